This design comes from an exercise in tuning for small area, a short achievable clock period and few clock cycles on the open sky130 flow, not from production work.
Where RTL was checked, it was by simulation tests only, not by an equivalence proof against the original.
Runs are listed by start time; runs that overlapped did not see each other's results, and the first one shown may already differ from the original design.
Some runs may be left out. An edit can pass the tests and still lose a function that they never use.
Function not checked in runs 3, 8 and 9: the RTL went through the layout flow alone.
Power and IR drop assume default switching activity.

**flow/config.mk**
```make
export PLATFORM = sky130hd
export DESIGN_NAME = julia_escape_time_iterator_top
export DESIGN_NICKNAME = julia_escape_time_iterator_top
export VERILOG_FILES = /design/flow/design.v
export SDC_FILE = /design/flow/constraint.sdc
export NUM_CORES = 4
export LEC_CHECK = 0
export CAP_MARGIN = 20
export CORE_MARGIN = 2
export CORE_UTILIZATION = 40
export SLEW_MARGIN = 20
```
**flow/constraint.sdc**
```tcl
create_clock -name core_clock -period 13.0 [get_ports {clk}]
set_input_delay 2.6000 -clock core_clock [delete_from_list [all_inputs] [get_ports {clk}]]
set_output_delay 2.6000 -clock core_clock [all_outputs]
set_load 0.01 [all_outputs]
```
**flow/design.v**
```verilog
`timescale 1ns / 1ps
`default_nettype none
package jeti_pkg;
  localparam int IMAGE_WIDTH  = 1024;
  localparam int IMAGE_HEIGHT = 1024;
  localparam int FRAC_BITS = 24;
  localparam logic signed [47:0] IMAGE_WIDTH_S  = 48'(IMAGE_WIDTH);
  localparam logic signed [47:0] IMAGE_HEIGHT_S = 48'(IMAGE_HEIGHT);
  localparam logic signed [47:0] TWO_Q24        = 48'sd2 <<< FRAC_BITS;
  localparam logic [64:0]        ESCAPE_Q48     = 65'd4 << 48;
  typedef enum logic [2:0] {
    REG_INVERSE_ZOOM     = 3'd0,
    REG_HORIZONTAL_SHIFT = 3'd1,
    REG_VERTICAL_SHIFT   = 3'd2,
    REG_CONSTANT_REAL    = 3'd3,
    REG_CONSTANT_IMAG    = 3'd4,
    REG_ITERATION_LIMIT  = 3'd5,
    REG_POWER_MODE       = 3'd6
  } reg_index_t;
  localparam logic [1:0] MODE_SQUARE = 2'd0;
  localparam logic [1:0] MODE_CUBE   = 2'd1;
  localparam logic [1:0] MODE_FOURTH = 2'd2;
  typedef struct packed {
    logic        [30:0] inverse_zoom;
    logic signed [20:0] horizontal_shift;
    logic signed [20:0] vertical_shift;
    logic signed [31:0] constant_real;
    logic signed [31:0] constant_imag;
    logic        [15:0] iteration_limit;
    logic        [1:0]  power_mode;
  } cfg_t;
  function automatic logic signed [31:0] sat32(input logic signed [47:0] v);
    logic signed [31:0] r;
    if (v > 48'sh0000_7FFF_FFFF) begin
      r = 32'sh7FFF_FFFF;
    end else if (v < -48'sh0000_8000_0000) begin
      r = -32'sh8000_0000;
    end else begin
      r = v[31:0];
    end
    sat32 = r;
  endfunction
endpackage
`default_nettype wire
`timescale 1ns / 1ps
`default_nettype none
module jeti_cfg (
  input  wire logic          clk,
  input  wire logic          rst,
  input  wire logic          cfg_write,
  input  wire logic [2:0]    cfg_index,
  input  wire logic [31:0]   cfg_data,
  output jeti_pkg::cfg_t     cfg
);
  always_ff @(posedge clk) begin
    if (rst) begin
      cfg.inverse_zoom     <= 31'd16777216;
      cfg.horizontal_shift <= '0;
      cfg.vertical_shift   <= '0;
      cfg.constant_real    <= '0;
      cfg.constant_imag    <= '0;
      cfg.iteration_limit  <= 16'd64;
      cfg.power_mode       <= jeti_pkg::MODE_SQUARE;
    end else if (cfg_write) begin
      case (cfg_index)
        jeti_pkg::REG_INVERSE_ZOOM:     cfg.inverse_zoom     <= cfg_data[30:0];
        jeti_pkg::REG_HORIZONTAL_SHIFT: cfg.horizontal_shift <= cfg_data[20:0];
        jeti_pkg::REG_VERTICAL_SHIFT:   cfg.vertical_shift   <= cfg_data[20:0];
        jeti_pkg::REG_CONSTANT_REAL:    cfg.constant_real    <= cfg_data;
        jeti_pkg::REG_CONSTANT_IMAG:    cfg.constant_imag    <= cfg_data;
        jeti_pkg::REG_ITERATION_LIMIT:  cfg.iteration_limit  <= cfg_data[15:0];
        jeti_pkg::REG_POWER_MODE:       cfg.power_mode       <= cfg_data[1:0];
        default: begin
        end
      endcase
    end
  end
endmodule
`default_nettype wire
`timescale 1ns / 1ps
`default_nettype none
module jeti_mul (
  input  wire logic               clk,
  input  wire logic signed [31:0] op_a,
  input  wire logic signed [31:0] op_b,
  output      logic signed [63:0] prod
);
  always_ff @(posedge clk) begin
    prod <= op_a * op_b;
  end
endmodule
`default_nettype wire
`timescale 1ns / 1ps
`default_nettype none
module julia_escape_time_iterator_top (
  input  wire logic        clk,
  input  wire logic        rst,
  input  wire logic        start,
  output      logic        busy,
  input  wire logic [9:0]  pixel_col,
  input  wire logic [9:0]  pixel_row,
  output      logic        done,
  output      logic [15:0] iteration_count,
  input  wire logic        cfg_write,
  input  wire logic [2:0]  cfg_index,
  input  wire logic [31:0] cfg_data
);
  typedef enum logic [16:0] {
    S_IDLE = 17'h00001,
    S_MAPX = 17'h00002,
    S_MAPY = 17'h00004,
    S_MAPW = 17'h00008,
    S_LOOP = 17'h00010,
    S_XX   = 17'h00020,
    S_YY   = 17'h00040,
    S_XY   = 17'h00080,
    S_CHK  = 17'h00100,
    S_C1   = 17'h00200,
    S_C2   = 17'h00400,
    S_C3   = 17'h00800,
    S_Q1   = 17'h01000,
    S_Q2   = 17'h02000,
    S_Q3   = 17'h04000,
    S_Q4   = 17'h08000,
    S_Q5   = 17'h10000
  } state_t;
  jeti_pkg::cfg_t cfg;
  state_t             state, state_next;
  logic        [9:0]  col, row;
  logic signed [31:0] x, y;
  logic signed [63:0] xx, yy;
  logic        [25:0] x2, y2;
  logic signed [31:0] xy;
  logic signed [63:0] acc;
  logic        [15:0] count;
  logic signed [31:0] op_a, op_b;
  logic signed [63:0] prod;
  logic        [35:0] tx_q, ty_q;
  logic signed [31:0] tx, ty;
  logic signed [47:0] sx, sy;
  logic signed [31:0] izs;
  logic signed [31:0] cube_a, cube_b, four_d;
  logic signed [31:0] x2s, y2s;
  logic        [64:0] mag;
  logic               escaped;
  logic signed [47:0] cr, ci;
  logic signed [63:0] prod6;
  jeti_cfg u_cfg (
    .clk       (clk),
    .rst       (rst),
    .cfg_write (cfg_write),
    .cfg_index (cfg_index),
    .cfg_data  (cfg_data),
    .cfg       (cfg)
  );
  jeti_mul u_mul (
    .clk  (clk),
    .op_a (op_a),
    .op_b (op_b),
    .prod (prod)
  );
  assign busy = (state != S_IDLE);
  always_comb begin
    tx_q = 36'({col, 26'b0} / 36'(jeti_pkg::IMAGE_WIDTH));
    ty_q = 36'({row, 26'b0} / 36'(jeti_pkg::IMAGE_HEIGHT));
    tx   = jeti_pkg::sat32($signed({12'b0, tx_q}) - jeti_pkg::TWO_Q24);
    ty   = jeti_pkg::sat32($signed({12'b0, ty_q}) - jeti_pkg::TWO_Q24);
    sx   = 48'((48'(cfg.horizontal_shift) <<< jeti_pkg::FRAC_BITS)
               / jeti_pkg::IMAGE_WIDTH_S);
    sy   = 48'((48'(cfg.vertical_shift) <<< jeti_pkg::FRAC_BITS)
               / jeti_pkg::IMAGE_HEIGHT_S);
    izs  = $signed({1'b0, cfg.inverse_zoom});
    x2s  = $signed({6'b0, x2});
    y2s  = $signed({6'b0, y2});
    cube_a = x2s - 32'(3 * y2s);
    cube_b = 32'(3 * x2s) - y2s;
    four_d = x2s - y2s;
    mag     = {1'b0, xx} + {1'b0, yy};
    escaped = (mag >= jeti_pkg::ESCAPE_Q48);
    cr    = 48'(cfg.constant_real);
    ci    = 48'(cfg.constant_imag);
    prod6 = (prod <<< 2) + (prod <<< 1);
  end
  always_comb begin
    op_a = x;
    op_b = x;
    case (state)
      S_MAPX: begin
        op_a = tx;
        op_b = izs;
      end
      S_MAPY: begin
        op_a = ty;
        op_b = izs;
      end
      S_YY: begin
        op_a = y;
        op_b = y;
      end
      S_XY: begin
        op_a = x;
        op_b = y;
      end
      S_C1: begin
        op_a = x;
        op_b = cube_a;
      end
      S_C2: begin
        op_a = y;
        op_b = cube_b;
      end
      S_Q1: begin
        op_a = x2s;
        op_b = x2s;
      end
      S_Q2: begin
        op_a = y2s;
        op_b = y2s;
      end
      S_Q3: begin
        op_a = x2s;
        op_b = y2s;
      end
      S_Q4: begin
        op_a = xy;
        op_b = four_d;
      end
      default: begin
      end
    endcase
  end
  always_comb begin
    state_next = state;
    case (state)
      S_IDLE: if (start) state_next = S_MAPX;
      S_MAPX: state_next = S_MAPY;
      S_MAPY: state_next = S_MAPW;
      S_MAPW: state_next = S_LOOP;
      S_LOOP: state_next = (count >= cfg.iteration_limit) ? S_IDLE : S_XX;
      S_XX:   state_next = S_YY;
      S_YY:   state_next = S_XY;
      S_XY:   state_next = S_CHK;
      S_CHK: begin
        if (escaped) begin
          state_next = S_IDLE;
        end else if (cfg.power_mode == jeti_pkg::MODE_CUBE) begin
          state_next = S_C1;
        end else if (cfg.power_mode == jeti_pkg::MODE_FOURTH) begin
          state_next = S_Q1;
        end else begin
          state_next = S_LOOP;
        end
      end
      S_C1:   state_next = S_C2;
      S_C2:   state_next = S_C3;
      S_C3:   state_next = S_LOOP;
      S_Q1:   state_next = S_Q2;
      S_Q2:   state_next = S_Q3;
      S_Q3:   state_next = S_Q4;
      S_Q4:   state_next = S_Q5;
      S_Q5:   state_next = S_LOOP;
      default: state_next = S_IDLE;
    endcase
  end
  always_ff @(posedge clk) begin
    if (rst) begin
      state <= S_IDLE;
      done  <= 1'b0;
    end else begin
      state <= state_next;
      done  <= ((state == S_LOOP) && (count >= cfg.iteration_limit)) ||
               ((state == S_CHK) && escaped);
    end
  end
  always_ff @(posedge clk) begin
    case (state)
      S_IDLE: begin
        if (start) begin
          col   <= pixel_col;
          row   <= pixel_row;
          count <= '0;
        end
      end
      S_MAPY: x <= jeti_pkg::sat32(48'(prod >>> jeti_pkg::FRAC_BITS) + sx);
      S_MAPW: y <= jeti_pkg::sat32(48'(prod >>> jeti_pkg::FRAC_BITS) + sy);
      S_YY:   xx <= prod;
      S_XY:   yy <= prod;
      S_CHK: begin
        x2 <= xx[49:24];
        y2 <= yy[49:24];
        xy <= 32'(prod >>> jeti_pkg::FRAC_BITS);
        if (!escaped && cfg.power_mode != jeti_pkg::MODE_CUBE &&
            cfg.power_mode != jeti_pkg::MODE_FOURTH) begin
          x     <= jeti_pkg::sat32(48'((xx - yy) >>> jeti_pkg::FRAC_BITS) + cr);
          y     <= jeti_pkg::sat32(48'(prod >>> (jeti_pkg::FRAC_BITS - 1)) + ci);
          count <= count + 16'd1;
        end
      end
      S_C2: acc <= prod;
      S_C3: begin
        x     <= jeti_pkg::sat32(48'(acc >>> jeti_pkg::FRAC_BITS) + cr);
        y     <= jeti_pkg::sat32(48'(prod >>> jeti_pkg::FRAC_BITS) + ci);
        count <= count + 16'd1;
      end
      S_Q2: acc <= prod;
      S_Q3: acc <= acc + prod;
      S_Q4: acc <= acc - prod6;
      S_Q5: begin
        x     <= jeti_pkg::sat32(48'(acc >>> jeti_pkg::FRAC_BITS) + cr);
        y     <= jeti_pkg::sat32(48'(prod >>> (jeti_pkg::FRAC_BITS - 2)) + ci);
        count <= count + 16'd1;
      end
      default: begin
      end
    endcase
  end
  assign iteration_count = count;
endmodule
`default_nettype wire
```
**flow/run.sh**
```bash
#!/bin/bash
# synth_recipe.tcl (not shown) runs the flow's synth.tcl, then flattens the netlist and writes it again
# the make line also repeats each setting of config.mk as NAME=value (left out here)
make -C /OpenROAD-flow-scripts/flow DESIGN_CONFIG=/design/flow/config.mk WORK_HOME=/design/flow/orfs CLKGATE_MAP_FILE= SYNTH_SCRIPT=/design/flow/synth_recipe.tcl finish
```
==> out/metrics.cfg, run 1 <==
[die]
initial_core_util_pct = 40.1
dieWidth_um = 487
core_mm2 = 0.232
num_io_pins = 77
die_h_um = 487
rows = 177
dieArea_mm2 = 0.237

[finish]
register_area_mm2 = 0.0160
drive_above_1_share_pct = 5.83
area_growth_pct = 9.68
fin_nets = 13000
finalNonFillerCells = 14100
nFillCells = 22900
multi_input_area_mm2 = 0.0695

[yosys]
synth_top_flop_cell = edfxtp_1
post-synth-top-area-cell = fa_1
syn_avg_cell_area_um2 = 8.53
synth_top_area_share_pct = 25.9
synth_area_leaders = fa_1 26%, edfxtp_1 12%, ha_1 11%, inv_1 6.6%, nand2_1 5.5%
synth_seq_cells = 613
yosys.cell_types.count = 102
synth.most_common_cell = inv_1
synth-async-reset-ratio_pct = 0
yosysWarnings = 3
synthTopCellsByCount = 1647 x inv_1, 1353 x nand2_1, 1205 x fa_1
yosysSeqAreaShare_pct = 17.2
netlist_instances = 10900
synth-edff-count = 376
synthesis.area_mm2 = 0.0932
syn-num-nets = 13000

[clock_network]
clock_sinks = 613
clk_pin_slew_ps = 60
cts_buffers = 80
insertion_delay_ps = 720
clockBufferDepth = 3
cts_tree = built
clockRootBuffer = clkbuf_16
h-tree-depth = 3

[sta]
worst_slew_pin_slew_ps = 1230
fmax_mhz = 80.1
setup_viol = 0
hold_viol = 0
period_needed_ps = 12480
skew_ps = 37.0
fin_crit_sh_pct = 96.0
slew_viol_final = 0
tns_ps = 0
max_slew_margin_pct = 17.5

[placed_design]
io_buffer_count = 76
placed_cells = 13900
hpwlAfterDp_mm = 300
gp_congestion = 1.02

[detailed_routing]
via_count = 82100
drt_iter0_markers = 8145
final_antenna_net_count = 0
wl_per_cell_um = 26.1
vias_per_cell = 5.83
met2_length_mm = 161
routed-wl-met3_mm = 29.3
highest_layer = met5
drt-total-wl_mm = 368
drcViolationCount = 0
m1WireLength_mm = 155
dr.pass1.iters = 13

[worst_setup_path]
end_kind = flop
crit_arrival_ps = 13120
cp_max_fo = 12
max_stage_delay_ps = 570
required_ps = 13640
path_class = reg2reg
cpMostUsedCell = fa_1
critical-path-slowest-cell = fa_1
startpoint_type = flop

[outcome]
status = finished clean

[global_routing]
track_usage_pct = 31.0
overflow = 0
grt_max_degree = 90
grt_antenna_before_repair = 26
grt_pass1_wl_mm = 545
grt_pass1_vias = 81700

[worst_hold_path]
hold_path.class = reg2reg

[run]
cap_violations = 0

==> final timing paths <==
check                                 start                        end  slack, ps  depth (start not counted)
hold reg to reg   u_cfg.cfg[5]$_SDFFE_PP0P_  u_cfg.cfg[5]$_SDFFE_PP0P_        460                          2
setup reg to reg            x2[0]$_DFFE_PP_     u_mul.prod[63]$_DFF_P_        520                         44
setup / recovery            x2[0]$_DFFE_PP_     u_mul.prod[63]$_DFF_P_        520                         44
hold / removal    u_cfg.cfg[5]$_SDFFE_PP0P_  u_cfg.cfg[5]$_SDFFE_PP0P_        460                          2
==> kinds of logic after synthesis <==
group	Yosys count	share of synthesized area (%)
adders and majority gates	1991	36.5
and+or+nand+nor	3170	15.2
AOI/OAI and AO/OA	2504	17.5
xor gates and xnor gates	514	4.83
DFF	613	17.2
buffers and inverters	2103	8.55
muxes	21	0.228
==> cells in the final DEF, fill, tap and decap left out, types with 237 or more instances in the layout <==
cell type  instances
nor2_1           845
dfxtp_1          237
o21ai_0          409
buf_4            335
a21o_1           275
a21oi_1          759
edfxtp_1         376
fa_1            1205
inv_1           1644
ha_1             786
xnor2_1          327
nand2_1         1351
==> timing repair <==
action / in CTS / in global routing
setup buffers: 0 / 1
setup endpoints to repair: 0 / 10
gates resized for setup: 0 / 24
hold buffers: 0 / 0
==> cell type report <==
| class | count | share of cell area [%] |
|---|---|---|
| multi-input cells | 8200 | 68.1 |
| clock inverters | 48 | 0.595 |
| clock buffers | 102 | 2.23 |
| well taps | 3043 | 3.73 |
| diodes | 8 | 0.0196 |
| inverters | 1649 | 6.06 |
| repair buffers | 433 | 3.62 |
| flip-flops and latches | 613 | 15.7 |
==> critical path, delay by kind of cell (launching register included) <==
kind            cells  cell delay [ps]
simple gates        5              870
fa+ha+maj          11             5150
buf+inv             9             1060
flops               1              390
compound gates     17             4590
xor+xnor            2              320
==> routing by layer <==
metal | up-vias | global-route usage, %
met5 | - | 0
met4 | 10 | 16.1
met3 | 742 | 5.10
met2 | 3527 | 47.5
met1 | 41100 | 42.0
li1 | 36700 | -
==> registers in the layout, summed over array words and instances (netlist names) <==
signal      flops
u_cfg.cfg     155
acc            64
u_mul.prod     64
xx             64
yy             64
x              32
xy             32
y              32
x2             26
y2             26
state          17
count          16
col            10
row            10
done            1
==> through the flow <==
stage	hold WS, ps	setup slack [ps]	area, um^2	utilization (%)
global route	478	-11.7	102000	44.0
detailed placement	447	193	99100	42.7
floorplan	434	584	93200	-
global placement	443	-33.4	99100	42.7
CTS	455	65.2	102000	44.0
finish	455	517	102000	44.0
Testbench counts, summed over its fixed seeds: cycles 130,719.
Power of run 1 is left out: the tool's default activity adds up to more than one toggle a clock period on the data nets, which glitch-free logic cannot reach.
==> run 2: too many edits to list; what changed since run 1 <==
flow/design.v: 319 -> 3840 lines; modules unchanged: 1
  jeti_sq: new, 908 lines, not shown
  jeti_gm: new, 1105 lines, shown in part
  jeti_mu: new, 445 lines, not shown
  jeti_cx: new, 533 lines, not shown
  jeti_cy: new, 185 lines
  jeti_esc: new, 321 lines, not shown
  julia_escape_time_iterator_top: edited, 224 -> 258 lines
  removed: jeti_mul
==> module jeti_gm as of run 2, first 50 of 1105 lines <==
module jeti_gm (
  input  wire [25:0] r,
  input  wire [28:0] m,
  output wire [57:0] s,
  output wire [57:0] c
);
  wire g_bn0, g_bo0, g_bt0;
  assign g_bn0 = r[1];
  assign g_bo0 = r[0] ^ 1'b0;
  assign g_bt0 = (r[1] & ~r[0] & ~1'b0) | (~r[1] & r[0] & 1'b0);
  wire g_bn1, g_bo1, g_bt1;
  assign g_bn1 = r[3];
  assign g_bo1 = r[2] ^ r[1];
  assign g_bt1 = (r[3] & ~r[2] & ~r[1]) | (~r[3] & r[2] & r[1]);
  wire g_bn2, g_bo2, g_bt2;
  assign g_bn2 = r[5];
  assign g_bo2 = r[4] ^ r[3];
  assign g_bt2 = (r[5] & ~r[4] & ~r[3]) | (~r[5] & r[4] & r[3]);
  wire g_bn3, g_bo3, g_bt3;
  assign g_bn3 = r[7];
  assign g_bo3 = r[6] ^ r[5];
  assign g_bt3 = (r[7] & ~r[6] & ~r[5]) | (~r[7] & r[6] & r[5]);
  wire g_bn4, g_bo4, g_bt4;
  assign g_bn4 = r[9];
  assign g_bo4 = r[8] ^ r[7];
  assign g_bt4 = (r[9] & ~r[8] & ~r[7]) | (~r[9] & r[8] & r[7]);
  wire g_bn5, g_bo5, g_bt5;
  assign g_bn5 = r[11];
  assign g_bo5 = r[10] ^ r[9];
  assign g_bt5 = (r[11] & ~r[10] & ~r[9]) | (~r[11] & r[10] & r[9]);
  wire g_bn6, g_bo6, g_bt6;
  assign g_bn6 = r[13];
  assign g_bo6 = r[12] ^ r[11];
  assign g_bt6 = (r[13] & ~r[12] & ~r[11]) | (~r[13] & r[12] & r[11]);
  wire g_bn7, g_bo7, g_bt7;
  assign g_bn7 = r[15];
  assign g_bo7 = r[14] ^ r[13];
  assign g_bt7 = (r[15] & ~r[14] & ~r[13]) | (~r[15] & r[14] & r[13]);
  wire g_bn8, g_bo8, g_bt8;
  assign g_bn8 = r[17];
  assign g_bo8 = r[16] ^ r[15];
  assign g_bt8 = (r[17] & ~r[16] & ~r[15]) | (~r[17] & r[16] & r[15]);
  wire g_bn9, g_bo9, g_bt9;
  assign g_bn9 = r[19];
  assign g_bo9 = r[18] ^ r[17];
  assign g_bt9 = (r[19] & ~r[18] & ~r[17]) | (~r[19] & r[18] & r[17]);
  wire g_bn10, g_bo10, g_bt10;
  assign g_bn10 = r[21];
  assign g_bo10 = r[20] ^ r[19];
  assign g_bt10 = (r[21] & ~r[20] & ~r[19]) | (~r[21] & r[20] & r[19]);
==> module jeti_cy as of run 2 <==
module jeti_cy (
  input  wire [57:0] x0,
  input  wire [57:0] x1,
  input  wire [57:0] x2,
  output wire [33:0] v
);
  wire k_s0, k_c0;
  assign k_s0 = x0[0] ^ x1[0];
  assign k_c0 = x0[0] & x1[0];
  wire k_s1, k_c1;
  assign k_s1 = x0[1] ^ x1[1] ^ x2[1];
  assign k_c1 = (x0[1] & x1[1]) | (x0[1] & x2[1]) | (x1[1] & x2[1]);
  wire k_s2, k_c2;
  assign k_s2 = x0[2] ^ x1[2] ^ x2[2];
  assign k_c2 = (x0[2] & x1[2]) | (x0[2] & x2[2]) | (x1[2] & x2[2]);
  wire k_s3, k_c3;
  assign k_s3 = x0[3] ^ x1[3] ^ x2[3];
  assign k_c3 = (x0[3] & x1[3]) | (x0[3] & x2[3]) | (x1[3] & x2[3]);
  wire k_s4, k_c4;
  assign k_s4 = x0[4] ^ x1[4] ^ x2[4];
  assign k_c4 = (x0[4] & x1[4]) | (x0[4] & x2[4]) | (x1[4] & x2[4]);
  wire k_s5, k_c5;
  assign k_s5 = x0[5] ^ x1[5] ^ x2[5];
  assign k_c5 = (x0[5] & x1[5]) | (x0[5] & x2[5]) | (x1[5] & x2[5]);
  wire k_s6, k_c6;
  assign k_s6 = x0[6] ^ x1[6] ^ x2[6];
  assign k_c6 = (x0[6] & x1[6]) | (x0[6] & x2[6]) | (x1[6] & x2[6]);
  wire k_s7, k_c7;
  assign k_s7 = x0[7] ^ x1[7] ^ x2[7];
  assign k_c7 = (x0[7] & x1[7]) | (x0[7] & x2[7]) | (x1[7] & x2[7]);
  wire k_s8, k_c8;
  assign k_s8 = x0[8] ^ x1[8] ^ x2[8];
  assign k_c8 = (x0[8] & x1[8]) | (x0[8] & x2[8]) | (x1[8] & x2[8]);
  wire k_s9, k_c9;
  assign k_s9 = x0[9] ^ x1[9] ^ x2[9];
  assign k_c9 = (x0[9] & x1[9]) | (x0[9] & x2[9]) | (x1[9] & x2[9]);
  wire k_s10, k_c10;
  assign k_s10 = x0[10] ^ x1[10] ^ x2[10];
  assign k_c10 = (x0[10] & x1[10]) | (x0[10] & x2[10]) | (x1[10] & x2[10]);
  wire k_s11, k_c11;
  assign k_s11 = x0[11] ^ x1[11] ^ x2[11];
  assign k_c11 = (x0[11] & x1[11]) | (x0[11] & x2[11]) | (x1[11] & x2[11]);
  wire k_s12, k_c12;
  assign k_s12 = x0[12] ^ x1[12] ^ x2[12];
  assign k_c12 = (x0[12] & x1[12]) | (x0[12] & x2[12]) | (x1[12] & x2[12]);
  wire k_s13, k_c13;
  assign k_s13 = x0[13] ^ x1[13] ^ x2[13];
  assign k_c13 = (x0[13] & x1[13]) | (x0[13] & x2[13]) | (x1[13] & x2[13]);
  wire k_s14, k_c14;
  assign k_s14 = x0[14] ^ x1[14] ^ x2[14];
  assign k_c14 = (x0[14] & x1[14]) | (x0[14] & x2[14]) | (x1[14] & x2[14]);
  wire k_s15, k_c15;
  assign k_s15 = x0[15] ^ x1[15] ^ x2[15];
  assign k_c15 = (x0[15] & x1[15]) | (x0[15] & x2[15]) | (x1[15] & x2[15]);
  wire k_s16, k_c16;
  assign k_s16 = x0[16] ^ x1[16] ^ x2[16];
  assign k_c16 = (x0[16] & x1[16]) | (x0[16] & x2[16]) | (x1[16] & x2[16]);
  wire k_s17, k_c17;
  assign k_s17 = x0[17] ^ x1[17] ^ x2[17];
  assign k_c17 = (x0[17] & x1[17]) | (x0[17] & x2[17]) | (x1[17] & x2[17]);
  wire k_s18, k_c18;
  assign k_s18 = x0[18] ^ x1[18] ^ x2[18];
  assign k_c18 = (x0[18] & x1[18]) | (x0[18] & x2[18]) | (x1[18] & x2[18]);
  wire k_s19, k_c19;
  assign k_s19 = x0[19] ^ x1[19] ^ x2[19];
  assign k_c19 = (x0[19] & x1[19]) | (x0[19] & x2[19]) | (x1[19] & x2[19]);
  wire k_s20, k_c20;
  assign k_s20 = x0[20] ^ x1[20] ^ x2[20];
  assign k_c20 = (x0[20] & x1[20]) | (x0[20] & x2[20]) | (x1[20] & x2[20]);
  wire k_s21, k_c21;
  assign k_s21 = x0[21] ^ x1[21] ^ x2[21];
  assign k_c21 = (x0[21] & x1[21]) | (x0[21] & x2[21]) | (x1[21] & x2[21]);
  wire k_s22, k_c22;
  assign k_s22 = x0[22] ^ x1[22] ^ x2[22];
  assign k_c22 = (x0[22] & x1[22]) | (x0[22] & x2[22]) | (x1[22] & x2[22]);
  wire k_s23, k_c23;
  assign k_s23 = x0[23] ^ x1[23] ^ x2[23];
  assign k_c23 = (x0[23] & x1[23]) | (x0[23] & x2[23]) | (x1[23] & x2[23]);
  wire k_s24, k_c24;
  assign k_s24 = x0[24] ^ x1[24] ^ x2[24];
  assign k_c24 = (x0[24] & x1[24]) | (x0[24] & x2[24]) | (x1[24] & x2[24]);
  wire k_s25, k_c25;
  assign k_s25 = x0[25] ^ x1[25] ^ x2[25];
  assign k_c25 = (x0[25] & x1[25]) | (x0[25] & x2[25]) | (x1[25] & x2[25]);
  wire k_s26, k_c26;
  assign k_s26 = x0[26] ^ x1[26] ^ x2[26];
  assign k_c26 = (x0[26] & x1[26]) | (x0[26] & x2[26]) | (x1[26] & x2[26]);
  wire k_s27, k_c27;
  assign k_s27 = x0[27] ^ x1[27] ^ x2[27];
  assign k_c27 = (x0[27] & x1[27]) | (x0[27] & x2[27]) | (x1[27] & x2[27]);
  wire k_s28, k_c28;
  assign k_s28 = x0[28] ^ x1[28] ^ x2[28];
  assign k_c28 = (x0[28] & x1[28]) | (x0[28] & x2[28]) | (x1[28] & x2[28]);
  wire k_s29, k_c29;
  assign k_s29 = x0[29] ^ x1[29] ^ x2[29];
  assign k_c29 = (x0[29] & x1[29]) | (x0[29] & x2[29]) | (x1[29] & x2[29]);
  wire k_s30, k_c30;
  assign k_s30 = x0[30] ^ x1[30] ^ x2[30];
  assign k_c30 = (x0[30] & x1[30]) | (x0[30] & x2[30]) | (x1[30] & x2[30]);
  wire k_s31, k_c31;
  assign k_s31 = x0[31] ^ x1[31] ^ x2[31];
  assign k_c31 = (x0[31] & x1[31]) | (x0[31] & x2[31]) | (x1[31] & x2[31]);
  wire k_s32, k_c32;
  assign k_s32 = x0[32] ^ x1[32] ^ x2[32];
  assign k_c32 = (x0[32] & x1[32]) | (x0[32] & x2[32]) | (x1[32] & x2[32]);
  wire k_s33, k_c33;
  assign k_s33 = x0[33] ^ x1[33] ^ x2[33];
  assign k_c33 = (x0[33] & x1[33]) | (x0[33] & x2[33]) | (x1[33] & x2[33]);
  wire k_s34, k_c34;
  assign k_s34 = x0[34] ^ x1[34] ^ x2[34];
  assign k_c34 = (x0[34] & x1[34]) | (x0[34] & x2[34]) | (x1[34] & x2[34]);
  wire k_s35, k_c35;
  assign k_s35 = x0[35] ^ x1[35] ^ x2[35];
  assign k_c35 = (x0[35] & x1[35]) | (x0[35] & x2[35]) | (x1[35] & x2[35]);
  wire k_s36, k_c36;
  assign k_s36 = x0[36] ^ x1[36] ^ x2[36];
  assign k_c36 = (x0[36] & x1[36]) | (x0[36] & x2[36]) | (x1[36] & x2[36]);
  wire k_s37, k_c37;
  assign k_s37 = x0[37] ^ x1[37] ^ x2[37];
  assign k_c37 = (x0[37] & x1[37]) | (x0[37] & x2[37]) | (x1[37] & x2[37]);
  wire k_s38, k_c38;
  assign k_s38 = x0[38] ^ x1[38] ^ x2[38];
  assign k_c38 = (x0[38] & x1[38]) | (x0[38] & x2[38]) | (x1[38] & x2[38]);
  wire k_s39, k_c39;
  assign k_s39 = x0[39] ^ x1[39] ^ x2[39];
  assign k_c39 = (x0[39] & x1[39]) | (x0[39] & x2[39]) | (x1[39] & x2[39]);
  wire k_s40, k_c40;
  assign k_s40 = x0[40] ^ x1[40] ^ x2[40];
  assign k_c40 = (x0[40] & x1[40]) | (x0[40] & x2[40]) | (x1[40] & x2[40]);
  wire k_s41, k_c41;
  assign k_s41 = x0[41] ^ x1[41] ^ x2[41];
  assign k_c41 = (x0[41] & x1[41]) | (x0[41] & x2[41]) | (x1[41] & x2[41]);
  wire k_s42, k_c42;
  assign k_s42 = x0[42] ^ x1[42] ^ x2[42];
  assign k_c42 = (x0[42] & x1[42]) | (x0[42] & x2[42]) | (x1[42] & x2[42]);
  wire k_s43, k_c43;
  assign k_s43 = x0[43] ^ x1[43] ^ x2[43];
  assign k_c43 = (x0[43] & x1[43]) | (x0[43] & x2[43]) | (x1[43] & x2[43]);
  wire k_s44, k_c44;
  assign k_s44 = x0[44] ^ x1[44] ^ x2[44];
  assign k_c44 = (x0[44] & x1[44]) | (x0[44] & x2[44]) | (x1[44] & x2[44]);
  wire k_s45, k_c45;
  assign k_s45 = x0[45] ^ x1[45] ^ x2[45];
  assign k_c45 = (x0[45] & x1[45]) | (x0[45] & x2[45]) | (x1[45] & x2[45]);
  wire k_s46, k_c46;
  assign k_s46 = x0[46] ^ x1[46] ^ x2[46];
  assign k_c46 = (x0[46] & x1[46]) | (x0[46] & x2[46]) | (x1[46] & x2[46]);
  wire k_s47, k_c47;
  assign k_s47 = x0[47] ^ x1[47] ^ x2[47];
  assign k_c47 = (x0[47] & x1[47]) | (x0[47] & x2[47]) | (x1[47] & x2[47]);
  wire k_s48, k_c48;
  assign k_s48 = x0[48] ^ x1[48] ^ x2[48];
  assign k_c48 = (x0[48] & x1[48]) | (x0[48] & x2[48]) | (x1[48] & x2[48]);
  wire k_s49, k_c49;
  assign k_s49 = x0[49] ^ x1[49] ^ x2[49];
  assign k_c49 = (x0[49] & x1[49]) | (x0[49] & x2[49]) | (x1[49] & x2[49]);
  wire k_s50, k_c50;
  assign k_s50 = x0[50] ^ x1[50] ^ x2[50];
  assign k_c50 = (x0[50] & x1[50]) | (x0[50] & x2[50]) | (x1[50] & x2[50]);
  wire k_s51, k_c51;
  assign k_s51 = x0[51] ^ x1[51] ^ x2[51];
  assign k_c51 = (x0[51] & x1[51]) | (x0[51] & x2[51]) | (x1[51] & x2[51]);
  wire k_s52, k_c52;
  assign k_s52 = x0[52] ^ x1[52] ^ x2[52];
  assign k_c52 = (x0[52] & x1[52]) | (x0[52] & x2[52]) | (x1[52] & x2[52]);
  wire k_s53, k_c53;
  assign k_s53 = x0[53] ^ x1[53] ^ x2[53];
  assign k_c53 = (x0[53] & x1[53]) | (x0[53] & x2[53]) | (x1[53] & x2[53]);
  wire k_s54, k_c54;
  assign k_s54 = x0[54] ^ x1[54] ^ x2[54];
  assign k_c54 = (x0[54] & x1[54]) | (x0[54] & x2[54]) | (x1[54] & x2[54]);
  wire k_s55, k_c55;
  assign k_s55 = x0[55] ^ x1[55] ^ x2[55];
  assign k_c55 = (x0[55] & x1[55]) | (x0[55] & x2[55]) | (x1[55] & x2[55]);
  wire k_s56, k_c56;
  assign k_s56 = x0[56] ^ x1[56] ^ x2[56];
  assign k_c56 = (x0[56] & x1[56]) | (x0[56] & x2[56]) | (x1[56] & x2[56]);
  wire k_s57, k_c57;
  assign k_s57 = x0[57] ^ x1[57] ^ x2[57];
  assign k_c57 = (x0[57] & x1[57]) | (x0[57] & x2[57]) | (x1[57] & x2[57]);
  wire [57:0] s0 = {k_c56, k_c55, k_c54, k_c53, k_c52, k_c51, k_c50, k_c49, k_c48, k_c47, k_c46, k_c45, k_c44, k_c43, k_c42, k_c41, k_c40, k_c39, k_c38, k_c37, k_c36, k_c35, k_c34, k_c33, k_c32, k_c31, k_c30, k_c29, k_c28, k_c27, k_c26, k_c25, k_c24, k_c23, k_c22, k_c21, k_c20, k_c19, k_c18, k_c17, k_c16, k_c15, k_c14, k_c13, k_c12, k_c11, k_c10, k_c9, k_c8, k_c7, k_c6, k_c5, k_c4, k_c3, k_c2, k_c1, k_c0, x2[0]};
  wire [57:0] s1 = {k_s57, k_s56, k_s55, k_s54, k_s53, k_s52, k_s51, k_s50, k_s49, k_s48, k_s47, k_s46, k_s45, k_s44, k_s43, k_s42, k_s41, k_s40, k_s39, k_s38, k_s37, k_s36, k_s35, k_s34, k_s33, k_s32, k_s31, k_s30, k_s29, k_s28, k_s27, k_s26, k_s25, k_s24, k_s23, k_s22, k_s21, k_s20, k_s19, k_s18, k_s17, k_s16, k_s15, k_s14, k_s13, k_s12, k_s11, k_s10, k_s9, k_s8, k_s7, k_s6, k_s5, k_s4, k_s3, k_s2, k_s1, k_s0};
  wire [57:0] sum = s0 + s1;
  assign v = sum[57:24];
endmodule
==> module julia_escape_time_iterator_top as of run 2 <==
module julia_escape_time_iterator_top (
  input  wire logic        clk,
  input  wire logic        rst,
  input  wire logic        start,
  output      logic        busy,
  input  wire logic [9:0]  pixel_col,
  input  wire logic [9:0]  pixel_row,
  output      logic        done,
  output      logic [15:0] iteration_count,
  input  wire logic        cfg_write,
  input  wire logic [2:0]  cfg_index,
  input  wire logic [31:0] cfg_data
);
  jeti_pkg::cfg_t cfg;
  jeti_cfg u_cfg (
    .clk       (clk),
    .rst       (rst),
    .cfg_write (cfg_write),
    .cfg_index (cfg_index),
    .cfg_data  (cfg_data),
    .cfg       (cfg)
  );
  logic        busy_r;
  logic        m_v, m_ph;
  logic [9:0]  m_col, m_row;
  logic [25:0] m_x;
  logic        m_xb;
  logic [9:0]  mu_cp;
  logic [20:0] mu_sh;
  logic [35:0] mu_v;
  logic        mu_big;
  assign mu_cp = m_ph ? {~m_row[9], m_row[8:0]} : {~m_col[9], m_col[8:0]};
  assign mu_sh = m_ph ? cfg.vertical_shift : cfg.horizontal_shift;
  jeti_mu u_mu (
    .cp (mu_cp),
    .iz ({1'b0, cfg.inverse_zoom}),
    .sh (mu_sh),
    .v  (mu_v)
  );
  assign mu_big = !((&mu_v[35:25]) || !(|mu_v[35:25]));
  logic        it_v, first;
  logic [1:0]  ph;
  logic [25:0] xs, ys;
  logic        xb, yb;
  logic [28:0] r1, r2;
  logic [25:0] r3;
  logic [15:0] count;
  logic        done_r;
  logic k3, k4, k2;
  assign k3 = (cfg.power_mode == jeti_pkg::MODE_CUBE);
  assign k4 = (cfg.power_mode == jeti_pkg::MODE_FOURTH);
  assign k2 = !k3 && !k4;
  logic k3p2, k3p3, k4p1, k4p2;
  assign k3p2 = k3 && (ph == 2'd2);
  assign k3p3 = k3 && (ph == 2'd3);
  assign k4p1 = k4 && (ph == 2'd1);
  assign k4p2 = k4 && (ph == 2'd2);
  logic [26:0] sq1_a, sq2_a;
  logic [57:0] sq1_s, sq1_c, sq2_s, sq2_c;
  logic [25:0] gm_r;
  logic [28:0] gm_m;
  logic [57:0] gm_s, gm_c;
  assign sq1_a = k4p2 ? r1[26:0] : {xs[25], xs};
  assign sq2_a = k4p2 ? r2[26:0] : {ys[25], ys};
  assign gm_r  = k3p3 ? ys : (k4p2 ? r3 : xs);
  assign gm_m  = k3p2 ? r1 : (k3p3 ? r2 : (k4p2 ? r1 : {{3{ys[25]}}, ys}));
  jeti_sq u_sq1 (.a(sq1_a), .s(sq1_s), .c(sq1_c));
  jeti_sq u_sq2 (.a(sq2_a), .s(sq2_s), .c(sq2_c));
  jeti_gm u_gm  (.r(gm_r), .m(gm_m), .s(gm_s), .c(gm_c));
  logic [1:0] esc_v;
  logic       esc;
  jeti_esc u_esc (
    .x0 (sq1_s[51:0]),
    .x1 (sq1_c[51:0]),
    .x2 (sq2_s[51:0]),
    .x3 (sq2_c[51:0]),
    .v  (esc_v)
  );
  assign esc = xb || yb || (|esc_v);
  logic [57:0] cx0, cx1, cx2, cx3, cx4;
  logic        cx_neg;
  logic [33:0] cx_v;
  logic [57:0] cr_row, ci_row;
  assign cr_row = {{2{cfg.constant_real[31]}}, cfg.constant_real, 24'b0};
  assign ci_row = {{2{cfg.constant_imag[31]}}, cfg.constant_imag, 24'b0};
  always_comb begin
    if (k3p2) begin
      cx0 = gm_s;
      cx1 = gm_c;
    end else if (k4p2) begin
      cx0 = {sq1_s[56:0], 1'b0};
      cx1 = {sq1_c[56:0], 1'b0};
    end else begin
      cx0 = sq1_s;
      cx1 = sq1_c;
    end
    cx_neg = k2 || k4p2;
    cx2 = cx_neg ? ~sq2_s : '0;
    cx3 = cx_neg ? ~sq2_c : '0;
    cx4 = (k2 || k3p2 || k4p2) ? cr_row : '0;
  end
  jeti_cx u_cx (
    .x0 (cx0),
    .x1 (cx1),
    .x2 (cx2),
    .x3 (cx3),
    .x4 (cx4),
    .e  (cx_neg),
    .v  (cx_v)
  );
  logic [57:0] cy0, cy1, cy2;
  logic [33:0] cy_v;
  always_comb begin
    if (k2) begin
      cy0 = {gm_s[56:0], 1'b0};
      cy1 = {gm_c[56:0], 1'b0};
    end else if (k4p2) begin
      cy0 = {gm_s[55:0], 2'b0};
      cy1 = {gm_c[55:0], 2'b0};
    end else if (k3p3 || k4p1) begin
      cy0 = gm_s;
      cy1 = gm_c;
    end else begin
      cy0 = sq2_s;
      cy1 = sq2_c;
    end
    cy2 = (k2 || k3p3 || k4p2) ? ci_row : '0;
  end
  jeti_cy u_cy (
    .x0 (cy0),
    .x1 (cy1),
    .x2 (cy2),
    .v  (cy_v)
  );
  logic cx_big, cy_big;
  assign cx_big = !((&cx_v[33:25]) || !(|cx_v[33:25]));
  assign cy_big = !((&cy_v[33:25]) || !(|cy_v[33:25]));
  logic [28:0] p1, p2;
  assign p1 = r1 - r2 - (k3 ? {r2[27:0], 1'b0} : 29'd0);
  assign p2 = r1 + (k3 ? {r1[27:0], 1'b0} : 29'd0) + (k3 ? -r2 : r2);
  logic [15:0] base, base1;
  logic        zl, lim1, stop0, fin, ld, accept;
  assign base  = first ? 16'd0 : count;
  assign base1 = base + 16'd1;
  assign zl    = first && (cfg.iteration_limit == 16'd0);
  assign lim1  = (base1 == cfg.iteration_limit);
  assign stop0 = zl || esc;
  always_comb begin
    fin = 1'b0;
    if (it_v) begin
      if (k2)              fin = stop0 || lim1;
      else if (ph == 2'd0) fin = stop0;
      else if (k3p3 || k4p2) fin = lim1;
    end
  end
  assign ld     = m_v && m_ph && (!it_v || fin);
  assign accept = start && !busy_r;
  logic m_v_n, m_ph_n, it_v_n;
  always_comb begin
    m_v_n  = m_v;
    m_ph_n = m_ph;
    if (ld) m_v_n = 1'b0;
    else if (m_v) m_ph_n = 1'b1;
    if (accept) begin
      m_v_n  = 1'b1;
      m_ph_n = 1'b0;
    end
    it_v_n = ld || (it_v && !fin);
  end
  always_ff @(posedge clk) begin
    if (rst) begin
      m_v    <= 1'b0;
      m_ph   <= 1'b0;
      it_v   <= 1'b0;
      done_r <= 1'b0;
      busy_r <= 1'b0;
    end else begin
      m_v    <= m_v_n;
      m_ph   <= m_ph_n;
      it_v   <= it_v_n;
      done_r <= fin;
      busy_r <= m_v_n && !(m_ph_n && !it_v_n);
    end
  end
  always_ff @(posedge clk) begin
    if (!busy_r) begin
      m_col <= pixel_col;
      m_row <= pixel_row;
    end
    if (m_v && !m_ph) begin
      m_x  <= mu_v[25:0];
      m_xb <= mu_big;
    end
  end
  always_ff @(posedge clk) begin
    if (ld) begin
      xs    <= m_x;
      xb    <= m_xb;
      ys    <= mu_v[25:0];
      yb    <= mu_big;
      first <= 1'b1;
      ph    <= 2'd0;
    end else if (it_v) begin
      if (k2) begin
        xs    <= cx_v[25:0];
        xb    <= cx_big;
        ys    <= cy_v[25:0];
        yb    <= cy_big;
        first <= 1'b0;
      end else begin
        case (ph)
          2'd0: begin
            r1    <= {3'b0, cx_v[25:0]};
            r2    <= {3'b0, cy_v[25:0]};
            first <= 1'b0;
            ph    <= 2'd1;
          end
          2'd1: begin
            r1 <= p1;
            r2 <= p2;
            r3 <= cy_v[25:0];
            ph <= 2'd2;
          end
          2'd2: begin
            xs <= cx_v[25:0];
            xb <= cx_big;
            if (k4) begin
              ys <= cy_v[25:0];
              yb <= cy_big;
              ph <= 2'd0;
            end else begin
              ph <= 2'd3;
            end
          end
          default: begin
            ys <= cy_v[25:0];
            yb <= cy_big;
            ph <= 2'd0;
          end
        endcase
      end
    end
  end
  always_ff @(posedge clk) begin
    if (it_v) begin
      if (k2) begin
        count <= stop0 ? base : base1;
      end else if (ph == 2'd0) begin
        count <= base;
      end else if (k3p3 || k4p2) begin
        count <= base1;
      end
    end
  end
  assign busy            = busy_r;
  assign done            = done_r;
  assign iteration_count = count;
endmodule
==> out/metrics.cfg, run 2 <==
[sta]
fin_crit_sh_pct = 96.8  ; was 96.0%
slew_viol_final = 0  ; unchanged
period_needed_ps = 12580  ; was 12480 ps
setup_viol = 0  ; unchanged
hold_viol = 0  ; unchanged
worst_slew_pin_slew_ps = 1220  ; was 1230 ps
max_slew_margin_pct = 18.3  ; was 17.5%
skew_ps = 33.7  ; was 37.0 ps
setup_ws_ps = 415  ; was 517 ps
tns_ps = 0  ; unchanged
fmax_mhz = 79.5  ; was 80.1 MHz
rsz0062_at_grt = no

[worst_setup_path]
required_ps = 13480  ; was 13640 ps
path_class = reg2reg  ; unchanged
cpMostUsedCell = fa_1  ; unchanged
cp_max_fo = 25  ; was 12
end_kind = flop  ; unchanged
startpoint_type = flop  ; unchanged
max_stage_delay_ps = 840  ; was 570 ps
critical-path-slowest-cell = a211oi_1  ; was fa_1
crit_arrival_ps = 13070  ; was 13120 ps

[placed_design]
place_ws_ps = 706  ; was 193 ps
gp_congestion = 1.02  ; about the same
hpwlAfterDp_mm = 310  ; was 300 mm
io_buffer_count = 76  ; unchanged
dpl_cell_area_mm2 = 0.0904  ; was 0.0991 mm^2

[clock_network]
cts_hold_buffers = 0  ; unchanged
insertion_delay_ps = 640  ; was 720 ps
clock_sinks = 364  ; was 613
clockRootBuffer = clkbuf_16  ; unchanged
h-tree-depth = 2  ; was 3
cts.repair.resized = 0  ; unchanged
clk_pin_slew_ps = 60  ; about the same
clockBufferDepth = 3  ; unchanged
cts_buffers = 47  ; was 80
cts_tree = built  ; unchanged
post-cts-setup-buffers = 0  ; unchanged

[global_routing]
grt_pass1_vias = 84000  ; was 81700
grt_max_degree = 90  ; unchanged
track_usage_pct = 36.0  ; was 31.0%
overflow = 0  ; unchanged
grt_pass1_wl_mm = 581  ; was 545 mm
grt_antenna_before_repair = 16  ; was 26

[die]
rows = 170  ; was 177
die_h_um = 467  ; was 487 um
core_mm2 = 0.214  ; was 0.232 mm^2
initial_core_util_pct = 40.2  ; was 40.1%
num_io_pins = 77  ; unchanged
dieWidth_um = 467  ; was 487 um
dieArea_mm2 = 0.219  ; was 0.237 mm^2

[yosys]
yosysSeqAreaShare_pct = 10.8  ; was 17.2%
syn_avg_cell_area_um2 = 7.65  ; was 8.53 um^2
post-synth-top-area-cell = fa_1  ; unchanged
synthesis.area_mm2 = 0.0859  ; was 0.0932 mm^2
synth_area_leaders = fa_1 29%, edfxtp_1 7.0%, nand2_1 7.0%, inv_1 6.7%, ha_1 6.5%  ; was fa_1 26%, edfxtp_1 12%, ha_1 11%, inv_1 6.6%, nand2_1 5.5%
netlist_instances = 11200  ; was 10900
syn-num-nets = 13000  ; about the same
synth_top_area_share_pct = 29.4  ; was 25.9%
synth-async-reset-ratio_pct = 0  ; unchanged
synth_top_flop_cell = edfxtp_1  ; unchanged
yosysWarnings = 2  ; was 3
yosys.cell_types.count = 97  ; was 102
synthTopCellsByCount = 1604 x nand2_1, 1538 x inv_1, 1260 x fa_1  ; was 1647 x inv_1, 1353 x nand2_1, 1205 x fa_1
synth-edff-count = 201  ; was 376
synth.most_common_cell = nand2_1  ; was inv_1
synth_seq_cells = 364  ; was 613

[finish]
largest_reg_flops = 155  ; unchanged
final_area_mm2 = 0.0921  ; was 0.102 mm^2
layout_commonest_cell = nand2_1  ; was inv_1
fin_nets = 12600  ; was 13000
area_growth_pct = 7.21  ; was 9.68%
final_cell_mix = 1600 x nand2_1, 1537 x inv_1, 1260 x fa_1, 1020 x a21oi_1, 845 x nor2_1  ; was 1644 x inv_1, 1351 x nand2_1, 1205 x fa_1, 845 x nor2_1, 786 x ha_1
reg_top3 = u_cfg.cfg x155, r1 x29, r2 x29
drive_above_1_share_pct = 6.53  ; was 5.83%
nFillCells = 22000  ; was 22900
top_register = u_cfg.cfg  ; unchanged

[run]
cap_violations = 0  ; unchanged

[detailed_routing]
via_count = 85300  ; was 82100
drt_iter0_markers = 10800  ; was 8145
vias_per_cell = 6.23  ; was 5.83
wl_per_cell_um = 29.1  ; was 26.1 um
drt-total-wl_mm = 399  ; was 368 mm
m1WireLength_mm = 157  ; was 155 mm
final_antenna_net_count = 0  ; unchanged
dr.pass1.iters = 9  ; was 13
drcViolationCount = 0  ; unchanged
routed-wl-met3_mm = 42.2  ; was 29.3 mm
met2_length_mm = 172  ; was 161 mm
highest_layer = met5  ; unchanged

[outcome]
status = finished clean  ; unchanged

[worst_hold_path]
hold_path.class = reg2reg  ; unchanged

run 2: area by class of cell:
| cell class | instances | area (um^2) | share of cell area (%) |
|---|---|---|---|
| inverters | 1564 | 5870 | 6.37 |
| repair buffers | 461 | 3740 | 4.06 |
| well taps | 2838 | 3550 | 3.85 |
| multi-input cells | 8362 | 68000 | 73.8 |
| clock buffers | 65 | 1360 | 1.47 |
| clock inverters | 21 | 260 | 0.283 |
| flip-flops and latches | 364 | 9300 | 10.1 |
| diodes | 13 | 32.5 | 0.0353 |
run 2: final timing paths:
| kind | startpoint | endpoint | slack (ps) | cells after the start |
|---|---|---|---|---|
| min | u_cfg.cfg[120]$_SDFFE_PP0P_ | u_cfg.cfg[120]$_SDFFE_PP0P_ | 450 | 2 |
| max | ph[1]$_SDFFE_PP0P_ | xb$_DFFE_PP_ | 420 | 39 |
| max reg2reg | ph[1]$_SDFFE_PP0P_ | xb$_DFFE_PP_ | 420 | 39 |
| min reg2reg | u_cfg.cfg[120]$_SDFFE_PP0P_ | u_cfg.cfg[120]$_SDFFE_PP0P_ | 450 | 2 |
run 2: critical path, delay by kind of cell, from the launching register on:
family	cells	cell delay, ps
flops	1	830
simple gates	8	1940
fa+ha+maj	10	4390
compound gates	14	4330
buf+inv	6	730
xor+xnor	1	170
run 2: per-stage QoR:
stage	utilization, %	instances	hold WS, ps
floorplan	-	11200	432
global placement	42.2	13600	437
detailed placement	42.3	13600	445
CTS	43.0	13700	453
global route	43.0	13700	467
finish	43.1	13700	452
run 2: logic make-up (layout without fill, tap and decap cells):
family          count (synthesis)  in the layout  synth area share, %
fa+ha+maj                    1713           1713                 35.9
mux                           114            114                 1.46
buf+inv                      2504           2111                 11.0
other cells                     0             13                    0
flops                         364            364                 10.8
compound gates               3296           3296                 23.7
simple gates                 2958           2958                 14.2
xor+xnor                      281            281                 2.88
run 2: routing by layer:
metal,up-vias,global-route usage (%)
met5,-,0
met4,4,21.0
met3,937,8.43
met2,5198,53.9
met1,42400,47.4
li1,36700,-
Testbench counts for the RTL of run 2, summed over its fixed seeds: cycles 32,542.
Power of run 2 is left out for the same reason.
==> run 3, diff against run 2 <==
--- a/flow/design.v
+++ b/flow/design.v
@@ -3601,9 +3601,14 @@
     .cfg_data  (cfg_data),
     .cfg       (cfg)
   );
+  logic k3, k4, k2;
+  assign k3 = (cfg.power_mode == jeti_pkg::MODE_CUBE);
+  assign k4 = (cfg.power_mode == jeti_pkg::MODE_FOURTH);
+  assign k2 = !k3 && !k4;
   logic        busy_r;
   logic        m_v, m_ph;
   logic [9:0]  m_col, m_row;
+  logic [3:0]  m_tag;
   logic [25:0] m_x;
   logic        m_xb;
   logic [9:0]  mu_cp;
@@ -3619,45 +3624,73 @@
     .v  (mu_v)
   );
   assign mu_big = !((&mu_v[35:25]) || !(|mu_v[35:25]));
-  logic        it_v, first;
-  logic [1:0]  ph;
-  logic [25:0] xs, ys;
-  logic        xb, yb;
-  logic [28:0] r1, r2;
-  logic [25:0] r3;
-  logic [15:0] count;
-  logic        done_r;
-  logic k3, k4, k2;
-  assign k3 = (cfg.power_mode == jeti_pkg::MODE_CUBE);
-  assign k4 = (cfg.power_mode == jeti_pkg::MODE_FOURTH);
-  assign k2 = !k3 && !k4;
-  logic k3p2, k3p3, k4p1, k4p2;
-  assign k3p2 = k3 && (ph == 2'd2);
-  assign k3p3 = k3 && (ph == 2'd3);
-  assign k4p1 = k4 && (ph == 2'd1);
-  assign k4p2 = k4 && (ph == 2'd2);
+  logic        a_v, a_first;
+  logic [1:0]  a_ph;
+  logic [25:0] a_x, a_y;
+  logic        a_xb, a_yb;
+  logic [28:0] a_r1, a_r2;
+  logic [25:0] a_r3;
+  logic [15:0] a_cnt;
+  logic [3:0]  a_tag;
+  logic a_k3p2, a_k3p3, a_k4p2;
+  assign a_k3p2 = k3 && (a_ph == 2'd2);
+  assign a_k3p3 = k3 && (a_ph == 2'd3);
+  assign a_k4p2 = k4 && (a_ph == 2'd2);
   logic [26:0] sq1_a, sq2_a;
   logic [57:0] sq1_s, sq1_c, sq2_s, sq2_c;
   logic [25:0] gm_r;
   logic [28:0] gm_m;
   logic [57:0] gm_s, gm_c;
-  assign sq1_a = k4p2 ? r1[26:0] : {xs[25], xs};
-  assign sq2_a = k4p2 ? r2[26:0] : {ys[25], ys};
-  assign gm_r  = k3p3 ? ys : (k4p2 ? r3 : xs);
-  assign gm_m  = k3p2 ? r1 : (k3p3 ? r2 : (k4p2 ? r1 : {{3{ys[25]}}, ys}));
+  assign sq1_a = a_k4p2 ? a_r1[26:0] : {a_x[25], a_x};
+  assign sq2_a = a_k4p2 ? a_r2[26:0] : {a_y[25], a_y};
+  assign gm_r  = a_k3p3 ? a_y : (a_k4p2 ? a_r3 : a_x);
+  assign gm_m  = a_k3p2 ? a_r1 : (a_k3p3 ? a_r2 : (a_k4p2 ? a_r1 : {{3{a_y[25]}}, a_y}));
   jeti_sq u_sq1 (.a(sq1_a), .s(sq1_s), .c(sq1_c));
   jeti_sq u_sq2 (.a(sq2_a), .s(sq2_s), .c(sq2_c));
   jeti_gm u_gm  (.r(gm_r), .m(gm_m), .s(gm_s), .c(gm_c));
+  logic        b_v, b_first;
+  logic [1:0]  b_ph;
+  logic [25:0] b_x, b_y;
+  logic        b_xb, b_yb;
+  logic [28:0] b_r1, b_r2;
+  logic [25:0] b_r3;
+  logic [15:0] b_cnt;
+  logic [3:0]  b_tag;
+  logic [57:0] b_sq1s, b_sq1c, b_sq2s, b_sq2c, b_gms, b_gmc;
+  always_ff @(posedge clk) begin
+    b_first <= a_first;
+    b_ph    <= a_ph;
+    b_x     <= a_x;
+    b_y     <= a_y;
+    b_xb    <= a_xb;
+    b_yb    <= a_yb;
+    b_r1    <= a_r1;
+    b_r2    <= a_r2;
+    b_r3    <= a_r3;
+    b_cnt   <= a_cnt;
+    b_tag   <= a_tag;
+    b_sq1s  <= sq1_s;
+    b_sq1c  <= sq1_c;
+    b_sq2s  <= sq2_s;
+    b_sq2c  <= sq2_c;
+    b_gms   <= gm_s;
+    b_gmc   <= gm_c;
+  end
+  logic b_k3p2, b_k3p3, b_k4p1, b_k4p2;
+  assign b_k3p2 = k3 && (b_ph == 2'd2);
+  assign b_k3p3 = k3 && (b_ph == 2'd3);
+  assign b_k4p1 = k4 && (b_ph == 2'd1);
+  assign b_k4p2 = k4 && (b_ph == 2'd2);
   logic [1:0] esc_v;
   logic       esc;
   jeti_esc u_esc (
-    .x0 (sq1_s[51:0]),
-    .x1 (sq1_c[51:0]),
-    .x2 (sq2_s[51:0]),
-    .x3 (sq2_c[51:0]),
+    .x0 (b_sq1s[51:0]),
+    .x1 (b_sq1c[51:0]),
+    .x2 (b_sq2s[51:0]),
+    .x3 (b_sq2c[51:0]),
     .v  (esc_v)
   );
-  assign esc = xb || yb || (|esc_v);
+  assign esc = b_xb || b_yb || (|esc_v);
   logic [57:0] cx0, cx1, cx2, cx3, cx4;
   logic        cx_neg;
   logic [33:0] cx_v;
@@ -3665,20 +3698,20 @@
   assign cr_row = {{2{cfg.constant_real[31]}}, cfg.constant_real, 24'b0};
   assign ci_row = {{2{cfg.constant_imag[31]}}, cfg.constant_imag, 24'b0};
   always_comb begin
-    if (k3p2) begin
-      cx0 = gm_s;
-      cx1 = gm_c;
-    end else if (k4p2) begin
-      cx0 = {sq1_s[56:0], 1'b0};
-      cx1 = {sq1_c[56:0], 1'b0};
+    if (b_k3p2) begin
+      cx0 = b_gms;
+      cx1 = b_gmc;
+    end else if (b_k4p2) begin
+      cx0 = {b_sq1s[56:0], 1'b0};
+      cx1 = {b_sq1c[56:0], 1'b0};
     end else begin
-      cx0 = sq1_s;
-      cx1 = sq1_c;
+      cx0 = b_sq1s;
+      cx1 = b_sq1c;
     end
-    cx_neg = k2 || k4p2;
-    cx2 = cx_neg ? ~sq2_s : '0;
-    cx3 = cx_neg ? ~sq2_c : '0;
-    cx4 = (k2 || k3p2 || k4p2) ? cr_row : '0;
+    cx_neg = k2 || b_k4p2;
+    cx2 = cx_neg ? ~b_sq2s : '0;
+    cx3 = cx_neg ? ~b_sq2c : '0;
+    cx4 = (k2 || b_k3p2 || b_k4p2) ? cr_row : '0;
   end
   jeti_cx u_cx (
     .x0 (cx0),
@@ -3693,19 +3726,19 @@
   logic [33:0] cy_v;
   always_comb begin
     if (k2) begin
-      cy0 = {gm_s[56:0], 1'b0};
-      cy1 = {gm_c[56:0], 1'b0};
-    end else if (k4p2) begin
-      cy0 = {gm_s[55:0], 2'b0};
-      cy1 = {gm_c[55:0], 2'b0};
-    end else if (k3p3 || k4p1) begin
-      cy0 = gm_s;
-      cy1 = gm_c;
+      cy0 = {b_gms[56:0], 1'b0};
+      cy1 = {b_gmc[56:0], 1'b0};
+    end else if (b_k4p2) begin
+      cy0 = {b_gms[55:0], 2'b0};
+      cy1 = {b_gmc[55:0], 2'b0};
+    end else if (b_k3p3 || b_k4p1) begin
+      cy0 = b_gms;
+      cy1 = b_gmc;
     end else begin
-      cy0 = sq2_s;
-      cy1 = sq2_c;
+      cy0 = b_sq2s;
+      cy1 = b_sq2c;
     end
-    cy2 = (k2 || k3p3 || k4p2) ? ci_row : '0;
+    cy2 = (k2 || b_k3p3 || b_k4p2) ? ci_row : '0;
   end
   jeti_cy u_cy (
     .x0 (cy0),
@@ -3717,26 +3750,127 @@
   assign cx_big = !((&cx_v[33:25]) || !(|cx_v[33:25]));
   assign cy_big = !((&cy_v[33:25]) || !(|cy_v[33:25]));
   logic [28:0] p1, p2;
-  assign p1 = r1 - r2 - (k3 ? {r2[27:0], 1'b0} : 29'd0);
-  assign p2 = r1 + (k3 ? {r1[27:0], 1'b0} : 29'd0) + (k3 ? -r2 : r2);
+  assign p1 = b_r1 - b_r2 - (k3 ? {b_r2[27:0], 1'b0} : 29'd0);
+  assign p2 = b_r1 + (k3 ? {b_r1[27:0], 1'b0} : 29'd0) + (k3 ? -b_r2 : b_r2);
   logic [15:0] base, base1;
-  logic        zl, lim1, stop0, fin, ld, accept;
-  assign base  = first ? 16'd0 : count;
+  logic        zl, lim1, stop0;
+  assign base  = b_first ? 16'd0 : b_cnt;
   assign base1 = base + 16'd1;
-  assign zl    = first && (cfg.iteration_limit == 16'd0);
+  assign zl    = b_first && (cfg.iteration_limit == 16'd0);
   assign lim1  = (base1 == cfg.iteration_limit);
   assign stop0 = zl || esc;
+  logic        n_first;
+  logic [1:0]  n_ph;
+  logic [25:0] n_x, n_y;
+  logic        n_xb, n_yb;
+  logic [28:0] n_r1, n_r2;
+  logic [25:0] n_r3;
+  logic [15:0] n_cnt;
+  logic        fin;
   always_comb begin
-    fin = 1'b0;
-    if (it_v) begin
-      if (k2)              fin = stop0 || lim1;
-      else if (ph == 2'd0) fin = stop0;
-      else if (k3p3 || k4p2) fin = lim1;
+    n_first = 1'b0;
+    n_ph    = b_ph;
+    n_x     = b_x;
+    n_xb    = b_xb;
+    n_y     = b_y;
+    n_yb    = b_yb;
+    n_r1    = b_r1;
+    n_r2    = b_r2;
+    n_r3    = b_r3;
+    n_cnt   = b_cnt;
+    fin     = 1'b0;
+    if (k2) begin
+      n_x   = cx_v[25:0];
+      n_xb  = cx_big;
+      n_y   = cy_v[25:0];
+      n_yb  = cy_big;
+      n_ph  = 2'd0;
+      n_cnt = stop0 ? base : base1;
+      fin   = stop0 || lim1;
+    end else begin
+      case (b_ph)
+        2'd0: begin
+          n_r1  = {3'b0, cx_v[25:0]};
+          n_r2  = {3'b0, cy_v[25:0]};
+          n_cnt = base;
+          n_ph  = 2'd1;
+          fin   = stop0;
+        end
+        2'd1: begin
+          n_r1 = p1;
+          n_r2 = p2;
+          n_r3 = cy_v[25:0];
+          n_ph = 2'd2;
+        end
+        2'd2: begin
+          n_x  = cx_v[25:0];
+          n_xb = cx_big;
+          if (k4) begin
+            n_y   = cy_v[25:0];
+            n_yb  = cy_big;
+            n_ph  = 2'd0;
+            n_cnt = base1;
+            fin   = lim1;
+          end else begin
+            n_ph = 2'd3;
+          end
+        end
+        default: begin
+          n_y   = cy_v[25:0];
+          n_yb  = cy_big;
+          n_ph  = 2'd0;
+          n_cnt = base1;
+          fin   = lim1;
+        end
+      endcase
     end
+    if (!b_v) fin = 1'b0;
   end
-  assign ld     = m_v && m_ph && (!it_v || fin);
+  logic ld, accept, free_b;
+  assign free_b = !b_v || fin;
+  assign ld     = m_v && m_ph && free_b;
   assign accept = start && !busy_r;
-  logic m_v_n, m_ph_n, it_v_n;
+  always_ff @(posedge clk) begin
+    if (ld) begin
+      a_x     <= m_x;
+      a_xb    <= m_xb;
+      a_y     <= mu_v[25:0];
+      a_yb    <= mu_big;
+      a_first <= 1'b1;
+      a_ph    <= 2'd0;
+      a_tag   <= m_tag;
+    end else begin
+      a_x     <= n_x;
+      a_xb    <= n_xb;
+      a_y     <= n_y;
+      a_yb    <= n_yb;
+      a_first <= n_first;
+      a_ph    <= n_ph;
+      a_tag   <= b_tag;
+    end
+    a_r1  <= n_r1;
+    a_r2  <= n_r2;
+    a_r3  <= n_r3;
+    a_cnt <= n_cnt;
+  end
+  logic [15:0] rob [16];
+  logic [15:0] rv;
+  logic [3:0]  head, tail;
+  logic [4:0]  nout;
+  logic        done_r;
+  logic [15:0] out_cnt;
+  logic        out_rob, out_now, to_rob;
+  assign out_rob = rv[head];
+  assign out_now = out_rob || (fin && (b_tag == head));
+  assign to_rob  = fin && (b_tag != head);
+  always_ff @(posedge clk) begin
+    for (int i = 0; i < 16; i++) begin
+      if (to_rob && (b_tag == 4'(i))) rob[i] <= n_cnt;
+    end
+    out_cnt <= out_rob ? rob[head] : n_cnt;
+  end
+  logic m_v_n, m_ph_n, a_v_n;
+  logic [4:0] nout_n;
   always_comb begin
     m_v_n  = m_v;
     m_ph_n = m_ph;
@@ -3746,95 +3880,50 @@
       m_v_n  = 1'b1;
       m_ph_n = 1'b0;
     end
-    it_v_n = ld || (it_v && !fin);
+    a_v_n  = ld || (b_v && !fin);
+    nout_n = nout + 5'(accept) - 5'(out_now);
   end
   always_ff @(posedge clk) begin
     if (rst) begin
       m_v    <= 1'b0;
       m_ph   <= 1'b0;
-      it_v   <= 1'b0;
+      a_v    <= 1'b0;
+      b_v    <= 1'b0;
       done_r <= 1'b0;
       busy_r <= 1'b0;
+      rv     <= '0;
+      head   <= '0;
+      tail   <= '0;
+      nout   <= '0;
     end else begin
       m_v    <= m_v_n;
       m_ph   <= m_ph_n;
-      it_v   <= it_v_n;
-      done_r <= fin;
-      busy_r <= m_v_n && !(m_ph_n && !it_v_n);
+      a_v    <= a_v_n;
+      b_v    <= a_v;
+      done_r <= out_now;
+      busy_r <= (m_v_n && !(m_ph_n && !a_v)) || (nout_n == 5'd16);
+      for (int i = 0; i < 16; i++) begin
+        if (to_rob && (b_tag == 4'(i))) rv[i] <= 1'b1;
+        else if (out_rob && (head == 4'(i))) rv[i] <= 1'b0;
+      end
+      if (out_now) head <= head + 4'd1;
+      if (accept)  tail <= tail + 4'd1;
+      nout <= nout_n;
     end
   end
   always_ff @(posedge clk) begin
     if (!busy_r) begin
       m_col <= pixel_col;
       m_row <= pixel_row;
+      m_tag <= tail;
     end
     if (m_v && !m_ph) begin
       m_x  <= mu_v[25:0];
       m_xb <= mu_big;
     end
   end
-  always_ff @(posedge clk) begin
-    if (ld) begin
-      xs    <= m_x;
-      xb    <= m_xb;
-      ys    <= mu_v[25:0];
-      yb    <= mu_big;
-      first <= 1'b1;
-      ph    <= 2'd0;
-    end else if (it_v) begin
-      if (k2) begin
-        xs    <= cx_v[25:0];
-        xb    <= cx_big;
-        ys    <= cy_v[25:0];
-        yb    <= cy_big;
-        first <= 1'b0;
-      end else begin
-        case (ph)
-          2'd0: begin
-            r1    <= {3'b0, cx_v[25:0]};
-            r2    <= {3'b0, cy_v[25:0]};
-            first <= 1'b0;
-            ph    <= 2'd1;
-          end
-          2'd1: begin
-            r1 <= p1;
-            r2 <= p2;
-            r3 <= cy_v[25:0];
-            ph <= 2'd2;
-          end
-          2'd2: begin
-            xs <= cx_v[25:0];
-            xb <= cx_big;
-            if (k4) begin
-              ys <= cy_v[25:0];
-              yb <= cy_big;
-              ph <= 2'd0;
-            end else begin
-              ph <= 2'd3;
-            end
-          end
-          default: begin
-            ys <= cy_v[25:0];
-            yb <= cy_big;
-            ph <= 2'd0;
-          end
-        endcase
-      end
-    end
-  end
-  always_ff @(posedge clk) begin
-    if (it_v) begin
-      if (k2) begin
-        count <= stop0 ? base : base1;
-      end else if (ph == 2'd0) begin
-        count <= base;
-      end else if (k3p3 || k4p2) begin
-        count <= base1;
-      end
-    end
-  end
   assign busy            = busy_r;
   assign done            = done_r;
-  assign iteration_count = count;
+  assign iteration_count = out_cnt;
 endmodule
 `default_nettype wire
--- a/flow/config.mk
+++ b/flow/config.mk
@@ -8,4 +8,5 @@
 export CAP_MARGIN = 20
 export CORE_MARGIN = 2
 export CORE_UTILIZATION = 40
+export SETUP_SLACK_MARGIN = 5
 export SLEW_MARGIN = 20
==> out/metrics.cfg, run 3 <==
[yosys]
yosysWarnings = 3  ; was 2
synth-edff-count = 307  ; was 201
yosysSeqAreaShare_pct = 23.9  ; was 10.8%
netlist_instances = 13100  ; was 11200
synth_top_area_share_pct = 23.4  ; was 29.4%
synth_top_flop_cell = dfxtp_1  ; was edfxtp_1
synth_seq_cells = 1146  ; was 364
synthTopCellsByCount = 1697 x nand2_1, 1370 x inv_1, 1270 x fa_1  ; was 1604 x nand2_1, 1538 x inv_1, 1260 x fa_1
synth-async-reset-ratio_pct = 0  ; unchanged
synthesis.area_mm2 = 0.109  ; was 0.0859 mm^2
yosys.cell_types.count = 96  ; was 97
synth_area_leaders = fa_1 23%, dfxtp_1 15%, edfxtp_1 8.5%, nand2_1 5.9%, a21oi_1 5.6%  ; was fa_1 29%, edfxtp_1 7.0%, nand2_1 7.0%, inv_1 6.7%, ha_1 6.5%
syn-num-nets = 14900  ; was 13000
post-synth-top-area-cell = fa_1  ; unchanged
syn_avg_cell_area_um2 = 8.30  ; was 7.65 um^2
synth.most_common_cell = nand2_1  ; unchanged

[global_routing]
grt_max_degree = 209  ; was 90
track_usage_pct = 30.9  ; was 36.0%
grt_antenna_before_repair = 14  ; was 16
grt_pass1_vias = 91500  ; was 84000
overflow = 0  ; unchanged
grt_pass1_wl_mm = 636  ; was 581 mm

[sta]
max_slew_margin_pct = 14.5  ; was 18.3%
fmax_mhz = 129  ; was 79.5 MHz
skew_ps = 68.8  ; was 33.7 ps
worst_slew_pin_slew_ps = 1270  ; was 1220 ps
slew_viol_final = 0  ; unchanged
setup_ws_ps = 5270  ; was 415 ps
rsz0062_at_grt = yes  ; was no
tns_ps = 0  ; unchanged
fin_crit_sh_pct = 59.5  ; was 96.8%
hold_viol = 0  ; unchanged
setup_viol = 0  ; unchanged
period_needed_ps = 7730  ; was 12580 ps

[worst_setup_path]
cp_max_fo = 208  ; was 25
startpoint_type = flop  ; unchanged
startpoint = u_cfg.cfg[1]$_SDFFE_PP0P_  ; was ph[1]$_SDFFE_PP0P_
path_class = reg2reg  ; unchanged
required_ps = 13670  ; was 13480 ps
ff2ff_setup_slack_ps = 5270  ; was 420 ps
end_kind = flop  ; unchanged
r2r-start = u_cfg.cfg[1]$_SDFFE_PP0P_  ; was ph[1]$_SDFFE_PP0P_
crit_arrival_ps = 8400  ; was 13070 ps

[detailed_routing]
drt-total-wl_mm = 437  ; was 399 mm
drt_iter0_markers = 13200  ; was 10800
vias_per_cell = 6.03  ; was 6.23
dr.pass1.iters = 7  ; was 9
wl_per_cell_um = 27.0  ; was 29.1 um
final_antenna_net_count = 0  ; unchanged
via_count = 97700  ; was 85300
drcViolationCount = 0  ; unchanged

[finish]
fin_nets = 14300  ; was 12600
drive_above_1_share_pct = 6.50  ; was 6.53%
area_growth_pct = 8.37  ; was 7.21%
layout_commonest_cell = nand2_1  ; unchanged
reg_top3 = rob x256, u_cfg.cfg x155, b_gms x54  ; was u_cfg.cfg x155, r1 x29, r2 x29
final_cell_mix = 1688 x nand2_1, 1365 x inv_1, 1270 x fa_1, 1180 x a21oi_1, 1024 x o21ai_0  ; was 1600 x nand2_1, 1537 x inv_1, 1260 x fa_1, 1020 x a21oi_1, 845 x nor2_1
largest_reg_flops = 256  ; was 155
final_area_mm2 = 0.118  ; was 0.0921 mm^2
top_register = rob  ; was u_cfg.cfg

[die]
dieWidth_um = 525  ; was 467 um
core_mm2 = 0.271  ; was 0.214 mm^2
num_io_pins = 77  ; unchanged
dieArea_mm2 = 0.276  ; was 0.219 mm^2
die_h_um = 525  ; was 467 um
initial_core_util_pct = 40.2  ; about the same
rows = 191  ; was 170

[placed_design]
io_buffer_count = 76  ; unchanged
dpl_cell_area_mm2 = 0.113  ; was 0.0904 mm^2
place_ws_ps = 4630  ; was 706 ps
gp_congestion = 1.03  ; was 1.02
hpwlAfterDp_mm = 316  ; was 310 mm

[clock_network]
clockRootBuffer = clkbuf_16  ; unchanged
clockBufferDepth = 3  ; unchanged
insertion_delay_ps = 850  ; was 640 ps
cts_tree = built  ; unchanged
clk_pin_slew_ps = 60  ; about the same
h-tree-depth = 4  ; was 2
clock_sinks = 1146  ; was 364
cts_buffers = 138  ; was 47

[worst_hold_path]
hold_path.class = reg2reg  ; unchanged
hp-start = a_cnt[4]$_DFF_P_  ; was u_cfg.cfg[120]$_SDFFE_PP0P_

[outcome]
status = finished clean  ; unchanged

[run]
cap_violations = 0  ; unchanged

-- run 3: layout make-up --
type / count / area [um^2]
fill: 26900 / 153000
multi-input combinational: 9426 / 73900
sequential: 1146 / 26000
inverter: 1404 / 5290
tap: 3570 / 4470
clock buffer: 174 / 3780
timing repair buffer: 387 / 3160
clock inverter: 77 / 1140
antenna: 12 / 30.0
-- run 3: timing repair --
| item | CTS | global route |
|---|---|---|
| resized for setup | 6 | 29 |
| cloned | 0 | 1 |
| pin swaps | 0 | 1 |
| setup buffers | 0 | 5 |
| hold buffers | 0 | 0 |
| endpoints found under the setup margin | 2 | 57 |
-- run 3: layer usage --
| layer | up-vias | GRT usage (%) | share of wire, % |
|---|---|---|---|
| li1 | 43100 | - | - |
| met1 | 47900 | 40.9 | 39 |
| met2 | 5582 | 46.2 | 43 |
| met3 | 1068 | 7.12 | 11 |
| met4 | 0 | 17.9 | 7.0 |
| met5 | - | 0 | 0 |
-- run 3: metrics by stage --
step,cells,hold slack [ps],utilization (%)
after floorplan,13100,310,-
after global placement,15900,311,41.6
after CTS,16200,301,43.4
after global routing,16200,308,43.5
final,16200,306,43.5
after detailed placement,15900,312,41.6
-- run 3: kinds of logic (layout without fill, tap and decap cells) --
kind of cell,Yosys count,in the layout,synth area share [%]
simple gates,3450,3451,13.3
compound gates,3771,3771,21.2
mux,206,206,1.99
buf+inv,2517,2042,8.72
fa+ha+maj,1736,1736,28.7
other cells,0,12,0
flops,1146,1146,23.9
xor+xnor,262,262,2.11
-- run 3: path summary, 6_finish.rpt --
check / endpoint / cells past startpoint
setup reg to reg: a_r1[18]$_DFF_P_ / 23
hold reg to reg: b_cnt[4]$_DFF_P_ / 0
setup / recovery: a_r1[18]$_DFF_P_ / 23
hold / removal: b_cnt[4]$_DFF_P_ / 0
-- run 3: critical path, stage by stage (launching register included) --
cell      delay, ps
dfxtp_1         340
inv_1            70
ha_2            460
nand2_1         310
nor2_4          180
buf_12          440
nor2_1          250
a22o_1          270
fa_1            460
ha_1            310
fa_1            440
ha_1            320
and3_1          180
o2111a_1        170
o211a_1         230
a211o_1         350
a21oi_2         540
a21oi_1         370
a21o_1          290
a21o_1          220
xnor2_1         700
o21ai_0         170
a21oi_1         160
a21oi_1          50
Power of run 3 is left out for the same reason.
==> run 4, diff against run 3 <==
--- a/flow/design.v
+++ b/flow/design.v
@@ -3606,11 +3606,10 @@
   assign k4 = (cfg.power_mode == jeti_pkg::MODE_FOURTH);
   assign k2 = !k3 && !k4;
   logic        busy_r;
-  logic        m_v, m_ph;
+  logic        m_v, m_ph, m_rdy;
   logic [9:0]  m_col, m_row;
-  logic [3:0]  m_tag;
-  logic [25:0] m_x;
-  logic        m_xb;
+  logic [25:0] m_x, m_y;
+  logic        m_xb, m_yb;
   logic [9:0]  mu_cp;
   logic [20:0] mu_sh;
   logic [35:0] mu_v;
@@ -3624,73 +3623,42 @@
     .v  (mu_v)
   );
   assign mu_big = !((&mu_v[35:25]) || !(|mu_v[35:25]));
-  logic        a_v, a_first;
-  logic [1:0]  a_ph;
-  logic [25:0] a_x, a_y;
-  logic        a_xb, a_yb;
-  logic [28:0] a_r1, a_r2;
-  logic [25:0] a_r3;
-  logic [15:0] a_cnt;
-  logic [3:0]  a_tag;
-  logic a_k3p2, a_k3p3, a_k4p2;
-  assign a_k3p2 = k3 && (a_ph == 2'd2);
-  assign a_k3p3 = k3 && (a_ph == 2'd3);
-  assign a_k4p2 = k4 && (a_ph == 2'd2);
+  logic        it_v, use_m;
+  logic        s_k2, s_p0, s_3p1, s_3p2, s_3p3, s_4p1, s_4p2;
+  logic [25:0] xs, ys;
+  logic [8:0]  xu, yu;
+  logic [28:0] r1, r2;
+  logic [25:0] r3;
+  logic [15:0] count;
+  logic        done_r;
+  logic [25:0] xin, yin;
+  logic        big_in;
+  assign xin    = use_m ? m_x : xs;
+  assign yin    = use_m ? m_y : ys;
+  assign big_in = use_m ? (m_xb || m_yb)
+                        : (!((&xu) || !(|xu)) || !((&yu) || !(|yu)));
   logic [26:0] sq1_a, sq2_a;
   logic [57:0] sq1_s, sq1_c, sq2_s, sq2_c;
   logic [25:0] gm_r;
   logic [28:0] gm_m;
   logic [57:0] gm_s, gm_c;
-  assign sq1_a = a_k4p2 ? a_r1[26:0] : {a_x[25], a_x};
-  assign sq2_a = a_k4p2 ? a_r2[26:0] : {a_y[25], a_y};
-  assign gm_r  = a_k3p3 ? a_y : (a_k4p2 ? a_r3 : a_x);
-  assign gm_m  = a_k3p2 ? a_r1 : (a_k3p3 ? a_r2 : (a_k4p2 ? a_r1 : {{3{a_y[25]}}, a_y}));
+  assign sq1_a = s_4p2 ? r1[26:0] : {xin[25], xin};
+  assign sq2_a = s_4p2 ? r2[26:0] : {yin[25], yin};
+  assign gm_r  = s_3p3 ? ys : (s_4p2 ? r3 : xin);
+  assign gm_m  = (s_3p2 || s_4p2) ? r1 : (s_3p3 ? r2 : {{3{yin[25]}}, yin});
   jeti_sq u_sq1 (.a(sq1_a), .s(sq1_s), .c(sq1_c));
   jeti_sq u_sq2 (.a(sq2_a), .s(sq2_s), .c(sq2_c));
   jeti_gm u_gm  (.r(gm_r), .m(gm_m), .s(gm_s), .c(gm_c));
-  logic        b_v, b_first;
-  logic [1:0]  b_ph;
-  logic [25:0] b_x, b_y;
-  logic        b_xb, b_yb;
-  logic [28:0] b_r1, b_r2;
-  logic [25:0] b_r3;
-  logic [15:0] b_cnt;
-  logic [3:0]  b_tag;
-  logic [57:0] b_sq1s, b_sq1c, b_sq2s, b_sq2c, b_gms, b_gmc;
-  always_ff @(posedge clk) begin
-    b_first <= a_first;
-    b_ph    <= a_ph;
-    b_x     <= a_x;
-    b_y     <= a_y;
-    b_xb    <= a_xb;
-    b_yb    <= a_yb;
-    b_r1    <= a_r1;
-    b_r2    <= a_r2;
-    b_r3    <= a_r3;
-    b_cnt   <= a_cnt;
-    b_tag   <= a_tag;
-    b_sq1s  <= sq1_s;
-    b_sq1c  <= sq1_c;
-    b_sq2s  <= sq2_s;
-    b_sq2c  <= sq2_c;
-    b_gms   <= gm_s;
-    b_gmc   <= gm_c;
-  end
-  logic b_k3p2, b_k3p3, b_k4p1, b_k4p2;
-  assign b_k3p2 = k3 && (b_ph == 2'd2);
-  assign b_k3p3 = k3 && (b_ph == 2'd3);
-  assign b_k4p1 = k4 && (b_ph == 2'd1);
-  assign b_k4p2 = k4 && (b_ph == 2'd2);
   logic [1:0] esc_v;
   logic       esc;
   jeti_esc u_esc (
-    .x0 (b_sq1s[51:0]),
-    .x1 (b_sq1c[51:0]),
-    .x2 (b_sq2s[51:0]),
-    .x3 (b_sq2c[51:0]),
+    .x0 (sq1_s[51:0]),
+    .x1 (sq1_c[51:0]),
+    .x2 (sq2_s[51:0]),
+    .x3 (sq2_c[51:0]),
     .v  (esc_v)
   );
-  assign esc = b_xb || b_yb || (|esc_v);
+  assign esc = big_in || (|esc_v);
   logic [57:0] cx0, cx1, cx2, cx3, cx4;
   logic        cx_neg;
   logic [33:0] cx_v;
@@ -3698,20 +3666,20 @@
   assign cr_row = {{2{cfg.constant_real[31]}}, cfg.constant_real, 24'b0};
   assign ci_row = {{2{cfg.constant_imag[31]}}, cfg.constant_imag, 24'b0};
   always_comb begin
-    if (b_k3p2) begin
-      cx0 = b_gms;
-      cx1 = b_gmc;
-    end else if (b_k4p2) begin
-      cx0 = {b_sq1s[56:0], 1'b0};
-      cx1 = {b_sq1c[56:0], 1'b0};
+    if (s_3p2) begin
+      cx0 = gm_s;
+      cx1 = gm_c;
+    end else if (s_4p2) begin
+      cx0 = {sq1_s[56:0], 1'b0};
+      cx1 = {sq1_c[56:0], 1'b0};
     end else begin
-      cx0 = b_sq1s;
-      cx1 = b_sq1c;
+      cx0 = sq1_s;
+      cx1 = sq1_c;
     end
-    cx_neg = k2 || b_k4p2;
-    cx2 = cx_neg ? ~b_sq2s : '0;
-    cx3 = cx_neg ? ~b_sq2c : '0;
-    cx4 = (k2 || b_k3p2 || b_k4p2) ? cr_row : '0;
+    cx_neg = s_k2 || s_4p2;
+    cx2 = cx_neg ? ~sq2_s : '0;
+    cx3 = cx_neg ? ~sq2_c : '0;
+    cx4 = (s_k2 || s_3p2 || s_4p2) ? cr_row : '0;
   end
   jeti_cx u_cx (
     .x0 (cx0),
@@ -3725,20 +3693,20 @@
   logic [57:0] cy0, cy1, cy2;
   logic [33:0] cy_v;
   always_comb begin
-    if (k2) begin
-      cy0 = {b_gms[56:0], 1'b0};
-      cy1 = {b_gmc[56:0], 1'b0};
-    end else if (b_k4p2) begin
-      cy0 = {b_gms[55:0], 2'b0};
-      cy1 = {b_gmc[55:0], 2'b0};
-    end else if (b_k3p3 || b_k4p1) begin
-      cy0 = b_gms;
-      cy1 = b_gmc;
+    if (s_k2) begin
+      cy0 = {gm_s[56:0], 1'b0};
+      cy1 = {gm_c[56:0], 1'b0};
+    end else if (s_4p2) begin
+      cy0 = {gm_s[55:0], 2'b0};
+      cy1 = {gm_c[55:0], 2'b0};
+    end else if (s_3p3 || s_4p1) begin
+      cy0 = gm_s;
+      cy1 = gm_c;
     end else begin
-      cy0 = b_sq2s;
-      cy1 = b_sq2c;
+      cy0 = sq2_s;
+      cy1 = sq2_c;
     end
-    cy2 = (k2 || b_k3p3 || b_k4p2) ? ci_row : '0;
+    cy2 = (s_k2 || s_3p3 || s_4p2) ? ci_row : '0;
   end
   jeti_cy u_cy (
     .x0 (cy0),
@@ -3746,184 +3714,132 @@
     .x2 (cy2),
     .v  (cy_v)
   );
-  logic cx_big, cy_big;
-  assign cx_big = !((&cx_v[33:25]) || !(|cx_v[33:25]));
-  assign cy_big = !((&cy_v[33:25]) || !(|cy_v[33:25]));
   logic [28:0] p1, p2;
-  assign p1 = b_r1 - b_r2 - (k3 ? {b_r2[27:0], 1'b0} : 29'd0);
-  assign p2 = b_r1 + (k3 ? {b_r1[27:0], 1'b0} : 29'd0) + (k3 ? -b_r2 : b_r2);
+  assign p1 = r1 - r2 - (s_3p1 ? {r2[27:0], 1'b0} : 29'd0);
+  assign p2 = r1 + (s_3p1 ? {r1[27:0], 1'b0} : 29'd0) + (s_3p1 ? -r2 : r2);
   logic [15:0] base, base1;
-  logic        zl, lim1, stop0;
-  assign base  = b_first ? 16'd0 : b_cnt;
+  logic        zl, lim1, stop0, fin, go;
+  assign base  = use_m ? 16'd0 : count;
   assign base1 = base + 16'd1;
-  assign zl    = b_first && (cfg.iteration_limit == 16'd0);
+  assign zl    = use_m && (cfg.iteration_limit == 16'd0);
   assign lim1  = (base1 == cfg.iteration_limit);
   assign stop0 = zl || esc;
-  logic        n_first;
-  logic [1:0]  n_ph;
-  logic [25:0] n_x, n_y;
-  logic        n_xb, n_yb;
-  logic [28:0] n_r1, n_r2;
-  logic [25:0] n_r3;
-  logic [15:0] n_cnt;
-  logic        fin;
   always_comb begin
-    n_first = 1'b0;
-    n_ph    = b_ph;
-    n_x     = b_x;
-    n_xb    = b_xb;
-    n_y     = b_y;
-    n_yb    = b_yb;
-    n_r1    = b_r1;
-    n_r2    = b_r2;
-    n_r3    = b_r3;
-    n_cnt   = b_cnt;
-    fin     = 1'b0;
-    if (k2) begin
-      n_x   = cx_v[25:0];
-      n_xb  = cx_big;
-      n_y   = cy_v[25:0];
-      n_yb  = cy_big;
-      n_ph  = 2'd0;
-      n_cnt = stop0 ? base : base1;
-      fin   = stop0 || lim1;
-    end else begin
-      case (b_ph)
-        2'd0: begin
-          n_r1  = {3'b0, cx_v[25:0]};
-          n_r2  = {3'b0, cy_v[25:0]};
-          n_cnt = base;
-          n_ph  = 2'd1;
-          fin   = stop0;
-        end
-        2'd1: begin
-          n_r1 = p1;
-          n_r2 = p2;
-          n_r3 = cy_v[25:0];
-          n_ph = 2'd2;
-        end
-        2'd2: begin
-          n_x  = cx_v[25:0];
-          n_xb = cx_big;
-          if (k4) begin
-            n_y   = cy_v[25:0];
-            n_yb  = cy_big;
-            n_ph  = 2'd0;
-            n_cnt = base1;
-            fin   = lim1;
-          end else begin
-            n_ph = 2'd3;
-          end
-        end
-        default: begin
-          n_y   = cy_v[25:0];
-          n_yb  = cy_big;
-          n_ph  = 2'd0;
-          n_cnt = base1;
-          fin   = lim1;
-        end
-      endcase
+    fin = 1'b0;
+    if (it_v) begin
+      if (s_k2)               fin = stop0 || lim1;
+      else if (s_p0)          fin = stop0;
+      else if (s_3p3 || s_4p2) fin = lim1;
     end
-    if (!b_v) fin = 1'b0;
   end
-  logic ld, accept, free_b;
-  assign free_b = !b_v || fin;
-  assign ld     = m_v && m_ph && free_b;
-  assign accept = start && !busy_r;
+  assign go = m_rdy && (!it_v || fin);
   always_ff @(posedge clk) begin
-    if (ld) begin
-      a_x     <= m_x;
-      a_xb    <= m_xb;
-      a_y     <= mu_v[25:0];
-      a_yb    <= mu_big;
-      a_first <= 1'b1;
-      a_ph    <= 2'd0;
-      a_tag   <= m_tag;
+    if (rst) begin
+      it_v  <= 1'b0;
+      use_m <= 1'b0;
+      s_k2  <= 1'b0;
+      s_p0  <= 1'b0;
+      s_3p1 <= 1'b0;
+      s_3p2 <= 1'b0;
+      s_3p3 <= 1'b0;
+      s_4p1 <= 1'b0;
+      s_4p2 <= 1'b0;
     end else begin
-      a_x     <= n_x;
-      a_xb    <= n_xb;
-      a_y     <= n_y;
-      a_yb    <= n_yb;
-      a_first <= n_first;
-      a_ph    <= n_ph;
-      a_tag   <= b_tag;
-    end
-    a_r1  <= n_r1;
-    a_r2  <= n_r2;
-    a_r3  <= n_r3;
-    a_cnt <= n_cnt;
+      it_v  <= go || (it_v && !fin);
+      use_m <= go;
+      if (go) begin
+        s_k2  <= k2;
+        s_p0  <= !k2;
+        s_3p1 <= 1'b0;
+        s_3p2 <= 1'b0;
+        s_3p3 <= 1'b0;
+        s_4p1 <= 1'b0;
+        s_4p2 <= 1'b0;
+      end else if (it_v) begin
+        s_p0  <= s_3p3 || s_4p2;
+        s_3p1 <= s_p0 && k3;
+        s_4p1 <= s_p0 && k4;
+        s_3p2 <= s_3p1;
+        s_4p2 <= s_4p1;
+        s_3p3 <= s_3p2;
+      end
+    end
   end
-  logic [15:0] rob [16];
-  logic [15:0] rv;
-  logic [3:0]  head, tail;
-  logic [4:0]  nout;
-  logic        done_r;
-  logic [15:0] out_cnt;
-  logic        out_rob, out_now, to_rob;
-  assign out_rob = rv[head];
-  assign out_now = out_rob || (fin && (b_tag == head));
-  assign to_rob  = fin && (b_tag != head);
   always_ff @(posedge clk) begin
-    for (int i = 0; i < 16; i++) begin
-      if (to_rob && (b_tag == 4'(i))) rob[i] <= n_cnt;
+    if (s_k2 || s_3p2 || s_4p2) begin
+      xs <= cx_v[25:0];
+      xu <= cx_v[33:25];
+    end else if (s_p0 && use_m) begin
+      xs <= m_x;
+      xu <= {m_xb ^ m_x[25], {8{m_x[25]}}};
+    end
+    if (s_k2 || s_3p3 || s_4p2) begin
+      ys <= cy_v[25:0];
+      yu <= cy_v[33:25];
+    end else if (s_p0 && use_m) begin
+      ys <= m_y;
+      yu <= {m_yb ^ m_y[25], {8{m_y[25]}}};
+    end
+    if (s_p0) begin
+      r1 <= {3'b0, cx_v[25:0]};
+      r2 <= {3'b0, cy_v[25:0]};
+    end else if (s_3p1 || s_4p1) begin
+      r1 <= p1;
+      r2 <= p2;
+    end
+    if (s_4p1) r3 <= cy_v[25:0];
+    if (it_v) begin
+      if (s_k2)                 count <= stop0 ? base : base1;
+      else if (s_p0)            count <= base;
+      else if (s_3p3 || s_4p2)  count <= base1;
     end
-    out_cnt <= out_rob ? rob[head] : n_cnt;
   end
-  logic m_v_n, m_ph_n, a_v_n;
-  logic [4:0] nout_n;
+  always_ff @(posedge clk) begin
+    if (rst) done_r <= 1'b0;
+    else     done_r <= fin;
+  end
+  logic accept;
+  assign accept = start && !busy_r;
+  logic m_v_n, m_ph_n, m_rdy_n, m_adv;
   always_comb begin
-    m_v_n  = m_v;
-    m_ph_n = m_ph;
-    if (ld) m_v_n = 1'b0;
-    else if (m_v) m_ph_n = 1'b1;
+    m_adv   = m_v && (m_ph || !m_rdy);
+    m_v_n   = m_v && !(m_adv && m_ph);
+    m_ph_n  = m_v && m_adv && !m_ph ? 1'b1 : m_ph;
+    m_rdy_n = (m_rdy && !go) || (m_adv && m_ph);
     if (accept) begin
       m_v_n  = 1'b1;
       m_ph_n = 1'b0;
     end
-    a_v_n  = ld || (b_v && !fin);
-    nout_n = nout + 5'(accept) - 5'(out_now);
   end
   always_ff @(posedge clk) begin
     if (rst) begin
       m_v    <= 1'b0;
       m_ph   <= 1'b0;
-      a_v    <= 1'b0;
-      b_v    <= 1'b0;
-      done_r <= 1'b0;
+      m_rdy  <= 1'b0;
       busy_r <= 1'b0;
-      rv     <= '0;
-      head   <= '0;
-      tail   <= '0;
-      nout   <= '0;
     end else begin
       m_v    <= m_v_n;
       m_ph   <= m_ph_n;
-      a_v    <= a_v_n;
-      b_v    <= a_v;
-      done_r <= out_now;
-      busy_r <= (m_v_n && !(m_ph_n && !a_v)) || (nout_n == 5'd16);
-      for (int i = 0; i < 16; i++) begin
-        if (to_rob && (b_tag == 4'(i))) rv[i] <= 1'b1;
-        else if (out_rob && (head == 4'(i))) rv[i] <= 1'b0;
-      end
-      if (out_now) head <= head + 4'd1;
-      if (accept)  tail <= tail + 4'd1;
-      nout <= nout_n;
+      m_rdy  <= m_rdy_n;
+      busy_r <= m_v_n && !m_ph_n;
     end
   end
   always_ff @(posedge clk) begin
     if (!busy_r) begin
       m_col <= pixel_col;
       m_row <= pixel_row;
-      m_tag <= tail;
     end
-    if (m_v && !m_ph) begin
+    if (m_adv && !m_ph) begin
       m_x  <= mu_v[25:0];
       m_xb <= mu_big;
     end
+    if (m_adv && m_ph) begin
+      m_y  <= mu_v[25:0];
+      m_yb <= mu_big;
+    end
   end
   assign busy            = busy_r;
   assign done            = done_r;
-  assign iteration_count = out_cnt;
+  assign iteration_count = count;
 endmodule
 `default_nettype wire
==> out/metrics.cfg, run 4 <==
[sta]
timing.hold.ws_ps = 454  ; was 306 ps
max_slew_margin_pct = 16.6  ; was 14.5%
worst_slew_pin_slew_ps = 1250  ; was 1270 ps
setup_viol = 0  ; unchanged
setup_ws_ps = 2840  ; was 5270 ps
fmax_mhz = 98.5  ; was 129 MHz
tns_ps = 0  ; unchanged
rsz0062_at_grt = yes  ; unchanged
fin_crit_sh_pct = 78.1  ; was 59.5%
hold_viol = 0  ; unchanged
slew_viol_final = 0  ; unchanged
period_needed_ps = 10160  ; was 7730 ps
skew_ps = 27.9  ; was 68.8 ps

[yosys]
syn-num-nets = 13100  ; was 14900
synth_compound_area_share_pct = 22.8  ; was 21.2%
synthesis.area_mm2 = 0.0878  ; was 0.109 mm^2
synth-simple-area-share_pct = 14.1  ; was 13.3%
synth_top_flop_cell = edfxtp_1  ; was dfxtp_1
synth_comb_area_leader = adder cells  ; unchanged
yosysWarnings = 2  ; was 3
synth_seq_cells = 411  ; was 1146
synth_area_leaders = fa_1 29%, edfxtp_1 8.1%, nand2_1 7.0%, inv_1 6.5%, a21oi_1 6.5%  ; was fa_1 23%, dfxtp_1 15%, edfxtp_1 8.5%, nand2_1 5.9%, a21oi_1 5.6%
syn_avg_cell_area_um2 = 7.73  ; was 8.30 um^2
yosys.cell_types.count = 97  ; was 96
post-synth-top-area-cell = fa_1  ; unchanged
synthTopCellsByCount = 1633 x nand2_1, 1527 x inv_1, 1268 x fa_1  ; was 1697 x nand2_1, 1370 x inv_1, 1270 x fa_1
synth.most_common_cell = nand2_1  ; unchanged
synth-async-reset-ratio_pct = 0  ; unchanged
synth_top_area_share_pct = 28.9  ; was 23.4%
synth-xor-area-share_pct = 2.63  ; was 2.11%
muxShareOfSynthArea_pct = 2.32  ; was 1.99%
yosysSeqAreaShare_pct = 12.1  ; was 23.9%
synth-edff-count = 236  ; was 307
synth_fa_ha_area_share_pct = 35.3  ; was 28.7%
netlist_instances = 11400  ; was 13100

[placed_design]
io_buffer_count = 76  ; unchanged
gp_congestion = 1.03  ; about the same
place_ws_ps = 1350  ; was 4630 ps
dpl_cell_area_mm2 = 0.0923  ; was 0.113 mm^2
placed_cells = 13700  ; was 15900
hpwlAfterDp_mm = 336  ; was 316 mm

[clock_network]
insertion_delay_ps = 670  ; was 850 ps
clock_sinks = 411  ; was 1146
clockRootBuffer = clkbuf_16  ; unchanged
cts_buffers = 51  ; was 138
clk_pin_slew_ps = 70  ; was 60 ps
cts_hold_buffers = 0  ; unchanged
clockBufferDepth = 3  ; unchanged
cts_tree = built  ; unchanged
h-tree-depth = 2  ; was 4

[finish]
area_growth_pct = 18.4  ; was 8.37%
largest_reg_flops = 155  ; was 256
final_cell_mix = 1569 x nand2_1, 1462 x inv_1, 1177 x fa_1, 1047 x a21oi_1, 827 x nor2_1  ; was 1688 x nand2_1, 1365 x inv_1, 1270 x fa_1, 1180 x a21oi_1, 1024 x o21ai_0
finalNonFillerCells = 14300  ; was 16200
drive_above_1_share_pct = 15.7  ; was 6.50%
layout_commonest_cell = nand2_1  ; unchanged
reg_top3 = u_cfg.cfg x155, r1 x29, r2 x29  ; was rob x256, u_cfg.cfg x155, b_gms x54
nFillCells = 21000  ; was 26900
fin_nets = 13100  ; was 14300
top_register = u_cfg.cfg  ; was rob
fin_util_pct = 47.8  ; was 43.5%
final_area_mm2 = 0.104  ; was 0.118 mm^2

[worst_setup_path]
max_stage_delay_ps = 590  ; was 700 ps
r2r_cells = 41  ; was 23
end_kind = flop  ; unchanged
cp_max_fo = 8  ; was 208
r2r_end = xu[6]$_DFFE_PP_  ; was a_r1[18]$_DFF_P_
critical-path-slowest-cell = fa_2  ; was xnor2_1
startpoint = use_m$_SDFF_PP0_  ; was u_cfg.cfg[1]$_SDFFE_PP0P_
required_ps = 13520  ; was 13670 ps
r2r-start = use_m$_SDFF_PP0_  ; was u_cfg.cfg[1]$_SDFFE_PP0P_
ff2ff_setup_slack_ps = 2840  ; was 5270 ps
startpoint_type = flop  ; unchanged
crit_arrival_ps = 10670  ; was 8400 ps
path_class = reg2reg  ; unchanged

[detailed_routing]
vias_per_cell = 6.44  ; was 6.03
wl_per_cell_um = 32.2  ; was 27.0 um
drt_iter0_markers = 13400  ; was 13200
drt-total-wl_mm = 459  ; was 437 mm
drcViolationCount = 0  ; unchanged
dr.pass1.iters = 10  ; was 7
via_count = 91900  ; was 97700
final_antenna_net_count = 0  ; unchanged

[die]
die_h_um = 472  ; was 525 um
core_mm2 = 0.218  ; was 0.271 mm^2
num_io_pins = 77  ; unchanged
initial_core_util_pct = 40.3  ; was 40.2%
rows = 171  ; was 191
dieArea_mm2 = 0.223  ; was 0.276 mm^2
dieWidth_um = 472  ; was 525 um

[worst_hold_path]
hold_path.class = reg2reg  ; unchanged
min_to = u_cfg.cfg[31]$_SDFFE_PP0P_  ; was b_cnt[4]$_DFF_P_
hp-start = u_cfg.cfg[31]$_SDFFE_PP0P_  ; was a_cnt[4]$_DFF_P_
min_path_cells = 2  ; was 0

[outcome]
status = finished clean  ; unchanged

[power_and_ir_drop]
p_per_area_mw_per_mm2 = 172
p_leak_nw = 43.8
vdd_drop_max_mv = 0.168
finalPower_mw = 17.9

[global_routing]
overflow = 0  ; unchanged
grt_antenna_before_repair = 20  ; was 14
grt_pass1_vias = 87400  ; was 91500
grt_pass1_wl_mm = 643  ; was 636 mm
grt_max_degree = 76  ; was 209
track_usage_pct = 39.6  ; was 30.9%

[run]
cap_violations = 0  ; unchanged

-- run 4: cell type report --
cell class              count  area, um^2  share of cell area (%)
diodes                     16        40.0                  0.0385
multi-input cells        8446       72400                    69.7
well taps                2854        3570                    3.44
flip-flops and latches    411       10600                    10.2
clock buffers              71        1490                    1.43
clock inverters            24         287                   0.276
inverters                1554        6030                    5.80
repair buffers            889        9490                    9.13
-- run 4: how the worst max path moves through the flow --
| stage | to | cells past startpoint |
|---|---|---|
| global route | xu[8]$_DFFE_PP_ | 42 |
| global placement | xu[8]$_DFFE_PP_ | 36 |
| floorplan | xu[8]$_DFFE_PP_ | 43 |
| CTS | xu[8]$_DFFE_PP_ | 41 |
| finish | xu[6]$_DFFE_PP_ | 41 |
| detailed placement | xu[8]$_DFFE_PP_ | 37 |
-- run 4: per-layer routing --
metal  wire (um)  GRT usage [%]  vias to the layer above
li1            -              -                    38100
met1      174000           51.9                    45400
met2      189000           57.6                     6780
met3       56800           9.99                     1620
met4       39600           26.5                       14
met5          82              0                        -
-- run 4: where the power goes --
part           internal [mW]  total, mW  leakage [nW]  switching [mW]
logic                   5.68       14.5          39.3            8.78
clock network          0.906       1.58         0.877           0.669
registers               1.75       1.85          3.58          0.0967
-- run 4: worst max-delay path, delay by kind of cell (launching register included) --
kind	cells	cell delay, ps
AO/OA/AOI/OAI	15	2600
adder cells (fa/ha/maj)	10	4470
buffers and inverters	11	1360
flip-flops	1	440
multiplexers	1	260
AND/OR/NAND/NOR	4	810
-- run 4: cell families (layout without fill, tap and decap cells) --
kind of cell               after synthesis  in the layout
other                                    0             16
buffers and inverters                 2516           2538
and+or+nand+nor                       2998           3011
adders and majority gates             1713           1713
AOI/OAI and AO/OA                     3257           3263
muxes                                  195            195
xor gates and xnor gates               264            264
DFF                                    411            411
-- run 4: what timing repair did --
action,4_1_cts,5_1_grt
setup buffers,218,189
pin swaps,102,78
setup endpoints to repair,179,175
hold endpoints to repair,0,0
gates cloned,34,20
gates resized for setup,755,440
Testbench counts for the RTL of run 4, summed over its fixed seeds: cycles 32,823.
==> run 5, diff against run 4 <==
--- a/flow/design.v
+++ b/flow/design.v
@@ -3606,59 +3606,92 @@
   assign k4 = (cfg.power_mode == jeti_pkg::MODE_FOURTH);
   assign k2 = !k3 && !k4;
   logic        busy_r;
-  logic        m_v, m_ph, m_rdy;
-  logic [9:0]  m_col, m_row;
-  logic [25:0] m_x, m_y;
-  logic        m_xb, m_yb;
-  logic [9:0]  mu_cp;
+  logic        m_v, m_ph;
+  logic [9:0]  m_cp, m_row;
+  logic [3:0]  m_tag;
+  logic [35:0] m_x;
   logic [20:0] mu_sh;
   logic [35:0] mu_v;
-  logic        mu_big;
-  assign mu_cp = m_ph ? {~m_row[9], m_row[8:0]} : {~m_col[9], m_col[8:0]};
   assign mu_sh = m_ph ? cfg.vertical_shift : cfg.horizontal_shift;
   jeti_mu u_mu (
-    .cp (mu_cp),
+    .cp (m_cp),
     .iz ({1'b0, cfg.inverse_zoom}),
     .sh (mu_sh),
     .v  (mu_v)
   );
-  assign mu_big = !((&mu_v[35:25]) || !(|mu_v[35:25]));
-  logic        it_v, use_m;
-  logic        s_k2, s_p0, s_3p1, s_3p2, s_3p3, s_4p1, s_4p2;
-  logic [25:0] xs, ys;
-  logic [8:0]  xu, yu;
-  logic [28:0] r1, r2;
-  logic [25:0] r3;
-  logic [15:0] count;
-  logic        done_r;
-  logic [25:0] xin, yin;
-  logic        big_in;
-  assign xin    = use_m ? m_x : xs;
-  assign yin    = use_m ? m_y : ys;
-  assign big_in = use_m ? (m_xb || m_yb)
-                        : (!((&xu) || !(|xu)) || !((&yu) || !(|yu)));
+  logic        a_v, a_first;
+  logic [6:0]  a_st;
+  logic [25:0] a_x, a_y;
+  logic [10:0] a_xu, a_yu;
+  logic        a_xb, a_yb;
+  logic [28:0] a_r1, a_r2;
+  logic [15:0] a_cnt;
+  logic [3:0]  a_tag;
+  logic a_k3p2, a_k3p3, a_k4p2;
+  assign a_k3p2 = a_st[3];
+  assign a_k3p3 = a_st[4];
+  assign a_k4p2 = a_st[6];
+  assign a_xb = !((&a_xu) || !(|a_xu));
+  assign a_yb = !((&a_yu) || !(|a_yu));
   logic [26:0] sq1_a, sq2_a;
   logic [57:0] sq1_s, sq1_c, sq2_s, sq2_c;
   logic [25:0] gm_r;
   logic [28:0] gm_m;
   logic [57:0] gm_s, gm_c;
-  assign sq1_a = s_4p2 ? r1[26:0] : {xin[25], xin};
-  assign sq2_a = s_4p2 ? r2[26:0] : {yin[25], yin};
-  assign gm_r  = s_3p3 ? ys : (s_4p2 ? r3 : xin);
-  assign gm_m  = (s_3p2 || s_4p2) ? r1 : (s_3p3 ? r2 : {{3{yin[25]}}, yin});
+  assign sq1_a = a_k4p2 ? a_r1[26:0] : {a_x[25], a_x};
+  assign sq2_a = a_k4p2 ? a_r2[26:0] : {a_y[25], a_y};
+  assign gm_r  = a_k3p3 ? a_y : a_x;
+  assign gm_m  = a_k3p2 ? a_r1 : (a_k3p3 ? a_r2 : (a_k4p2 ? a_r1 : {{3{a_y[25]}}, a_y}));
   jeti_sq u_sq1 (.a(sq1_a), .s(sq1_s), .c(sq1_c));
   jeti_sq u_sq2 (.a(sq2_a), .s(sq2_s), .c(sq2_c));
   jeti_gm u_gm  (.r(gm_r), .m(gm_m), .s(gm_s), .c(gm_c));
+  logic        b_v, b_first;
+  logic [6:0]  b_st;
+  logic [25:0] b_x, b_y;
+  logic        b_xb, b_yb;
+  logic [10:0] b_xu, b_yu;
+  logic [28:0] b_r1, b_r2;
+  logic [15:0] b_cnt;
+  logic [3:0]  b_tag;
+  logic [57:0] b_sq1s, b_sq1c, b_sq2s, b_sq2c, b_gms, b_gmc;
+  always_ff @(posedge clk) begin
+    b_first <= a_first;
+    b_st    <= a_st;
+    b_x     <= a_x;
+    b_y     <= a_y;
+    b_xb    <= a_xb;
+    b_yb    <= a_yb;
+    b_xu    <= a_xu;
+    b_yu    <= a_yu;
+    b_r1    <= a_r1;
+    b_r2    <= a_r2;
+    b_cnt   <= a_cnt;
+    b_tag   <= a_tag;
+    b_sq1s  <= sq1_s;
+    b_sq1c  <= sq1_c;
+    b_sq2s  <= sq2_s;
+    b_sq2c  <= sq2_c;
+    b_gms   <= gm_s;
+    b_gmc   <= gm_c;
+  end
+  logic b_k2, b_p0, b_k3p1, b_k3p2, b_k3p3, b_k4p1, b_k4p2;
+  assign b_k2   = b_st[0];
+  assign b_p0   = b_st[1];
+  assign b_k3p1 = b_st[2];
+  assign b_k3p2 = b_st[3];
+  assign b_k3p3 = b_st[4];
+  assign b_k4p1 = b_st[5];
+  assign b_k4p2 = b_st[6];
   logic [1:0] esc_v;
   logic       esc;
   jeti_esc u_esc (
-    .x0 (sq1_s[51:0]),
-    .x1 (sq1_c[51:0]),
-    .x2 (sq2_s[51:0]),
-    .x3 (sq2_c[51:0]),
+    .x0 (b_sq1s[51:0]),
+    .x1 (b_sq1c[51:0]),
+    .x2 (b_sq2s[51:0]),
+    .x3 (b_sq2c[51:0]),
     .v  (esc_v)
   );
-  assign esc = big_in || (|esc_v);
+  assign esc = b_xb || b_yb || (|esc_v);
   logic [57:0] cx0, cx1, cx2, cx3, cx4;
   logic        cx_neg;
   logic [33:0] cx_v;
@@ -3666,20 +3699,20 @@
   assign cr_row = {{2{cfg.constant_real[31]}}, cfg.constant_real, 24'b0};
   assign ci_row = {{2{cfg.constant_imag[31]}}, cfg.constant_imag, 24'b0};
   always_comb begin
-    if (s_3p2) begin
-      cx0 = gm_s;
-      cx1 = gm_c;
-    end else if (s_4p2) begin
-      cx0 = {sq1_s[56:0], 1'b0};
-      cx1 = {sq1_c[56:0], 1'b0};
+    if (b_k3p2) begin
+      cx0 = b_gms;
+      cx1 = b_gmc;
+    end else if (b_k4p2) begin
+      cx0 = {b_sq1s[56:0], 1'b0};
+      cx1 = {b_sq1c[56:0], 1'b0};
     end else begin
-      cx0 = sq1_s;
-      cx1 = sq1_c;
+      cx0 = b_sq1s;
+      cx1 = b_sq1c;
     end
-    cx_neg = s_k2 || s_4p2;
-    cx2 = cx_neg ? ~sq2_s : '0;
-    cx3 = cx_neg ? ~sq2_c : '0;
-    cx4 = (s_k2 || s_3p2 || s_4p2) ? cr_row : '0;
+    cx_neg = b_k2 || b_k4p2;
+    cx2 = cx_neg ? ~b_sq2s : '0;
+    cx3 = cx_neg ? ~b_sq2c : '0;
+    cx4 = (b_k2 || b_k3p2 || b_k4p2) ? cr_row : '0;
   end
   jeti_cx u_cx (
     .x0 (cx0),
@@ -3693,20 +3726,20 @@
   logic [57:0] cy0, cy1, cy2;
   logic [33:0] cy_v;
   always_comb begin
-    if (s_k2) begin
-      cy0 = {gm_s[56:0], 1'b0};
-      cy1 = {gm_c[56:0], 1'b0};
-    end else if (s_4p2) begin
-      cy0 = {gm_s[55:0], 2'b0};
-      cy1 = {gm_c[55:0], 2'b0};
-    end else if (s_3p3 || s_4p1) begin
-      cy0 = gm_s;
-      cy1 = gm_c;
+    if (b_k2) begin
+      cy0 = {b_gms[56:0], 1'b0};
+      cy1 = {b_gmc[56:0], 1'b0};
+    end else if (b_k4p2) begin
+      cy0 = {b_gms[55:0], 2'b0};
+      cy1 = {b_gmc[55:0], 2'b0};
+    end else if (b_k3p3 || b_k4p1) begin
+      cy0 = b_gms;
+      cy1 = b_gmc;
     end else begin
-      cy0 = sq2_s;
-      cy1 = sq2_c;
+      cy0 = b_sq2s;
+      cy1 = b_sq2c;
     end
-    cy2 = (s_k2 || s_3p3 || s_4p2) ? ci_row : '0;
+    cy2 = (b_k2 || b_k3p3 || b_k4p2) ? ci_row : '0;
   end
   jeti_cy u_cy (
     .x0 (cy0),
@@ -3715,131 +3748,154 @@
     .v  (cy_v)
   );
   logic [28:0] p1, p2;
-  assign p1 = r1 - r2 - (s_3p1 ? {r2[27:0], 1'b0} : 29'd0);
-  assign p2 = r1 + (s_3p1 ? {r1[27:0], 1'b0} : 29'd0) + (s_3p1 ? -r2 : r2);
+  assign p1 = b_r1 - b_r2 - (b_k3p1 ? {b_r2[27:0], 1'b0} : 29'd0);
+  assign p2 = b_r1 + (b_k3p1 ? {b_r1[27:0], 1'b0} : 29'd0) + (b_k3p1 ? -b_r2 : b_r2);
   logic [15:0] base, base1;
-  logic        zl, lim1, stop0, fin, go;
-  assign base  = use_m ? 16'd0 : count;
+  logic        zl, lim1, stop0;
+  assign base  = b_first ? 16'd0 : b_cnt;
   assign base1 = base + 16'd1;
-  assign zl    = use_m && (cfg.iteration_limit == 16'd0);
+  assign zl    = b_first && (cfg.iteration_limit == 16'd0);
   assign lim1  = (base1 == cfg.iteration_limit);
   assign stop0 = zl || esc;
+  logic        wx, wy, fin;
+  logic [6:0]  n_st;
+  logic [15:0] n_cnt;
+  assign wx = b_k2 || b_k3p2 || b_k4p2;
+  assign wy = b_k2 || b_k3p3 || b_k4p2;
+  assign n_st = {b_k4p1, b_p0 && k4, b_k3p2, b_k3p1, b_p0 && k3, b_k3p3 || b_k4p2, b_k2};
   always_comb begin
-    fin = 1'b0;
-    if (it_v) begin
-      if (s_k2)               fin = stop0 || lim1;
-      else if (s_p0)          fin = stop0;
-      else if (s_3p3 || s_4p2) fin = lim1;
+    n_cnt = b_cnt;
+    fin   = 1'b0;
+    if (b_k2) begin
+      n_cnt = stop0 ? base : base1;
+      fin   = stop0 || lim1;
+    end else if (b_p0) begin
+      n_cnt = base;
+      fin   = stop0;
+    end else if (b_k3p3 || b_k4p2) begin
+      n_cnt = base1;
+      fin   = lim1;
     end
+    if (!b_v) fin = 1'b0;
   end
-  assign go = m_rdy && (!it_v || fin);
+  logic ld, accept, free_b;
+  assign free_b = !b_v || fin;
+  assign ld     = m_v && m_ph && free_b;
+  assign accept = start && !busy_r;
   always_ff @(posedge clk) begin
-    if (rst) begin
-      it_v  <= 1'b0;
-      use_m <= 1'b0;
-      s_k2  <= 1'b0;
-      s_p0  <= 1'b0;
-      s_3p1 <= 1'b0;
-      s_3p2 <= 1'b0;
-      s_3p3 <= 1'b0;
-      s_4p1 <= 1'b0;
-      s_4p2 <= 1'b0;
+    if (ld) begin
+      a_x     <= m_x[25:0];
+      a_xu    <= m_x[35:25];
+      a_y     <= mu_v[25:0];
+      a_yu    <= mu_v[35:25];
+      a_first <= 1'b1;
+      a_st    <= {5'b0, !k2, k2};
+      a_tag   <= m_tag;
     end else begin
-      it_v  <= go || (it_v && !fin);
-      use_m <= go;
-      if (go) begin
-        s_k2  <= k2;
-        s_p0  <= !k2;
-        s_3p1 <= 1'b0;
-        s_3p2 <= 1'b0;
-        s_3p3 <= 1'b0;
-        s_4p1 <= 1'b0;
-        s_4p2 <= 1'b0;
-      end else if (it_v) begin
-        s_p0  <= s_3p3 || s_4p2;
-        s_3p1 <= s_p0 && k3;
-        s_4p1 <= s_p0 && k4;
-        s_3p2 <= s_3p1;
-        s_4p2 <= s_4p1;
-        s_3p3 <= s_3p2;
-      end
+      a_x     <= wx ? cx_v[25:0] : (b_k4p1 ? cy_v[25:0] : b_x);
+      a_xu    <= wx ? {{2{cx_v[33]}}, cx_v[33:25]} : b_xu;
+      a_y     <= wy ? cy_v[25:0] : b_y;
+      a_yu    <= wy ? {{2{cy_v[33]}}, cy_v[33:25]} : b_yu;
+      a_first <= 1'b0;
+      a_st    <= n_st;
+      a_tag   <= b_tag;
+    end
+    if (b_p0) begin
+      a_r1 <= {3'b0, cx_v[25:0]};
+      a_r2 <= {3'b0, cy_v[25:0]};
+    end else if (b_k3p1 || b_k4p1) begin
+      a_r1 <= p1;
+      a_r2 <= p2;
+    end else begin
+      a_r1 <= b_r1;
+      a_r2 <= b_r2;
     end
+    a_cnt <= n_cnt;
   end
+  logic [15:0] rob [16];
+  logic [15:0] rv;
+  logic [3:0]  head, tail;
+  logic [4:0]  nout;
+  logic        done_r;
+  logic [15:0] out_cnt;
+  logic        f_v;
+  logic [3:0]  f_tag;
+  logic [15:0] f_cnt;
+  logic        out_rob, out_now, to_rob;
   always_ff @(posedge clk) begin
-    if (s_k2 || s_3p2 || s_4p2) begin
-      xs <= cx_v[25:0];
-      xu <= cx_v[33:25];
-    end else if (s_p0 && use_m) begin
-      xs <= m_x;
-      xu <= {m_xb ^ m_x[25], {8{m_x[25]}}};
-    end
-    if (s_k2 || s_3p3 || s_4p2) begin
-      ys <= cy_v[25:0];
-      yu <= cy_v[33:25];
-    end else if (s_p0 && use_m) begin
-      ys <= m_y;
-      yu <= {m_yb ^ m_y[25], {8{m_y[25]}}};
-    end
-    if (s_p0) begin
-      r1 <= {3'b0, cx_v[25:0]};
-      r2 <= {3'b0, cy_v[25:0]};
-    end else if (s_3p1 || s_4p1) begin
-      r1 <= p1;
-      r2 <= p2;
-    end
-    if (s_4p1) r3 <= cy_v[25:0];
-    if (it_v) begin
-      if (s_k2)                 count <= stop0 ? base : base1;
-      else if (s_p0)            count <= base;
-      else if (s_3p3 || s_4p2)  count <= base1;
-    end
+    f_tag <= b_tag;
+    f_cnt <= n_cnt;
   end
+  assign out_rob = rv[head];
+  assign out_now = out_rob || (f_v && (f_tag == head));
+  assign to_rob  = f_v && (f_tag != head);
   always_ff @(posedge clk) begin
-    if (rst) done_r <= 1'b0;
-    else     done_r <= fin;
+    for (int i = 0; i < 16; i++) begin
+      if (to_rob && (f_tag == 4'(i))) rob[i] <= f_cnt;
+    end
+    out_cnt <= out_rob ? rob[head] : f_cnt;
   end
-  logic accept;
-  assign accept = start && !busy_r;
-  logic m_v_n, m_ph_n, m_rdy_n, m_adv;
+  logic       m_v_n0, m_ph_n0, m_v_n1, m_ph_n1, busy_n0, busy_n1;
+  logic [4:0] nout_n;
   always_comb begin
-    m_adv   = m_v && (m_ph || !m_rdy);
-    m_v_n   = m_v && !(m_adv && m_ph);
-    m_ph_n  = m_v && m_adv && !m_ph ? 1'b1 : m_ph;
-    m_rdy_n = (m_rdy && !go) || (m_adv && m_ph);
+    m_v_n0  = m_v && !(m_ph && !b_v);
+    m_ph_n0 = m_ph || m_v;
+    m_v_n1  = m_v && !m_ph;
+    m_ph_n1 = m_v;
     if (accept) begin
-      m_v_n  = 1'b1;
-      m_ph_n = 1'b0;
-    end
+      m_v_n0  = 1'b1;
+      m_ph_n0 = 1'b0;
+      m_v_n1  = 1'b1;
+      m_ph_n1 = 1'b0;
+    end
+    nout_n  = nout + 5'(accept) - 5'(out_now);
+    busy_n0 = (m_v_n0 && !(m_ph_n0 && !a_v)) || (nout_n == 5'd16);
+    busy_n1 = (m_v_n1 && !(m_ph_n1 && !a_v)) || (nout_n == 5'd16);
   end
   always_ff @(posedge clk) begin
     if (rst) begin
       m_v    <= 1'b0;
       m_ph   <= 1'b0;
-      m_rdy  <= 1'b0;
+      a_v    <= 1'b0;
+      b_v    <= 1'b0;
+      f_v    <= 1'b0;
+      done_r <= 1'b0;
       busy_r <= 1'b0;
+      rv     <= '0;
+      head   <= '0;
+      tail   <= '0;
+      nout   <= '0;
     end else begin
-      m_v    <= m_v_n;
-      m_ph   <= m_ph_n;
-      m_rdy  <= m_rdy_n;
-      busy_r <= m_v_n && !m_ph_n;
+      m_v    <= fin ? m_v_n1 : m_v_n0;
+      m_ph   <= fin ? m_ph_n1 : m_ph_n0;
+      a_v    <= ld || (b_v && !fin);
+      b_v    <= a_v;
+      f_v    <= fin;
+      done_r <= out_now;
+      busy_r <= fin ? busy_n1 : busy_n0;
+      for (int i = 0; i < 16; i++) begin
+        if (to_rob && (f_tag == 4'(i))) rv[i] <= 1'b1;
+        else if (out_rob && (head == 4'(i))) rv[i] <= 1'b0;
+      end
+      if (out_now) head <= head + 4'd1;
+      if (accept)  tail <= tail + 4'd1;
+      nout <= nout_n;
     end
   end
   always_ff @(posedge clk) begin
     if (!busy_r) begin
-      m_col <= pixel_col;
+      m_cp  <= {~pixel_col[9], pixel_col[8:0]};
       m_row <= pixel_row;
+      m_tag <= tail;
+    end else if (m_v && !m_ph) begin
+      m_cp  <= {~m_row[9], m_row[8:0]};
     end
-    if (m_adv && !m_ph) begin
-      m_x  <= mu_v[25:0];
-      m_xb <= mu_big;
-    end
-    if (m_adv && m_ph) begin
-      m_y  <= mu_v[25:0];
-      m_yb <= mu_big;
+    if (m_v && !m_ph) begin
+      m_x <= mu_v;
     end
   end
   assign busy            = busy_r;
   assign done            = done_r;
-  assign iteration_count = count;
+  assign iteration_count = out_cnt;
 endmodule
 `default_nettype wire
==> flow/flow/run.sh (new file) <==
#!/bin/bash
set -o pipefail
MARGIN=$(cat flow/margin.txt)
bash standard.sh SETUP_SLACK_MARGIN="$MARGIN" finish > standard_finish.log 2>&1
==> flow/flow/margin.txt (new file) <==
8
==> flow/standard.sh (new file) <==
#!/bin/bash
# synth_recipe.tcl (not shown) runs the flow's synth.tcl, then flattens the netlist and writes it again
# the make line also repeats each setting of config.mk as NAME=value (left out here)
make -C /OpenROAD-flow-scripts/flow DESIGN_CONFIG=/design/flow/config.mk WORK_HOME=/design/flow/orfs CLKGATE_MAP_FILE= SYNTH_SCRIPT=/design/flow/synth_recipe.tcl "${@:-finish}"
--- a/flow/config.mk
+++ b/flow/config.mk
@@ -8,5 +8,5 @@
 export CAP_MARGIN = 20
 export CORE_MARGIN = 2
 export CORE_UTILIZATION = 40
-export SETUP_SLACK_MARGIN = 5
 export SLEW_MARGIN = 20
+export TNS_END_PERCENT = 20
removed: flow/run.sh
==> out/metrics.cfg, run 5 <==
[outcome]
status = finished clean  ; unchanged

[yosys]
post-synth-top-area-cell = fa_1  ; unchanged
synth_seq_cells = 1160  ; was 411
yosysSeqAreaShare_pct = 24.4  ; was 12.1%
synthTopCellsByCount = 1689 x nand2_1, 1410 x inv_1, 1270 x fa_1  ; was 1633 x nand2_1, 1527 x inv_1, 1268 x fa_1
synth-edff-count = 316  ; was 236
yosys.cell_types.count = 97  ; unchanged
synth_top_area_share_pct = 23.6  ; was 28.9%
synth-async-reset-ratio_pct = 0  ; unchanged
synth_area_leaders = fa_1 24%, dfxtp_1 16%, edfxtp_1 8.8%, nand2_1 5.9%, a21oi_1 5.8%  ; was fa_1 29%, edfxtp_1 8.1%, nand2_1 7.0%, inv_1 6.5%, a21oi_1 6.5%
synth_top_flop_cell = dfxtp_1  ; was edfxtp_1
yosysWarnings = 3  ; was 2
syn_avg_cell_area_um2 = 8.40  ; was 7.73 um^2
netlist_instances = 12900  ; was 11400
synthesis.area_mm2 = 0.108  ; was 0.0878 mm^2
synth.most_common_cell = nand2_1  ; unchanged
syn-num-nets = 14600  ; was 13100

[placed_design]
place_ws_ps = 5430  ; was 1350 ps
gp_congestion = 1.07  ; was 1.03
hpwlAfterDp_mm = 316  ; was 336 mm
io_buffer_count = 76  ; unchanged

[detailed_routing]
drt-total-wl_mm = 470  ; was 459 mm
final_antenna_net_count = 0  ; unchanged
wl_per_cell_um = 28.7  ; was 32.2 um
via_count = 101000  ; was 91900
vias_per_cell = 6.18  ; was 6.44
dr.pass1.iters = 14  ; was 10
drcViolationCount = 0  ; unchanged
drt_iter0_markers = 14600  ; was 13400

[sta]
fmax_mhz = 177  ; was 98.5 MHz
tns_ps = 0  ; unchanged
fin_crit_sh_pct = 43.6  ; was 78.1%
worst_slew_pin_slew_ps = 1240  ; was 1250 ps
max_slew_margin_pct = 16.9  ; was 16.6%
rsz0062_at_grt = yes  ; unchanged
slew_viol_final = 0  ; unchanged
setup_viol = 0  ; unchanged
setup_ws_ps = 7340  ; was 2840 ps
skew_ps = 61.7  ; was 27.9 ps
hold_viol = 0  ; unchanged
period_needed_ps = 5660  ; was 10160 ps

[worst_setup_path]
path_cells = buf_12 > buf_4 > and2_4 > buf_12 > buf_16 > a221oi_4 > fa_2 > inv_1 > fa_1 > fa_1 > inv_2 > ha_4 > ha_4 > nand4_1 > nor2_1 > nand3_1 > o211a_4 > buf_6 > o21ai_4 > nand2_2 > o41ai_4 > o31ai_2 > xnor2_2 > mux2_1
crit_arrival_ps = 6370  ; was 10670 ps
max_stage_delay_ps = 530  ; was 590 ps
startpoint_type = flop  ; unchanged
r2r_cells = 24  ; was 41
crit_buf_inv = 7  ; was 11
r2r_end = a_y[21]$_DFF_P_  ; was xu[6]$_DFFE_PP_
required_ps = 13700  ; was 13520 ps
path_class = reg2reg  ; unchanged
r2r-start = m_cp[3]$_DFFE_PP_  ; was use_m$_SDFF_PP0_
critical-path-slowest-cell = fa_1  ; was fa_2
ff2ff_setup_slack_ps = 7340  ; was 2840 ps
cp_max_fo = 6  ; was 8
cpLargestDelayFamily = adder cells  ; unchanged
end_kind = flop  ; unchanged

[clock_network]
clk_pin_slew_ps = 70  ; about the same
cts_buffers = 141  ; was 51
clockBufferDepth = 3  ; unchanged
clock_sinks = 1160  ; was 411
insertion_delay_ps = 840  ; was 670 ps
cts_hold_buffers = 0  ; unchanged
h-tree-depth = 4  ; was 2
clockRootBuffer = clkbuf_16  ; unchanged
cts_tree = built  ; unchanged

[global_routing]
grt_pass1_vias = 96300  ; was 87400
grt_antenna_before_repair = 22  ; was 20
grt_max_degree = 106  ; was 76
grt_pass1_wl_mm = 669  ; was 643 mm
overflow = 0  ; unchanged
track_usage_pct = 33.1  ; was 39.6%

[die]
initial_core_util_pct = 40.2  ; was 40.3%
dieWidth_um = 523  ; was 472 um
rows = 190  ; was 171
die_h_um = 523  ; was 472 um
num_io_pins = 77  ; unchanged
dieArea_mm2 = 0.274  ; was 0.223 mm^2
core_mm2 = 0.268  ; was 0.218 mm^2

[worst_hold_path]
hp-start = a_tag[2]$_DFF_P_  ; was u_cfg.cfg[31]$_SDFFE_PP0P_
hold_path.class = reg2reg  ; unchanged
min_path_cells = 0  ; was 2
min_to = b_tag[2]$_DFF_P_  ; was u_cfg.cfg[31]$_SDFFE_PP0P_

[finish]
fin_nets = 14500  ; was 13100
final_cell_mix = 1654 x nand2_1, 1383 x inv_1, 1234 x fa_1, 1182 x a21oi_1, 1040 x nor2_1  ; was 1569 x nand2_1, 1462 x inv_1, 1177 x fa_1, 1047 x a21oi_1, 827 x nor2_1
drive_above_1_share_pct = 12.5  ; was 15.7%
area_growth_pct = 17.4  ; was 18.4%
layout_commonest_cell = nand2_1  ; unchanged
fin_util_pct = 47.2  ; was 47.8%
top_register = rob  ; was u_cfg.cfg
reg_top3 = rob x256, u_cfg.cfg x155, b_gms x54  ; was u_cfg.cfg x155, r1 x29, r2 x29
largest_reg_flops = 256  ; was 155

[run]
cap_violations = 0  ; unchanged

-- run 5: changes by cell type after synthesis, sizes merged, moves of 47 or more --
cell	before	now
dfxtp	175	844
edfxtp	236	316
a21oi	1139	1245
inv	1532	1414
clkbuf	848	913
nor2	882	1086
nand2	1633	1689
nand3	84	139
a22o	5	55
xnor2	198	151
o21ai	764	838
a22oi	126	198
-- run 5: worst max-delay path by stage --
stage / startpoint / end / slack [ps] / depth (start not counted)
final: m_cp[3]$_DFFE_PP_ / a_y[21]$_DFF_P_ / 7340 / 24
after global placement: b_st[6]$_DFF_P_ / a_xu[9]$_DFF_P_ / 5350 / 19
after global routing: m_cp[3]$_DFFE_PP_ / a_y[21]$_DFF_P_ / 7170 / 26
after floorplan: m_cp[2]$_DFFE_PP_ / a_yu[8]$_DFF_P_ / 7820 / 24
after CTS: m_cp[1]$_DFFE_PP_ / a_y[9]$_DFF_P_ / 7470 / 18
after detailed placement: b_st[6]$_DFF_P_ / a_xu[10]$_DFF_P_ / 5430 / 19
-- run 5: metrics by stage --
step	instances	hold slack (ps)	instance area [um^2]
floorplan	12900	310	108000
global placement	15800	309	113000
detailed placement	15800	312	113000
CTS	16200	322	123000
global route	16400	328	127000
finish	16400	316	127000
-- run 5: kinds of logic after synthesis --
logic type	share of synthesized area, %
adders and majority gates	28.9
and+or+nand+nor	13.2
DFF	24.4
buffers and inverters	8.65
AOI/OAI and AO/OA	20.8
muxes	2.16
xor gates and xnor gates	1.87
-- run 5: worst register-to-register path: stages (launching register included) --
cell and delay [ps]:
edfxtp_1 440, buf_12 180, buf_4 160, and2_4 200, buf_12 140, buf_16 140, a221oi_4 260, fa_2 240
inv_1 60, fa_1 450, fa_1 530, inv_2 50, ha_4 220, ha_4 290, nand4_1 160, nor2_1 190
nand3_1 120, o211a_4 280, buf_6 130, o21ai_4 130, nand2_2 100, o41ai_4 430, o31ai_2 140, xnor2_2 190
mux2_1 290
-- run 5: layer usage --
metal	routed length, um	share of wire [%]	global-route usage, %
met5	169	0.036	0.173
met4	34500	7.3	18.5
met3	65000	14	11.1
met2	192000	41	47.7
met1	179000	38	43.4
-- run 5: repair_timing --
action	CTS	global route
cloned	51	29
setup buffers	135	113
gates resized for setup	589	461
pin swaps	118	126
setup endpoints to repair	335	237
-- run 5: final cells by class --
type                    instances  area, um^2
fillers                     25900      142000
multi-input cells            9219       76200
flip-flops and latches       1160       26500
repair buffers                730        9050
inverters                    1441        5450
well taps                    3552        4440
clock buffers                 184        3970
clock inverters                76        1040
diodes                         12        30.0
Testbench counts for the RTL of run 5, summed over its fixed seeds: cycles 33,229.
Power of run 5 is left out: the tool's default activity adds up to more than one toggle a clock period on the data nets, which glitch-free logic cannot reach.
==> run 6, diff against run 5 <==
--- a/flow/design.v
+++ b/flow/design.v
@@ -2096,7 +2096,8 @@
   input  wire [9:0]  cp,
   input  wire [31:0] iz,
   input  wire [20:0] sh,
-  output wire [35:0] v
+  output wire [43:0] s,
+  output wire [43:0] c
 );
   wire u_bn0, u_bo0, u_bt0;
   assign u_bn0 = cp[1];
@@ -2532,10 +2533,8 @@
   wire u_s137, u_c137;
   assign u_s137 = sh[19] ^ 1'b1;
   assign u_c137 = sh[19] & 1'b1;
-  wire [43:0] s0 = {1'b1, ~sh[20], u_c136, u_c135, u_c133, u_c131, u_c128, u_c125, u_c121, u_c117, u_c112, u_s111, u_c103, u_c99, u_c95, u_c91, u_c87, u_c83, u_c79, u_c75, u_c71, u_c67, u_c63, u_c59, u_c55, u_c51, u_c47, u_c43, u_c39, u_c35, u_c31, u_c27, u_c23, u_c19, u_s18, u_c11, u_s10, u_s7, u_s4, u_s2, u_c0, (((u_bo1 & iz[0]) | (u_bt1 & 1'b0)) ^ u_bn1), (((u_bo0 & iz[1]) | (u_bt0 & iz[0])) ^ u_bn0), (((u_bo0 & iz[0]) | (u_bt0 & 1'b0)) ^ u_bn0)};
-  wire [43:0] s1 = {1'b0, u_c137, u_s137, u_s136, u_s135, u_s133, u_s131, u_s128, u_s125, u_s121, u_s117, u_s112, u_s107, u_s103, u_s99, u_s95, u_s91, u_s87, u_s83, u_s79, u_s75, u_s71, u_s67, u_s63, u_s59, u_s55, u_s51, u_s47, u_s43, u_s39, u_s35, u_s31, u_s27, u_s23, u_s19, u_s15, u_s11, u_s8, u_s5, u_s3, u_s1, u_s0, 1'b0, u_bn0};
-  wire [43:0] sum = s0 + s1;
-  assign v = sum[43:8];
+  assign s = {1'b1, ~sh[20], u_c136, u_c135, u_c133, u_c131, u_c128, u_c125, u_c121, u_c117, u_c112, u_s111, u_c103, u_c99, u_c95, u_c91, u_c87, u_c83, u_c79, u_c75, u_c71, u_c67, u_c63, u_c59, u_c55, u_c51, u_c47, u_c43, u_c39, u_c35, u_c31, u_c27, u_c23, u_c19, u_s18, u_c11, u_s10, u_s7, u_s4, u_s2, u_c0, (((u_bo1 & iz[0]) | (u_bt1 & 1'b0)) ^ u_bn1), (((u_bo0 & iz[1]) | (u_bt0 & iz[0])) ^ u_bn0), (((u_bo0 & iz[0]) | (u_bt0 & 1'b0)) ^ u_bn0)};
+  assign c = {1'b0, u_c137, u_s137, u_s136, u_s135, u_s133, u_s131, u_s128, u_s125, u_s121, u_s117, u_s112, u_s107, u_s103, u_s99, u_s95, u_s91, u_s87, u_s83, u_s79, u_s75, u_s71, u_s67, u_s63, u_s59, u_s55, u_s51, u_s47, u_s43, u_s39, u_s35, u_s31, u_s27, u_s23, u_s19, u_s15, u_s11, u_s8, u_s5, u_s3, u_s1, u_s0, 1'b0, u_bn0};
 endmodule
 module jeti_cx (
   input  wire [57:0] x0,
@@ -3606,19 +3605,31 @@
   assign k4 = (cfg.power_mode == jeti_pkg::MODE_FOURTH);
   assign k2 = !k3 && !k4;
   logic        busy_r;
-  logic        m_v, m_ph;
+  logic        m_v;
+  logic [1:0]  m_ph;
   logic [9:0]  m_cp, m_row;
   logic [3:0]  m_tag;
   logic [35:0] m_x;
+  logic        r_v;
+  logic [35:0] r_x, r_y;
+  logic [3:0]  r_tag;
+  logic        mv;
   logic [20:0] mu_sh;
+  logic [43:0] mu_s, mu_c;
+  logic [35:0] mr_s, mr_c;
+  logic [8:0]  mu_lo;
+  logic        mr_ci;
   logic [35:0] mu_v;
-  assign mu_sh = m_ph ? cfg.vertical_shift : cfg.horizontal_shift;
+  assign mu_sh = m_ph[0] ? cfg.vertical_shift : cfg.horizontal_shift;
   jeti_mu u_mu (
     .cp (m_cp),
     .iz ({1'b0, cfg.inverse_zoom}),
     .sh (mu_sh),
-    .v  (mu_v)
+    .s  (mu_s),
+    .c  (mu_c)
   );
+  assign mu_lo = {1'b0, mu_s[7:0]} + {1'b0, mu_c[7:0]};
+  assign mu_v  = mr_s + mr_c + {35'b0, mr_ci};
   logic        a_v, a_first;
   logic [6:0]  a_st;
   logic [25:0] a_x, a_y;
@@ -3640,8 +3651,8 @@
   logic [57:0] gm_s, gm_c;
   assign sq1_a = a_k4p2 ? a_r1[26:0] : {a_x[25], a_x};
   assign sq2_a = a_k4p2 ? a_r2[26:0] : {a_y[25], a_y};
-  assign gm_r  = a_k3p3 ? a_y : a_x;
-  assign gm_m  = a_k3p2 ? a_r1 : (a_k3p3 ? a_r2 : (a_k4p2 ? a_r1 : {{3{a_y[25]}}, a_y}));
+  assign gm_r  = a_x;
+  assign gm_m  = (a_k3p2 || a_k3p3 || a_k4p2) ? a_r1 : {{3{a_y[25]}}, a_y};
   jeti_sq u_sq1 (.a(sq1_a), .s(sq1_s), .c(sq1_c));
   jeti_sq u_sq2 (.a(sq2_a), .s(sq2_s), .c(sq2_c));
   jeti_gm u_gm  (.r(gm_r), .m(gm_m), .s(gm_s), .c(gm_c));
@@ -3699,10 +3710,7 @@
   assign cr_row = {{2{cfg.constant_real[31]}}, cfg.constant_real, 24'b0};
   assign ci_row = {{2{cfg.constant_imag[31]}}, cfg.constant_imag, 24'b0};
   always_comb begin
-    if (b_k3p2) begin
-      cx0 = b_gms;
-      cx1 = b_gmc;
-    end else if (b_k4p2) begin
+    if (b_k4p2) begin
       cx0 = {b_sq1s[56:0], 1'b0};
       cx1 = {b_sq1c[56:0], 1'b0};
     end else begin
@@ -3712,7 +3720,7 @@
     cx_neg = b_k2 || b_k4p2;
     cx2 = cx_neg ? ~b_sq2s : '0;
     cx3 = cx_neg ? ~b_sq2c : '0;
-    cx4 = (b_k2 || b_k3p2 || b_k4p2) ? cr_row : '0;
+    cx4 = (b_k2 || b_k4p2) ? cr_row : '0;
   end
   jeti_cx u_cx (
     .x0 (cx0),
@@ -3732,14 +3740,14 @@
     end else if (b_k4p2) begin
       cy0 = {b_gms[55:0], 2'b0};
       cy1 = {b_gmc[55:0], 2'b0};
-    end else if (b_k3p3 || b_k4p1) begin
+    end else if (b_k3p2 || b_k3p3 || b_k4p1) begin
       cy0 = b_gms;
       cy1 = b_gmc;
     end else begin
       cy0 = b_sq2s;
       cy1 = b_sq2c;
     end
-    cy2 = (b_k2 || b_k3p3 || b_k4p2) ? ci_row : '0;
+    cy2 = b_k3p2 ? cr_row : ((b_k2 || b_k3p3 || b_k4p2) ? ci_row : '0);
   end
   jeti_cy u_cy (
     .x0 (cy0),
@@ -3760,7 +3768,7 @@
   logic        wx, wy, fin;
   logic [6:0]  n_st;
   logic [15:0] n_cnt;
-  assign wx = b_k2 || b_k3p2 || b_k4p2;
+  assign wx = b_k2 || b_k4p2;
   assign wy = b_k2 || b_k3p3 || b_k4p2;
   assign n_st = {b_k4p1, b_p0 && k4, b_k3p2, b_k3p1, b_p0 && k3, b_k3p3 || b_k4p2, b_k2};
   always_comb begin
@@ -3780,22 +3788,41 @@
   end
   logic ld, accept, free_b;
   assign free_b = !b_v || fin;
-  assign ld     = m_v && m_ph && free_b;
+  assign ld     = r_v && free_b;
   assign accept = start && !busy_r;
   always_ff @(posedge clk) begin
     if (ld) begin
-      a_x     <= m_x[25:0];
-      a_xu    <= m_x[35:25];
-      a_y     <= mu_v[25:0];
-      a_yu    <= mu_v[35:25];
+      a_x     <= r_x[25:0];
+      a_xu    <= r_x[35:25];
+      a_y     <= r_y[25:0];
+      a_yu    <= r_y[35:25];
       a_first <= 1'b1;
       a_st    <= {5'b0, !k2, k2};
-      a_tag   <= m_tag;
+      a_tag   <= r_tag;
     end else begin
-      a_x     <= wx ? cx_v[25:0] : (b_k4p1 ? cy_v[25:0] : b_x);
-      a_xu    <= wx ? {{2{cx_v[33]}}, cx_v[33:25]} : b_xu;
-      a_y     <= wy ? cy_v[25:0] : b_y;
-      a_yu    <= wy ? {{2{cy_v[33]}}, cy_v[33:25]} : b_yu;
+      if (wx) begin
+        a_x  <= cx_v[25:0];
+        a_xu <= {{2{cx_v[33]}}, cx_v[33:25]};
+      end else if (b_k3p2 || b_k3p3) begin
+        a_x  <= b_y;
+        a_xu <= b_yu;
+      end else if (b_k4p1) begin
+        a_x  <= cy_v[25:0];
+        a_xu <= b_xu;
+      end else begin
+        a_x  <= b_x;
+        a_xu <= b_xu;
+      end
+      if (wy) begin
+        a_y  <= cy_v[25:0];
+        a_yu <= {{2{cy_v[33]}}, cy_v[33:25]};
+      end else if (b_k3p2) begin
+        a_y  <= cy_v[25:0];
+        a_yu <= {{2{cy_v[33]}}, cy_v[33:25]};
+      end else begin
+        a_y  <= b_y;
+        a_yu <= b_yu;
+      end
       a_first <= 1'b0;
       a_st    <= n_st;
       a_tag   <= b_tag;
@@ -3806,6 +3833,9 @@
     end else if (b_k3p1 || b_k4p1) begin
       a_r1 <= p1;
       a_r2 <= p2;
+    end else if (b_k3p2) begin
+      a_r1 <= b_r2;
+      a_r2 <= b_r1;
     end else begin
       a_r1 <= b_r1;
       a_r2 <= b_r2;
@@ -3835,27 +3865,24 @@
     end
     out_cnt <= out_rob ? rob[head] : f_cnt;
   end
-  logic       m_v_n0, m_ph_n0, m_v_n1, m_ph_n1, busy_n0, busy_n1;
+  assign mv = m_v && (m_ph == 2'd2) && !r_v;
+  logic       m_v_n, r_v_n0, r_v_n1, busy_n0, busy_n1;
+  logic [1:0] m_ph_n;
   logic [4:0] nout_n;
   always_comb begin
-    m_v_n0  = m_v && !(m_ph && !b_v);
-    m_ph_n0 = m_ph || m_v;
-    m_v_n1  = m_v && !m_ph;
-    m_ph_n1 = m_v;
-    if (accept) begin
-      m_v_n0  = 1'b1;
-      m_ph_n0 = 1'b0;
-      m_v_n1  = 1'b1;
-      m_ph_n1 = 1'b0;
-    end
-    nout_n  = nout + 5'(accept) - 5'(out_now);
-    busy_n0 = (m_v_n0 && !(m_ph_n0 && !a_v)) || (nout_n == 5'd16);
-    busy_n1 = (m_v_n1 && !(m_ph_n1 && !a_v)) || (nout_n == 5'd16);
+    m_v_n  = (m_v && !mv) || accept;
+    m_ph_n = accept ? 2'd0 : (m_v ? ((m_ph == 2'd0) ? 2'd1 : 2'd2) : m_ph);
+    r_v_n0 = mv || (r_v && b_v);
+    r_v_n1 = mv;
+    nout_n = nout + 5'(accept) - 5'(out_now);
+    busy_n0 = (m_v_n && !((m_ph_n == 2'd2) && !r_v_n0)) || (nout_n == 5'd16);
+    busy_n1 = (m_v_n && !((m_ph_n == 2'd2) && !r_v_n1)) || (nout_n == 5'd16);
   end
   always_ff @(posedge clk) begin
     if (rst) begin
       m_v    <= 1'b0;
-      m_ph   <= 1'b0;
+      m_ph   <= 2'd0;
+      r_v    <= 1'b0;
       a_v    <= 1'b0;
       b_v    <= 1'b0;
       f_v    <= 1'b0;
@@ -3866,8 +3893,9 @@
       tail   <= '0;
       nout   <= '0;
     end else begin
-      m_v    <= fin ? m_v_n1 : m_v_n0;
-      m_ph   <= fin ? m_ph_n1 : m_ph_n0;
+      m_v    <= m_v_n;
+      m_ph   <= m_ph_n;
+      r_v    <= fin ? r_v_n1 : r_v_n0;
       a_v    <= ld || (b_v && !fin);
       b_v    <= a_v;
       f_v    <= fin;
@@ -3887,12 +3915,22 @@
       m_cp  <= {~pixel_col[9], pixel_col[8:0]};
       m_row <= pixel_row;
       m_tag <= tail;
-    end else if (m_v && !m_ph) begin
+    end else if (m_v && (m_ph == 2'd0)) begin
       m_cp  <= {~m_row[9], m_row[8:0]};
     end
-    if (m_v && !m_ph) begin
+    if (m_v && (m_ph != 2'd2)) begin
+      mr_s  <= mu_s[43:8];
+      mr_c  <= mu_c[43:8];
+      mr_ci <= mu_lo[8];
+    end
+    if (m_v && (m_ph == 2'd1)) begin
       m_x <= mu_v;
     end
+    if (mv) begin
+      r_x   <= m_x;
+      r_y   <= mu_v;
+      r_tag <= m_tag;
+    end
   end
   assign busy            = busy_r;
   assign done            = done_r;
==> out/metrics.cfg, run 6 <==
[outcome]
status = finished clean  ; unchanged

[die]
die_h_um = 545  ; was 523 um
initial_core_util_pct = 40.2  ; about the same
dieWidth_um = 545  ; was 523 um
dieArea_mm2 = 0.297  ; was 0.274 mm^2
num_io_pins = 77  ; unchanged
core_mm2 = 0.291  ; was 0.268 mm^2
rows = 198  ; was 190

[worst_setup_path]
startpoint_type = flop  ; unchanged
path_class = reg2reg  ; unchanged
cp_max_fo = 7  ; was 6
crit_arrival_ps = 6000  ; was 6370 ps
end_kind = flop  ; unchanged
required_ps = 13760  ; was 13700 ps

[run]
cap_violations = 0  ; unchanged

[detailed_routing]
wl_per_cell_um = 26.7  ; was 28.7 um
vias_per_cell = 5.91  ; was 6.18
drt-total-wl_mm = 470  ; about the same
drt_iter0_markers = 13200  ; was 14600
final_antenna_net_count = 0  ; unchanged
via_count = 104000  ; was 101000
dr.pass1.iters = 7  ; was 14
drcViolationCount = 0  ; unchanged

[finish]
area_growth_pct = 14.6  ; was 17.4%
drive_above_1_share_pct = 11.6  ; was 12.5%
final_cell_mix = 2091 x nand2_1, 1363 x inv_1, 1285 x nor2_1, 1196 x fa_1, 1178 x a21oi_1  ; was 1654 x nand2_1, 1383 x inv_1, 1234 x fa_1, 1182 x a21oi_1, 1040 x nor2_1
fin_nets = 15400  ; was 14500
layout_commonest_cell = nand2_1  ; unchanged
reg_top3 = rob x256, u_cfg.cfg x155, b_gms x54  ; unchanged
largest_reg_flops = 256  ; unchanged
top_register = rob  ; unchanged
fin_util_pct = 46.1  ; was 47.2%
nFillCells = 28000  ; was 25900

[sta]
setup_viol = 0  ; unchanged
rsz0062_at_grt = yes  ; unchanged
slew_viol_final = 0  ; unchanged
fmax_mhz = 191  ; was 177 MHz
hold_viol = 0  ; unchanged
worst_slew_pin_slew_ps = 1380  ; was 1240 ps
fin_crit_sh_pct = 40.3  ; was 43.6%
period_needed_ps = 5230  ; was 5660 ps
max_slew_margin_pct = 7.42  ; was 16.9%
skew_ps = 92.8  ; was 61.7 ps
tns_ps = 0  ; unchanged

[clock_network]
h-tree-depth = 4  ; unchanged
cts_tree = built  ; unchanged
clock_sinks = 1308  ; was 1160
clockBufferDepth = 4  ; was 3
clockRootBuffer = clkbuf_16  ; unchanged
insertion_delay_ps = 880  ; was 840 ps
clk_pin_slew_ps = 70  ; about the same
cts_buffers = 152  ; was 141
cts_hold_buffers = 0  ; unchanged

[global_routing]
overflow = 0  ; unchanged
grt_pass1_vias = 97400  ; was 96300
track_usage_pct = 30.3  ; was 33.1%
grt_antenna_before_repair = 45  ; was 22
grt_max_degree = 116  ; was 106
grt_pass1_wl_mm = 666  ; was 669 mm

[yosys]
synth-edff-count = 463  ; was 316
synth_area_leaders = fa_1 22%, dfxtp_1 14%, edfxtp_1 12%, nand2_1 6.8%, a21oi_1 5.4%  ; was fa_1 24%, dfxtp_1 16%, edfxtp_1 8.8%, nand2_1 5.9%, a21oi_1 5.8%
synthTopCellsByCount = 2131 x nand2_1, 1401 x inv_1, 1333 x nor2_1  ; was 1689 x nand2_1, 1410 x inv_1, 1270 x fa_1
synth_top_flop_cell = dfxtp_1  ; unchanged
synthesis.area_mm2 = 0.117  ; was 0.108 mm^2
yosysSeqAreaShare_pct = 26.3  ; was 24.4%
syn_avg_cell_area_um2 = 8.43  ; was 8.40 um^2
post-synth-top-area-cell = fa_1  ; unchanged
synth.most_common_cell = nand2_1  ; unchanged
syn-num-nets = 15700  ; was 14600
synth_top_area_share_pct = 21.7  ; was 23.6%
netlist_instances = 13900  ; was 12900
synth-async-reset-ratio_pct = 0  ; unchanged
yosys.cell_types.count = 88  ; was 97
synth_seq_cells = 1308  ; was 1160
yosysWarnings = 3  ; unchanged

[placed_design]
hpwlAfterDp_mm = 321  ; was 316 mm
gp_congestion = 1.01  ; was 1.07
io_buffer_count = 76  ; unchanged

[worst_hold_path]
hold_path.class = reg2reg  ; unchanged

## run 6: cell types whose count changed after synthesis, moves of 48 or more
cell	before	now
o22ai_1	300	139
o21ai_0	819	650
nand2_1	1689	2131
nand3_1	139	305
a22oi_1	198	124
clkbuf_1	912	1003
nor2_1	1086	1333
maj3_1	2	344
nand2b_1	74	130
edfxtp_1	316	463
and3_1	33	86
xnor2_1	151	199
## run 6: final cells by class
type	count	area [um^2]	share of cell area, %
antenna	16	40.0	0.0298
clock buffer	206	4250	3.17
clock inverter	64	568	0.423
inverter	1435	5460	4.07
multi-input combinational	10000	80000	59.7
sequential	1308	31000	23.1
tap	3900	4880	3.64
timing repair buffer	664	7960	5.93
## run 6: repair_timing
item                       in CTS  in global routing
cloned                         40                 36
setup endpoints to repair     277                196
pin swaps                      64                212
setup buffers                  79                143
gates resized for setup       388                565
## run 6: path summary, 6_finish.rpt
check	end	startpoint	depth (start not counted)	slack (ps)
setup / recovery	a_xu[10]$_DFF_P_	b_st[6]$_DFF_P_	20	7770
hold / removal	b_st[2]$_DFF_P_	a_st[2]$_SDFF_PP0_	0	290
setup reg to reg	a_xu[10]$_DFF_P_	b_st[6]$_DFF_P_	20	7770
hold reg to reg	b_st[2]$_DFF_P_	a_st[2]$_SDFF_PP0_	0	290
## run 6: metal layers
metal / vias to the layer above / track usage [%] / share of wire (%)
li1: 45800 / - / -
met1: 51100 / 40.3 / 39
met2: 6024 / 45.1 / 42
met3: 1245 / 8.36 / 12
met4: 30 / 15.0 / 6.3
met5: - / 0 / 0.12
## run 6: stage by stage
stage | cell area [um^2] | cells | hold WS [ps] | setup WS [ps]
2_1_floorplan | 117000 | 13900 | 310 | 7380
5_1_grt | 134000 | 17600 | 300 | 7670
3_5_place_dp | 121000 | 17000 | 312 | 5080
3_3_place_gp | 121000 | 17000 | 310 | 5040
6_report | 134000 | 17600 | 285 | 7770
4_1_cts | 130000 | 17400 | 301 | 7800
## run 6: critical path, cell delays in order (launching register included)
cell       delay [ps]
dfxtp_4           440
or2_4             180
buf_12            130
clkbuf_16         150
buf_4             120
nand2b_1           60
fa_1              380
fa_2              540
fa_1              410
inv_1              70
ha_2              330
and4_4            230
a211oi_2          200
o21a_2            240
o21a_1            200
a311oi_4           80
o21a_1            250
o31a_1            330
o21a_1            210
or3_4             430
a21oi_1           150
## run 6: cell families after synthesis
family,share of synthesized area (%)
xor gates and xnor gates,2.08
and+or+nand+nor,15.5
AOI/OAI and AO/OA,15.8
muxes,2.57
buffers and inverters,8.24
DFF,26.3
adders and majority gates,29.5
Testbench counts for the RTL of run 6, summed over its fixed seeds: cycles 33,176.
Power of run 6 is left out for the same reason.
==> run 7, diff against run 6 <==
--- a/flow/config.mk
+++ b/flow/config.mk
@@ -5,6 +5,7 @@
 export SDC_FILE = /design/flow/constraint.sdc
 export NUM_CORES = 4
 export LEC_CHECK = 0
+export ABC_AREA = 1
 export CAP_MARGIN = 20
 export CORE_MARGIN = 2
 export CORE_UTILIZATION = 40
==> out/metrics.cfg, run 7 <==
[outcome]
status = finished clean  ; unchanged

[yosys]
synth-async-reset-ratio_pct = 0  ; unchanged
post-synth-top-area-cell = fa_1  ; unchanged
synth_top_area_share_pct = 23.4  ; was 21.7%
syn-num-nets = 14700  ; was 15700
syn_avg_cell_area_um2 = 8.40  ; was 8.43 um^2
synth.most_common_cell = inv_1  ; was nand2_1
netlist_instances = 12900  ; was 13900
synth_seq_cells = 1308  ; unchanged
synthTopCellsByCount = 2148 x inv_1, 2078 x nand2_1, 1308 x nor2_1  ; was 2131 x nand2_1, 1401 x inv_1, 1333 x nor2_1
yosys.cell_types.count = 59  ; was 88
synthesis.area_mm2 = 0.108  ; was 0.117 mm^2
yosysWarnings = 3  ; unchanged
synth-edff-count = 463  ; unchanged
yosysSeqAreaShare_pct = 28.4  ; was 26.3%
synth_top_flop_cell = dfxtp_1  ; unchanged
synth_area_leaders = fa_1 23%, dfxtp_1 16%, edfxtp_1 13%, inv_1 7.4%, nand2_1 7.2%  ; was fa_1 22%, dfxtp_1 14%, edfxtp_1 12%, nand2_1 6.8%, a21oi_1 5.4%

[worst_setup_path]
cpMostUsedCell = fa_1  ; was o21a_1
cp_num_cells = 15  ; was 20
path_class = reg2reg  ; unchanged
r2r_end = b_sq1c[30]$_DFF_P_  ; was a_xu[10]$_DFF_P_
required_ps = 13650  ; was 13760 ps
path_cells = buf_4 > clkinv_1 > buf_4 > o21ai_1 > buf_4 > inv_1 > nor2_1 > fa_1 > inv_1 > fa_1 > fa_1 > fa_1 > fa_1 > inv_1 > fa_1  ; was or2_4 > buf_12 > clkbuf_16 > buf_4 > nand2b_1 > fa_1 > fa_2 > fa_1 > inv_1 > ha_2 > and4_4 > a211oi_2 > o21a_2 > o21a_1 > a311oi_4 > o21a_1 > o31a_1 > o21a_1 > or3_4 > a21oi_1
cp_max_fo = 23  ; was 7
startpoint_type = flop  ; unchanged
crit_buf_inv = 7  ; was 4
r2r_cells = 15  ; was 20
r2r-start = a_x[21]$_DFF_P_  ; was b_st[6]$_DFF_P_
max_stage_delay_ps = 520  ; was 540 ps
end_kind = flop  ; unchanged
crit_arrival_ps = 5760  ; was 6000 ps
setup.worst_path.end = b_sq1c[30]$_DFF_P_  ; was a_xu[10]$_DFF_P_
cpLargestDelayFamily = adder cells  ; unchanged
ff2ff_setup_slack_ps = 7880  ; was 7770 ps
critical-path-slowest-cell = fa_1  ; was fa_2
startpoint = a_x[21]$_DFF_P_  ; was b_st[6]$_DFF_P_

[global_routing]
grt_pass1_vias = 89500  ; was 97400
overflow = 0  ; unchanged
grt_pass1_wl_mm = 638  ; was 666 mm
grt_antenna_before_repair = 21  ; was 45
grt_max_degree = 100  ; was 116
track_usage_pct = 31.9  ; was 30.3%

[sta]
skew_ps = 93.0  ; was 92.8 ps
max_slew_margin_pct = 12.3  ; was 7.42%
setup_viol = 0  ; unchanged
tns_ps = 0  ; unchanged
period_needed_ps = 5120  ; was 5230 ps
worst_slew_pin_slew_ps = 1300  ; was 1380 ps
fin_crit_sh_pct = 39.4  ; was 40.3%
rsz0062_at_grt = yes  ; unchanged
setup_ws_ps = 7880  ; was 7770 ps
hold_viol = 0  ; unchanged
slew_viol_final = 0  ; unchanged
timing.hold.ws_ps = 322  ; was 285 ps
fmax_mhz = 195  ; was 191 MHz

[die]
initial_core_util_pct = 40.1  ; was 40.2%
core_mm2 = 0.270  ; was 0.291 mm^2
dieWidth_um = 525  ; was 545 um
die_h_um = 525  ; was 545 um
num_io_pins = 77  ; unchanged
rows = 191  ; was 198
dieArea_mm2 = 0.275  ; was 0.297 mm^2

[finish]
drive_above_1_share_pct = 8.13  ; was 11.6%
area_growth_pct = 11.8  ; was 14.6%
largest_reg_flops = 256  ; unchanged
fin_nets = 14600  ; was 15400
reg_top3 = rob x256, u_cfg.cfg x155, b_gms x54  ; unchanged
layout_commonest_cell = inv_1  ; was nand2_1
final_cell_mix = 2120 x inv_1, 2043 x nand2_1, 1262 x nor2_1, 1262 x fa_1, 829 x dfxtp_1  ; was 2091 x nand2_1, 1363 x inv_1, 1285 x nor2_1, 1196 x fa_1, 1178 x a21oi_1
top_register = rob  ; unchanged
final_area_mm2 = 0.121  ; was 0.134 mm^2

[placed_design]
gp_congestion = 1.08  ; was 1.01
dpl_cell_area_mm2 = 0.113  ; was 0.121 mm^2
hpwlAfterDp_mm = 341  ; was 321 mm
io_buffer_count = 76  ; unchanged
place_ws_ps = 6440  ; was 5080 ps

[detailed_routing]
via_count = 92600  ; was 104000
drcViolationCount = 0  ; unchanged
drt_iter0_markers = 11600  ; was 13200
wl_per_cell_um = 27.2  ; was 26.7 um
vias_per_cell = 5.61  ; was 5.91
final_antenna_net_count = 0  ; unchanged
dr.pass1.iters = 6  ; was 7
drt-total-wl_mm = 449  ; was 470 mm

[clock_network]
insertion_delay_ps = 880  ; about the same
cts_hold_buffers = 0  ; unchanged
h-tree-depth = 4  ; unchanged
clockRootBuffer = clkbuf_16  ; unchanged
clk_pin_slew_ps = 60  ; was 70 ps
clock_sinks = 1308  ; unchanged
cts_tree = built  ; unchanged
clockBufferDepth = 3  ; was 4
cts_buffers = 153  ; was 152

[run]
cap_violations = 0  ; unchanged

[worst_hold_path]
hold_path.class = reg2reg  ; unchanged

run 7: worst register-to-register path: cells and delay by family (launching register included):
kind,cells,cell delay [ps]
adders and majority gates,6,2790
buffers and inverters,7,1600
and+or+nand+nor,1,130
DFF,1,310
AOI/OAI and AO/OA,1,120
run 7: how the worst min path moves through the flow:
| stage | startpoint | slack (ps) | cells after the start | end |
|---|---|---|---|---|
| after CTS | a_tag[0]$_DFF_P_ | 320 | 0 | b_tag[0]$_DFF_P_ |
| after global placement | a_tag[1]$_DFF_P_ | 310 | 0 | b_tag[1]$_DFF_P_ |
| after detailed placement | a_first$_DFF_P_ | 310 | 0 | b_first$_DFF_P_ |
| final | a_r1[10]$_DFF_P_ | 320 | 0 | b_r1[10]$_DFF_P_ |
| after global routing | a_st[1]$_DFF_P_ | 330 | 0 | b_st[1]$_DFF_P_ |
| after floorplan | a_first$_DFF_P_ | 310 | 0 | b_first$_DFF_P_ |
run 7: cells by family after synthesis:
kind of cell               count (synthesis)  share of synthesized area, %
DFF                                     1308                          28.4
buffers and inverters                   2837                          9.90
and+or+nand+nor                         3997                          14.9
AOI/OAI and AO/OA                       2366                          12.5
adders and majority gates               1721                          28.7
xor gates and xnor gates                 655                          5.31
muxes                                     27                         0.249
run 7: timing repair:
action | CTS | global route
setup endpoints to repair | 300 | 163
pin swaps | 8 | 24
resized for setup | 287 | 147
endpoints found under the hold margin | 0 | 0
setup buffers | 26 | 24
gates cloned | 7 | 5
run 7: metrics by stage:
step	util (%)	cells
floorplan	-	12900
global placement	42.0	16200
detailed placement	42.0	16200
CTS	44.5	16500
global route	44.8	16500
finish	44.8	16500
run 7: final cells by class:
class	count	area [um^2]
Antenna cell	12	30.0
Clock buffer	217	4270
Clock inverter	66	1010
Fill cell	26600	149000
Inverter	2208	8440
Multi-Input combinational cell	8767	68500
Sequential cell	1308	30800
Tap cell	3570	4470
Timing Repair Buffer	374	3600
Timing Repair inverter	3	17.5
run 7: layer usage:
metal | vias up | share of wire (%) | track usage, %
met1 | 45800 | 42 | 44.5
met2 | 5022 | 41 | 45.7
met5 | - | 0.013 | 0
met4 | 8 | 5.6 | 15.1
met3 | 877 | 11 | 8.47
li1 | 41000 | - | -
Power of run 7 is left out for the same reason.
==> run 8, diff against run 7 <==
--- a/flow/design.v
+++ b/flow/design.v
@@ -3636,6 +3636,8 @@
   logic [10:0] a_xu, a_yu;
   logic        a_xb, a_yb;
   logic [28:0] a_r1, a_r2;
+  logic [26:0] a_s1, a_s2;
+  logic [28:0] a_gm;
   logic [15:0] a_cnt;
   logic [3:0]  a_tag;
   logic a_k3p2, a_k3p3, a_k4p2;
@@ -3649,10 +3651,10 @@
   logic [25:0] gm_r;
   logic [28:0] gm_m;
   logic [57:0] gm_s, gm_c;
-  assign sq1_a = a_k4p2 ? a_r1[26:0] : {a_x[25], a_x};
-  assign sq2_a = a_k4p2 ? a_r2[26:0] : {a_y[25], a_y};
+  assign sq1_a = a_s1;
+  assign sq2_a = a_s2;
   assign gm_r  = a_x;
-  assign gm_m  = (a_k3p2 || a_k3p3 || a_k4p2) ? a_r1 : {{3{a_y[25]}}, a_y};
+  assign gm_m  = a_gm;
   jeti_sq u_sq1 (.a(sq1_a), .s(sq1_s), .c(sq1_c));
   jeti_sq u_sq2 (.a(sq2_a), .s(sq2_s), .c(sq2_c));
   jeti_gm u_gm  (.r(gm_r), .m(gm_m), .s(gm_s), .c(gm_c));
@@ -3790,57 +3792,74 @@
   assign free_b = !b_v || fin;
   assign ld     = r_v && free_b;
   assign accept = start && !busy_r;
-  always_ff @(posedge clk) begin
+  logic [25:0] n_x, n_y;
+  logic [10:0] n_xu, n_yu;
+  logic [28:0] n_r1, n_r2;
+  logic        n_k4p2, n_r1op;
+  always_comb begin
     if (ld) begin
-      a_x     <= r_x[25:0];
-      a_xu    <= r_x[35:25];
-      a_y     <= r_y[25:0];
-      a_yu    <= r_y[35:25];
-      a_first <= 1'b1;
-      a_st    <= {5'b0, !k2, k2};
-      a_tag   <= r_tag;
+      n_x  = r_x[25:0];
+      n_xu = r_x[35:25];
+      n_y  = r_y[25:0];
+      n_yu = r_y[35:25];
     end else begin
       if (wx) begin
-        a_x  <= cx_v[25:0];
-        a_xu <= {{2{cx_v[33]}}, cx_v[33:25]};
+        n_x  = cx_v[25:0];
+        n_xu = {{2{cx_v[33]}}, cx_v[33:25]};
       end else if (b_k3p2 || b_k3p3) begin
-        a_x  <= b_y;
-        a_xu <= b_yu;
+        n_x  = b_y;
+        n_xu = b_yu;
       end else if (b_k4p1) begin
-        a_x  <= cy_v[25:0];
-        a_xu <= b_xu;
+        n_x  = cy_v[25:0];
+        n_xu = b_xu;
       end else begin
-        a_x  <= b_x;
-        a_xu <= b_xu;
+        n_x  = b_x;
+        n_xu = b_xu;
       end
-      if (wy) begin
-        a_y  <= cy_v[25:0];
-        a_yu <= {{2{cy_v[33]}}, cy_v[33:25]};
-      end else if (b_k3p2) begin
-        a_y  <= cy_v[25:0];
-        a_yu <= {{2{cy_v[33]}}, cy_v[33:25]};
+      if (wy || b_k3p2) begin
+        n_y  = cy_v[25:0];
+        n_yu = {{2{cy_v[33]}}, cy_v[33:25]};
       end else begin
-        a_y  <= b_y;
-        a_yu <= b_yu;
+        n_y  = b_y;
+        n_yu = b_yu;
       end
-      a_first <= 1'b0;
-      a_st    <= n_st;
-      a_tag   <= b_tag;
     end
     if (b_p0) begin
-      a_r1 <= {3'b0, cx_v[25:0]};
-      a_r2 <= {3'b0, cy_v[25:0]};
+      n_r1 = {3'b0, cx_v[25:0]};
+      n_r2 = {3'b0, cy_v[25:0]};
     end else if (b_k3p1 || b_k4p1) begin
-      a_r1 <= p1;
-      a_r2 <= p2;
+      n_r1 = p1;
+      n_r2 = p2;
     end else if (b_k3p2) begin
-      a_r1 <= b_r2;
-      a_r2 <= b_r1;
+      n_r1 = b_r2;
+      n_r2 = b_r1;
     end else begin
-      a_r1 <= b_r1;
-      a_r2 <= b_r2;
+      n_r1 = b_r1;
+      n_r2 = b_r2;
     end
+    n_k4p2 = !ld && b_k4p1;
+    n_r1op = !ld && (b_k3p1 || b_k3p2 || b_k4p1);
+  end
+  always_ff @(posedge clk) begin
+    a_x   <= n_x;
+    a_xu  <= n_xu;
+    a_y   <= n_y;
+    a_yu  <= n_yu;
+    a_r1  <= n_r1;
+    a_r2  <= n_r2;
+    a_s1  <= n_k4p2 ? n_r1[26:0] : {n_x[25], n_x};
+    a_s2  <= n_k4p2 ? n_r2[26:0] : {n_y[25], n_y};
+    a_gm  <= n_r1op ? n_r1 : {{3{n_y[25]}}, n_y};
     a_cnt <= n_cnt;
+    if (ld) begin
+      a_first <= 1'b1;
+      a_st    <= {5'b0, !k2, k2};
+      a_tag   <= r_tag;
+    end else begin
+      a_first <= 1'b0;
+      a_st    <= n_st;
+      a_tag   <= b_tag;
+    end
   end
   logic [15:0] rob [16];
   logic [15:0] rv;
==> out/metrics.cfg, run 8 <==
[placed_design]
gp_congestion = 1.03  ; was 1.08
io_buffer_count = 76  ; unchanged
hpwlAfterDp_mm = 303  ; was 341 mm

[yosys]
yosysWarnings = 3  ; unchanged
synth_seq_cells = 1391  ; was 1308
synthesis.area_mm2 = 0.112  ; was 0.108 mm^2
syn_avg_cell_area_um2 = 8.29  ; was 8.40 um^2
syn-num-nets = 15300  ; was 14700
synth.most_common_cell = nand2_1  ; was inv_1
synthTopCellsByCount = 2698 x nand2_1, 2534 x inv_1, 1269 x fa_1  ; was 2148 x inv_1, 2078 x nand2_1, 1308 x nor2_1
synth-async-reset-ratio_pct = 0  ; unchanged
synth_top_flop_cell = dfxtp_1  ; unchanged
yosys.cell_types.count = 64  ; was 59
synth-edff-count = 463  ; unchanged
yosysSeqAreaShare_pct = 29.0  ; was 28.4%
synth_area_leaders = fa_1 23%, dfxtp_1 17%, edfxtp_1 12%, nand2_1 9.0%, inv_1 8.5%  ; was fa_1 23%, dfxtp_1 16%, edfxtp_1 13%, inv_1 7.4%, nand2_1 7.2%
synth_top_area_share_pct = 22.7  ; was 23.4%
post-synth-top-area-cell = fa_1  ; unchanged
netlist_instances = 13500  ; was 12900

[sta]
period_needed_ps = 5000  ; was 5120 ps
tns_ps = 0  ; unchanged
fmax_mhz = 200  ; was 195 MHz
fin_crit_sh_pct = 38.5  ; was 39.4%
rsz0062_at_grt = yes  ; unchanged
setup_viol = 0  ; unchanged
worst_slew_pin_slew_ps = 1240  ; was 1300 ps
hold_viol = 0  ; unchanged
slew_viol_final = 0  ; unchanged
max_slew_margin_pct = 16.8  ; was 12.3%
skew_ps = 70.3  ; was 93.0 ps

[detailed_routing]
wl_per_cell_um = 24.0  ; was 27.2 um
dr.pass1.iters = 8  ; was 6
drt-total-wl_mm = 414  ; was 449 mm
drt_iter0_markers = 10800  ; was 11600
vias_per_cell = 5.42  ; was 5.61
via_count = 93300  ; was 92600
final_antenna_net_count = 0  ; unchanged
drcViolationCount = 0  ; unchanged

[finish]
top_register = rob  ; unchanged
largest_reg_flops = 256  ; unchanged
area_growth_pct = 11.4  ; was 11.8%
fin_nets = 15100  ; was 14600
layout_commonest_cell = nand2_1  ; was inv_1
drive_above_1_share_pct = 7.13  ; was 8.13%
final_cell_mix = 2671 x nand2_1, 2523 x inv_1, 1267 x fa_1, 920 x dfxtp_1, 719 x o21ai_0  ; was 2120 x inv_1, 2043 x nand2_1, 1262 x nor2_1, 1262 x fa_1, 829 x dfxtp_1
reg_top3 = rob x256, u_cfg.cfg x155, b_gms x54  ; unchanged

[worst_hold_path]
min_path_cells = 0  ; unchanged
min_to = b_r1[12]$_DFF_P_  ; was b_r1[10]$_DFF_P_
hold_path.class = reg2reg  ; unchanged
hp-start = a_r1[12]$_DFF_P_  ; was a_r1[10]$_DFF_P_

[clock_network]
clockRootBuffer = clkbuf_16  ; unchanged
clk_pin_slew_ps = 70  ; was 60 ps
clockBufferDepth = 3  ; unchanged
clock_sinks = 1391  ; was 1308
h-tree-depth = 4  ; unchanged
cts_tree = built  ; unchanged
cts_hold_buffers = 0  ; unchanged
insertion_delay_ps = 880  ; about the same
cts_buffers = 155  ; was 153

[outcome]
status = finished clean  ; unchanged

[worst_setup_path]
r2r-start = a_x[9]$_DFF_P_  ; was a_x[21]$_DFF_P_
r2r_end = b_gmc[29]$_DFF_P_  ; was b_sq1c[30]$_DFF_P_
startpoint_type = flop  ; unchanged
path_class = reg2reg  ; unchanged
crit_arrival_ps = 5740  ; was 5760 ps
required_ps = 13740  ; was 13650 ps
cp_max_fo = 28  ; was 23
end_kind = flop  ; unchanged
ff2ff_setup_slack_ps = 8000  ; was 7880 ps
r2r_cells = 15  ; unchanged

[die]
rows = 194  ; was 191
dieArea_mm2 = 0.284  ; was 0.275 mm^2
initial_core_util_pct = 40.2  ; was 40.1%
die_h_um = 533  ; was 525 um
dieWidth_um = 533  ; was 525 um
core_mm2 = 0.279  ; was 0.270 mm^2
num_io_pins = 77  ; unchanged

[global_routing]
grt_antenna_before_repair = 18  ; was 21
grt_pass1_vias = 91600  ; was 89500
grt_max_degree = 92  ; was 100
overflow = 0  ; unchanged
grt_pass1_wl_mm = 606  ; was 638 mm
track_usage_pct = 28.6  ; was 31.9%

[run]
cap_violations = 0  ; unchanged

-- run 8: cell types whose count changed after synthesis, sizes merged, moves of 34 or more --
cell,previous run,this run
o21ai,852,779
inv,2167,2550
nor2,1322,745
dfxtp,845,928
clkbuf,565,607
nand2,2080,2701
nand3,282,386
buf,64,98
-- run 8: worst max-delay path, stage by stage (launching register included) --
cell,delay [ps]
dfxtp_1,300
buf_4,270
inv_2,90
clkbuf_8,360
nand2_1,160
o21ai_4,80
buf_6,330
o22ai_1,140
xor2_1,190
fa_1,500
fa_1,530
fa_1,410
fa_1,440
fa_1,500
inv_1,50
fa_1,470
-- run 8: cells by family after synthesis --
group	count (synthesis)	synth area share [%]
and+or+nand+nor	4154	15.1
buffers and inverters	3297	11.1
AOI/OAI and AO/OA	2291	11.8
adders and majority gates	1721	27.7
DFF	1391	29.0
xor gates and xnor gates	655	5.15
muxes	11	0.0983
-- run 8: timing repair --
| action | CTS | global route |
|---|---|---|
| endpoints found under the setup margin | 257 | 232 |
| setup buffers | 23 | 24 |
| pin swaps | 19 | 36 |
| cloned | 16 | 10 |
| resized for setup | 203 | 245 |
| hold endpoints to repair | 0 | 0 |
-- run 8: worst max path at each step --
stage                     slack [ps]  depth (start not counted)                 to               start
after detailed placement        6200                         24   a_s1[22]$_DFF_P_     b_st[6]$_DFF_P_
final                           8000                         15  b_gmc[29]$_DFF_P_      a_x[9]$_DFF_P_
after global routing            7890                         30   a_s1[17]$_DFF_P_     b_st[4]$_DFF_P_
after CTS                       7930                         24    a_xu[7]$_DFF_P_     b_st[0]$_DFF_P_
after floorplan                 8070                         25   a_s1[23]$_DFF_P_     b_st[0]$_DFF_P_
after global placement          6260                         22    a_s2[7]$_DFF_P_  b_sq2s[50]$_DFF_P_
-- run 8: layout make-up --
class,instances,area [um^2]
clock buffers,210,4350
diodes,13,32.5
clock inverters,81,1160
repair buffers,358,3590
inverters,2592,9810
flip-flops and latches,1391,32500
multi-input cells,8842,68700
well taps,3724,4660
fillers,27400,154000
repair inverters,1,8.76
-- run 8: routing by layer --
layer | wire [um] | vias up | share of wire (%) | GRT usage (%)
met5 | 54 | - | 0.013 | 0
met2 | 175000 | 4513 | 42 | 42.1
met1 | 178000 | 45800 | 43 | 40.9
met4 | 17400 | 8 | 4.2 | 11.2
met3 | 43000 | 687 | 10 | 5.93
li1 | - | 42200 | - | -
-- run 8: stage by stage --
step | instance area [um^2] | util [%] | std cells | hold slack (ps) | setup WS (ps)
after floorplan | 112000 | - | 13500 | 310 | 8070
after global placement | 117000 | 41.8 | 16800 | 310 | 6260
after detailed placement | 117000 | 41.8 | 16800 | 312 | 6200
after CTS | 123000 | 44.3 | 17200 | 312 | 7930
after global routing | 125000 | 44.7 | 17200 | 326 | 7890
final | 125000 | 44.8 | 17200 | 323 | 8000
Power of run 8 is left out for the same reason.
==> run 9, diff against run 8 <==
--- a/flow/design.v
+++ b/flow/design.v
@@ -3688,6 +3688,15 @@
     b_gmc   <= gm_c;
   end
   logic b_k2, b_p0, b_k3p1, b_k3p2, b_k3p3, b_k4p1, b_k4p2;
+  logic [1:0] b_pk3;   
+  logic [2:0] b_cn;    
+  always_ff @(posedge clk) begin
+    b_pk3[0] <= a_st[2];
+    b_pk3[1] <= a_st[2] && a_v;
+    b_cn[0]  <= a_st[0] || a_st[6];
+    b_cn[1]  <= (a_st[0] || a_st[6]) && a_v;
+    b_cn[2]  <= a_st[0] || a_st[6] || !a_v;
+  end
   assign b_k2   = b_st[0];
   assign b_p0   = b_st[1];
   assign b_k3p1 = b_st[2];
@@ -3719,10 +3728,10 @@
       cx0 = b_sq1s;
       cx1 = b_sq1c;
     end
-    cx_neg = b_k2 || b_k4p2;
-    cx2 = cx_neg ? ~b_sq2s : '0;
-    cx3 = cx_neg ? ~b_sq2c : '0;
-    cx4 = (b_k2 || b_k4p2) ? cr_row : '0;
+    cx_neg = b_cn[0];
+    cx2 = b_cn[0] ? ~b_sq2s : '0;
+    cx3 = b_cn[1] ? ~b_sq2c : '0;
+    cx4 = b_cn[2] ? cr_row : '0;
   end
   jeti_cx u_cx (
     .x0 (cx0),
@@ -3758,8 +3767,8 @@
     .v  (cy_v)
   );
   logic [28:0] p1, p2;
-  assign p1 = b_r1 - b_r2 - (b_k3p1 ? {b_r2[27:0], 1'b0} : 29'd0);
-  assign p2 = b_r1 + (b_k3p1 ? {b_r1[27:0], 1'b0} : 29'd0) + (b_k3p1 ? -b_r2 : b_r2);
+  assign p1 = b_r1 - b_r2 - (b_pk3[0] ? {b_r2[27:0], 1'b0} : 29'd0);
+  assign p2 = b_r1 + (b_pk3[1] ? {b_r1[27:0], 1'b0} : 29'd0) + (b_pk3[1] ? -b_r2 : b_r2);
   logic [15:0] base, base1;
   logic        zl, lim1, stop0;
   assign base  = b_first ? 16'd0 : b_cnt;
==> out/metrics.cfg, run 9 <==
[sta]
rsz0062_at_grt = yes  ; unchanged
fmax_mhz = 199  ; was 200 MHz
hold_viol = 0  ; unchanged
timing.hold.ws_ps = 312  ; was 323 ps
setup_viol = 0  ; unchanged
max_slew_margin_pct = 13.8  ; was 16.8%
worst_slew_pin_slew_ps = 1290  ; was 1240 ps
period_needed_ps = 5030  ; was 5000 ps
slew_viol_final = 0  ; unchanged
skew_ps = 88.1  ; was 70.3 ps
fin_crit_sh_pct = 38.7  ; was 38.5%
tns_ps = 0  ; unchanged

[worst_setup_path]
end_kind = flop  ; unchanged
cpMostUsedCell = nand2_1  ; was fa_1
path_class = reg2reg  ; unchanged
cp_max_fo = 21  ; was 28
required_ps = 13760  ; was 13740 ps
crit_buf_inv = 4  ; was 5
path_cells = buf_12 > inv_6 > clkbuf_16 > o21ai_0 > fa_2 > fa_1 > fa_1 > inv_1 > ha_4 > nand2_1 > nand2_1 > o21bai_2 > a21oi_1 > a21boi_1 > nand2_2 > a21oi_2 > o21ai_0 > or2_2 > nand3_1 > nand2_1 > nand2_1 > nand2_1  ; was buf_4 > inv_2 > clkbuf_8 > nand2_1 > o21ai_4 > buf_6 > o22ai_1 > xor2_1 > fa_1 > fa_1 > fa_1 > fa_1 > fa_1 > inv_1 > fa_1
startpoint_type = flop  ; unchanged
r2r_cells = 22  ; was 15
critical-path-slowest-cell = fa_1  ; unchanged
crit_arrival_ps = 5780  ; was 5740 ps
cpLargestDelayFamily = adder cells  ; unchanged
cp_num_cells = 22  ; was 15
max_stage_delay_ps = 490  ; was 530 ps

[yosys]
synth.most_common_cell = inv_1  ; was nand2_1
synth-edff-count = 463  ; unchanged
synthesis.area_mm2 = 0.112  ; about the same
yosysWarnings = 3  ; unchanged
synthTopCellsByCount = 2595 x inv_1, 2499 x nand2_1, 1271 x fa_1  ; was 2698 x nand2_1, 2534 x inv_1, 1269 x fa_1
synth_area_leaders = fa_1 23%, dfxtp_1 17%, edfxtp_1 12%, inv_1 8.7%, nand2_1 8.4%  ; was fa_1 23%, dfxtp_1 17%, edfxtp_1 12%, nand2_1 9.0%, inv_1 8.5%
yosys.cell_types.count = 58  ; was 64
synth_top_flop_cell = dfxtp_1  ; unchanged
yosysSeqAreaShare_pct = 29.0  ; about the same
syn-num-nets = 15200  ; was 15300
synth_seq_cells = 1395  ; was 1391
synth-async-reset-ratio_pct = 0  ; unchanged
synth_top_area_share_pct = 22.7  ; about the same
post-synth-top-area-cell = fa_1  ; unchanged
netlist_instances = 13400  ; was 13500
syn_avg_cell_area_um2 = 8.36  ; was 8.29 um^2

[detailed_routing]
vias_per_cell = 5.49  ; was 5.42
dr.pass1.iters = 6  ; was 8
drcViolationCount = 0  ; unchanged
final_antenna_net_count = 0  ; unchanged
via_count = 94000  ; was 93300
drt-total-wl_mm = 419  ; was 414 mm
drt_iter0_markers = 10800  ; about the same
wl_per_cell_um = 24.4  ; was 24.0 um

[global_routing]
grt_max_degree = 92  ; unchanged
grt_antenna_before_repair = 30  ; was 18
grt_pass1_vias = 92400  ; was 91600
overflow = 0  ; unchanged
track_usage_pct = 28.6  ; about the same
grt_pass1_wl_mm = 608  ; was 606 mm

[die]
dieArea_mm2 = 0.285  ; was 0.284 mm^2
num_io_pins = 77  ; unchanged
initial_core_util_pct = 40.2  ; about the same
core_mm2 = 0.279  ; about the same
dieWidth_um = 533  ; about the same
die_h_um = 533  ; about the same
rows = 194  ; unchanged

[finish]
fin_nets = 15000  ; was 15100
finalNonFillerCells = 17100  ; was 17200
fin_util_pct = 45.3  ; was 44.8%
final_cell_mix = 2574 x inv_1, 2464 x nand2_1, 1251 x fa_1, 923 x dfxtp_1, 708 x o21ai_0  ; was 2671 x nand2_1, 2523 x inv_1, 1267 x fa_1, 920 x dfxtp_1, 719 x o21ai_0
nFillCells = 27500  ; was 27400
multi_input_area_mm2 = 0.0691  ; was 0.0687 mm^2
largest_reg_flops = 256  ; unchanged
area_growth_pct = 12.7  ; was 11.4%
reg_top3 = rob x256, u_cfg.cfg x155, b_gms x54  ; unchanged
layout_commonest_cell = inv_1  ; was nand2_1
register_area_mm2 = 0.0326  ; was 0.0325 mm^2
drive_above_1_share_pct = 7.73  ; was 7.13%
top_register = rob  ; unchanged

[placed_design]
io_buffer_count = 76  ; unchanged
placed_cells = 16700  ; was 16800
gp_congestion = 1.03  ; about the same
hpwlAfterDp_mm = 304  ; was 303 mm

[clock_network]
clk_pin_slew_ps = 60  ; was 70 ps
clockBufferDepth = 3  ; unchanged
h-tree-depth = 4  ; unchanged
clockRootBuffer = clkbuf_16  ; unchanged
insertion_delay_ps = 900  ; was 880 ps
cts_buffers = 160  ; was 155
clock_sinks = 1395  ; was 1391
cts_tree = built  ; unchanged

[worst_hold_path]
min_path_cells = 0  ; unchanged
hold_path.class = reg2reg  ; unchanged

[outcome]
status = finished clean  ; unchanged

[run]
cap_violations = 0  ; unchanged

run 9: layer usage:
metal	vias to the layer above	share of wire [%]	track usage (%)
li1	42000	-	-
met1	46300	42	39.7
met2	4745	43	42.4
met3	895	11	7.93
met4	20	4.2	10.3
met5	-	0.043	0
run 9: worst reg2reg max path: cells and delay by family, from the launching register on:
family | cells | cell delay [ps]
adders and majority gates | 4 | 1640
DFF | 1 | 360
and+or+nand+nor | 8 | 1040
buffers and inverters | 4 | 620
AOI/OAI and AO/OA | 6 | 1320
run 9: final timing paths:
path	slack, ps	to	from
min reg2reg	310	b_r1[5]$_DFF_P_	a_r1[5]$_DFF_P_
max reg2reg	7970	a_xu[4]$_DFF_P_	b_st[6]$_DFF_P_
min	310	b_r1[5]$_DFF_P_	a_r1[5]$_DFF_P_
max	7970	a_xu[4]$_DFF_P_	b_st[6]$_DFF_P_
run 9: area by class of cell:
cell class	instances	area share, %
Inverter	2655	7.96
Tap cell	3724	3.69
Clock inverter	84	0.984
Clock buffer	216	3.54
Multi-Input combinational cell	8659	54.7
Sequential cell	1395	25.8
Timing Repair Buffer	390	3.32
Antenna cell	7	0.0139
run 9: stage by stage:
stage	worst slack, ps	cell area, um^2
floorplan	8140	112000
global placement	5460	117000
detailed placement	5340	117000
CTS	7880	125000
global route	7870	126000
finish	7970	126000
run 9: cells by family (layout without fill, tap and decap cells):
kind of cell             after synthesis  count (layout)  share of synthesized area (%)
adder cells (fa/ha/maj)             1728            1728                           27.8
AND/OR/NAND/NOR                     3871            3877                           14.1
XOR/XNOR                             662             662                           5.18
multiplexers                          20              20                          0.179
AO/OA/AOI/OAI                       2371            2372                           12.4
flip-flops                          1395            1395                           29.0
other                                  0               7                              0
buffers and inverters               3358            3345                           11.3
run 9: what timing repair did:
item | 4_1_cts | 5_1_grt
gates cloned | 12 | 14
gates resized for setup | 312 | 297
setup buffers | 35 | 33
endpoints found under the setup margin | 253 | 242
pin swaps | 30 | 37
hold buffers | 0 | 0
Power of run 9 is left out for the same reason.
==> run 10, diff against run 9 <==
==> flow/design.v: back to that of run 6 <==
==> flow/flow/run.sh (replaced) <==
#!/bin/bash
set -eo pipefail
MARGIN=$(cat flow/margin.txt)
RES=orfs/results/sky130hd/julia_escape_time_iterator_top/base
bash standard.sh SETUP_SLACK_MARGIN="$MARGIN" synth > standard_synth.log 2>&1
cp "$RES/1_2_yosys.v" 1_2_yosys_synth.v
python3 flow/fa_polarity.py 1_2_yosys_synth.v "$RES/1_2_yosys.v" > fa_polarity.log 2>&1
rm -f "$RES/1_synth.odb"
touch "$RES/1_2_yosys.v"
bash standard.sh SETUP_SLACK_MARGIN="$MARGIN" finish > standard_finish.log 2>&1
==> flow/flow/fa_polarity.py (new file) <==
#!/usr/bin/env python3
"""Full-adder polarity pass for the synthesized netlist (1_2_yosys.v).

Yosys's extract_fa step often maps a full adder whose inputs and outputs are
all complemented, and then places inverters between adders. A full adder is
self-dual: FA(~a, ~b, ~c) = (~sum, ~cout). This pass looks through the
inverters (inv_1) of the netlist, chooses for every full adder whether it
works on true or complemented values so that as few signals as possible need
an inverter, and writes the netlist back with one inverter per signal that
still needs one. Registers, ports and all other cells are left as they are.

usage: fa_polarity.py IN.v OUT.v
"""
import re
import sys
from collections import defaultdict

FA = "sky130_fd_sc_hd__fa_1"
INV = "sky130_fd_sc_hd__inv_1"
FA_IN = ("A", "B", "CIN")
FA_OUT = ("COUT", "SUM")

src = open(sys.argv[1]).read()
cell_re = re.compile(r"^(\s*)(sky130_fd_sc_hd__\w+)\s+(\S+)\s*\((.*?)\);\n", re.S | re.M)
pin_re = re.compile(r"\.(\w+)\(([^()]*)\)")

cells = []
for m in cell_re.finditer(src):
    pins = [(p, n.strip()) for p, n in pin_re.findall(m.group(4))]
    cells.append({"span": m.span(), "indent": m.group(1), "type": m.group(2),
                  "name": m.group(3), "pins": pins})

pinned = set()
hdr = src[:cells[0]["span"][0]] if cells else src
tail = src[cells[-1]["span"][1]:] if cells else ""
for line in (hdr + tail).splitlines():
    line = line.strip()
    if line.startswith(("input", "output")):
        for tok in re.findall(r"(\\\S+|[A-Za-z_][\w$]*)\s*[;,]", line):
            pinned.add(tok.strip())
    if line.startswith("assign"):
        for tok in re.findall(r"(\\\S+ |[A-Za-z_][\w$]*(?:\[\d+\])?)", line[6:]):
            pinned.add(tok.strip())
# bus ports appear as name[i] in pins; pin the base names too
def is_pinned(net):
    if net in pinned:
        return True
    b = re.sub(r"\[\d+\]$", "", net.lstrip("\\").strip())
    return b in pinned or ("\\" + b) in pinned

OUT_PINS = {"X", "Y", "Q", "Q_N", "SUM", "COUT", "HI", "LO"}

# inverters that can be looked through
inv_of = {}   # output net -> input net
for c in cells:
    if c["type"] == INV:
        d = dict(c["pins"])
        if not is_pinned(d["Y"]) and not d["A"].startswith(("1'", "0'")):
            inv_of[d["Y"]] = d["A"]
            c["absorb"] = True


def base(net):
    par = 0
    while net in inv_of:
        net = inv_of[net]
        par ^= 1
    return net, par


# consumers: every input pin of every kept cell
fas = [c for c in cells if c["type"] == FA]
fa_idx = {c["name"]: i for i, c in enumerate(fas)}
drv_fa = {}   # base net -> index of the adder driving it
for i, c in enumerate(fas):
    for p, n in c["pins"]:
        if p in FA_OUT:
            drv_fa[n] = i

cons = defaultdict(list)   # base net -> list of (fa index or -1, parity)
for c in cells:
    if c.get("absorb"):
        continue
    is_fa = c["type"] == FA
    for p, n in c["pins"]:
        if p in OUT_PINS or n.startswith(("1'", "0'")):
            continue
        b, par = base(n)
        cons[b].append((fa_idx[c["name"]] if is_fa else -1, par))
# ports and assign statements read nets by name: such a net keeps its true
# value, so an adder that drives one is never complemented
fixed = set()
for c in cells:
    for p, n in c["pins"]:
        if is_pinned(n):
            if n in drv_fa:
                fixed.add(drv_fa[n])
            cons[base(n)[0]].append((-1, base(n)[1]))

pol = [0] * len(fas)


def need(b):
    """number of consumers of base net b that need the other polarity"""
    q = pol[drv_fa[b]] if b in drv_fa else 0
    k = 0
    for f, par in cons[b]:
        r = par ^ (pol[f] if f >= 0 else 0)
        if r != q:
            k += 1
    return k


fa_nets = []
for i, c in enumerate(fas):
    nets = set()
    for p, n in c["pins"]:
        if p in FA_OUT:
            nets.add(n)
        elif p in FA_IN:
            nets.add(base(n)[0])
    fa_nets.append(nets)


def cost(nets):
    return sum(1 for b in nets if need(b) > 0)


changed = True
passes = 0
while changed and passes < 20:
    changed = False
    passes += 1
    for i in range(len(fas)):
        if i in fixed:
            continue
        before = cost(fa_nets[i])
        pol[i] ^= 1
        after = cost(fa_nets[i])
        if after < before:
            changed = True
        else:
            pol[i] ^= 1

# rebuild
def esc(n):
    # an escaped identifier ends at white space
    return n + " " if n.startswith("\\") else n


inv_net = {}
new_cells = []


def inverted(b):
    if b not in inv_net:
        k = len(inv_net)
        inv_net[b] = f"_fpol_n{k}_"
    return inv_net[b]


def provided(b):
    return pol[drv_fa[b]] if b in drv_fa else 0


out = []
pos = 0
for c in cells:
    s, e = c["span"]
    out.append(src[pos:s])
    pos = e
    if c.get("absorb"):
        continue
    is_fa = c["type"] == FA
    f = fa_idx[c["name"]] if is_fa else -1
    pins = []
    for p, n in c["pins"]:
        if p in OUT_PINS or n.startswith(("1'", "0'")):
            pins.append((p, n))
            continue
        b, par = base(n)
        want = par ^ (pol[f] if f >= 0 else 0)
        pins.append((p, b if want == provided(b) else inverted(b)))
    body = ",\n".join(f"{c['indent']}  .{p}({esc(n)})" for p, n in pins)
    out.append(f"{c['indent']}{c['type']} {c['name']} (\n{body}\n{c['indent']});\n")
out.append(src[pos:])
txt = "".join(out)

decl = []
insts = []
for k, (b, nb) in enumerate(sorted(inv_net.items(), key=lambda x: x[1])):
    decl.append(f"  wire {nb};\n")
    insts.append(f"  {INV} _fpol_i{k}_ (\n    .A({esc(b)}),\n    .Y({nb})\n  );\n")
i = txt.index("endmodule")
txt = txt[:i] + "".join(insts) + txt[i:]
# declare the new wires after the port declarations
j = txt.index(";", txt.index("module ")) + 1
txt = txt[:j] + "\n" + "".join(decl) + txt[j:]
open(sys.argv[2], "w").write(txt)
n_abs = sum(1 for c in cells if c.get("absorb"))
print(f"adders {len(fas)}, flipped {sum(pol)}, inverters {n_abs} -> {len(inv_net)}, passes {passes}")
==> out/metrics.cfg, run 10 <==
[placed_design]
io_buffer_count = 76  ; unchanged
dpl_cell_area_mm2 = 0.111  ; was 0.117 mm^2
gp_congestion = 1.09  ; was 1.03
hpwlAfterDp_mm = 333  ; was 304 mm

[detailed_routing]
m1WireLength_mm = 182  ; was 175 mm
met2_length_mm = 184  ; was 179 mm
via_count = 90300  ; was 94000
wl_per_cell_um = 28.0  ; was 24.4 um
routed-wl-met3_mm = 49.4  ; was 47.7 mm
dr.pass1.iters = 9  ; was 6
drcViolationCount = 0  ; unchanged
drt_iter0_markers = 11600  ; was 10800
highest_layer = met5  ; unchanged
vias_per_cell = 5.74  ; was 5.49
drt-total-wl_mm = 440  ; was 419 mm
final_antenna_net_count = 0  ; unchanged

[yosys]
synthesis.area_mm2 = 0.106  ; was 0.112 mm^2
syn-num-nets = 13900  ; was 15200
netlist_instances = 12200  ; was 13400
yosysWarnings = 3  ; unchanged
syn_avg_cell_area_um2 = 8.68  ; was 8.36 um^2

[sta]
rsz0062_at_grt = yes  ; unchanged
tns_ps = 0  ; unchanged
fin_crit_sh_pct = 39.4  ; was 38.7%
max_slew_margin_pct = 28.7  ; was 13.8%
fmax_mhz = 195  ; was 199 MHz
worst_slew_pin_slew_ps = 1060  ; was 1290 ps
period_needed_ps = 5130  ; was 5030 ps
slew_viol_final = 0  ; unchanged
skew_ps = 90.4  ; was 88.1 ps
setup_viol = 0  ; unchanged
hold_viol = 0  ; unchanged

[clock_network]
clk_pin_slew_ps = 60  ; about the same
cts_hold_buffers = 0  ; unchanged
h-tree-depth = 4  ; unchanged
insertion_delay_ps = 890  ; was 900 ps
clock_sinks = 1308  ; was 1395
cts_tree = built  ; unchanged
clockRootBuffer = clkbuf_16  ; unchanged
clockBufferDepth = 3  ; unchanged
cts_buffers = 150  ; was 160

[die]
dieWidth_um = 518  ; was 533 um
num_io_pins = 77  ; unchanged
core_mm2 = 0.263  ; was 0.279 mm^2
die_h_um = 518  ; was 533 um
initial_core_util_pct = 40.2  ; about the same
dieArea_mm2 = 0.268  ; was 0.285 mm^2
rows = 188  ; was 194

[worst_setup_path]
startpoint_type = flop  ; unchanged
r2r-start = a_st[3]$_SDFF_PP0_  ; was b_st[6]$_DFF_P_
cpMostUsedCell = fa_1  ; was nand2_1
end_kind = flop  ; unchanged
cp_max_fo = 26  ; was 21
required_ps = 13710  ; was 13760 ps
path_class = reg2reg  ; unchanged
max_stage_delay_ps = 530  ; was 490 ps
startpoint = a_st[3]$_SDFF_PP0_  ; was b_st[6]$_DFF_P_
path_cells = nor3_4 > buf_12 > buf_12 > mux2i_2 > buf_4 > o22ai_1 > xor2_1 > fa_1 > inv_1 > fa_1 > fa_1 > fa_1 > inv_1 > fa_1 > fa_1  ; was buf_12 > inv_6 > clkbuf_16 > o21ai_0 > fa_2 > fa_1 > fa_1 > inv_1 > ha_4 > nand2_1 > nand2_1 > o21bai_2 > a21oi_1 > a21boi_1 > nand2_2 > a21oi_2 > o21ai_0 > or2_2 > nand3_1 > nand2_1 > nand2_1 > nand2_1
critical-path-slowest-cell = fa_1  ; unchanged
crit_arrival_ps = 5830  ; was 5780 ps

[global_routing]
grt_max_degree = 100  ; was 92
track_usage_pct = 32.2  ; was 28.6%
grt_pass1_wl_mm = 629  ; was 608 mm
grt_pass1_vias = 87800  ; was 92400
overflow = 0  ; unchanged
grt_antenna_before_repair = 31  ; was 30

[run]
cap_violations = 0  ; unchanged

[finish]
drive_above_1_share_pct = 8.81  ; was 7.73%
reg_top3 = rob x256, u_cfg.cfg x155, b_gms x54  ; unchanged
final_area_mm2 = 0.119  ; was 0.126 mm^2
final_cell_mix = 2052 x nand2_1, 1376 x inv_1, 1262 x nor2_1, 1261 x fa_1, 837 x dfxtp_1  ; was 2574 x inv_1, 2464 x nand2_1, 1251 x fa_1, 923 x dfxtp_1, 708 x o21ai_0
largest_reg_flops = 256  ; unchanged
top_register = rob  ; unchanged
area_growth_pct = 12.5  ; was 12.7%
fin_util_pct = 45.3  ; about the same
fin_nets = 13900  ; was 15000
layout_commonest_cell = nand2_1  ; was inv_1

[outcome]
status = finished clean  ; unchanged

[worst_hold_path]
hold_path.class = reg2reg  ; unchanged
hp-start = a_r1[16]$_DFF_P_  ; was a_r1[5]$_DFF_P_

==> run 10: per-stage QoR <==
stage / setup slack, ps / hold slack, ps / instances
final: 7870 / 317 / 15700
after global routing: 7830 / 309 / 15700
after CTS: 7860 / 326 / 15700
after detailed placement: 6400 / 312 / 15400
after global placement: 6360 / 310 / 15400
after floorplan: 7990 / 310 / 12200
==> run 10: layer usage <==
metal  vias up  global-route usage (%)
li1      39600                       -
met1     44600                    45.4
met2      5211                    46.7
met3       926                    7.31
met4         6                    15.3
met5         -                       0
==> run 10: cell type report <==
class | instances | area [um^2]
fillers | 25700 | 144000
repair buffers | 382 | 3880
multi-input cells | 8768 | 68700
clock buffers | 193 | 4140
flip-flops and latches | 1308 | 30800
diodes | 14 | 35.0
well taps | 3515 | 4400
repair inverters | 3 | 21.3
clock inverters | 89 | 1230
inverters | 1465 | 5620
==> run 10: path summary, 6_finish.rpt <==
check | to | slack (ps) | cells past startpoint
worst min register to register | b_r1[16]$_DFF_P_ | 320 | 0
worst max register to register | b_gmc[31]$_DFF_P_ | 7870 | 15
worst min-delay path | b_r1[16]$_DFF_P_ | 320 | 0
worst max-delay path | b_gmc[31]$_DFF_P_ | 7870 | 15
==> run 10: repair_timing <==
item	4_1_cts	5_1_grt
gates cloned	12	5
setup buffers	34	25
gates resized for setup	230	243
pin swaps	8	38
setup endpoints to repair	314	158
==> run 10: critical path: cells and delay by family, from the launching register on <==
kind | cells | cell delay, ps
AO/OA/AOI/OAI | 1 | 150
XOR/XNOR | 1 | 180
adder cells (fa/ha/maj) | 6 | 2760
buffers and inverters | 5 | 890
flip-flops | 1 | 330
multiplexers | 1 | 320
AND/OR/NAND/NOR | 1 | 240
Testbench counts for the RTL of run 10, summed over its fixed seeds: cycles 33,176.
Power of run 10 is left out for the same reason.
==> run 11, diff against run 10 <==
==> flow/flow/margin.txt (replaced) <==
7.5
==> out/metrics.cfg, run 11 <==
[clock_network]
clock_sinks = 1308  ; unchanged
clk_pin_slew_ps = 70  ; was 60 ps
cts_hold_buffers = 0  ; unchanged
clockBufferDepth = 3  ; unchanged
cts_tree = built  ; unchanged
cts_buffers = 148  ; was 150
clockRootBuffer = clkbuf_16  ; unchanged
h-tree-depth = 4  ; unchanged
insertion_delay_ps = 870  ; was 890 ps

[sta]
slew_viol_final = 0  ; unchanged
worst_slew_pin_slew_ps = 1100  ; was 1060 ps
hold_viol = 0  ; unchanged
period_needed_ps = 5590  ; was 5130 ps
fmax_mhz = 179  ; was 195 MHz
fin_crit_sh_pct = 43.0  ; was 39.4%
rsz0062_at_grt = yes  ; unchanged
skew_ps = 87.0  ; was 90.4 ps
tns_ps = 0  ; unchanged
max_slew_margin_pct = 26.3  ; was 28.7%
setup_viol = 0  ; unchanged

[run]
cap_violations = 0  ; unchanged

[placed_design]
hpwlAfterDp_mm = 327  ; was 333 mm
gp_congestion = 1.16  ; was 1.09
io_buffer_count = 76  ; unchanged

[die]
core_mm2 = 0.263  ; unchanged
dieArea_mm2 = 0.268  ; unchanged
num_io_pins = 77  ; unchanged
rows = 188  ; unchanged
die_h_um = 518  ; unchanged
dieWidth_um = 518  ; unchanged
initial_core_util_pct = 40.2  ; unchanged

[worst_setup_path]
r2r-start = b_st[6]$_DFF_P_  ; was a_st[3]$_SDFF_PP0_
path_class = reg2reg  ; unchanged
cpMostUsedCell = a21oi_1  ; was fa_1
crit_arrival_ps = 6280  ; was 5830 ps
startpoint = b_st[6]$_DFF_P_  ; was a_st[3]$_SDFF_PP0_
critical-path-slowest-cell = a21oi_1  ; was fa_1
cp_max_fo = 78  ; was 26
startpoint_type = flop  ; unchanged
required_ps = 13690  ; was 13710 ps
path_cells = nor2_4 > buf_12 > nand2_1 > buf_4 > nand2_1 > nor2_1 > a21oi_1 > inv_1 > fa_1 > ha_1 > a21oi_1 > o21ai_0 > a21oi_1 > nand2_1 > inv_1 > nand3_1 > a21oi_1 > a31oi_1  ; was nor3_4 > buf_12 > buf_12 > mux2i_2 > buf_4 > o22ai_1 > xor2_1 > fa_1 > inv_1 > fa_1 > fa_1 > fa_1 > inv_1 > fa_1 > fa_1
crit_buf_inv = 4  ; was 5
end_kind = flop  ; unchanged
max_stage_delay_ps = 660  ; was 530 ps
cpLargestDelayFamily = compound AO/OA/AOI/OAI gates  ; was adder cells

[finish]
top_register = rob  ; unchanged
area_growth_pct = 10.1  ; was 12.5%
multi_input_area_mm2 = 0.0676  ; was 0.0687 mm^2
final_cell_mix = 2075 x nand2_1, 1397 x inv_1, 1291 x nor2_1, 1269 x fa_1, 838 x dfxtp_1  ; was 2052 x nand2_1, 1376 x inv_1, 1262 x nor2_1, 1261 x fa_1, 837 x dfxtp_1
reg_top3 = rob x256, u_cfg.cfg x155, b_gms x54  ; unchanged
nFillCells = 25900  ; was 25700
fin_nets = 13800  ; was 13900
largest_reg_flops = 256  ; unchanged
drive_above_1_share_pct = 6.54  ; was 8.81%
register_area_mm2 = 0.0308  ; about the same
layout_commonest_cell = nand2_1  ; unchanged

[detailed_routing]
dr.pass1.iters = 9  ; unchanged
via_count = 89500  ; was 90300
wl_per_cell_um = 27.3  ; was 28.0 um
final_antenna_net_count = 0  ; unchanged
vias_per_cell = 5.71  ; was 5.74
drt-total-wl_mm = 427  ; was 440 mm
drt_iter0_markers = 11600  ; about the same
drcViolationCount = 0  ; unchanged

[global_routing]
overflow = 0  ; unchanged
grt_pass1_wl_mm = 616  ; was 629 mm
grt_antenna_before_repair = 32  ; was 31
grt_max_degree = 107  ; was 100
grt_pass1_vias = 87900  ; was 87800
track_usage_pct = 31.4  ; was 32.2%

[yosys]
synthesis.area_mm2 = 0.106  ; unchanged
netlist_instances = 12200  ; unchanged
syn_avg_cell_area_um2 = 8.68  ; unchanged
syn-num-nets = 13900  ; unchanged
yosysWarnings = 3  ; unchanged

[outcome]
status = finished clean  ; unchanged

[worst_hold_path]
hp-start = a_r2[10]$_DFF_P_  ; was a_r1[16]$_DFF_P_
hold_path.class = reg2reg  ; unchanged

## run 11: cell count changes in the layout (fill, tap and decap cells not counted), sizes merged
| cell | before | now |
|---|---|---|
| inv | 1426 | 1430 |
| clkinvlp | 23 | 14 |
| bufbuf | 5 | 0 |
| diode | 14 | 10 |
| clkbuf | 202 | 198 |
| buf | 292 | 242 |
| nand2 | 2081 | 2080 |
| clkinv | 94 | 87 |
| o21ai | 853 | 854 |
| bufinv | 14 | 12 |
## run 11: per-stage QoR
stage          cells  area, um^2  utilization [%]  hold slack (ps)  setup slack (ps)
4_1_cts        15600      116000             44.2              288              7330
3_5_place_dp   15400      111000             42.2              312              6450
2_1_floorplan  12200      106000                -              310              7870
6_report       15700      116000             44.3              300              7410
5_1_grt        15700      116000             44.3              300              7360
3_3_place_gp   15400      111000             42.2              310              6430
## run 11: layout make-up
type	instances	area share (%)
Multi-Input combinational cell	8768	58.1
Sequential cell	1308	26.5
Inverter	1465	4.76
Tap cell	3515	3.78
Clock buffer	198	3.53
Timing Repair Buffer	318	2.35
Clock inverter	77	0.951
Antenna cell	10	0.0215
Timing Repair inverter	1	0.00430
## run 11: worst register-to-register path: cells and delay by family (launching register included)
family	cells	cell delay (ps)
AOI/OAI and AO/OA	6	2250
and+or+nand+nor	6	990
buffers and inverters	4	920
adders and majority gates	2	850
DFF	1	410
## run 11: routing by layer
metal / wire length [um] / vias up / GRT usage (%)
met5: 224 / - / 0
met4: 24600 / 26 / 15.6
met3: 49700 / 1003 / 9.16
met2: 179000 / 5019 / 45.6
met1: 174000 / 44100 / 42.7
li1: - / 39400 / -
## run 11: repair_timing
item                                    4_1_cts  5_1_grt
pin swaps                                     3        0
gates resized for setup                      35       55
endpoints found under the setup margin      202      117
setup buffers                                 3        2
hold endpoints to repair                      0        0
gates cloned                                  3        0
## run 11: final timing paths
path                                          to  slack (ps)  depth (start not counted)
worst min register to register  b_r2[10]$_DFF_P_         300                          0
worst max-delay path             a_r2[9]$_DFF_P_        7410                         18
worst max register to register   a_r2[9]$_DFF_P_        7410                         18
worst min-delay path            b_r2[10]$_DFF_P_         300                          0
Power of run 11 is left out for the same reason.
==> run 12, diff against run 11 <==
==> flow/flow/margin.txt (replaced) <==
8
--- a/flow/config.mk
+++ b/flow/config.mk
@@ -10,4 +10,4 @@
 export CORE_MARGIN = 2
 export CORE_UTILIZATION = 40
 export SLEW_MARGIN = 20
-export TNS_END_PERCENT = 20
+export TNS_END_PERCENT = 40
==> out/metrics.cfg, run 12 <==
[clock_network]
cts_buffers = 150  ; was 148
h-tree-depth = 4  ; unchanged
cts_tree = built  ; unchanged
clock_sinks = 1308  ; unchanged
clockBufferDepth = 3  ; unchanged
insertion_delay_ps = 890  ; was 870 ps
clk_pin_slew_ps = 60  ; was 70 ps
clockRootBuffer = clkbuf_16  ; unchanged

[global_routing]
overflow = 0  ; unchanged
grt_pass1_vias = 87800  ; was 87900
grt_antenna_before_repair = 31  ; was 32
grt_max_degree = 100  ; was 107
grt_pass1_wl_mm = 629  ; was 616 mm
track_usage_pct = 32.2  ; was 31.4%

[finish]
top_register = rob  ; unchanged
largest_reg_flops = 256  ; unchanged
fin_nets = 13900  ; was 13800
area_growth_pct = 13.1  ; was 10.1%
final_cell_mix = 2047 x nand2_1, 1371 x inv_1, 1257 x nor2_1, 1255 x fa_1, 836 x dfxtp_1  ; was 2075 x nand2_1, 1397 x inv_1, 1291 x nor2_1, 1269 x fa_1, 838 x dfxtp_1
nFillCells = 25700  ; was 25900
reg_top3 = rob x256, u_cfg.cfg x155, b_gms x54  ; unchanged
layout_commonest_cell = nand2_1  ; unchanged
fin_util_pct = 45.5  ; was 44.3%
register_area_mm2 = 0.0308  ; about the same
drive_above_1_share_pct = 9.32  ; was 6.54%
finalNonFillerCells = 15800  ; was 15700
multi_input_area_mm2 = 0.0688  ; was 0.0676 mm^2

[sta]
max_slew_margin_pct = 28.4  ; was 26.3%
skew_ps = 91.0  ; was 87.0 ps
hold_viol = 0  ; unchanged
tns_ps = 0  ; unchanged
period_needed_ps = 5070  ; was 5590 ps
slew_viol_final = 0  ; unchanged
setup_ws_ps = 7930  ; was 7410 ps
worst_slew_pin_slew_ps = 1070  ; was 1100 ps
setup_viol = 0  ; unchanged
fin_crit_sh_pct = 39.0  ; was 43.0%
rsz0062_at_grt = yes  ; unchanged
fmax_mhz = 197  ; was 179 MHz

[worst_setup_path]
cp_num_cells = 15  ; was 18
critical-path-slowest-cell = fa_1  ; was a21oi_1
crit_buf_inv = 5  ; was 4
path_cells = nor3_4 > buf_12 > buf_16 > buf_4 > mux2i_2 > buf_6 > o22ai_1 > xor2_1 > fa_1 > fa_1 > fa_1 > fa_1 > fa_1 > fa_1 > inv_1  ; was nor2_4 > buf_12 > nand2_1 > buf_4 > nand2_1 > nor2_1 > a21oi_1 > inv_1 > fa_1 > ha_1 > a21oi_1 > o21ai_0 > a21oi_1 > nand2_1 > inv_1 > nand3_1 > a21oi_1 > a31oi_1
max_stage_delay_ps = 530  ; was 660 ps
cp_max_fo = 26  ; was 78
required_ps = 13720  ; was 13690 ps
crit_arrival_ps = 5790  ; was 6280 ps
cpMostUsedCell = fa_1  ; was a21oi_1
cpLargestDelayFamily = adder cells  ; was compound AO/OA/AOI/OAI gates
end_kind = flop  ; unchanged
r2r_cells = 15  ; was 18
path_class = reg2reg  ; unchanged
startpoint_type = flop  ; unchanged

[detailed_routing]
drt_iter0_markers = 11700  ; was 11600
drt-total-wl_mm = 443  ; was 427 mm
vias_per_cell = 5.75  ; was 5.71
drcViolationCount = 0  ; unchanged
final_antenna_net_count = 0  ; unchanged
wl_per_cell_um = 28.1  ; was 27.3 um
via_count = 90600  ; was 89500
dr.pass1.iters = 10  ; was 9

[placed_design]
placed_cells = 15400  ; about the same
place_ws_ps = 6400  ; was 6450 ps
io_buffer_count = 76  ; unchanged
hpwlAfterDp_mm = 333  ; was 327 mm
gp_congestion = 1.09  ; was 1.16

[die]
dieArea_mm2 = 0.268  ; unchanged
dieWidth_um = 518  ; unchanged
rows = 188  ; unchanged
initial_core_util_pct = 40.2  ; unchanged
core_mm2 = 0.263  ; unchanged
die_h_um = 518  ; unchanged
num_io_pins = 77  ; unchanged

[run]
cap_violations = 0  ; unchanged

[worst_hold_path]
hold_path.class = reg2reg  ; unchanged
min_path_cells = 0  ; unchanged

[yosys]
yosysWarnings = 3  ; unchanged
syn-num-nets = 13900  ; unchanged
netlist_instances = 12200  ; unchanged
synthesis.area_mm2 = 0.106  ; unchanged
syn_avg_cell_area_um2 = 8.68  ; unchanged

[outcome]
status = finished clean  ; unchanged

-- run 12: per-layer routing --
metal	vias up	wire length (um)	track usage [%]
met2	5194	186000	46.7
met3	931	48500	7.28
met4	2	24900	15.3
met5	-	13	0
li1	39600	-	-
met1	44900	184000	45.4
-- run 12: worst reg2reg max path, cell delays in order, from the launching register on --
cell	delay, ps
dfxtp_4	390
nor3_4	250
buf_12	140
buf_16	170
buf_4	220
mux2i_2	340
buf_6	330
o22ai_1	160
xor2_1	180
fa_1	530
fa_1	430
fa_1	400
fa_1	440
fa_1	440
fa_1	510
inv_1	40
-- run 12: layout make-up --
cell class              instances  area share, %
repair inverters                4         0.0251
well taps                    3515           3.68
flip-flops and latches       1308           25.8
clock inverters                89           1.03
inverters                    1465           4.72
diodes                         15         0.0314
clock buffers                 193           3.47
repair buffers                408           3.60
multi-input cells            8768           57.6
-- run 12: worst paths after layout --
kind	endpoint	start	slack, ps
worst max-delay path	b_gmc[29]$_DFF_P_	a_st[6]$_SDFF_PP0_	7930
worst min-delay path	b_r2[17]$_DFF_P_	a_r2[17]$_DFF_P_	320
worst max register to register	b_gmc[29]$_DFF_P_	a_st[6]$_SDFF_PP0_	7930
worst min register to register	b_r2[17]$_DFF_P_	a_r2[17]$_DFF_P_	320
-- run 12: what timing repair did --
action	CTS	global route
setup endpoints to repair	314	154
gates cloned	12	11
setup buffers	34	46
hold buffers	0	0
resized for setup	252	312
endpoints found under the hold margin	0	0
pin swaps	9	61
-- run 12: through the flow --
step	area [um^2]	hold slack, ps
final	119000	319
after global placement	111000	310
after floorplan	106000	310
after global routing	119000	309
after CTS	118000	326
after detailed placement	111000	312
Power of run 12 is left out for the same reason.

==> separate check: timing with driven ports <==
Ports are ideal in the flow. The routed layouts listed here were re-timed in OpenROAD. Step 1 (the two cells are an assumption about what drives the block):
set clk [get_ports {clk}]
set_driving_cell -lib_cell sky130_fd_sc_hd__clkbuf_16 $clk
set_driving_cell -lib_cell sky130_fd_sc_hd__buf_2 [delete_from_list [all_inputs] $clk]
Step 2 moves the port delays by t, midway between the first and last clock arrival at a register: inputs arrive t later, outputs are due t later. That takes back most of the time a late clock gives input paths. Slacks: ideal ports / drivers / drivers and shift; pairs: ideal ports / drivers.
run | t, ns | setup slack, ns | latest minus earliest clock arrival (ns) | worst data-port slew with drivers (ns)
run 1 | 0.808 | 0.517 / 0.517 / 0.517 | 0.039 / 0.039 | 0.14
run 2 | 0.704 | 0.415 / 0.415 / 0.415 | 0.041 / 0.041 | 0.09
run 3 | 0.908 | 5.270 / 5.270 / 5.270 | 0.075 / 0.074 | 0.09
run 4 | 0.759 | 2.844 / 2.844 / 2.844 | 0.028 / 0.028 | 0.08
run 5 | 0.909 | 7.336 / 7.336 / 7.336 | 0.063 / 0.063 | 0.06
run 6 | 0.921 | 7.766 / 7.766 / 7.600 | 0.101 / 0.101 | 0.06
run 7 | 0.934 | 7.884 / 7.884 / 7.790 | 0.094 / 0.095 | 0.07
run 8 | 0.943 | 7.998 / 7.998 / 7.640 | 0.101 / 0.101 | 0.06
run 9 | 0.933 | 7.973 / 7.973 / 7.607 | 0.098 / 0.098 | 0.06
run 10 | 0.944 | 7.874 / 7.874 / 7.747 | 0.096 / 0.096 | 0.04
run 11 | 0.947 | 7.406 / 7.406 / 7.406 | 0.106 / 0.106 | 0.06
run 12 | 0.943 | 7.932 / 7.932 / 7.813 | 0.096 / 0.095 | 0.04
After both steps every run listed still meets setup and hold. The setup slack of run 9, which loses most, moves by 0.000 ns with the drivers and by -0.366 ns with both steps.
